Context: an optimization exercise on an open-source flow, tuned for small area, a short achievable clock period and few clock cycles per item. The choices shown serve that exercise and are no tape-out recipe. Function was checked by simulation only, so behaviour that the tests miss may differ from the original. Order is by start time. A run may have started before the one above it ended, and the first run may already hold edits. Not every run is shown, and edits may drop behaviour that the tests do not exercise.

[run.sh]
#!/bin/bash
# synth_recipe.tcl (not shown) runs the flow's synth.tcl, then flattens the netlist and writes it again
# the make line also repeats each setting of config.mk as NAME=value (left out here)
make -C /OpenROAD-flow-scripts/flow DESIGN_CONFIG=/design/flow/config.mk WORK_HOME=/design/flow/orfs CLKGATE_MAP_FILE= SYNTH_SCRIPT=/design/flow/synth_recipe.tcl finish
[constraint.sdc]
create_clock -name core_clock -period 18.0 [get_ports {clk}]
set_input_delay 3.6000 -clock core_clock [delete_from_list [all_inputs] [get_ports {clk}]]
set_output_delay 3.6000 -clock core_clock [all_outputs]
set_load 0.01 [all_outputs]
[config.mk]
export PLATFORM = sky130hd
export DESIGN_NAME = cordic_sincos_pipe
export DESIGN_NICKNAME = cordic_sincos_pipe
export VERILOG_FILES = /design/flow/design.v
export SDC_FILE = /design/flow/constraint.sdc
export NUM_CORES = 4
export LEC_CHECK = 0
export CAP_MARGIN = 20
export CORE_MARGIN = 2
export CORE_UTILIZATION = 40
export SLEW_MARGIN = 20
[design.v]
package cordic_pkg;
    typedef struct packed {
        logic valid;
        logic neg;
        logic err;
    } stage_ctrl_t;
    function automatic longint pi_q(input int unsigned width);
        pi_q = (width == 22) ? 64'sd13176795 : 64'sd0;
    endfunction
    function automatic longint half_pi_q(input int unsigned width);
        half_pi_q = (width == 22) ? 64'sd6588397 : 64'sd0;
    endfunction
    function automatic longint k_q(input int unsigned width);
        k_q = (width == 22) ? 64'sd2547003 : 64'sd0;
    endfunction
    function automatic longint atan_q(input int unsigned i, input int unsigned width);
        longint r;
        case (i)
            0:       r = 64'sd3294199;
            1:       r = 64'sd1944679;
            2:       r = 64'sd1027515;
            3:       r = 64'sd521583;
            4:       r = 64'sd261803;
            5:       r = 64'sd131029;
            6:       r = 64'sd65531;
            7:       r = 64'sd32767;
            8:       r = 64'sd16384;
            9:       r = 64'sd8192;
            10:      r = 64'sd4096;
            11:      r = 64'sd2048;
            12:      r = 64'sd1024;
            13:      r = 64'sd512;
            14:      r = 64'sd256;
            15:      r = 64'sd128;
            16:      r = 64'sd64;
            17:      r = 64'sd32;
            18:      r = 64'sd16;
            19:      r = 64'sd8;
            20:      r = 64'sd4;
            21:      r = 64'sd2;
            22:      r = 64'sd1;
            default: r = 64'sd0;
        endcase
        atan_q = (width == 22) ? r : 64'sd0;
    endfunction
    function automatic int unsigned first_iter(input int unsigned s, input int unsigned iterations,
                                               input int unsigned stages);
        int unsigned base;
        int unsigned rem;
        base = iterations / stages;
        rem  = iterations % stages;
        first_iter = s * base + ((s < rem) ? s : rem);
    endfunction
    function automatic logic [63:0] unpack_mag(input logic [31:0] f, input int unsigned width);
        logic [63:0] m;
        int          rsh;
        m   = 64'({1'b1, f[22:0]}) << 24;
        rsh = 174 - int'(width) - int'(f[30:23]);
        if (f[30:23] == 8'd0 || rsh >= 64) unpack_mag = '0;
        else if (rsh <= 0)                 unpack_mag = m;
        else                               unpack_mag = m >> rsh;
    endfunction
    function automatic logic [31:0] pack_float(input logic [63:0] v, input int unsigned width);
        logic [63:0] mag;
        logic [31:0] f;
        int          p;
        mag = v[63] ? -v : v;
        f   = '0;
        p   = -1;
        for (int i = 0; i < 64; i++) begin
            if (mag[i]) p = i;
        end
        if (p >= 0) begin
            f[31]    = v[63];
            f[30:23] = 8'(p - int'(width) + 127);
            if (p >= 23) f[22:0] = 23'(mag >> (p - 23));
            else         f[22:0] = 23'(mag << (23 - p));
        end
        pack_float = f;
    endfunction
endpackage
module cordic_stage
#(
    parameter int unsigned WIDTH = 22,
    parameter int unsigned LO    = 0,
    parameter int unsigned HI    = 1,
    parameter int unsigned TAG_W = 4
) (
    input  logic                   clk,
    input  logic                   reset,
    input  logic                   advance,
    input  logic [2:0]             in_ctrl,     
    input  logic signed [WIDTH+1:0] in_x,
    input  logic signed [WIDTH+1:0] in_y,
    input  logic signed [WIDTH+1:0] in_z,
    input  logic [TAG_W-1:0]       in_tag,
    output logic [2:0]             out_ctrl,    
    output logic signed [WIDTH+1:0] out_x,
    output logic signed [WIDTH+1:0] out_y,
    output logic signed [WIDTH+1:0] out_z,
    output logic [TAG_W-1:0]       out_tag
);
    localparam int unsigned DW = WIDTH + 2;
    localparam int unsigned NI = HI - LO;
    logic signed [DW-1:0] x_c, y_c, z_c, xs, ys;
    always_comb begin
        x_c = in_x;
        y_c = in_y;
        z_c = in_z;
        xs  = '0;
        ys  = '0;
        for (int i = 0; i < int'(NI); i++) begin
            xs = x_c >>> (int'(LO) + i);
            ys = y_c >>> (int'(LO) + i);
            if (z_c[DW-1]) begin
                x_c = x_c + ys;
                y_c = y_c - xs;
                z_c = z_c + $signed(DW'(cordic_pkg::atan_q(LO + i, WIDTH)));
            end else begin
                x_c = x_c - ys;
                y_c = y_c + xs;
                z_c = z_c - $signed(DW'(cordic_pkg::atan_q(LO + i, WIDTH)));
            end
        end
    end
    always_ff @(posedge clk) begin
        if (reset) begin
            out_ctrl <= '0;
            out_x    <= '0;
            out_y    <= '0;
            out_z    <= '0;
            out_tag  <= '0;
        end else if (advance) begin
            out_ctrl <= in_ctrl;
            out_x    <= x_c;
            out_y    <= y_c;
            out_z    <= z_c;
            out_tag  <= in_tag;
        end
    end
endmodule
module cordic_sincos_pipe
#(
    parameter int unsigned WIDTH      = 22,
    parameter int unsigned ITERATIONS = 16,
    parameter int unsigned STAGES     = 4,
    parameter int unsigned TAG_W      = 4
) (
    input  logic             clk,
    input  logic             reset,
    input  logic             clk_en,
    input  logic             in_valid,
    output logic             in_ready,
    input  logic [31:0]      angle,
    input  logic [TAG_W-1:0] in_tag,
    output logic             out_valid,
    input  logic             out_ready,
    output logic [31:0]      sin_out,
    output logic [31:0]      cos_out,
    output logic             out_err,
    output logic [TAG_W-1:0] out_tag
);
    localparam int unsigned DW = WIDTH + 2;
    localparam int unsigned FW = WIDTH + 4;
    localparam logic [FW-1:0]        PI_F      = FW'(cordic_pkg::pi_q(WIDTH));
    localparam logic [FW-1:0]        HALF_PI_F = FW'(cordic_pkg::half_pi_q(WIDTH));
    localparam logic signed [DW-1:0] K_D       = DW'(cordic_pkg::k_q(WIDTH));
    logic advance;
    logic [2:0]           ctrl [STAGES+1];    
    logic signed [DW-1:0] xs   [STAGES+1];
    logic signed [DW-1:0] ys   [STAGES+1];
    logic signed [DW-1:0] zs   [STAGES+1];
    logic [TAG_W-1:0]     tags [STAGES+1];
    assign advance  = clk_en & (~out_valid | out_ready);
    assign in_ready = advance & ~reset;
    logic [FW-1:0]        mag, fmag;
    logic                 big, fold, fsign;
    logic [2:0]           ctrl_fe;
    logic signed [DW-1:0] z_fe;
    always_comb begin
        mag           = FW'(cordic_pkg::unpack_mag(angle, WIDTH));
        big           = angle[30:23] >= 8'd129;
        fold          = mag > HALF_PI_F;
        fmag          = fold ? PI_F - mag : mag;
        fsign         = angle[31] ^ fold;
        ctrl_fe[2]    = in_valid & in_ready;
        ctrl_fe[1]    = fold;
        ctrl_fe[0]    = big | (mag > PI_F);
        z_fe          = fsign ? -$signed(DW'(fmag)) : $signed(DW'(fmag));
    end
    assign ctrl[0] = ctrl_fe;
    assign xs[0]   = K_D;
    assign ys[0]   = '0;
    assign zs[0]   = z_fe;
    assign tags[0] = in_tag;
    for (genvar s = 0; s < int'(STAGES); s++) begin : g_stage
        cordic_stage #(
            .WIDTH (WIDTH),
            .LO    (cordic_pkg::first_iter(s, ITERATIONS, STAGES)),
            .HI    (cordic_pkg::first_iter(s + 1, ITERATIONS, STAGES)),
            .TAG_W (TAG_W)
        ) u_stage (
            .clk      (clk),
            .reset    (reset),
            .advance  (advance),
            .in_ctrl  (ctrl[s]),
            .in_x     (xs[s]),
            .in_y     (ys[s]),
            .in_z     (zs[s]),
            .in_tag   (tags[s]),
            .out_ctrl (ctrl[s+1]),
            .out_x    (xs[s+1]),
            .out_y    (ys[s+1]),
            .out_z    (zs[s+1]),
            .out_tag  (tags[s+1])
        );
    end
    logic signed [DW-1:0] cos_fx, sin_fx;
    logic [2:0]           ctrl_out;
    assign ctrl_out = ctrl[STAGES];
    always_comb begin
        cos_fx  = ctrl_out[1] ? -xs[STAGES] : xs[STAGES];
        sin_fx  = ctrl_out[1] ? -ys[STAGES] : ys[STAGES];
        cos_out = ctrl_out[0] ? '0 : cordic_pkg::pack_float(64'(cos_fx), WIDTH);
        sin_out = ctrl_out[0] ? '0 : cordic_pkg::pack_float(64'(sin_fx), WIDTH);
    end
    assign out_valid = ctrl_out[2];
    assign out_err   = ctrl_out[0];
    assign out_tag   = tags[STAGES];
endmodule
==> flow_metrics.env, run 1 <==
export IMPL_wl_met1_um=106700
export IMPL_cts_buffers=37
export IMPL_wl_per_cell_um=17.72
export IMPL_grt_pass1_vias=65580
export IMPL_slew_viol_final=0
export IMPL_crit_arrival_ps=17600
export IMPL_hold_depth=2
export IMPL_fin_crit_sh_pct=95.11
export IMPL_rr_worst_depth=74
export IMPL_initial_core_util_pct=40.30
export IMPL_cts_hold_buf=0
export IMPL_tightestPinTransition_ps=1180
export IMPL_cpMaxStageDelayCell="clkdlybuf4s50_1"
export IMPL_cp_top_family="compound AO/OA/AOI/OAI gates"
export IMPL_setup_viol=0
export IMPL_fp_dieArea_um2=169700
export IMPL_end_kind="flip-flop"
export IMPL_final_nets=11330
export IMPL_coreArea_um2=165200
export IMPL_critPathLaunch="angle[30]"
export IMPL_route_met3_wl_um=9074
export IMPL_synth_warning_count=15
export IMPL_whs_ps=439.4
export IMPL_syn2layout_area_growth_pct=16.96
export IMPL_synth_largest_area_cell="ha_1"
export IMPL_yosys_top_cells_area="ha_1 18%, xnor2_1 9.9%, dfxtp_1 8.3%, a21oi_1 7.7%, nand2_1 5.5%"
export IMPL_path_class="input port to flip-flop"
export IMPL_crit_top_cell="a21oi_2"
export IMPL_drv_cap=0
export IMPL_synth_distinct_cells=128
export IMPL_r2r_setup_slack_ps=1610
export IMPL_path_max_fanout=5
export IMPL_port_buffers=111
export IMPL_ys_async_sr_fraction_pct=0
export IMPL_cts_root_buffer="clkbuf_16"
export IMPL_routed_wl_um=221800
export IMPL_ioPinCount=112
export IMPL_synth_avg_cell_area_um2=6.937
export IMPL_die_h_um=411.9
export IMPL_outcome="no timing/DRC/antenna violations"
export IMPL_num_rows=149
export IMPL_clock_skew_ps=40.14
export IMPL_drt_initial_drc_count=4650
export IMPL_yosys_most_used_dff="dfxtp_1"
export IMPL_top_layer="met5"
export IMPL_h_tree_depth=2
export IMPL_die_w_um=411.9
export IMPL_vias=69380
export IMPL_first_pass_iters=11
export IMPL_min_delay_start="g_stage[1].u_stage.out_z[10]$_SDFFE_PP0P_"
export IMPL_synth_edf_count=0
export IMPL_vias_per_cell=5.542
export IMPL_path_buf_inv=9
export IMPL_crit_cells=78
export IMPL_tritoncts="built"
export IMPL_antenna_found_initial=7
export IMPL_ant_nets=0
export IMPL_grt_ovfl_total=0
export IMPL_insertion_delay_ps=610
export IMPL_synth_seq_cells=276
export IMPL_critPathMaxStageDelay_ps=490
export IMPL_cts_buffer_depth=3
export IMPL_drive_gt1_share_pct=12.59
export IMPL_netlist_area_um2=66560
export IMPL_dp_hpwl_um=184000
export IMPL_required_ps=18480
export IMPL_fmax_ghz=0.05841
export IMPL_numClockSinks=276
export IMPL_rr_startpoint="g_stage[1].u_stage.out_y[8]$_SDFFE_PP0P_"
export IMPL_start_kind="input port"
export IMPL_netlist_instances=9595
export IMPL_grt_max_degree=169
export IMPL_grt_usage_pct=25.10
export IMPL_maxSlewHeadroom_pct=20.31
export IMPL_ys_seq_area_share_pct=8.301
export IMPL_hold_violations=0
export IMPL_min_period_ps=17120
export IMPL_yosysTopAreaCellShare_pct=17.89
export IMPL_drcViolationCount=0
export IMPL_hp_class="flip-flop to flip-flop"
export IMPL_yosysMostFrequentCell="a21oi_1"
export IMPL_grt_pass1_wl_um=350900
export IMPL_wl_met2_um=101400
export IMPL_clk_pin_slew_ps=70
export IMPL_finalWeightedCongestion=0.9504
export IMPL_ys_top_cells_by_count="1023 x a21oi_1, 979 x nand2_1, 977 x nor2_1"
## worst paths after layout
check,end
setup / recovery,g_stage[0].u_stage.out_x[23]$_SDFFE_PP0P_
hold / removal,g_stage[2].u_stage.out_z[10]$_SDFFE_PP0P_
setup reg to reg,g_stage[2].u_stage.out_y[22]$_SDFFE_PP0P_
hold reg to reg,g_stage[2].u_stage.out_z[10]$_SDFFE_PP0P_
## per-stage QoR
stage	cells	util (%)	instance area (um2)	setup TNS (ps)	setup slack, ps
finish	12520	47.14	77860	0	880.9
detailed placement	12410	45.86	75750	-1382	-380.0
global placement	12410	45.85	75740	-1336	-438.0
global route	12520	47.13	77850	-191.6	-91.08
CTS	12470	46.59	76960	0	111.5
floorplan	9595	-	66920	-15.47	-15.47
## routing by layer
| metal | GRT usage (%) | up-vias |
|---|---|---|
| li1 | - | 35380 |
| met1 | 34.65 | 32450 |
| met2 | 42.15 | 1329 |
| met3 | 2.376 | 216 |
| met4 | 5.191 | 2 |
| met5 | 0 | - |
## logic make-up after synthesis
group | after synthesis | share of synthesized area (%)
buffers and inverters | 1018 | 5.887
XOR/XNOR | 1112 | 14.70
multiplexers | 233 | 3.951
flip-flops | 276 | 8.301
adder cells (fa/ha/maj) | 986 | 18.92
AO/OA/AOI/OAI | 2835 | 26.45
AND/OR/NAND/NOR | 3135 | 21.79
## tightest hold or removal path, stage by stage, from the launching register on
cell and delay (ps):
dfxtp_1 310, nand2_1 50, a21oi_1 50
## final cells by class
type                            count  area [um2]
Clock inverter                     21       237.7
Sequential cell                   276        5529
Tap cell                         2189        2739
Inverter                          718        2718
Clock buffer                       44       972.2
Timing Repair Buffer              963        7649
Fill cell                       17030       87320
Multi-Input combinational cell   8302       58000
Antenna cell                        6       15.01
## cells in the final DEF, fill, tap and decap left out, types with 35 or more instances in the layout
cell type          n
o21bai_1         164
buf_4            835
o21a_1            72
and3_1            87
o211ai_1          37
or2_2             56
nor3_1           281
xor2_1           354
clkdlybuf4s50_1  104
a21boi_0         106
clkbuf_16         37
o31ai_1           47
xnor2_1          747
o21ai_0          609
nor2_1           975
o21ai_1           35
dfxtp_1          273
nand4_1           39
nand2b_1         100
nand3_1          172
a211oi_1          85
ha_1             940
nor2b_1           86
o31a_1            42
a31oi_1           91
mux2_2            78
a21o_1           172
nand2_1          978
or3_1            107
inv_1            702
a21oi_1          988
and2_1            69
mux2i_1          137
## flip-flops by register name, indices dropped and copies added (netlist names)
signal and count:
g_stage.u_stage.out_z 56, g_stage.u_stage.out_ctrl 12, g_stage.u_stage.out_tag 16, g_stage.u_stage.out_y 96, g_stage.u_stage.out_x 96
## what timing repair did
| item | CTS | global route |
|---|---|---|
| setup buffers | 0 | 36 |
| endpoints found under the setup margin | 0 | 52 |
| gates resized for setup | 0 | 148 |
| hold endpoints to repair | 0 | 0 |
Testbench counts, summed over its fixed seeds: cycles 32,032, items 32,000.
Power of run 1 is not shown: default switching activity piles up to over one toggle a cycle in this logic, so the estimate is an artifact.
==> run 2, diff against run 1 <==
--- a/design.v
+++ b/design.v
@@ -144,5 +144,5 @@
     parameter int unsigned WIDTH      = 22,
     parameter int unsigned ITERATIONS = 16,
-    parameter int unsigned STAGES     = 4,
+    parameter int unsigned STAGES     = 8,
     parameter int unsigned TAG_W      = 4
 ) (
@@ -161,70 +161,250 @@
     output logic [TAG_W-1:0] out_tag
 );
-    localparam int unsigned DW = WIDTH + 2;
-    localparam int unsigned FW = WIDTH + 4;
-    localparam logic [FW-1:0]        PI_F      = FW'(cordic_pkg::pi_q(WIDTH));
-    localparam logic [FW-1:0]        HALF_PI_F = FW'(cordic_pkg::half_pi_q(WIDTH));
-    localparam logic signed [DW-1:0] K_D       = DW'(cordic_pkg::k_q(WIDTH));
     logic advance;
-    logic [2:0]           ctrl [STAGES+1];    
-    logic signed [DW-1:0] xs   [STAGES+1];
-    logic signed [DW-1:0] ys   [STAGES+1];
-    logic signed [DW-1:0] zs   [STAGES+1];
-    logic [TAG_W-1:0]     tags [STAGES+1];
     assign advance  = clk_en & (~out_valid | out_ready);
     assign in_ready = advance & ~reset;
-    logic [FW-1:0]        mag, fmag;
-    logic                 big, fold, fsign;
-    logic [2:0]           ctrl_fe;
-    logic signed [DW-1:0] z_fe;
+    logic [7:0]  e_a;
+    logic [23:0] mag_a;
+    logic        err_a, fold_a, d0_a;
     always_comb begin
-        mag           = FW'(cordic_pkg::unpack_mag(angle, WIDTH));
-        big           = angle[30:23] >= 8'd129;
-        fold          = mag > HALF_PI_F;
-        fmag          = fold ? PI_F - mag : mag;
-        fsign         = angle[31] ^ fold;
-        ctrl_fe[2]    = in_valid & in_ready;
-        ctrl_fe[1]    = fold;
-        ctrl_fe[0]    = big | (mag > PI_F);
-        z_fe          = fsign ? -$signed(DW'(fmag)) : $signed(DW'(fmag));
-    end
-    assign ctrl[0] = ctrl_fe;
-    assign xs[0]   = K_D;
-    assign ys[0]   = '0;
-    assign zs[0]   = z_fe;
-    assign tags[0] = in_tag;
-    for (genvar s = 0; s < int'(STAGES); s++) begin : g_stage
-        cordic_stage #(
-            .WIDTH (WIDTH),
-            .LO    (cordic_pkg::first_iter(s, ITERATIONS, STAGES)),
-            .HI    (cordic_pkg::first_iter(s + 1, ITERATIONS, STAGES)),
-            .TAG_W (TAG_W)
-        ) u_stage (
-            .clk      (clk),
-            .reset    (reset),
-            .advance  (advance),
-            .in_ctrl  (ctrl[s]),
-            .in_x     (xs[s]),
-            .in_y     (ys[s]),
-            .in_z     (zs[s]),
-            .in_tag   (tags[s]),
-            .out_ctrl (ctrl[s+1]),
-            .out_x    (xs[s+1]),
-            .out_y    (ys[s+1]),
-            .out_z    (zs[s+1]),
-            .out_tag  (tags[s+1])
-        );
-    end
-    logic signed [DW-1:0] cos_fx, sin_fx;
-    logic [2:0]           ctrl_out;
-    assign ctrl_out = ctrl[STAGES];
+        e_a   = angle[30:23];
+        mag_a  = (e_a >= 8'd105 && e_a <= 8'd128) ? ({1'b1, angle[22:0]} >> 5'(8'd128 - e_a)) : 24'd0;
+        err_a  = (e_a >= 8'd129) || (e_a == 8'd128 && angle[22:0] > 23'h490FDB);    
+        fold_a = (e_a == 8'd128) || (e_a == 8'd127 && angle[22:1] > 22'h2487ED);    
+        d0_a   = fold_a ? (angle[31] || (e_a == 8'd128 && angle[22:0] == 23'h490FDB))
+                        : (!angle[31] || e_a < 8'd105);
+    end
+    logic             v_r0, err_r0, neg_r0, d0_r0;
+    logic [23:0]      mag_r0;
+    logic [TAG_W-1:0] tag_r0;
+    always_ff @(posedge clk) begin
+        if (reset)        v_r0 <= 1'b0;
+        else if (advance) v_r0 <= in_valid & in_ready;
+        if (advance) begin
+            err_r0 <= err_a; neg_r0 <= fold_a; d0_r0 <= d0_a; mag_r0 <= mag_a; tag_r0 <= in_tag;
+        end
+    end
+    logic [22:0] z1_s1;
+    always_comb begin
+        case ({neg_r0, d0_r0})
+            2'b01:   z1_s1 = 23'(mag_r0 - 24'd3294199);
+            2'b00:   z1_s1 = 23'(24'd3294199 - mag_r0);
+            2'b11:   z1_s1 = 23'(24'd9882596 - mag_r0);
+            default: z1_s1 = 23'(mag_r0 - 24'd9882596);
+        endcase
+    end
+    logic [21:0] z2_s1;
+    assign z2_s1 = !z1_s1[22] ? 22'(z1_s1[21:0] - 22'd1944679) : 22'(z1_s1[21:0] + 22'd1944679);
+    logic [20:0] z3_s1;
+    assign z3_s1 = !z2_s1[21] ? 21'(z2_s1[20:0] - 21'd1027515) : 21'(z2_s1[20:0] + 21'd1027515);
+    logic             v_r1, err_r1, neg_r1;
+    logic [TAG_W-1:0] tag_r1;
+    logic d0_r1;
+    logic d1_r1;
+    logic d2_r1;
+    logic [20:0] z_r1;
+    always_ff @(posedge clk) begin
+        if (reset)        v_r1 <= 1'b0;
+        else if (advance) v_r1 <= v_r0;
+        if (advance) begin
+            err_r1 <= err_r0; neg_r1 <= neg_r0; tag_r1 <= tag_r0;
+            d0_r1 <= d0_r0;
+            d1_r1 <= !z1_s1[22];
+            d2_r1 <= !z2_s1[21];
+            z_r1 <= z3_s1;
+        end
+    end
+    logic [19:0] z4_s2;
+    assign z4_s2 = !z_r1[20] ? 20'(z_r1[19:0] - 20'd521583) : 20'(z_r1[19:0] + 20'd521583);
+    logic [18:0] z5_s2;
+    assign z5_s2 = !z4_s2[19] ? 19'(z4_s2[18:0] - 19'd261803) : 19'(z4_s2[18:0] + 19'd261803);
+    logic [17:0] z6_s2;
+    assign z6_s2 = !z5_s2[18] ? 18'(z5_s2[17:0] - 18'd131029) : 18'(z5_s2[17:0] + 18'd131029);
+    logic [23:0] x4_s2;
+    logic [22:0] y4_s2;
     always_comb begin
-        cos_fx  = ctrl_out[1] ? -xs[STAGES] : xs[STAGES];
-        sin_fx  = ctrl_out[1] ? -ys[STAGES] : ys[STAGES];
-        cos_out = ctrl_out[0] ? '0 : cordic_pkg::pack_float(64'(cos_fx), WIDTH);
-        sin_out = ctrl_out[0] ? '0 : cordic_pkg::pack_float(64'(sin_fx), WIDTH);
-    end
-    assign out_valid = ctrl_out[2];
-    assign out_err   = ctrl_out[0];
-    assign out_tag   = tags[STAGES];
+        case ({!z_r1[20], d2_r1, d1_r1, d0_r1})
+            4'd0: begin x4_s2 = 24'hfcf6b7; y4_s2 = 23'h403d0d; end
+            4'd1: begin x4_s2 = 24'h3fc2f4; y4_s2 = 23'h7cf6b9; end
+            4'd2: begin x4_s2 = 24'h312ffe; y4_s2 = 23'h575066; end
+            4'd3: begin x4_s2 = 24'h28af9a; y4_s2 = 23'h312fff; end
+            4'd4: begin x4_s2 = 24'h1b538c; y4_s2 = 23'h464f9d; end
+            4'd5: begin x4_s2 = 24'h39b063; y4_s2 = 23'h1b538e; end
+            4'd6: begin x4_s2 = 24'h3e8c0c; y4_s2 = 23'h733f68; end
+            4'd7: begin x4_s2 = 24'h0cc097; y4_s2 = 23'h3e8c0a; end
+            4'd8: begin x4_s2 = 24'h0cc097; y4_s2 = 23'h4173f5; end
+            4'd9: begin x4_s2 = 24'h3e8c0a; y4_s2 = 23'h0cc097; end
+            4'd10: begin x4_s2 = 24'h39b064; y4_s2 = 23'h64ac72; end
+            4'd11: begin x4_s2 = 24'h1b538e; y4_s2 = 23'h39b063; end
+            4'd12: begin x4_s2 = 24'h28af9a; y4_s2 = 23'h4ed001; end
+            4'd13: begin x4_s2 = 24'h312fff; y4_s2 = 23'h28af9a; end
+            4'd14: begin x4_s2 = 24'h3fc2f6; y4_s2 = 23'h030948; end
+            4'd15: begin x4_s2 = 24'hfcf6b9; y4_s2 = 23'h3fc2f4; end
+            default: begin x4_s2 = '0; y4_s2 = '0; end
+        endcase
+    end
+    logic [23:0] x5_s2;
+    logic [22:0] y5_s2;
+    cs_addsub #(24) u_x5_s2 (.a(x4_s2), .b(24'($signed(y4_s2) >>> 4)), .sub(!z4_s2[19]), .s(x5_s2));
+    cs_addsub #(23) u_y5_s2 (.a(y4_s2), .b(23'($signed(x4_s2) >>> 4)), .sub(!(!z4_s2[19])), .s(y5_s2));
+    logic             v_r2, err_r2, neg_r2;
+    logic [TAG_W-1:0] tag_r2;
+    logic d5_r2;
+    logic [17:0] z_r2;
+    logic [23:0] x_r2;
+    logic [22:0] y_r2;
+    always_ff @(posedge clk) begin
+        if (reset)        v_r2 <= 1'b0;
+        else if (advance) v_r2 <= v_r1;
+        if (advance) begin
+            err_r2 <= err_r1; neg_r2 <= neg_r1; tag_r2 <= tag_r1;
+            d5_r2 <= !z5_s2[18];
+            z_r2 <= z6_s2;
+            x_r2 <= x5_s2;
+            y_r2 <= y5_s2;
+        end
+    end
+    logic [16:0] z7_s3;
+    assign z7_s3 = !z_r2[17] ? 17'(z_r2[16:0] - 17'd65531) : 17'(z_r2[16:0] + 17'd65531);
+    logic [15:0] z8_s3;
+    assign z8_s3 = !z7_s3[16] ? 16'(z7_s3[15:0] - 16'd32767) : 16'(z7_s3[15:0] + 16'd32767);
+    logic [23:0] x6_s3;
+    logic [22:0] y6_s3;
+    cs_addsub #(24) u_x6_s3 (.a(x_r2), .b(24'($signed(y_r2) >>> 5)), .sub(d5_r2), .s(x6_s3));
+    cs_addsub #(23) u_y6_s3 (.a(y_r2), .b(23'($signed(x_r2) >>> 5)), .sub(!(d5_r2)), .s(y6_s3));
+    logic [23:0] x7_s3;
+    logic [22:0] y7_s3;
+    cs_addsub #(24) u_x7_s3 (.a(x6_s3), .b(24'($signed(y6_s3) >>> 6)), .sub(!z_r2[17]), .s(x7_s3));
+    cs_addsub #(23) u_y7_s3 (.a(y6_s3), .b(23'($signed(x6_s3) >>> 6)), .sub(!(!z_r2[17])), .s(y7_s3));
+    logic [23:0] x8_s3;
+    logic [22:0] y8_s3;
+    cs_addsub #(24) u_x8_s3 (.a(x7_s3), .b(24'($signed(y7_s3) >>> 7)), .sub(!z7_s3[16]), .s(x8_s3));
+    cs_addsub #(23) u_y8_s3 (.a(y7_s3), .b(23'($signed(x7_s3) >>> 7)), .sub(!(!z7_s3[16])), .s(y8_s3));
+    logic             v_r3, err_r3, neg_r3;
+    logic [TAG_W-1:0] tag_r3;
+    logic [15:0] z_r3;
+    logic [23:0] x_r3;
+    logic [22:0] y_r3;
+    always_ff @(posedge clk) begin
+        if (reset)        v_r3 <= 1'b0;
+        else if (advance) v_r3 <= v_r2;
+        if (advance) begin
+            err_r3 <= err_r2; neg_r3 <= neg_r2; tag_r3 <= tag_r2;
+            z_r3 <= z8_s3;
+            x_r3 <= x8_s3;
+            y_r3 <= y8_s3;
+        end
+    end
+    logic [23:0] x9_s4;
+    logic [22:0] y9_s4;
+    cs_addsub #(24) u_x9_s4 (.a(x_r3), .b(24'($signed(y_r3) >>> 8)), .sub(!z_r3[15]), .s(x9_s4));
+    cs_addsub #(23) u_y9_s4 (.a(y_r3), .b(23'($signed(x_r3) >>> 8)), .sub(!(!z_r3[15])), .s(y9_s4));
+    logic [23:0] x10_s4;
+    logic [22:0] y10_s4;
+    cs_addsub #(24) u_x10_s4 (.a(x9_s4), .b(24'($signed(y9_s4) >>> 9)), .sub(z_r3[14]), .s(x10_s4));
+    cs_addsub #(23) u_y10_s4 (.a(y9_s4), .b(23'($signed(x9_s4) >>> 9)), .sub(!(z_r3[14])), .s(y10_s4));
+    logic [23:0] x11_s4;
+    logic [22:0] y11_s4;
+    cs_addsub #(24) u_x11_s4 (.a(x10_s4), .b(24'($signed(y10_s4) >>> 10)), .sub(z_r3[13]), .s(x11_s4));
+    cs_addsub #(23) u_y11_s4 (.a(y10_s4), .b(23'($signed(x10_s4) >>> 10)), .sub(!(z_r3[13])), .s(y11_s4));
+    logic             v_r4, err_r4, neg_r4;
+    logic [TAG_W-1:0] tag_r4;
+    logic [15:0] z_r4;
+    logic [23:0] x_r4;
+    logic [22:0] y_r4;
+    always_ff @(posedge clk) begin
+        if (reset)        v_r4 <= 1'b0;
+        else if (advance) v_r4 <= v_r3;
+        if (advance) begin
+            err_r4 <= err_r3; neg_r4 <= neg_r3; tag_r4 <= tag_r3;
+            z_r4 <= z_r3;
+            x_r4 <= x11_s4;
+            y_r4 <= y11_s4;
+        end
+    end
+    logic [23:0] x12_s5;
+    logic [22:0] y12_s5;
+    cs_addsub #(24) u_x12_s5 (.a(x_r4), .b(24'($signed(y_r4) >>> 11)), .sub(z_r4[12]), .s(x12_s5));
+    cs_addsub #(23) u_y12_s5 (.a(y_r4), .b(23'($signed(x_r4) >>> 11)), .sub(!(z_r4[12])), .s(y12_s5));
+    logic [23:0] x13_s5;
+    logic [22:0] y13_s5;
+    cs_addsub #(24) u_x13_s5 (.a(x12_s5), .b(24'($signed(y12_s5) >>> 12)), .sub(z_r4[11]), .s(x13_s5));
+    cs_addsub #(23) u_y13_s5 (.a(y12_s5), .b(23'($signed(x12_s5) >>> 12)), .sub(!(z_r4[11])), .s(y13_s5));
+    logic [23:0] x14_s5;
+    logic [22:0] y14_s5;
+    cs_addsub #(24) u_x14_s5 (.a(x13_s5), .b(24'($signed(y13_s5) >>> 13)), .sub(z_r4[10]), .s(x14_s5));
+    cs_addsub #(23) u_y14_s5 (.a(y13_s5), .b(23'($signed(x13_s5) >>> 13)), .sub(!(z_r4[10])), .s(y14_s5));
+    logic             v_r5, err_r5, neg_r5;
+    logic [TAG_W-1:0] tag_r5;
+    logic [15:0] z_r5;
+    logic [23:0] x_r5;
+    logic [22:0] y_r5;
+    always_ff @(posedge clk) begin
+        if (reset)        v_r5 <= 1'b0;
+        else if (advance) v_r5 <= v_r4;
+        if (advance) begin
+            err_r5 <= err_r4; neg_r5 <= neg_r4; tag_r5 <= tag_r4;
+            z_r5 <= z_r4;
+            x_r5 <= x14_s5;
+            y_r5 <= y14_s5;
+        end
+    end
+    logic [23:0] x15_s6;
+    logic [22:0] y15_s6;
+    cs_addsub #(24) u_x15_s6 (.a(x_r5), .b(24'($signed(y_r5) >>> 14)), .sub(z_r5[9]), .s(x15_s6));
+    cs_addsub #(23) u_y15_s6 (.a(y_r5), .b(23'($signed(x_r5) >>> 14)), .sub(!(z_r5[9])), .s(y15_s6));
+    logic [23:0] x16_s6;
+    logic [22:0] y16_s6;
+    cs_addsub #(24) u_x16_s6 (.a(x15_s6), .b(24'($signed(y15_s6) >>> 15)), .sub(z_r5[8]), .s(x16_s6));
+    cs_addsub #(23) u_y16_s6 (.a(y15_s6), .b(23'($signed(x15_s6) >>> 15)), .sub(!(z_r5[8])), .s(y16_s6));
+    logic             v_r6, err_r6, neg_r6;
+    logic [TAG_W-1:0] tag_r6;
+    logic [15:0] z_r6;
+    logic [22:0] ax, ay;
+    logic        sx, sy;
+    always_comb begin
+        ax = x16_s6[23] ? 23'(-x16_s6) : 23'(x16_s6);
+        ay = y16_s6[22] ? 23'(-y16_s6) : 23'(y16_s6);
+        sx = x16_s6[23] ^ neg_r5;
+        sy = y16_s6[22] ^ neg_r5;
+    end
+    function automatic logic [31:0] pack(input logic sgn, input logic [22:0] a);
+        logic [31:0] f;
+        f = '0;
+        for (int p = 0; p < 23; p++) begin
+            if (a[p]) begin
+                f[31]    = sgn;
+                f[30:23] = 8'(p + 105);
+                f[22:0]  = 23'(a << (23 - p));
+            end
+        end
+        pack = f;
+    endfunction
+    logic [22:0] ax_r, ay_r;
+    logic        sx_r, sy_r;
+    always_ff @(posedge clk) begin
+        if (reset)        v_r6 <= 1'b0;
+        else if (advance) v_r6 <= v_r5;
+        if (advance) begin
+            err_r6 <= err_r5; tag_r6 <= tag_r5;
+            ax_r <= err_r5 ? 23'd0 : ax;
+            ay_r <= err_r5 ? 23'd0 : ay;
+            sx_r <= sx; sy_r <= sy;
+        end
+    end
+    assign cos_out = pack(sx_r, ax_r);
+    assign sin_out = pack(sy_r, ay_r);
+    assign out_valid = v_r6;
+    assign out_err   = err_r6;
+    assign out_tag   = tag_r6;
+endmodule
+module cs_addsub #(parameter int unsigned W = 24) (
+    input  logic [W-1:0] a,
+    input  logic [W-1:0] b,
+    input  logic         sub,
+    output logic [W-1:0] s
+);
+    logic [W:0] t;
+    assign t = {a, 1'b1} + {b ^ {W{sub}}, sub};
+    assign s = t[W:1];
 endmodule
--- a/config.mk
+++ b/config.mk
@@ -6,4 +6,5 @@
 export NUM_CORES = 4
 export LEC_CHECK = 0
+export ABC_AREA = 1
 export CAP_MARGIN = 20
 export CORE_MARGIN = 2
==> run 2 against run 1 <==
Compared with the run above:
- critical path type is now input port to output pin
- design area shrank 21%
- flip-flop and latch count increased by 90
- synthesized area fell by 14%
- fmax grew 93%
==> flow_metrics.env, run 2 <==
export IMPL_netlist_instances=8321
export IMPL_drcViolationCount=0
export IMPL_rr_startpoint="z_r4[12]$_DFFE_PP_"
export IMPL_critPathMaxStageDelay_ps=660
export IMPL_cts_buffers=46
export IMPL_min_period_ps=8856
export IMPL_coreArea_um2=141800
export IMPL_vias=56770
export IMPL_clock_skew_ps=56.67
export IMPL_finalWeightedCongestion=0.9618
export IMPL_crit_arrival_ps=5260
export IMPL_cts_setup_buffers=0
export IMPL_synth_seq_cells=366
export IMPL_grt_setup_unrepaired="no"
export IMPL_yosys_top_cells_area="edfxtp_1 19%, ha_1 14%, nand2_1 12%, xor2_1 11%, a21oi_1 7.3%"
export IMPL_rr_endpoint="x_r5[22]$_DFFE_PP_"
export IMPL_numClockSinks=366
export IMPL_path_max_fanout=10
export IMPL_dp_hpwl_um=149900
export IMPL_grt_max_degree=164
export IMPL_ys_top_cells_by_count="1780 x nand2_1, 931 x inv_1, 832 x a21oi_1"
export IMPL_setup_viol=0
export IMPL_die_h_um=382.4
export IMPL_synth_avg_cell_area_um2=6.882
export IMPL_dp_cells=10170
export IMPL_tightestPinTransition_ps=1039
export IMPL_multi_input_area_um2=41840
export IMPL_ys_async_sr_fraction_pct=0
export IMPL_num_fill_cells=14730
export IMPL_slew_viol_final=0
export IMPL_fmax_ghz=0.1129
export IMPL_grt_ovfl_total=0
export IMPL_path_buf_inv=2
export IMPL_end_kind="output pin"
export IMPL_first_pass_iters=6
export IMPL_path_class="input port to output pin"
export IMPL_grt_pass1_wl_um=288600
export IMPL_syn2layout_area_growth_pct=7.627
export IMPL_clk_pin_slew_ps=70
export IMPL_seqCellArea_um2=10920
export IMPL_rr_worst_depth=46
export IMPL_port_buffers=107
export IMPL_mostFrequentLayoutCell="nand2_1"
export IMPL_drt_initial_drc_count=4647
export IMPL_most_common_layout_cells="1780 x nand2_1, 929 x inv_1, 832 x a21oi_1"
export IMPL_synth_edf_count=359
export IMPL_hp_class="flip-flop to flip-flop"
export IMPL_drv_cap=0
export IMPL_insertion_delay_ps=650
export IMPL_netlist_area_um2=57270
export IMPL_yosys_most_used_dff="edfxtp_1"
export IMPL_wl_per_cell_um=17.85
export IMPL_cts_root_buffer="clkbuf_16"
export IMPL_endpoint="in_ready"
export IMPL_post_cts_resized=0
export IMPL_cpMaxStageDelayCell="o21ai_1"
export IMPL_cp_top_family="buffers and inverters"
export IMPL_drive_gt1_share_pct=3.254
export IMPL_r2r_setup_slack_ps=9230
export IMPL_crit_cells=4
export IMPL_fin_cells=10250
export IMPL_ys_seq_area_share_pct=19.07
export IMPL_setup_tns_ps=0
export IMPL_outcome="no timing/DRC/antenna violations"
export IMPL_crit_top_cell="clkdlybuf4s50_1"
export IMPL_cts_hold_buf=0
export IMPL_cp_cell_sequence="clkdlybuf4s50_1 -> o21ai_1 -> nor2_1 -> clkdlybuf4s50_1"
export IMPL_routed_wl_um=183000
export IMPL_antenna_found_initial=2
export IMPL_place_ws_ps=9136
export IMPL_synth_distinct_cells=76
export IMPL_diodes=0
export IMPL_grt_usage_pct=24.07
export IMPL_tritoncts="built"
export IMPL_start_kind="input port"
export IMPL_fp_dieArea_um2=146200
export IMPL_vias_per_cell=5.538
export IMPL_yosysTopAreaCellShare_pct=18.82
export IMPL_maxSlewHeadroom_pct=30.49
export IMPL_hold_violations=0
export IMPL_fin_crit_sh_pct=49.20
export IMPL_yosysMostFrequentCell="nand2_1"
export IMPL_cts_buffer_depth=3
export IMPL_num_rows=138
export IMPL_worst_slack_ps=9144
export IMPL_final_nets=9022
export IMPL_critPathLaunch="out_ready"
export IMPL_synth_largest_area_cell="edfxtp_1"
export IMPL_die_w_um=382.4
export IMPL_initial_core_util_pct=40.40
export IMPL_h_tree_depth=2
export IMPL_ant_nets=0
export IMPL_ioPinCount=112
export IMPL_grt_pass1_vias=53410
export IMPL_required_ps=14400
export IMPL_min_delay_start="z_r3[9]$_DFFE_PP_"
export IMPL_synth_warning_count=1
run 2: cell count changes in the layout (fill, tap and decap cells not counted), moves of 227 or more:
cell / previous run / this run
nor2_1: 975 / 600
xor2_1: 354 / 695
dfxtp_1: 273 / 7
xnor2_1: 747 / 247
ha_1: 940 / 653
inv_1: 702 / 929
nand2_1: 978 / 1780
buf_4: 835 / 27
edfxtp_1: 0 / 359
nand3_1: 172 / 419
run 2: area by class of cell:
type,count,share of cell area [%]
flip-flops and latches,366,17.72
repair buffers,136,2.117
multi-input cells,6792,67.89
inverters,983,6.001
clock buffers,51,1.933
clock inverters,32,0.5095
well taps,1890,3.837
run 2: logic make-up after synthesis:
family / after synthesis / share of synthesized area, %
xor gates and xnor gates: 948 / 14.62
buffers and inverters: 1166 / 7.887
AOI/OAI and AO/OA: 1996 / 20.47
adders and majority gates: 656 / 14.37
other: 1 / 0.006548
muxes: 4 / 0.06992
DFF: 366 / 19.07
and+or+nand+nor: 3184 / 23.51
run 2: worst min-delay path by stage:
stage	slack [ps]	endpoint	cells past startpoint
2_1_floorplan	400	err_r1$_DFFE_PP_	0
3_3_place_gp	400	z_r4[11]$_DFFE_PP_	0
3_5_place_dp	410	err_r2$_DFFE_PP_	0
4_1_cts	410	z_r4[11]$_DFFE_PP_	0
5_1_grt	430	tag_r6[0]$_DFFE_PP_	0
6_report	410	z_r4[9]$_DFFE_PP_	0
run 2: through the flow:
step | utilization, % | instance area, um2 | hold slack (ps)
finish | 43.48 | 61640 | 410.2
global route | 43.48 | 61640 | 425.3
CTS | 43.47 | 61630 | 414.0
detailed placement | 42.41 | 60120 | 406.4
global placement | 42.41 | 60120 | 403.0
floorplan | - | 57280 | 400.3
run 2: routing by layer:
layer	GRT usage (%)	wire length, um	vias up
met4	6.350	4763	0
met2	40.94	84920	1563
met1	32.62	84610	26330
met3	2.035	8686	276
met5	0	0	-
li1	-	-	28610
run 2: worst reg2reg max path: cells and delay by family, from the launching register on:
| family | cells | cell delay [ps] |
|---|---|---|
| buffers and inverters | 2 | 470 |
| flip-flops | 1 | 320 |
| adder cells (fa/ha/maj) | 3 | 1090 |
| XOR/XNOR | 5 | 1700 |
| AND/OR/NAND/NOR | 18 | 1760 |
| AO/OA/AOI/OAI | 18 | 3240 |
Testbench counts for the RTL of run 2, summed over its fixed seeds: cycles 32,056, items 32,000.
Power of run 2 is left out for the same reason.
==> run 3, diff against run 2 <==
--- a/design.v
+++ b/design.v
@@ -405,6 +405,25 @@
     output logic [W-1:0] s
 );
-    logic [W:0] t;
-    assign t = {a, 1'b1} + {b ^ {W{sub}}, sub};
-    assign s = t[W:1];
+    localparam int N  = W + 1;       
+    localparam int LG = (N > 32) ? 6 : (N > 16) ? 5 : (N > 8) ? 4 : 3;
+    logic [N-1:0] g, p, g0, p0;
+    always_comb begin
+        g0[0] = sub;
+        p0[0] = 1'b0;
+        for (int i = 0; i < W; i++) begin
+            g0[i+1] = a[i] & (b[i] ^ sub);
+            p0[i+1] = a[i] ^ (b[i] ^ sub);
+        end
+        g = g0;
+        p = p0;
+        for (int k = 0; k < LG; k++) begin
+            for (int i = 0; i < N; i++) begin
+                if (((i >> k) & 1) == 1) begin
+                    g[i] = g[i] | (p[i] & g[((i >> k) << k) - 1]);
+                    p[i] = p[i] & p[((i >> k) << k) - 1];
+                end
+            end
+        end
+        for (int i = 0; i < W; i++) s[i] = p0[i+1] ^ g[i];
+    end
 endmodule
==> flow/run.sh (new file) <==
#!/bin/bash
# Standard ORFS layout (standard.sh, standard synthesis unchanged), with
# timing repair asked to leave more setup slack than the clock needs, so that
# the layout reaches a shorter achieved period. The clock and constraints are
# the design's own (constraint.sdc is not touched).
set -euo pipefail
bash standard.sh SETUP_SLACK_MARGIN=10.5 finish > run_standard.log 2>&1
==> standard.sh (new file) <==
#!/bin/bash
# synth_recipe.tcl (not shown) runs the flow's synth.tcl, then flattens the netlist and writes it again
# the make line also repeats each setting of config.mk as NAME=value (left out here)
make -C /OpenROAD-flow-scripts/flow DESIGN_CONFIG=/design/flow/config.mk WORK_HOME=/design/flow/orfs CLKGATE_MAP_FILE= SYNTH_SCRIPT=/design/flow/synth_recipe.tcl "${@:-finish}"
removed: run.sh
==> run 3 against run 2 <==
Compared with the run above:
- clock skew down 30 ps
- final cell count down 8.5%
- synthesized cell count fell by 10%
- global-route usage down 2.9 points
- setup slack improved by 1300 ps
- via count shrank 13%
- flip-flop and latch count stayed put
- fmax is 17% higher
- synthesized area down 7.1%
- design area fell by 4.6%
- largest cell class unchanged
==> flow_metrics.env, run 3 <==
export IMPL_die_h_um=368.8
export IMPL_synth_avg_cell_area_um2=7.128
export IMPL_start_kind="input port"
export IMPL_cts_hold_buf=0
export IMPL_grt_pass1_vias=46230
export IMPL_wl_per_cell_um=15.93
export IMPL_clock_skew_ps=27.15
export IMPL_fmax_ghz=0.1317
export IMPL_ys_top_cells_by_count="1648 x nand2_1, 1114 x inv_1, 646 x ha_1"
export IMPL_numClockSinks=366
export IMPL_path_class="input port to output pin"
export IMPL_vias_per_cell=5.282
export IMPL_route_met3_wl_um=7197
export IMPL_cts_root_buffer="clkbuf_16"
export IMPL_num_fill_cells=13440
export IMPL_finalWeightedCongestion=0.9453
export IMPL_grt_ovfl_total=0
export IMPL_ys_async_sr_fraction_pct=0
export IMPL_ant_nets=0
export IMPL_die_w_um=368.8
export IMPL_most_common_layout_cells="1646 x nand2_1, 1100 x inv_1, 646 x ha_1"
export IMPL_clk_pin_slew_ps=50
export IMPL_mostFrequentLayoutCell="nand2_1"
export IMPL_fp_dieArea_um2=136000
export IMPL_yosysMostFrequentCell="nand2_1"
export IMPL_routed_wl_um=149500
export IMPL_yosys_most_used_dff="edfxtp_1"
export IMPL_drcViolationCount=0
export IMPL_initial_core_util_pct=40.38
export IMPL_port_buffers=107
export IMPL_vias=49550
export IMPL_first_pass_iters=8
export IMPL_drv_cap=0
export IMPL_grt_pass1_wl_um=237900
export IMPL_insertion_delay_ps=630
export IMPL_yosysTopAreaCellShare_pct=20.26
export IMPL_fin_crit_sh_pct=42.18
export IMPL_yosys_top_cells_area="edfxtp_1 20%, ha_1 15%, nand2_1 12%, xor2_1 8.8%, inv_1 7.9%"
export IMPL_required_ps=14400
export IMPL_maxSlewHeadroom_pct=32.47
export IMPL_synth_distinct_cells=80
export IMPL_netlist_instances=7466
export IMPL_synth_edf_count=359
export IMPL_setup_viol=0
export IMPL_wl_met2_um=70960
export IMPL_netlist_area_um2=53220
export IMPL_cts_buffers=47
export IMPL_tightestPinTransition_ps=1013
export IMPL_synth_warning_count=3
export IMPL_hold_violations=0
export IMPL_drt_initial_drc_count=3574
export IMPL_min_period_ps=7593
export IMPL_tritoncts="built"
export IMPL_antenna_found_initial=4
export IMPL_grt_max_degree=79
export IMPL_dp_hpwl_um=120400
export IMPL_drive_gt1_share_pct=5.877
export IMPL_ioPinCount=112
export IMPL_num_rows=133
export IMPL_path_max_fanout=2
export IMPL_coreArea_um2=131800
export IMPL_syn2layout_area_growth_pct=10.49
export IMPL_setup_tns_ps=0
export IMPL_cts_buffer_depth=3
export IMPL_final_nets=8370
export IMPL_end_kind="output pin"
export IMPL_synth_seq_cells=366
export IMPL_slew_viol_final=0
export IMPL_wl_met1_um=66880
export IMPL_hp_class="flip-flop to flip-flop"
export IMPL_ys_seq_area_share_pct=20.52
export IMPL_grt_usage_pct=21.20
export IMPL_synth_largest_area_cell="edfxtp_1"
export IMPL_h_tree_depth=2
export IMPL_crit_arrival_ps=3990
export IMPL_outcome="no timing/DRC/antenna violations"
export IMPL_top_layer="met4"
export IMPL_grt_setup_unrepaired="yes"
==> run 3: changes by cell type in the layout (fill, tap and decap cells not counted), sizes merged, moves of 30 or more <==
cell / delta
xnor2: -61
nand2: -116
o21ai: -210
buf: +101
a21oi: -286
xor2: -163
nor2: -94
or2: +30
nand4: -42
inv: +154
a31oi: -36
nand3: -44
fa: +95
==> run 3: timing repair <==
action | CTS | global route
gates cloned | 0 | 1
resized for setup | 31 | 101
pin swaps | 2 | 22
setup buffers | 9 | 79
endpoints found under the setup margin | 48 | 108
==> run 3: worst max-delay path: stages <==
cell,delay [ps]
buf_6,90
o21ai_4,110
nor2_1,50
buf_2,130
==> run 3: cell families (layout without fill, tap and decap cells) <==
group | count (synthesis) | in the layout | synth area share, %
mux | 5 | 5 | 0.09404
simple gates | 2910 | 2910 | 23.12
other cells | 1 | 8 | 0.007046
fa+ha+maj | 744 | 744 | 18.87
compound gates | 1398 | 1398 | 15.92
xor+xnor | 726 | 726 | 12.01
buf+inv | 1316 | 1470 | 9.456
flops | 366 | 366 | 20.52
==> run 3: final cells by class <==
| class | instances | area [um2] | area share [%] |
|---|---|---|---|
| flip-flops and latches | 366 | 10920 | 18.57 |
| inverters | 1146 | 4353 | 7.403 |
| well taps | 1755 | 2196 | 3.734 |
| clock inverters | 30 | 224.0 | 0.3809 |
| diodes | 4 | 10.01 | 0.01702 |
| clock buffers | 57 | 1235 | 2.100 |
| repair buffers | 237 | 2136 | 3.632 |
| multi-input cells | 5787 | 37730 | 64.16 |
==> run 3: per-layer routing <==
metal	global-route usage, %	up-vias
met3	2.196	250
met4	6.884	0
met2	36.61	1263
met5	0	-
li1	-	25230
met1	27.57	22810
==> run 3: path summary, 6_finish.rpt <==
check / from / end / slack, ps / cells past startpoint
setup / recovery: out_ready / in_ready / 10410 / 4
hold / removal: tag_r3[1]$_DFFE_PP_ / tag_r4[1]$_DFFE_PP_ / 410 / 0
setup reg to reg: d0_r0$_DFFE_PP_ / z_r1[19]$_DFFE_PP_ / 10900 / 34
hold reg to reg: tag_r3[1]$_DFFE_PP_ / tag_r4[1]$_DFFE_PP_ / 410 / 0
==> run 3: through the flow <==
stage               instance area (um2)  utilization [%]  worst slack [ps]  cells  hold WS [ps]
detailed placement                56100            42.56              9544   9201         404.5
CTS                               57720            43.79             10210   9297         405.3
finish                            58800            44.62             10410   9382         414.8
floorplan                         53250                -              8297   7469         400.3
global route                      58800            44.62             10310   9382         422.1
global placement                  56100            42.56              9541   9201         400.6
Testbench counts for the RTL of run 3, summed over its fixed seeds: cycles 32,056, items 32,000.
Power of run 3 is left out for the same reason.
==> run 4, diff against run 3 <==
--- a/design.v
+++ b/design.v
@@ -221,34 +221,77 @@
     logic [17:0] z6_s2;
     assign z6_s2 = !z5_s2[18] ? 18'(z5_s2[17:0] - 18'd131029) : 18'(z5_s2[17:0] + 18'd131029);
-    logic [23:0] x4_s2;
-    logic [22:0] y4_s2;
+    logic [23:0] x6_s2;
+    logic [22:0] y6_s2;
     always_comb begin
-        case ({!z_r1[20], d2_r1, d1_r1, d0_r1})
-            4'd0: begin x4_s2 = 24'hfcf6b7; y4_s2 = 23'h403d0d; end
-            4'd1: begin x4_s2 = 24'h3fc2f4; y4_s2 = 23'h7cf6b9; end
-            4'd2: begin x4_s2 = 24'h312ffe; y4_s2 = 23'h575066; end
-            4'd3: begin x4_s2 = 24'h28af9a; y4_s2 = 23'h312fff; end
-            4'd4: begin x4_s2 = 24'h1b538c; y4_s2 = 23'h464f9d; end
-            4'd5: begin x4_s2 = 24'h39b063; y4_s2 = 23'h1b538e; end
-            4'd6: begin x4_s2 = 24'h3e8c0c; y4_s2 = 23'h733f68; end
-            4'd7: begin x4_s2 = 24'h0cc097; y4_s2 = 23'h3e8c0a; end
-            4'd8: begin x4_s2 = 24'h0cc097; y4_s2 = 23'h4173f5; end
-            4'd9: begin x4_s2 = 24'h3e8c0a; y4_s2 = 23'h0cc097; end
-            4'd10: begin x4_s2 = 24'h39b064; y4_s2 = 23'h64ac72; end
-            4'd11: begin x4_s2 = 24'h1b538e; y4_s2 = 23'h39b063; end
-            4'd12: begin x4_s2 = 24'h28af9a; y4_s2 = 23'h4ed001; end
-            4'd13: begin x4_s2 = 24'h312fff; y4_s2 = 23'h28af9a; end
-            4'd14: begin x4_s2 = 24'h3fc2f6; y4_s2 = 23'h030948; end
-            4'd15: begin x4_s2 = 24'hfcf6b9; y4_s2 = 23'h3fc2f4; end
-            default: begin x4_s2 = '0; y4_s2 = '0; end
+        case ({!z5_s2[18], !z4_s2[19], !z_r1[20], d2_r1, d1_r1, d0_r1})
+            6'd0: begin x6_s2 = 24'hf6fdf4; y6_s2 = 23'h40a5ce; end
+            6'd1: begin x6_s2 = 24'h3f5a33; y6_s2 = 23'h76fdf8; end
+            6'd2: begin x6_s2 = 24'h2d46ef; y6_s2 = 23'h52c83f; end
+            6'd3: begin x6_s2 = 24'h2d37c1; y6_s2 = 23'h2d46f2; end
+            6'd4: begin x6_s2 = 24'h15dd58; y6_s2 = 23'h43dca1; end
+            6'd5: begin x6_s2 = 24'h3c235f; y6_s2 = 23'h15dd5c; end
+            6'd6: begin x6_s2 = 24'h3d3ab7; y6_s2 = 23'h6d68a8; end
+            6'd7: begin x6_s2 = 24'h129757; y6_s2 = 23'h3d3ab7; end
+            6'd8: begin x6_s2 = 24'h06dd15; y6_s2 = 23'h40612e; end
+            6'd9: begin x6_s2 = 24'h3f9ed1; y6_s2 = 23'h06dd17; end
+            6'd10: begin x6_s2 = 24'h3703b6; y6_s2 = 23'h5f5193; end
+            6'd11: begin x6_s2 = 24'h20ae6d; y6_s2 = 23'h3703b7; end
+            6'd12: begin x6_s2 = 24'h23fec2; y6_s2 = 23'h4b1824; end
+            6'd13: begin x6_s2 = 24'h34e7dc; y6_s2 = 23'h23fec4; end
+            6'd14: begin x6_s2 = 24'h3febf2; y6_s2 = 23'h7d0d7d; end
+            6'd15: begin x6_s2 = 24'h02f284; y6_s2 = 23'h3febf2; end
+            6'd16: begin x6_s2 = 24'hfef34a; y6_s2 = 23'h4004e1; end
+            6'd17: begin x6_s2 = 24'h3ffb20; y6_s2 = 23'h7ef34c; end
+            6'd18: begin x6_s2 = 24'h328e13; y6_s2 = 23'h58c58e; end
+            6'd19: begin x6_s2 = 24'h273a72; y6_s2 = 23'h328e14; end
+            6'd20: begin x6_s2 = 24'h1d2eb9; y6_s2 = 23'h470d61; end
+            6'd21: begin x6_s2 = 24'h38f29f; y6_s2 = 23'h1d2ebb; end
+            6'd22: begin x6_s2 = 24'h3f1157; y6_s2 = 23'h752d68; end
+            6'd23: begin x6_s2 = 24'h0ad297; y6_s2 = 23'h3f1155; end
+            6'd24: begin x6_s2 = 24'h0ebb57; y6_s2 = 23'h41bab4; end
+            6'd25: begin x6_s2 = 24'h3e454b; y6_s2 = 23'h0ebb57; end
+            6'd26: begin x6_s2 = 24'h3aa7d8; y6_s2 = 23'h666c4c; end
+            6'd27: begin x6_s2 = 24'h1993b4; y6_s2 = 23'h3aa7d7; end
+            6'd28: begin x6_s2 = 24'h2a4d71; y6_s2 = 23'h4ffce6; end
+            6'd29: begin x6_s2 = 24'h30031a; y6_s2 = 23'h2a4d71; end
+            6'd30: begin x6_s2 = 24'h3fca8d; y6_s2 = 23'h0508e4; end
+            6'd31: begin x6_s2 = 24'hfaf71c; y6_s2 = 23'h3fca8b; end
+            6'd32: begin x6_s2 = 24'hfaf71a; y6_s2 = 23'h403576; end
+            6'd33: begin x6_s2 = 24'h3fca8b; y6_s2 = 23'h7af71c; end
+            6'd34: begin x6_s2 = 24'h300319; y6_s2 = 23'h55b28f; end
+            6'd35: begin x6_s2 = 24'h2a4d71; y6_s2 = 23'h30031a; end
+            6'd36: begin x6_s2 = 24'h1993b2; y6_s2 = 23'h455829; end
+            6'd37: begin x6_s2 = 24'h3aa7d7; y6_s2 = 23'h1993b4; end
+            6'd38: begin x6_s2 = 24'h3e454d; y6_s2 = 23'h7144a8; end
+            6'd39: begin x6_s2 = 24'h0ebb57; y6_s2 = 23'h3e454b; end
+            6'd40: begin x6_s2 = 24'h0ad297; y6_s2 = 23'h40eeaa; end
+            6'd41: begin x6_s2 = 24'h3f1155; y6_s2 = 23'h0ad297; end
+            6'd42: begin x6_s2 = 24'h38f2a0; y6_s2 = 23'h62d145; end
+            6'd43: begin x6_s2 = 24'h1d2ebb; y6_s2 = 23'h38f29f; end
+            6'd44: begin x6_s2 = 24'h273a72; y6_s2 = 23'h4d71ec; end
+            6'd45: begin x6_s2 = 24'h328e14; y6_s2 = 23'h273a72; end
+            6'd46: begin x6_s2 = 24'h3ffb22; y6_s2 = 23'h010cb5; end
+            6'd47: begin x6_s2 = 24'hfef34c; y6_s2 = 23'h3ffb20; end
+            6'd48: begin x6_s2 = 24'h02f284; y6_s2 = 23'h40140f; end
+            6'd49: begin x6_s2 = 24'h3febf2; y6_s2 = 23'h02f284; end
+            6'd50: begin x6_s2 = 24'h34e7dd; y6_s2 = 23'h5c013c; end
+            6'd51: begin x6_s2 = 24'h23fec4; y6_s2 = 23'h34e7dc; end
+            6'd52: begin x6_s2 = 24'h20ae6d; y6_s2 = 23'h48fc49; end
+            6'd53: begin x6_s2 = 24'h3703b7; y6_s2 = 23'h20ae6d; end
+            6'd54: begin x6_s2 = 24'h3f9ed5; y6_s2 = 23'h7922e8; end
+            6'd55: begin x6_s2 = 24'h06dd17; y6_s2 = 23'h3f9ed1; end
+            6'd56: begin x6_s2 = 24'h129759; y6_s2 = 23'h42c548; end
+            6'd57: begin x6_s2 = 24'h3d3ab7; y6_s2 = 23'h129757; end
+            6'd58: begin x6_s2 = 24'h3c2362; y6_s2 = 23'h6a22a4; end
+            6'd59: begin x6_s2 = 24'h15dd5c; y6_s2 = 23'h3c235f; end
+            6'd60: begin x6_s2 = 24'h2d37c3; y6_s2 = 23'h52b90e; end
+            6'd61: begin x6_s2 = 24'h2d46f2; y6_s2 = 23'h2d37c1; end
+            6'd62: begin x6_s2 = 24'h3f5a37; y6_s2 = 23'h09020a; end
+            6'd63: begin x6_s2 = 24'hf6fdf8; y6_s2 = 23'h3f5a33; end
+            default: begin x6_s2 = '0; y6_s2 = '0; end
         endcase
     end
-    logic [23:0] x5_s2;
-    logic [22:0] y5_s2;
-    cs_addsub #(24) u_x5_s2 (.a(x4_s2), .b(24'($signed(y4_s2) >>> 4)), .sub(!z4_s2[19]), .s(x5_s2));
-    cs_addsub #(23) u_y5_s2 (.a(y4_s2), .b(23'($signed(x4_s2) >>> 4)), .sub(!(!z4_s2[19])), .s(y5_s2));
     logic             v_r2, err_r2, neg_r2;
     logic [TAG_W-1:0] tag_r2;
-    logic d5_r2;
     logic [17:0] z_r2;
     logic [23:0] x_r2;
@@ -259,8 +302,7 @@
         if (advance) begin
             err_r2 <= err_r1; neg_r2 <= neg_r1; tag_r2 <= tag_r1;
-            d5_r2 <= !z5_s2[18];
             z_r2 <= z6_s2;
-            x_r2 <= x5_s2;
-            y_r2 <= y5_s2;
+            x_r2 <= x6_s2;
+            y_r2 <= y6_s2;
         end
     end
@@ -269,12 +311,8 @@
     logic [15:0] z8_s3;
     assign z8_s3 = !z7_s3[16] ? 16'(z7_s3[15:0] - 16'd32767) : 16'(z7_s3[15:0] + 16'd32767);
-    logic [23:0] x6_s3;
-    logic [22:0] y6_s3;
-    cs_addsub #(24) u_x6_s3 (.a(x_r2), .b(24'($signed(y_r2) >>> 5)), .sub(d5_r2), .s(x6_s3));
-    cs_addsub #(23) u_y6_s3 (.a(y_r2), .b(23'($signed(x_r2) >>> 5)), .sub(!(d5_r2)), .s(y6_s3));
     logic [23:0] x7_s3;
     logic [22:0] y7_s3;
-    cs_addsub #(24) u_x7_s3 (.a(x6_s3), .b(24'($signed(y6_s3) >>> 6)), .sub(!z_r2[17]), .s(x7_s3));
-    cs_addsub #(23) u_y7_s3 (.a(y6_s3), .b(23'($signed(x6_s3) >>> 6)), .sub(!(!z_r2[17])), .s(y7_s3));
+    cs_addsub #(24) u_x7_s3 (.a(x_r2), .b(24'($signed(y_r2) >>> 6)), .sub(!z_r2[17]), .s(x7_s3));
+    cs_addsub #(23) u_y7_s3 (.a(y_r2), .b(23'($signed(x_r2) >>> 6)), .sub(!(!z_r2[17])), .s(y7_s3));
     logic [23:0] x8_s3;
     logic [22:0] y8_s3;
@@ -364,5 +402,5 @@
     logic        sx, sy;
     always_comb begin
-        ax = x16_s6[23] ? 23'(-x16_s6) : 23'(x16_s6);
+        ax = x16_s6[23] ? {16'd0, 7'(-x16_s6[6:0])} : 23'(x16_s6);
         ay = y16_s6[22] ? 23'(-y16_s6) : 23'(y16_s6);
         sx = x16_s6[23] ^ neg_r5;
--- a/config.mk
+++ b/config.mk
@@ -9,4 +9,5 @@
 export CAP_MARGIN = 20
 export CORE_MARGIN = 2
-export CORE_UTILIZATION = 40
+export CORE_UTILIZATION = 65
+export PLACE_DENSITY = 0.75
 export SLEW_MARGIN = 20
==> run 4 against run 3 <==
Compared with the run above:
- first-iteration DRC count rose by 48%
- via count up 2.2%
- synthesized cell count shrank 3.4%
- die area fell by 41%
- critical path depth did not move
==> flow_metrics.env, run 4 <==
export IMPL_drive_gt1_share_pct=6.047
export IMPL_num_rows=102
export IMPL_min_to="err_r5$_DFFE_PP_"
export IMPL_synth_comb_area_leader="simple AND/OR/NAND/NOR gates"
export IMPL_min_delay_start="err_r4$_DFFE_PP_"
export IMPL_grt_setup_unrepaired="yes"
export IMPL_synth_seq_cells=364
export IMPL_setup_tns_ps=0
export IMPL_grt_pass1_wl_um=235800
export IMPL_required_ps=14400
export IMPL_ys_async_sr_fraction_pct=0
export IMPL_grt_max_degree=88
export IMPL_insertion_delay_ps=600
export IMPL_die_w_um=282.5
export IMPL_start_kind="input port"
export IMPL_netlist_instances=7211
export IMPL_path_class="input port to output pin"
export IMPL_vias_per_cell=6.075
export IMPL_synth_warning_count=3
export IMPL_outcome="no timing/DRC/antenna violations"
export IMPL_ioPinCount=112
export IMPL_fmax_ghz=0.1315
export IMPL_ys_top_cells_by_count="1635 x nand2_1, 1038 x inv_1, 556 x ha_1"
export IMPL_final_nets=7940
export IMPL_rr_endpoint="y_r4[16]$_DFFE_PP_"
export IMPL_mostFrequentLayoutCell="nand2_1"
export IMPL_path_max_fanout=2
export IMPL_largestRegisters="x_r3 x24, x_r4 x24, x_r5 x24"
export IMPL_maxSlewHeadroom_pct=27.11
export IMPL_tightestPinTransition_ps=1093
export IMPL_syn2layout_area_growth_pct=8.989
export IMPL_dp_hpwl_um=115100
export IMPL_multi_input_area_um2=35360
export IMPL_numClockSinks=364
export IMPL_setup_viol=0
export IMPL_clk_pin_slew_ps=60
export IMPL_r2r_setup_slack_ps=10720
export IMPL_drt_initial_drc_count=5280
export IMPL_slew_viol_final=0
export IMPL_grt_usage_pct=36.42
export IMPL_yosys_most_used_dff="edfxtp_1"
export IMPL_hp_class="flip-flop to flip-flop"
export IMPL_cts_root_buffer="clkbuf_16"
export IMPL_synth_distinct_cells=72
export IMPL_synthMuxAreaShare_pct=0.09930
export IMPL_fin_crit_sh_pct=42.24
export IMPL_tritoncts="built"
export IMPL_ys_seq_area_share_pct=21.55
export IMPL_end_kind="output pin"
export IMPL_vias=50630
export IMPL_first_pass_iters=9
export IMPL_ant_nets=0
export IMPL_drcViolationCount=0
export IMPL_wl_per_cell_um=18.18
export IMPL_drv_cap=0
export IMPL_synth_avg_cell_area_um2=6.990
export IMPL_most_common_layout_cells="1596 x nand2_1, 1020 x inv_1, 551 x ha_1"
export IMPL_diodes=0
export IMPL_rr_startpoint="z_r3[15]$_DFFE_PP_"
export IMPL_yosys_area_share_xor_xnor_pct=10.27
export IMPL_num_fill_cells=6462
export IMPL_initial_core_util_pct=65.39
export IMPL_grt_pass1_vias=46170
export IMPL_synth_adder_area_share_pct=17.06
export IMPL_coreArea_um2=77080
export IMPL_finalWeightedCongestion=1.111
export IMPL_fp_dieArea_um2=79790
export IMPL_yosysTopAreaCellShare_pct=21.27
export IMPL_yosys_top_cells_area="edfxtp_1 21%, ha_1 14%, nand2_1 12%, inv_1 7.7%, xor2_1 7.4%"
export IMPL_grt_ovfl_total=0
export IMPL_synth_edf_count=357
export IMPL_hold_violations=0
export IMPL_yosys_area_share_simple_pct=23.53
export IMPL_h_tree_depth=2
export IMPL_rr_worst_depth=52
export IMPL_cts_buffer_depth=3
export IMPL_die_h_um=282.5
export IMPL_yosysMostFrequentCell="nand2_1"
export IMPL_port_buffers=107
export IMPL_crit_arrival_ps=4000
export IMPL_seqCellArea_um2=10860
export IMPL_min_period_ps=7602
export IMPL_routed_wl_um=151500
export IMPL_cts_buffers=44
export IMPL_clock_skew_ps=34.65
export IMPL_synth_compound_area_share_pct=17.82
export IMPL_antenna_found_initial=3
export IMPL_hold_depth=0
export IMPL_synth_largest_area_cell="edfxtp_1"
export IMPL_netlist_area_um2=50400
-- run 4: cell count changes after synthesis, moves of 25 or more --
cell	before	now
xor2_1	534	427
ha_1	646	556
inv_1	1114	1038
o21ai_0	319	365
nand3_1	377	340
a31oi_1	43	72
nor2_1	525	551
xnor2_1	189	164
-- run 4: area by class of cell --
| type | count | area share [%] |
|---|---|---|
| tap | 1040 | 2.369 |
| multi-input combinational | 5576 | 64.36 |
| clock buffer | 49 | 2.077 |
| inverter | 1077 | 7.414 |
| clock inverter | 29 | 0.5899 |
| timing repair buffer | 198 | 3.419 |
| sequential | 364 | 19.77 |
-- run 4: routing by layer --
metal / part of all wire, % / vias to the layer above / track usage [%]
li1: - / 24380 / -
met1: 40 / 23240 / 45.72
met2: 46 / 2407 / 61.31
met3: 8.1 / 589 / 5.674
met4: 5.5 / 6 / 17.19
met5: 0.026 / - / 0
-- run 4: worst max-delay path: stages --
cell and delay, ps:
buf_6 100, o21ai_4 120, nor2_1 60, buf_2 130
-- run 4: worst max path at each step --
stage                             to               start
3_5_place_dp                in_ready           out_ready
3_3_place_gp                in_ready           out_ready
2_1_floorplan  ax_r[0]$_SDFFCE_PP0P_           out_ready
5_1_grt           y_r4[16]$_DFFE_PP_  z_r3[15]$_DFFE_PP_
4_1_cts                     in_ready              clk_en
6_report                    in_ready           out_ready
-- run 4: stage by stage --
step | utilization [%] | instances | setup WS, ps | hold WS (ps) | cell area, um2
final | 71.27 | 8333 | 10400 | 406.9 | 54930
after global routing | 71.27 | 8333 | 10130 | 420.7 | 54930
after CTS | 69.89 | 8286 | 10290 | 413.5 | 53880
after detailed placement | 67.82 | 8203 | 9531 | 405.4 | 52280
after global placement | 67.82 | 8203 | 9541 | 400.8 | 52280
after floorplan | - | 7214 | 8328 | 400.3 | 50440
-- run 4: kinds of logic (layout without fill, tap and decap cells) --
family / count (synthesis) / in the layout
mux: 5 / 5
simple gates: 2848 / 2848
flops: 364 / 364
other cells: 1 / 4
compound gates: 1490 / 1490
fa+ha+maj: 638 / 638
buf+inv: 1274 / 1353
xor+xnor: 591 / 591
-- run 4: repair_timing --
action / in CTS / in global routing
gates cloned: 0 / 3
hold buffers: 0 / 0
resized for setup: 30 / 163
pin swaps: 4 / 49
setup buffers: 5 / 44
endpoints found under the setup margin: 39 / 94
Testbench counts for the RTL of run 4, summed over its fixed seeds: cycles 32,056, items 32,000.
Power of run 4 is left out for the same reason.
==> run 5, diff against run 4 <==
--- a/design.v
+++ b/design.v
@@ -166,5 +166,5 @@
     logic [7:0]  e_a;
     logic [23:0] mag_a;
-    logic        err_a, fold_a, d0_a;
+    logic        err_a, fold_a, d0_a, neg1_a;
     always_comb begin
         e_a   = angle[30:23];
@@ -174,6 +174,7 @@
         d0_a   = fold_a ? (angle[31] || (e_a == 8'd128 && angle[22:0] == 23'h490FDB))
                         : (!angle[31] || e_a < 8'd105);
+        neg1_a = (fold_a == d0_a);
     end
-    logic             v_r0, err_r0, neg_r0, d0_r0;
+    logic             v_r0, err_r0, neg_r0, d0_r0, s_r0;
     logic [23:0]      mag_r0;
     logic [TAG_W-1:0] tag_r0;
@@ -182,20 +183,26 @@
         else if (advance) v_r0 <= in_valid & in_ready;
         if (advance) begin
-            err_r0 <= err_a; neg_r0 <= fold_a; d0_r0 <= d0_a; mag_r0 <= mag_a; tag_r0 <= in_tag;
+            err_r0 <= err_a; neg_r0 <= fold_a; d0_r0 <= d0_a; s_r0 <= neg1_a; mag_r0 <= mag_a ^ {24{neg1_a}}; tag_r0 <= in_tag;
         end
     end
+    logic [23:0] k1_s1;
     logic [22:0] z1_s1;
     always_comb begin
-        case ({neg_r0, d0_r0})
-            2'b01:   z1_s1 = 23'(mag_r0 - 24'd3294199);
-            2'b00:   z1_s1 = 23'(24'd3294199 - mag_r0);
-            2'b11:   z1_s1 = 23'(24'd9882596 - mag_r0);
-            default: z1_s1 = 23'(mag_r0 - 24'd9882596);
+        case ({neg_r0, s_r0})
+            2'b00:   k1_s1 = -24'sd3294199;
+            2'b01:   k1_s1 = 24'd3294200;
+            2'b10:   k1_s1 = -24'sd9882596;
+            default: k1_s1 = 24'd9882597;
         endcase
     end
+    logic [23:0] z1w_s1;
+    cs_addsub #(24) u_z1_s1 (.a(mag_r0), .b(k1_s1), .sub(1'b0), .s(z1w_s1));
+    assign z1_s1 = z1w_s1[22:0];
     logic [21:0] z2_s1;
-    assign z2_s1 = !z1_s1[22] ? 22'(z1_s1[21:0] - 22'd1944679) : 22'(z1_s1[21:0] + 22'd1944679);
+    cs_addsub #(22) u_z2_s1 (.a(z1_s1[21:0]), .b(22'd1944679), .sub(!z1_s1[22]), .s(z2_s1));
     logic [20:0] z3_s1;
-    assign z3_s1 = !z2_s1[21] ? 21'(z2_s1[20:0] - 21'd1027515) : 21'(z2_s1[20:0] + 21'd1027515);
+    cs_addsub #(21) u_z3_s1 (.a(z2_s1[20:0]), .b(21'd1027515), .sub(!z2_s1[21]), .s(z3_s1));
+    logic [19:0] z4_s1;
+    cs_addsub #(20) u_z4_s1 (.a(z3_s1[19:0]), .b(20'd521583), .sub(!z3_s1[20]), .s(z4_s1));
     logic             v_r1, err_r1, neg_r1;
     logic [TAG_W-1:0] tag_r1;
@@ -203,5 +210,6 @@
     logic d1_r1;
     logic d2_r1;
-    logic [20:0] z_r1;
+    logic d3_r1;
+    logic [19:0] z_r1;
     always_ff @(posedge clk) begin
         if (reset)        v_r1 <= 1'b0;
@@ -212,17 +220,16 @@
             d1_r1 <= !z1_s1[22];
             d2_r1 <= !z2_s1[21];
-            z_r1 <= z3_s1;
+            d3_r1 <= !z3_s1[20];
+            z_r1 <= z4_s1;
         end
     end
-    logic [19:0] z4_s2;
-    assign z4_s2 = !z_r1[20] ? 20'(z_r1[19:0] - 20'd521583) : 20'(z_r1[19:0] + 20'd521583);
     logic [18:0] z5_s2;
-    assign z5_s2 = !z4_s2[19] ? 19'(z4_s2[18:0] - 19'd261803) : 19'(z4_s2[18:0] + 19'd261803);
+    cs_addsub #(19) u_z5_s2 (.a(z_r1[18:0]), .b(19'd261803), .sub(!z_r1[19]), .s(z5_s2));
     logic [17:0] z6_s2;
-    assign z6_s2 = !z5_s2[18] ? 18'(z5_s2[17:0] - 18'd131029) : 18'(z5_s2[17:0] + 18'd131029);
+    cs_addsub #(18) u_z6_s2 (.a(z5_s2[17:0]), .b(18'd131029), .sub(!z5_s2[18]), .s(z6_s2));
     logic [23:0] x6_s2;
     logic [22:0] y6_s2;
     always_comb begin
-        case ({!z5_s2[18], !z4_s2[19], !z_r1[20], d2_r1, d1_r1, d0_r1})
+        case ({!z5_s2[18], !z_r1[19], d3_r1, d2_r1, d1_r1, d0_r1})
             6'd0: begin x6_s2 = 24'hf6fdf4; y6_s2 = 23'h40a5ce; end
             6'd1: begin x6_s2 = 24'h3f5a33; y6_s2 = 23'h76fdf8; end
@@ -308,7 +315,7 @@
     end
     logic [16:0] z7_s3;
-    assign z7_s3 = !z_r2[17] ? 17'(z_r2[16:0] - 17'd65531) : 17'(z_r2[16:0] + 17'd65531);
+    cs_addsub #(17) u_z7_s3 (.a(z_r2[16:0]), .b(17'd65531), .sub(!z_r2[17]), .s(z7_s3));
     logic [15:0] z8_s3;
-    assign z8_s3 = !z7_s3[16] ? 16'(z7_s3[15:0] - 16'd32767) : 16'(z7_s3[15:0] + 16'd32767);
+    cs_addsub #(16) u_z8_s3 (.a(z7_s3[15:0]), .b(16'd32767), .sub(!z7_s3[16]), .s(z8_s3));
     logic [23:0] x7_s3;
     logic [22:0] y7_s3;
==> run 5 against run 4 <==
Compared with the run above:
- the run now fails in 5_1_grt
- synthesized cell count shrank 12%
- synthesized area shrank 6.9%
==> flow_metrics.env, run 5 <==
export IMPL_synth_distinct_cells=66
export IMPL_dp_hpwl_um=103500
export IMPL_place_ws_ps=9208
export IMPL_port_buffers=107
export IMPL_antenna_found_initial=22
export IMPL_cts_buffer_depth=3
export IMPL_lastStage="5_1_grt"
export IMPL_netlist_area_um2=46940
export IMPL_initial_core_util_pct=65.67
export IMPL_ys_top_cells_by_count="1414 x nand2_1, 965 x inv_1, 583 x ha_1"
export IMPL_outcome="did not finish"
export IMPL_error="[ERROR GRT-0232] Routing congestion too high. Check the congestion heatmap in the GUI."
export IMPL_synth_avg_cell_area_um2=7.404
export IMPL_place_area_um2=48790
export IMPL_num_rows=98
export IMPL_cts_root_buffer="clkbuf_16"
export IMPL_die_w_um=272.7
export IMPL_synth_largest_area_cell="edfxtp_1"
export IMPL_grt_ovfl_total=11
export IMPL_synth_edf_count=358
export IMPL_yosysTopAreaCellShare_pct=22.90
export IMPL_endpoint_type="sequential cell input"
export IMPL_finalWeightedCongestion=1.019
export IMPL_numClockSinks=365
export IMPL_ioPinCount=112
export IMPL_grt_max_degree=173
export IMPL_ys_async_sr_fraction_pct=0
export IMPL_yosys_top_cells_area="edfxtp_1 23%, ha_1 16%, nand2_1 11%, inv_1 7.7%, xor2_1 7.4%"
export IMPL_synth_warning_count=10
export IMPL_synth_seq_cells=365
export IMPL_netlist_instances=6340
export IMPL_yosysMostFrequentCell="nand2_1"
export IMPL_ys_seq_area_share_pct=23.20
export IMPL_cts_buffers=44
export IMPL_crit_endpoint="y_r4[15]$_DFFE_PP_/D"
export IMPL_grt_usage_pct=65.52
export IMPL_yosys_most_used_dff="edfxtp_1"
export IMPL_h_tree_depth=2
export IMPL_die_h_um=272.7
## run 5: cell types whose count changed after synthesis, moves of 22 or more
cell     previous run  this run
a21oi_1           533       348
a31oi_1            72        43
nor2_1            551       417
nand3_1           340       267
inv_1            1038       965
o21ai_0           365       304
nand4_1            49        27
nand2_1          1635      1414
ha_1              556       583
xor2_1            427       399
o22ai_1            74        36
xnor2_1           164       201
## run 5: routing by layer
metal	overflow	global-route usage, %
met5	1	25.99
met4	5	60.82
met3	1	47.20
met2	4	84.76
met1	0	66.35
## run 5: logic make-up after synthesis
family	count (synthesis)	share of synthesized area (%)
buf+inv	1179	9.547
fa+ha+maj	680	19.68
other cells	1	0.007988
xor+xnor	603	11.32
mux	10	0.2132
simple gates	2391	21.48
flops	365	23.20
compound gates	1111	14.56
## run 5: how the worst max path moves through the flow
| stage | slack (ps) | start | to |
|---|---|---|---|
| CTS | 10370 | out_ready | in_ready |
| floorplan | 8310 | out_ready | ax_r[0]$_SDFFCE_PP0P_ |
| global placement | 9540 | z_r5[9]$_DFFE_PP_ | ay_r[19]$_SDFFCE_PP0P_ |
| detailed placement | 9210 | z_r5[9]$_DFFE_PP_ | ay_r[19]$_SDFFCE_PP0P_ |
## run 5: timing repair
| item | CTS |
|---|---|
| setup buffers | 195 |
| gates cloned | 11 |
| hold buffers | 0 |
| pin swaps | 127 |
| setup endpoints to repair | 158 |
| gates resized for setup | 288 |
## run 5: per-stage QoR
| step | utilization, % | cells |
|---|---|---|
| 2_1_floorplan | - | 6343 |
| 3_5_place_dp | 68.26 | 7254 |
| 3_3_place_gp | 68.25 | 7254 |
| 4_1_cts | 74.38 | 7541 |
Testbench counts for the RTL of run 5, summed over its fixed seeds: cycles 32,056, items 32,000.
==> run 6, diff against run 5 <==
--- a/design.v
+++ b/design.v
@@ -228,80 +228,13 @@
     logic [17:0] z6_s2;
     cs_addsub #(18) u_z6_s2 (.a(z5_s2[17:0]), .b(18'd131029), .sub(!z5_s2[18]), .s(z6_s2));
-    logic [23:0] x6_s2;
-    logic [22:0] y6_s2;
-    always_comb begin
-        case ({!z5_s2[18], !z_r1[19], d3_r1, d2_r1, d1_r1, d0_r1})
-            6'd0: begin x6_s2 = 24'hf6fdf4; y6_s2 = 23'h40a5ce; end
-            6'd1: begin x6_s2 = 24'h3f5a33; y6_s2 = 23'h76fdf8; end
-            6'd2: begin x6_s2 = 24'h2d46ef; y6_s2 = 23'h52c83f; end
-            6'd3: begin x6_s2 = 24'h2d37c1; y6_s2 = 23'h2d46f2; end
-            6'd4: begin x6_s2 = 24'h15dd58; y6_s2 = 23'h43dca1; end
-            6'd5: begin x6_s2 = 24'h3c235f; y6_s2 = 23'h15dd5c; end
-            6'd6: begin x6_s2 = 24'h3d3ab7; y6_s2 = 23'h6d68a8; end
-            6'd7: begin x6_s2 = 24'h129757; y6_s2 = 23'h3d3ab7; end
-            6'd8: begin x6_s2 = 24'h06dd15; y6_s2 = 23'h40612e; end
-            6'd9: begin x6_s2 = 24'h3f9ed1; y6_s2 = 23'h06dd17; end
-            6'd10: begin x6_s2 = 24'h3703b6; y6_s2 = 23'h5f5193; end
-            6'd11: begin x6_s2 = 24'h20ae6d; y6_s2 = 23'h3703b7; end
-            6'd12: begin x6_s2 = 24'h23fec2; y6_s2 = 23'h4b1824; end
-            6'd13: begin x6_s2 = 24'h34e7dc; y6_s2 = 23'h23fec4; end
-            6'd14: begin x6_s2 = 24'h3febf2; y6_s2 = 23'h7d0d7d; end
-            6'd15: begin x6_s2 = 24'h02f284; y6_s2 = 23'h3febf2; end
-            6'd16: begin x6_s2 = 24'hfef34a; y6_s2 = 23'h4004e1; end
-            6'd17: begin x6_s2 = 24'h3ffb20; y6_s2 = 23'h7ef34c; end
-            6'd18: begin x6_s2 = 24'h328e13; y6_s2 = 23'h58c58e; end
-            6'd19: begin x6_s2 = 24'h273a72; y6_s2 = 23'h328e14; end
-            6'd20: begin x6_s2 = 24'h1d2eb9; y6_s2 = 23'h470d61; end
-            6'd21: begin x6_s2 = 24'h38f29f; y6_s2 = 23'h1d2ebb; end
-            6'd22: begin x6_s2 = 24'h3f1157; y6_s2 = 23'h752d68; end
-            6'd23: begin x6_s2 = 24'h0ad297; y6_s2 = 23'h3f1155; end
-            6'd24: begin x6_s2 = 24'h0ebb57; y6_s2 = 23'h41bab4; end
-            6'd25: begin x6_s2 = 24'h3e454b; y6_s2 = 23'h0ebb57; end
-            6'd26: begin x6_s2 = 24'h3aa7d8; y6_s2 = 23'h666c4c; end
-            6'd27: begin x6_s2 = 24'h1993b4; y6_s2 = 23'h3aa7d7; end
-            6'd28: begin x6_s2 = 24'h2a4d71; y6_s2 = 23'h4ffce6; end
-            6'd29: begin x6_s2 = 24'h30031a; y6_s2 = 23'h2a4d71; end
-            6'd30: begin x6_s2 = 24'h3fca8d; y6_s2 = 23'h0508e4; end
-            6'd31: begin x6_s2 = 24'hfaf71c; y6_s2 = 23'h3fca8b; end
-            6'd32: begin x6_s2 = 24'hfaf71a; y6_s2 = 23'h403576; end
-            6'd33: begin x6_s2 = 24'h3fca8b; y6_s2 = 23'h7af71c; end
-            6'd34: begin x6_s2 = 24'h300319; y6_s2 = 23'h55b28f; end
-            6'd35: begin x6_s2 = 24'h2a4d71; y6_s2 = 23'h30031a; end
-            6'd36: begin x6_s2 = 24'h1993b2; y6_s2 = 23'h455829; end
-            6'd37: begin x6_s2 = 24'h3aa7d7; y6_s2 = 23'h1993b4; end
-            6'd38: begin x6_s2 = 24'h3e454d; y6_s2 = 23'h7144a8; end
-            6'd39: begin x6_s2 = 24'h0ebb57; y6_s2 = 23'h3e454b; end
-            6'd40: begin x6_s2 = 24'h0ad297; y6_s2 = 23'h40eeaa; end
-            6'd41: begin x6_s2 = 24'h3f1155; y6_s2 = 23'h0ad297; end
-            6'd42: begin x6_s2 = 24'h38f2a0; y6_s2 = 23'h62d145; end
-            6'd43: begin x6_s2 = 24'h1d2ebb; y6_s2 = 23'h38f29f; end
-            6'd44: begin x6_s2 = 24'h273a72; y6_s2 = 23'h4d71ec; end
-            6'd45: begin x6_s2 = 24'h328e14; y6_s2 = 23'h273a72; end
-            6'd46: begin x6_s2 = 24'h3ffb22; y6_s2 = 23'h010cb5; end
-            6'd47: begin x6_s2 = 24'hfef34c; y6_s2 = 23'h3ffb20; end
-            6'd48: begin x6_s2 = 24'h02f284; y6_s2 = 23'h40140f; end
-            6'd49: begin x6_s2 = 24'h3febf2; y6_s2 = 23'h02f284; end
-            6'd50: begin x6_s2 = 24'h34e7dd; y6_s2 = 23'h5c013c; end
-            6'd51: begin x6_s2 = 24'h23fec4; y6_s2 = 23'h34e7dc; end
-            6'd52: begin x6_s2 = 24'h20ae6d; y6_s2 = 23'h48fc49; end
-            6'd53: begin x6_s2 = 24'h3703b7; y6_s2 = 23'h20ae6d; end
-            6'd54: begin x6_s2 = 24'h3f9ed5; y6_s2 = 23'h7922e8; end
-            6'd55: begin x6_s2 = 24'h06dd17; y6_s2 = 23'h3f9ed1; end
-            6'd56: begin x6_s2 = 24'h129759; y6_s2 = 23'h42c548; end
-            6'd57: begin x6_s2 = 24'h3d3ab7; y6_s2 = 23'h129757; end
-            6'd58: begin x6_s2 = 24'h3c2362; y6_s2 = 23'h6a22a4; end
-            6'd59: begin x6_s2 = 24'h15dd5c; y6_s2 = 23'h3c235f; end
-            6'd60: begin x6_s2 = 24'h2d37c3; y6_s2 = 23'h52b90e; end
-            6'd61: begin x6_s2 = 24'h2d46f2; y6_s2 = 23'h2d37c1; end
-            6'd62: begin x6_s2 = 24'h3f5a37; y6_s2 = 23'h09020a; end
-            6'd63: begin x6_s2 = 24'hf6fdf8; y6_s2 = 23'h3f5a33; end
-            default: begin x6_s2 = '0; y6_s2 = '0; end
-        endcase
-    end
     logic             v_r2, err_r2, neg_r2;
     logic [TAG_W-1:0] tag_r2;
+    logic d0_r2;
+    logic d1_r2;
+    logic d2_r2;
+    logic d3_r2;
+    logic d4_r2;
+    logic d5_r2;
     logic [17:0] z_r2;
-    logic [23:0] x_r2;
-    logic [22:0] y_r2;
     always_ff @(posedge clk) begin
         if (reset)        v_r2 <= 1'b0;
@@ -309,7 +242,11 @@
         if (advance) begin
             err_r2 <= err_r1; neg_r2 <= neg_r1; tag_r2 <= tag_r1;
+            d0_r2 <= d0_r1;
+            d1_r2 <= d1_r1;
+            d2_r2 <= d2_r1;
+            d3_r2 <= d3_r1;
+            d4_r2 <= !z_r1[19];
+            d5_r2 <= !z5_s2[18];
             z_r2 <= z6_s2;
-            x_r2 <= x6_s2;
-            y_r2 <= y6_s2;
         end
     end
@@ -318,8 +255,79 @@
     logic [15:0] z8_s3;
     cs_addsub #(16) u_z8_s3 (.a(z7_s3[15:0]), .b(16'd32767), .sub(!z7_s3[16]), .s(z8_s3));
+    logic [23:0] x6_s3;
+    logic [22:0] y6_s3;
+    always_comb begin
+        case ({d5_r2, d4_r2, d3_r2, d2_r2, d1_r2, d0_r2})
+            6'd0: begin x6_s3 = 24'hf6fdf4; y6_s3 = 23'h40a5ce; end
+            6'd1: begin x6_s3 = 24'h3f5a33; y6_s3 = 23'h76fdf8; end
+            6'd2: begin x6_s3 = 24'h2d46ef; y6_s3 = 23'h52c83f; end
+            6'd3: begin x6_s3 = 24'h2d37c1; y6_s3 = 23'h2d46f2; end
+            6'd4: begin x6_s3 = 24'h15dd58; y6_s3 = 23'h43dca1; end
+            6'd5: begin x6_s3 = 24'h3c235f; y6_s3 = 23'h15dd5c; end
+            6'd6: begin x6_s3 = 24'h3d3ab7; y6_s3 = 23'h6d68a8; end
+            6'd7: begin x6_s3 = 24'h129757; y6_s3 = 23'h3d3ab7; end
+            6'd8: begin x6_s3 = 24'h06dd15; y6_s3 = 23'h40612e; end
+            6'd9: begin x6_s3 = 24'h3f9ed1; y6_s3 = 23'h06dd17; end
+            6'd10: begin x6_s3 = 24'h3703b6; y6_s3 = 23'h5f5193; end
+            6'd11: begin x6_s3 = 24'h20ae6d; y6_s3 = 23'h3703b7; end
+            6'd12: begin x6_s3 = 24'h23fec2; y6_s3 = 23'h4b1824; end
+            6'd13: begin x6_s3 = 24'h34e7dc; y6_s3 = 23'h23fec4; end
+            6'd14: begin x6_s3 = 24'h3febf2; y6_s3 = 23'h7d0d7d; end
+            6'd15: begin x6_s3 = 24'h02f284; y6_s3 = 23'h3febf2; end
+            6'd16: begin x6_s3 = 24'hfef34a; y6_s3 = 23'h4004e1; end
+            6'd17: begin x6_s3 = 24'h3ffb20; y6_s3 = 23'h7ef34c; end
+            6'd18: begin x6_s3 = 24'h328e13; y6_s3 = 23'h58c58e; end
+            6'd19: begin x6_s3 = 24'h273a72; y6_s3 = 23'h328e14; end
+            6'd20: begin x6_s3 = 24'h1d2eb9; y6_s3 = 23'h470d61; end
+            6'd21: begin x6_s3 = 24'h38f29f; y6_s3 = 23'h1d2ebb; end
+            6'd22: begin x6_s3 = 24'h3f1157; y6_s3 = 23'h752d68; end
+            6'd23: begin x6_s3 = 24'h0ad297; y6_s3 = 23'h3f1155; end
+            6'd24: begin x6_s3 = 24'h0ebb57; y6_s3 = 23'h41bab4; end
+            6'd25: begin x6_s3 = 24'h3e454b; y6_s3 = 23'h0ebb57; end
+            6'd26: begin x6_s3 = 24'h3aa7d8; y6_s3 = 23'h666c4c; end
+            6'd27: begin x6_s3 = 24'h1993b4; y6_s3 = 23'h3aa7d7; end
+            6'd28: begin x6_s3 = 24'h2a4d71; y6_s3 = 23'h4ffce6; end
+            6'd29: begin x6_s3 = 24'h30031a; y6_s3 = 23'h2a4d71; end
+            6'd30: begin x6_s3 = 24'h3fca8d; y6_s3 = 23'h0508e4; end
+            6'd31: begin x6_s3 = 24'hfaf71c; y6_s3 = 23'h3fca8b; end
+            6'd32: begin x6_s3 = 24'hfaf71a; y6_s3 = 23'h403576; end
+            6'd33: begin x6_s3 = 24'h3fca8b; y6_s3 = 23'h7af71c; end
+            6'd34: begin x6_s3 = 24'h300319; y6_s3 = 23'h55b28f; end
+            6'd35: begin x6_s3 = 24'h2a4d71; y6_s3 = 23'h30031a; end
+            6'd36: begin x6_s3 = 24'h1993b2; y6_s3 = 23'h455829; end
+            6'd37: begin x6_s3 = 24'h3aa7d7; y6_s3 = 23'h1993b4; end
+            6'd38: begin x6_s3 = 24'h3e454d; y6_s3 = 23'h7144a8; end
+            6'd39: begin x6_s3 = 24'h0ebb57; y6_s3 = 23'h3e454b; end
+            6'd40: begin x6_s3 = 24'h0ad297; y6_s3 = 23'h40eeaa; end
+            6'd41: begin x6_s3 = 24'h3f1155; y6_s3 = 23'h0ad297; end
+            6'd42: begin x6_s3 = 24'h38f2a0; y6_s3 = 23'h62d145; end
+            6'd43: begin x6_s3 = 24'h1d2ebb; y6_s3 = 23'h38f29f; end
+            6'd44: begin x6_s3 = 24'h273a72; y6_s3 = 23'h4d71ec; end
+            6'd45: begin x6_s3 = 24'h328e14; y6_s3 = 23'h273a72; end
+            6'd46: begin x6_s3 = 24'h3ffb22; y6_s3 = 23'h010cb5; end
+            6'd47: begin x6_s3 = 24'hfef34c; y6_s3 = 23'h3ffb20; end
+            6'd48: begin x6_s3 = 24'h02f284; y6_s3 = 23'h40140f; end
+            6'd49: begin x6_s3 = 24'h3febf2; y6_s3 = 23'h02f284; end
+            6'd50: begin x6_s3 = 24'h34e7dd; y6_s3 = 23'h5c013c; end
+            6'd51: begin x6_s3 = 24'h23fec4; y6_s3 = 23'h34e7dc; end
+            6'd52: begin x6_s3 = 24'h20ae6d; y6_s3 = 23'h48fc49; end
+            6'd53: begin x6_s3 = 24'h3703b7; y6_s3 = 23'h20ae6d; end
+            6'd54: begin x6_s3 = 24'h3f9ed5; y6_s3 = 23'h7922e8; end
+            6'd55: begin x6_s3 = 24'h06dd17; y6_s3 = 23'h3f9ed1; end
+            6'd56: begin x6_s3 = 24'h129759; y6_s3 = 23'h42c548; end
+            6'd57: begin x6_s3 = 24'h3d3ab7; y6_s3 = 23'h129757; end
+            6'd58: begin x6_s3 = 24'h3c2362; y6_s3 = 23'h6a22a4; end
+            6'd59: begin x6_s3 = 24'h15dd5c; y6_s3 = 23'h3c235f; end
+            6'd60: begin x6_s3 = 24'h2d37c3; y6_s3 = 23'h52b90e; end
+            6'd61: begin x6_s3 = 24'h2d46f2; y6_s3 = 23'h2d37c1; end
+            6'd62: begin x6_s3 = 24'h3f5a37; y6_s3 = 23'h09020a; end
+            6'd63: begin x6_s3 = 24'hf6fdf8; y6_s3 = 23'h3f5a33; end
+            default: begin x6_s3 = '0; y6_s3 = '0; end
+        endcase
+    end
     logic [23:0] x7_s3;
     logic [22:0] y7_s3;
-    cs_addsub #(24) u_x7_s3 (.a(x_r2), .b(24'($signed(y_r2) >>> 6)), .sub(!z_r2[17]), .s(x7_s3));
-    cs_addsub #(23) u_y7_s3 (.a(y_r2), .b(23'($signed(x_r2) >>> 6)), .sub(!(!z_r2[17])), .s(y7_s3));
+    cs_addsub #(24) u_x7_s3 (.a(x6_s3), .b(24'($signed(y6_s3) >>> 6)), .sub(!z_r2[17]), .s(x7_s3));
+    cs_addsub #(23) u_y7_s3 (.a(y6_s3), .b(23'($signed(x6_s3) >>> 6)), .sub(!(!z_r2[17])), .s(y7_s3));
     logic [23:0] x8_s3;
     logic [22:0] y8_s3;
--- a/config.mk
+++ b/config.mk
@@ -9,5 +9,4 @@
 export CAP_MARGIN = 20
 export CORE_MARGIN = 2
-export CORE_UTILIZATION = 65
-export PLACE_DENSITY = 0.75
+export CORE_UTILIZATION = 40
 export SLEW_MARGIN = 20
==> run 6 against run 5 <==
Compared with the run above:
- the run now finishes clean
- synthesized cell count is 0.30% lower
- synthesized area down 0.64%
==> flow_metrics.env, run 6 <==
export IMPL_yosysTopAreaCellShare_pct=20.47
export IMPL_synth_seq_cells=371
export IMPL_vias=44080
export IMPL_routed_wl_um=144700
export IMPL_fmax_ghz=0.1305
export IMPL_cts_buffer_depth=3
export IMPL_grt_max_degree=110
export IMPL_fin_crit_sh_pct=42.58
export IMPL_rr_startpoint="z_r4[12]$_DFFE_PP_"
export IMPL_netlist_instances=6321
export IMPL_cpMaxStageDelayCell="edfxtp_1"
export IMPL_end_kind="flip-flop"
export IMPL_crit_arrival_ps=8160
export IMPL_synth_distinct_cells=70
export IMPL_path_class="flip-flop to flip-flop"
export IMPL_fp_dieArea_um2=119400
export IMPL_first_pass_iters=6
export IMPL_finalWeightedCongestion=0.9544
export IMPL_num_rows=125
export IMPL_place_ws_ps=9217
export IMPL_min_delay_start="d0_r0$_DFFE_PP_"
export IMPL_path_max_fanout=6
export IMPL_syn2layout_area_growth_pct=24.39
export IMPL_synth_largest_area_cell="edfxtp_1"
export IMPL_tritoncts="built"
export IMPL_antenna_found_initial=3
export IMPL_coreArea_um2=115900
export IMPL_worst_slack_ps=10340
export IMPL_ys_seq_area_share_pct=22.75
export IMPL_synth_avg_cell_area_um2=7.379
export IMPL_grt_ovfl_total=0
export IMPL_ant_nets=0
export IMPL_setup_viol=0
export IMPL_ys_top_cells_by_count="1375 x nand2_1, 963 x inv_1, 586 x ha_1"
export IMPL_setup_tns_ps=0
export IMPL_cts_hold_buf=0
export IMPL_most_common_layout_cells="1155 x nand2_1, 920 x inv_1, 535 x ha_1"
export IMPL_clk_pin_slew_ps=60
export IMPL_grt_pass1_vias=41450
export IMPL_final_nets=7457
export IMPL_diodes=0
export IMPL_drv_cap=0
export IMPL_grt_pass1_wl_um=220400
export IMPL_die_w_um=345.5
export IMPL_hold_depth=0
export IMPL_slew_viol_final=0
export IMPL_h_tree_depth=2
export IMPL_mostFrequentLayoutCell="nand2_1"
export IMPL_synth_edf_count=318
export IMPL_r2r_setup_slack_ps=10340
export IMPL_netlist_area_um2=46640
export IMPL_grt_usage_pct=22.50
export IMPL_drcViolationCount=0
export IMPL_outcome="no timing/DRC/antenna violations"
export IMPL_die_h_um=345.5
export IMPL_grt_setup_unrepaired="yes"
export IMPL_largestRegisters="x_r3 x24, x_r4 x24, x_r5 x24"
export IMPL_wl_per_cell_um=17.44
export IMPL_ioPinCount=112
export IMPL_vias_per_cell=5.314
export IMPL_initial_core_util_pct=40.25
export IMPL_hp_class="flip-flop to flip-flop"
export IMPL_cts_buffers=47
export IMPL_drive_gt1_share_pct=19.11
export IMPL_rr_endpoint="x_r5[15]$_DFFE_PP_"
export IMPL_port_buffers=107
export IMPL_hold_violations=0
export IMPL_yosys_most_used_dff="edfxtp_1"
export IMPL_tightestPinTransition_ps=1341
export IMPL_min_period_ps=7665
export IMPL_maxSlewHeadroom_pct=10.48
export IMPL_yosys_top_cells_area="edfxtp_1 20%, ha_1 16%, nand2_1 11%, inv_1 7.7%, xor2_1 7.5%"
export IMPL_rr_worst_depth=56
export IMPL_ys_async_sr_fraction_pct=0
export IMPL_critPathMaxStageDelay_ps=480
export IMPL_dp_hpwl_um=104100
export IMPL_clock_skew_ps=32.97
export IMPL_synth_warning_count=10
export IMPL_start_kind="flip-flop"
export IMPL_drt_initial_drc_count=3049
export IMPL_cts_root_buffer="clkbuf_16"
export IMPL_numClockSinks=371
export IMPL_yosysMostFrequentCell="nand2_1"
export IMPL_insertion_delay_ps=640
export IMPL_min_to="d0_r1$_DFFE_PP_"
export IMPL_required_ps=18490
export IMPL_crit_top_cell="buf_4"
[run 6: worst max-delay path by stage]
stage / startpoint / end / cells after the start
after detailed placement: z_r3[15]$_DFFE_PP_ / y_r4[22]$_DFFE_PP_ / 51
after CTS: z_r4[12]$_DFFE_PP_ / x_r5[15]$_DFFE_PP_ / 53
after global placement: z_r4[12]$_DFFE_PP_ / x_r5[16]$_DFFE_PP_ / 49
after floorplan: out_ready / in_ready / 3
final: z_r4[12]$_DFFE_PP_ / x_r5[15]$_DFFE_PP_ / 56
after global routing: z_r4[12]$_DFFE_PP_ / y_r5[14]$_DFFE_PP_ / 59
[run 6: layer usage]
layer / up-vias / track usage, % / part of all wire (%)
li1: 21830 / - / -
met1: 20630 / 28.10 / 42
met2: 1286 / 39.57 / 49
met3: 335 / 2.743 / 4.8
met4: 2 / 8.360 / 3.9
met5: - / 0 / 0.0090
[run 6: kinds of logic (layout without fill, tap and decap cells)]
group	after synthesis	count (layout)	synth area share [%]
and+or+nand+nor	2346	2350	21.19
buffers and inverters	1172	1616	9.544
AOI/OAI and AO/OA	1125	1125	14.90
adders and majority gates	683	683	19.88
xor gates and xnor gates	612	612	11.49
DFF	371	371	22.75
muxes	11	11	0.2361
other	1	4	0.008040
[run 6: worst max-delay path, delay by kind of cell, from the launching register on]
kind	cells	cell delay [ps]
buf+inv	20	2340
simple gates	22	1910
compound gates	9	1580
fa+ha+maj	3	950
flops	1	480
xor+xnor	2	240
[run 6: layout make-up]
type / count / area, um2
Inverter: 997 / 3841
Sequential cell: 371 / 10610
Clock buffer: 53 / 1240
Tap cell: 1524 / 1907
Fill cell: 11000 / 57870
Multi-Input combinational cell: 4785 / 35260
Clock inverter: 35 / 356.6
Timing Repair Buffer: 529 / 4782
Timing Repair inverter: 2 / 17.52
[run 6: timing repair]
item	CTS	global route
resized for setup	214	703
setup buffers	118	252
gates cloned	6	7
pin swaps	70	325
setup endpoints to repair	157	173
[run 6: per-stage QoR]
stage	area, um2	utilization, %	hold slack (ps)	instances
global route	58020	50.06	417.9	8296
CTS	52820	45.58	401.4	8036
detailed placement	49330	42.57	404.5	7824
finish	58020	50.06	398.7	8296
global placement	49330	42.57	400.3	7824
floorplan	46720	-	400.3	6324
Testbench counts for the RTL of run 6, summed over its fixed seeds: cycles 32,056, items 32,000.
Power of run 6 is left out for the same reason.
==> run 7, diff against run 6 <==
==> flow/run.sh (replaced) <==
#!/bin/bash
# Standard ORFS layout (standard.sh, standard synthesis unchanged), with
# timing repair asked to leave more setup slack than the clock needs, so that
# the layout reaches a shorter achieved period, and the port buffers made from
# buf_2 instead of the default clkdlybuf4s50_1. The clock and constraints are
# the design's own (constraint.sdc is not touched); every port still gets a
# buffer.
set -euo pipefail
export BUFFER_PORTS_ARGS="-buffer_cell sky130_fd_sc_hd__buf_2"
bash standard.sh SETUP_SLACK_MARGIN=10.5 finish > run_standard.log 2>&1
--- a/config.mk
+++ b/config.mk
@@ -10,3 +10,4 @@
 export CORE_MARGIN = 2
 export CORE_UTILIZATION = 40
+export CTS_BUF_LIST = sky130_fd_sc_hd__clkbuf_4 sky130_fd_sc_hd__clkbuf_8
 export SLEW_MARGIN = 20
==> run 7 against run 6 <==
Compared with the run above:
- setup slack worse by 52 ps
- register-to-register slack worse by 50 ps
- final cell count fell by 0.43%
- highest routed layer is now met4
- die area is the same
- via count fell by 0.14%
- largest cell class unchanged
- core utilization down 1.4 points
- synthesized cell count unchanged
- clock skew up 21 ps
- critical path depth up 1
- design area is 2.9% lower
- clock-buffer cell count up 39
- global-route usage decreased by 0.39 points
==> flow_metrics.env, run 7 <==
export IMPL_setup_viol=0
export IMPL_outcome="no timing/DRC/antenna violations"
export IMPL_clk_pin_slew_ps=60
export IMPL_h_tree_depth=3
export IMPL_syn2layout_area_growth_pct=20.83
export IMPL_start_kind="flip-flop"
export IMPL_fin_crit_sh_pct=42.87
export IMPL_first_pass_iters=7
export IMPL_tritoncts="built"
export IMPL_grt_usage_pct=22.11
export IMPL_rr_startpoint="z_r4[12]$_DFFE_PP_"
export IMPL_grt_pass1_wl_um=216700
export IMPL_synth_seq_cells=371
export IMPL_ioPinCount=112
export IMPL_num_rows=125
export IMPL_cts_root_buffer="clkbuf_8"
export IMPL_netlist_instances=6321
export IMPL_cts_hold_buf=0
export IMPL_synth_avg_cell_area_um2=7.379
export IMPL_critPathMaxStageDelay_ps=460
export IMPL_routed_wl_um=141300
export IMPL_end_kind="flip-flop"
export IMPL_finalWeightedCongestion=0.9646
export IMPL_yosysMostFrequentCell="nand2_1"
export IMPL_fmax_ghz=0.1296
export IMPL_die_h_um=345.5
export IMPL_grt_pass1_vias=41120
export IMPL_most_common_layout_cells="1174 x nand2_1, 919 x inv_1, 538 x ha_1"
export IMPL_cpMaxStageDelayCell="edfxtp_1"
export IMPL_postLayoutCoreUtil_pct=48.63
export IMPL_die_w_um=345.5
export IMPL_ys_async_sr_fraction_pct=0
export IMPL_place_area_um2=48760
export IMPL_ant_nets=0
export IMPL_final_nets=7406
export IMPL_crit_arrival_ps=8160
export IMPL_num_fill_cells=11250
export IMPL_coreArea_um2=115900
export IMPL_required_ps=18440
export IMPL_vias_per_cell=5.330
export IMPL_multi_input_area_um2=35000
export IMPL_drive_gt1_share_pct=19.70
export IMPL_synth_edf_count=318
export IMPL_synth_warning_count=10
export IMPL_wl_per_cell_um=17.11
export IMPL_path_class="flip-flop to flip-flop"
export IMPL_clock_skew_ps=53.70
export IMPL_critPathLaunch="z_r4[12]$_DFFE_PP_"
export IMPL_numClockSinks=371
export IMPL_synth_largest_area_cell="edfxtp_1"
export IMPL_insertion_delay_ps=720
export IMPL_hold_violations=0
export IMPL_path_max_fanout=6
export IMPL_synth_distinct_cells=70
export IMPL_largestRegisters="x_r3 x24, x_r4 x24, x_r5 x24"
export IMPL_min_period_ps=7717
export IMPL_whs_ps=398.3
export IMPL_tightestPinTransition_ps=1301
export IMPL_drcViolationCount=0
export IMPL_port_buffers=107
export IMPL_seqCellArea_um2=10610
export IMPL_yosys_most_used_dff="edfxtp_1"
export IMPL_ys_top_cells_by_count="1375 x nand2_1, 963 x inv_1, 586 x ha_1"
export IMPL_min_delay_start="z_r3[11]$_DFFE_PP_"
export IMPL_initial_core_util_pct=40.25
export IMPL_yosysTopAreaCellShare_pct=20.47
export IMPL_vias=44020
export IMPL_drv_cap=0
export IMPL_hp_class="flip-flop to flip-flop"
export IMPL_grt_ovfl_total=0
export IMPL_dp_hpwl_um=103000
export IMPL_maxSlewHeadroom_pct=13.15
export IMPL_grt_setup_unrepaired="yes"
export IMPL_drt_initial_drc_count=3445
export IMPL_setup_tns_ps=0
export IMPL_netlist_area_um2=46640
export IMPL_ys_seq_area_share_pct=22.75
export IMPL_antenna_found_initial=2
export IMPL_cts_buffers=71
export IMPL_grt_max_degree=161
export IMPL_yosys_top_cells_area="edfxtp_1 20%, ha_1 16%, nand2_1 11%, inv_1 7.7%, xor2_1 7.5%"
export IMPL_fp_dieArea_um2=119400
export IMPL_cts_buffer_depth=3
export IMPL_slew_viol_final=0
export IMPL_crit_top_cell="nand2_2"
export IMPL_design_area_um2=56360
export IMPL_mostFrequentLayoutCell="nand2_1"
run 7: cell types whose count changed in the layout (fill, tap and decap cells not counted), sizes merged, moves of 2 or more:
cell           change
bufbuf             -2
nand2              +3
clkdlybuf4s50    -103
clkinvlp          -11
buf               +28
clkinv             +7
inv                +2
clkbuf            +41
run 7: kinds of logic after synthesis:
kind of cell    share of synthesized area (%)
xor+xnor                                11.49
buf+inv                                 9.544
fa+ha+maj                               19.88
mux                                    0.2361
compound gates                          14.90
simple gates                            21.19
other cells                          0.008040
flops                                   22.75
run 7: path summary, 6_finish.rpt:
| kind | end | slack (ps) | cells after the start |
|---|---|---|---|
| max reg2reg | x_r5[10]$_DFFE_PP_ | 10280 | 57 |
| min reg2reg | z_r4[11]$_DFFE_PP_ | 400 | 0 |
| max | x_r5[10]$_DFFE_PP_ | 10280 | 57 |
| min | z_r4[11]$_DFFE_PP_ | 400 | 0 |
run 7: routing by layer:
layer	routed length [um]	vias up	global-route usage, %	part of all wire, %
li1	-	21750	-	-
met1	60000	20540	28.08	42
met2	68240	1403	38.11	48
met3	7550	338	2.625	5.3
met4	5523	0	8.763	3.9
met5	0	-	0	0
run 7: critical path, delay by kind of cell (launching register included):
kind	cells	cell delay (ps)
xor+xnor	4	690
fa+ha+maj	3	990
compound gates	11	1750
simple gates	33	2780
buf+inv	6	780
flops	1	460
run 7: cell type report:
type | count | share of cell area, %
Multi-Input combinational cell | 4787 | 62.10
Sequential cell | 371 | 18.83
Inverter | 997 | 6.727
Timing Repair Buffer | 454 | 6.314
Tap cell | 1524 | 3.383
Clock buffer | 92 | 2.069
Clock inverter | 34 | 0.5728
Antenna cell | 1 | 0.004440
run 7: per-stage QoR:
stage / cells / worst slack, ps
after floorplan: 6324 / 10420
after global placement: 7816 / 9359
after detailed placement: 7816 / 9165
after CTS: 8056 / 10370
after global routing: 8260 / 9950
final: 8260 / 10280
run 7: repair_timing:
item | in CTS | in global routing
gates cloned | 6 | 8
resized for setup | 186 | 633
setup buffers | 108 | 195
setup endpoints to repair | 157 | 159
pin swaps | 63 | 333
Power of run 7 is left out for the same reason.
==> run 8, diff against run 7 <==
--- a/design.v
+++ b/design.v
@@ -255,75 +255,102 @@
     logic [15:0] z8_s3;
     cs_addsub #(16) u_z8_s3 (.a(z7_s3[15:0]), .b(16'd32767), .sub(!z7_s3[16]), .s(z8_s3));
+    logic [5:0] dl_s3;
+    assign dl_s3 = {d5_r2, d4_r2, d3_r2, d2_r2, d1_r2, d0_r2};
     logic [23:0] x6_s3;
     logic [22:0] y6_s3;
-    always_comb begin
-        case ({d5_r2, d4_r2, d3_r2, d2_r2, d1_r2, d0_r2})
-            6'd0: begin x6_s3 = 24'hf6fdf4; y6_s3 = 23'h40a5ce; end
-            6'd1: begin x6_s3 = 24'h3f5a33; y6_s3 = 23'h76fdf8; end
-            6'd2: begin x6_s3 = 24'h2d46ef; y6_s3 = 23'h52c83f; end
-            6'd3: begin x6_s3 = 24'h2d37c1; y6_s3 = 23'h2d46f2; end
-            6'd4: begin x6_s3 = 24'h15dd58; y6_s3 = 23'h43dca1; end
-            6'd5: begin x6_s3 = 24'h3c235f; y6_s3 = 23'h15dd5c; end
-            6'd6: begin x6_s3 = 24'h3d3ab7; y6_s3 = 23'h6d68a8; end
-            6'd7: begin x6_s3 = 24'h129757; y6_s3 = 23'h3d3ab7; end
-            6'd8: begin x6_s3 = 24'h06dd15; y6_s3 = 23'h40612e; end
-            6'd9: begin x6_s3 = 24'h3f9ed1; y6_s3 = 23'h06dd17; end
-            6'd10: begin x6_s3 = 24'h3703b6; y6_s3 = 23'h5f5193; end
-            6'd11: begin x6_s3 = 24'h20ae6d; y6_s3 = 23'h3703b7; end
-            6'd12: begin x6_s3 = 24'h23fec2; y6_s3 = 23'h4b1824; end
-            6'd13: begin x6_s3 = 24'h34e7dc; y6_s3 = 23'h23fec4; end
-            6'd14: begin x6_s3 = 24'h3febf2; y6_s3 = 23'h7d0d7d; end
-            6'd15: begin x6_s3 = 24'h02f284; y6_s3 = 23'h3febf2; end
-            6'd16: begin x6_s3 = 24'hfef34a; y6_s3 = 23'h4004e1; end
-            6'd17: begin x6_s3 = 24'h3ffb20; y6_s3 = 23'h7ef34c; end
-            6'd18: begin x6_s3 = 24'h328e13; y6_s3 = 23'h58c58e; end
-            6'd19: begin x6_s3 = 24'h273a72; y6_s3 = 23'h328e14; end
-            6'd20: begin x6_s3 = 24'h1d2eb9; y6_s3 = 23'h470d61; end
-            6'd21: begin x6_s3 = 24'h38f29f; y6_s3 = 23'h1d2ebb; end
-            6'd22: begin x6_s3 = 24'h3f1157; y6_s3 = 23'h752d68; end
-            6'd23: begin x6_s3 = 24'h0ad297; y6_s3 = 23'h3f1155; end
-            6'd24: begin x6_s3 = 24'h0ebb57; y6_s3 = 23'h41bab4; end
-            6'd25: begin x6_s3 = 24'h3e454b; y6_s3 = 23'h0ebb57; end
-            6'd26: begin x6_s3 = 24'h3aa7d8; y6_s3 = 23'h666c4c; end
-            6'd27: begin x6_s3 = 24'h1993b4; y6_s3 = 23'h3aa7d7; end
-            6'd28: begin x6_s3 = 24'h2a4d71; y6_s3 = 23'h4ffce6; end
-            6'd29: begin x6_s3 = 24'h30031a; y6_s3 = 23'h2a4d71; end
-            6'd30: begin x6_s3 = 24'h3fca8d; y6_s3 = 23'h0508e4; end
-            6'd31: begin x6_s3 = 24'hfaf71c; y6_s3 = 23'h3fca8b; end
-            6'd32: begin x6_s3 = 24'hfaf71a; y6_s3 = 23'h403576; end
-            6'd33: begin x6_s3 = 24'h3fca8b; y6_s3 = 23'h7af71c; end
-            6'd34: begin x6_s3 = 24'h300319; y6_s3 = 23'h55b28f; end
-            6'd35: begin x6_s3 = 24'h2a4d71; y6_s3 = 23'h30031a; end
-            6'd36: begin x6_s3 = 24'h1993b2; y6_s3 = 23'h455829; end
-            6'd37: begin x6_s3 = 24'h3aa7d7; y6_s3 = 23'h1993b4; end
-            6'd38: begin x6_s3 = 24'h3e454d; y6_s3 = 23'h7144a8; end
-            6'd39: begin x6_s3 = 24'h0ebb57; y6_s3 = 23'h3e454b; end
-            6'd40: begin x6_s3 = 24'h0ad297; y6_s3 = 23'h40eeaa; end
-            6'd41: begin x6_s3 = 24'h3f1155; y6_s3 = 23'h0ad297; end
-            6'd42: begin x6_s3 = 24'h38f2a0; y6_s3 = 23'h62d145; end
-            6'd43: begin x6_s3 = 24'h1d2ebb; y6_s3 = 23'h38f29f; end
-            6'd44: begin x6_s3 = 24'h273a72; y6_s3 = 23'h4d71ec; end
-            6'd45: begin x6_s3 = 24'h328e14; y6_s3 = 23'h273a72; end
-            6'd46: begin x6_s3 = 24'h3ffb22; y6_s3 = 23'h010cb5; end
-            6'd47: begin x6_s3 = 24'hfef34c; y6_s3 = 23'h3ffb20; end
-            6'd48: begin x6_s3 = 24'h02f284; y6_s3 = 23'h40140f; end
-            6'd49: begin x6_s3 = 24'h3febf2; y6_s3 = 23'h02f284; end
-            6'd50: begin x6_s3 = 24'h34e7dd; y6_s3 = 23'h5c013c; end
-            6'd51: begin x6_s3 = 24'h23fec4; y6_s3 = 23'h34e7dc; end
-            6'd52: begin x6_s3 = 24'h20ae6d; y6_s3 = 23'h48fc49; end
-            6'd53: begin x6_s3 = 24'h3703b7; y6_s3 = 23'h20ae6d; end
-            6'd54: begin x6_s3 = 24'h3f9ed5; y6_s3 = 23'h7922e8; end
-            6'd55: begin x6_s3 = 24'h06dd17; y6_s3 = 23'h3f9ed1; end
-            6'd56: begin x6_s3 = 24'h129759; y6_s3 = 23'h42c548; end
-            6'd57: begin x6_s3 = 24'h3d3ab7; y6_s3 = 23'h129757; end
-            6'd58: begin x6_s3 = 24'h3c2362; y6_s3 = 23'h6a22a4; end
-            6'd59: begin x6_s3 = 24'h15dd5c; y6_s3 = 23'h3c235f; end
-            6'd60: begin x6_s3 = 24'h2d37c3; y6_s3 = 23'h52b90e; end
-            6'd61: begin x6_s3 = 24'h2d46f2; y6_s3 = 23'h2d37c1; end
-            6'd62: begin x6_s3 = 24'h3f5a37; y6_s3 = 23'h09020a; end
-            6'd63: begin x6_s3 = 24'hf6fdf8; y6_s3 = 23'h3f5a33; end
-            default: begin x6_s3 = '0; y6_s3 = '0; end
-        endcase
-    end
+    localparam logic [63:0] T_x6_s3_0 = 64'h53f40bee53f40bee;
+    assign x6_s3[0] = T_x6_s3_0[dl_s3];
+    localparam logic [63:0] T_x6_s3_1 = 64'h76a259b323ed54e6;
+    assign x6_s3[1] = T_x6_s3_1[dl_s3];
+    localparam logic [63:0] T_x6_s3_2 = 64'h4afda3e0c9e0ade5;
+    assign x6_s3[2] = T_x6_s3_2[dl_s3];
+    localparam logic [63:0] T_x6_s3_3 = 64'h89148847e6312834;
+    assign x6_s3[3] = T_x6_s3_3[dl_s3];
+    localparam logic [63:0] T_x6_s3_4 = 64'hebe63bbdbdfc67f3;
+    assign x6_s3[4] = T_x6_s3_4[dl_s3];
+    localparam logic [63:0] T_x6_s3_5 = 64'he6325c18181a4c47;
+    assign x6_s3[5] = T_x6_s3_5[dl_s3];
+    localparam logic [63:0] T_x6_s3_6 = 64'hbd5e92e817497abd;
+    assign x6_s3[6] = T_x6_s3_6[dl_s3];
+    localparam logic [63:0] T_x6_s3_7 = 64'hb26f0d324cb0f64d;
+    assign x6_s3[7] = T_x6_s3_7[dl_s3];
+    localparam logic [63:0] T_x6_s3_8 = 64'h9da6c2fdbf4365b9;
+    assign x6_s3[8] = T_x6_s3_8[dl_s3];
+    localparam logic [63:0] T_x6_s3_9 = 64'h777ffdb7edbffeee;
+    assign x6_s3[9] = T_x6_s3_9[dl_s3];
+    localparam logic [63:0] T_x6_s3_10 = 64'hb9dc286996143b9d;
+    assign x6_s3[10] = T_x6_s3_10[dl_s3];
+    localparam logic [63:0] T_x6_s3_11 = 64'hcada788a511e5b53;
+    assign x6_s3[11] = T_x6_s3_11[dl_s3];
+    localparam logic [63:0] T_x6_s3_12 = 64'hdbc9d79189eb93db;
+    assign x6_s3[12] = T_x6_s3_12[dl_s3];
+    localparam logic [63:0] T_x6_s3_13 = 64'h961fdca1853bf869;
+    assign x6_s3[13] = T_x6_s3_13[dl_s3];
+    localparam logic [63:0] T_x6_s3_14 = 64'he88fc54bd2a3f117;
+    assign x6_s3[14] = T_x6_s3_14[dl_s3];
+    localparam logic [63:0] T_x6_s3_15 = 64'h89dfe5b3cda7fb91;
+    assign x6_s3[15] = T_x6_s3_15[dl_s3];
+    localparam logic [63:0] T_x6_s3_16 = 64'h7a6a5a12485a565e;
+    assign x6_s3[16] = T_x6_s3_16[dl_s3];
+    localparam logic [63:0] T_x6_s3_17 = 64'hc1ebf3ebd7cfd783;
+    assign x6_s3[17] = T_x6_s3_17[dl_s3];
+    localparam logic [63:0] T_x6_s3_18 = 64'hfee6dac2435b677f;
+    assign x6_s3[18] = T_x6_s3_18[dl_s3];
+    localparam logic [63:0] T_x6_s3_19 = 64'h7642cffbdff3426e;
+    assign x6_s3[19] = T_x6_s3_19[dl_s3];
+    localparam logic [63:0] T_x6_s3_20 = 64'hcf66ee77ee7766f3;
+    assign x6_s3[20] = T_x6_s3_20[dl_s3];
+    localparam logic [63:0] T_x6_s3_21 = 64'hf67ef66ff66f7e6f;
+    assign x6_s3[21] = T_x6_s3_21[dl_s3];
+    localparam logic [63:0] T_x6_s3_22 = 64'h8000800180010001;
+    assign x6_s3[22] = T_x6_s3_22[dl_s3];
+    localparam logic [63:0] T_x6_s3_23 = 64'h8000800180010001;
+    assign x6_s3[23] = T_x6_s3_23[dl_s3];
+    localparam logic [63:0] T_y6_s3_0 = 64'haab14e94aab14e94;
+    assign y6_s3[0] = T_y6_s3_0[dl_s3];
+    localparam logic [63:0] T_y6_s3_1 = 64'hda012b8d9a248f8d;
+    assign y6_s3[1] = T_y6_s3_1[dl_s3];
+    localparam logic [63:0] T_y6_s3_2 = 64'h1e2f5e275f8e7ba5;
+    assign y6_s3[2] = T_y6_s3_2[dl_s3];
+    localparam logic [63:0] T_y6_s3_3 = 64'h597d19de84664167;
+    assign y6_s3[3] = T_y6_s3_3[dl_s3];
+    localparam logic [63:0] T_y6_s3_4 = 64'h8a8c6a2b2ba8ceae;
+    assign y6_s3[4] = T_y6_s3_4[dl_s3];
+    localparam logic [63:0] T_y6_s3_5 = 64'h8464f1717171d9de;
+    assign y6_s3[5] = T_y6_s3_5[dl_s3];
+    localparam logic [63:0] T_y6_s3_6 = 64'h2bf834817ed3e02b;
+    assign y6_s3[6] = T_y6_s3_6[dl_s3];
+    localparam logic [63:0] T_y6_s3_7 = 64'h24ca5b64d925acdb;
+    assign y6_s3[7] = T_y6_s3_7[dl_s3];
+    localparam logic [63:0] T_y6_s3_8 = 64'h3b0c94ab2ad6cf23;
+    assign y6_s3[8] = T_y6_s3_8[dl_s3];
+    localparam logic [63:0] T_y6_s3_9 = 64'heeeaab2e8b2aa888;
+    assign y6_s3[9] = T_y6_s3_9[dl_s3];
+    localparam logic [63:0] T_y6_s3_10 = 64'h23b941c33c7d623b;
+    assign y6_s3[10] = T_y6_s3_10[dl_s3];
+    localparam logic [63:0] T_y6_s3_11 = 64'h90b0e110f778f2f6;
+    assign y6_s3[11] = T_y6_s3_11[dl_s3];
+    localparam logic [63:0] T_y6_s3_12 = 64'hb293be37138236b2;
+    assign y6_s3[12] = T_y6_s3_12[dl_s3];
+    localparam logic [63:0] T_y6_s3_13 = 64'h3c7ab9071f62a1c3;
+    assign y6_s3[13] = T_y6_s3_13[dl_s3];
+    localparam logic [63:0] T_y6_s3_14 = 64'h811a9fd2b406a77e;
+    assign y6_s3[14] = T_y6_s3_14[dl_s3];
+    localparam logic [63:0] T_y6_s3_15 = 64'h13ba8f269b0ea237;
+    assign y6_s3[15] = T_y6_s3_15[dl_s3];
+    localparam logic [63:0] T_y6_s3_16 = 64'he0c0f074d1f0fcf8;
+    assign y6_s3[16] = T_y6_s3_16[dl_s3];
+    localparam logic [63:0] T_y6_s3_17 = 64'h9782a682be9abe16;
+    assign y6_s3[17] = T_y6_s3_17[dl_s3];
+    localparam logic [63:0] T_y6_s3_18 = 64'ha88cb094d6f2ceea;
+    assign y6_s3[18] = T_y6_s3_18[dl_s3];
+    localparam logic [63:0] T_y6_s3_19 = 64'hecd49aa2baa6d4c8;
+    assign y6_s3[19] = T_y6_s3_19[dl_s3];
+    localparam logic [63:0] T_y6_s3_20 = 64'h9acc88ee88eecca6;
+    assign y6_s3[20] = T_y6_s3_20[dl_s3];
+    localparam logic [63:0] T_y6_s3_21 = 64'hace8accaaccae8ca;
+    assign y6_s3[21] = T_y6_s3_21[dl_s3];
+    localparam logic [63:0] T_y6_s3_22 = 64'h1555155715575557;
+    assign y6_s3[22] = T_y6_s3_22[dl_s3];
     logic [23:0] x7_s3;
     logic [22:0] y7_s3;
--- a/config.mk
+++ b/config.mk
@@ -9,5 +9,6 @@
 export CAP_MARGIN = 20
 export CORE_MARGIN = 2
-export CORE_UTILIZATION = 40
+export CORE_UTILIZATION = 55
 export CTS_BUF_LIST = sky130_fd_sc_hd__clkbuf_4 sky130_fd_sc_hd__clkbuf_8
+export PLACE_DENSITY = 0.68
 export SLEW_MARGIN = 20
==> run 8 against run 7 <==
Compared with the run above:
- global-route usage up 10 points
- synthesized cell count grew 0.21%
- critical path type unchanged
- critical endpoint unchanged
- core utilization rose by 20 points
- largest cell class unchanged
- final cell count fell by 4.4%
- clock-buffer cell count decreased by 6
- first-iteration DRC count rose by 5.1%
==> flow_metrics.env, run 8 <==
export IMPL_clock_skew_ps=79.37
export IMPL_cts_buffer_depth=3
export IMPL_slew_viol_final=0
export IMPL_coreArea_um2=83420
export IMPL_postLayoutCoreUtil_pct=68.16
export IMPL_ys_seq_area_share_pct=20.96
export IMPL_fp_dieArea_um2=86390
export IMPL_drt_initial_drc_count=3619
export IMPL_dp_hpwl_um=107100
export IMPL_drv_cap=0
export IMPL_ant_nets=0
export IMPL_ioPinCount=112
export IMPL_num_rows=106
export IMPL_synth_distinct_cells=72
export IMPL_dp_cells=7393
export IMPL_hold_violations=0
export IMPL_grt_usage_pct=32.25
export IMPL_required_ps=18380
export IMPL_setup_viol=0
export IMPL_start_kind="flip-flop"
export IMPL_first_pass_iters=8
export IMPL_grt_pass1_wl_um=222800
export IMPL_worst_slack_ps=10370
export IMPL_mostFrequentLayoutCell="nand2_1"
export IMPL_antenna_found_initial=3
export IMPL_ys_async_sr_fraction_pct=0
export IMPL_hp_class="flip-flop to flip-flop"
export IMPL_die_w_um=293.9
export IMPL_fmax_ghz=0.1311
export IMPL_synth_avg_cell_area_um2=7.299
export IMPL_num_fill_cells=6770
export IMPL_h_tree_depth=3
export IMPL_end_kind="flip-flop"
export IMPL_yosys_top_cells_area="edfxtp_1 21%, ha_1 16%, nand2_1 11%, inv_1 7.9%, xor2_1 7.8%"
export IMPL_tightestPinTransition_ps=1345
export IMPL_syn2layout_area_growth_pct=22.99
export IMPL_yosys_most_used_dff="edfxtp_1"
export IMPL_drcViolationCount=0
export IMPL_crit_top_cell="nand2_1"
export IMPL_synth_warning_count=10
export IMPL_drive_gt1_share_pct=23.32
export IMPL_synth_edf_count=318
export IMPL_ys_top_cells_by_count="1411 x nand2_1, 979 x inv_1, 600 x ha_1"
export IMPL_path_max_fanout=12
export IMPL_yosysTopAreaCellShare_pct=20.66
export IMPL_die_h_um=293.9
export IMPL_min_period_ps=7628
export IMPL_routed_wl_um=153000
export IMPL_numClockSinks=325
export IMPL_vias_per_cell=5.784
export IMPL_netlist_area_um2=46230
export IMPL_port_buffers=107
export IMPL_grt_max_degree=173
export IMPL_tritoncts="built"
export IMPL_synth_seq_cells=325
export IMPL_cts_buffers=66
export IMPL_grt_ovfl_total=0
export IMPL_path_class="flip-flop to flip-flop"
export IMPL_wl_per_cell_um=19.38
export IMPL_yosysMostFrequentCell="nand2_1"
export IMPL_netlist_instances=6334
export IMPL_cpMaxStageDelayCell="edfxtp_1"
export IMPL_synth_largest_area_cell="edfxtp_1"
export IMPL_setup_tns_ps=0
export IMPL_finalWeightedCongestion=1.050
export IMPL_fin_crit_sh_pct=42.38
export IMPL_place_ws_ps=8876
export IMPL_crit_arrival_ps=8010
export IMPL_insertion_delay_ps=720
export IMPL_fin_cells=7896
export IMPL_cts_root_buffer="clkbuf_8"
export IMPL_vias=45670
export IMPL_grt_setup_unrepaired="yes"
export IMPL_clk_pin_slew_ps=80
export IMPL_initial_core_util_pct=55.42
export IMPL_outcome="no timing/DRC/antenna violations"
export IMPL_maxSlewHeadroom_pct=10.23
export IMPL_most_common_layout_cells="1164 x nand2_1, 898 x inv_1, 536 x ha_1"
export IMPL_final_nets=7500
export IMPL_largestRegisters="x_r3 x24, x_r4 x24, x_r5 x24"
export IMPL_critPathMaxStageDelay_ps=450
export IMPL_grt_pass1_vias=42250
## run 8: cell types whose count changed after synthesis, moves of 11 or more
cell      before   now
a21oi_1      331   372
a31oi_1       52    32
clkbuf_1     142   127
dfxtp_1       53     7
ha_1         586   600
inv_1        963   979
inv_2          8    19
nand2_1     1375  1411
nor2_1       419   377
o21ai_0      310   290
o221ai_1      76    63
xor2_1       402   414
## run 8: cell families after synthesis
logic type               Yosys count  share of synthesized area, %
AO/OA/AOI/OAI                   1132                         15.07
XOR/XNOR                         621                         11.80
adder cells (fa/ha/maj)          697                         20.44
buffers and inverters           1192                         9.811
flip-flops                       325                         20.96
multiplexers                       6                        0.1299
other                              1                      0.008112
AND/OR/NAND/NOR                 2360                         21.78
## run 8: cell type report
| cell class | count | area, um2 | area share [%] |
|---|---|---|---|
| clock inverter | 35 | 365.4 | 0.6425 |
| timing repair inverter | 1 | 7.507 | 0.01320 |
| multi-input combinational | 4822 | 36100 | 63.48 |
| tap | 1080 | 1351 | 2.377 |
| antenna | 1 | 2.502 | 0.004401 |
| sequential | 325 | 9689 | 17.04 |
| timing repair buffer | 523 | 4295 | 7.554 |
| clock buffer | 86 | 1090 | 1.917 |
| inverter | 1023 | 3963 | 6.969 |
## run 8: critical path, delay by kind of cell, from the launching register on
kind	cells	cell delay (ps)
AOI/OAI and AO/OA	10	1680
buffers and inverters	5	990
and+or+nand+nor	28	2290
adders and majority gates	3	1050
DFF	1	450
xor gates and xnor gates	4	830
## run 8: worst paths after layout
kind / start / end / slack, ps / cells after the start
worst max register to register: z_r4[12]$_DFFE_PP_ / x_r5[10]$_DFFE_PP_ / 10370 / 50
worst min register to register: tag_r5[0]$_DFFE_PP_ / tag_r6[0]$_DFFE_PP_ / 360 / 0
worst max-delay path: z_r4[12]$_DFFE_PP_ / x_r5[10]$_DFFE_PP_ / 10370 / 50
worst min-delay path: tag_r5[0]$_DFFE_PP_ / tag_r6[0]$_DFFE_PP_ / 360 / 0
## run 8: metrics by stage
stage / area [um2] / hold WS [ps]
5_1_grt: 56860 / 379.5
3_3_place_gp: 47750 / 401.2
4_1_cts: 51680 / 363.5
6_report: 56860 / 356.4
3_5_place_dp: 47750 / 404.5
2_1_floorplan: 46270 / 400.3
## run 8: repair_timing
item / in CTS / in global routing
setup buffers: 138 / 228
hold buffers: 0 / 0
pin swaps: 92 / 373
gates resized for setup: 305 / 786
setup endpoints to repair: 152 / 159
gates cloned: 7 / 7
## run 8: layer usage
layer / global-route usage, % / routed length [um] / vias to the layer above
li1: - / - / 21880
met1: 37.38 / 57090 / 21420
met2: 57.74 / 76310 / 1783
met3: 4.781 / 10160 / 586
met4: 16.09 / 9422 / 2
met5: 0 / 12 / -
Testbench counts for the RTL of run 8, summed over its fixed seeds: cycles 32,056, items 32,000.
Power of run 8 is left out for the same reason.
==> run 9, diff against run 8 <==
==> design.v: back to that of run 4 <==
==> run 9 against run 8 <==
Compared with the run above:
- synthesized cell count up 14%
- sequential share of layout area up 2.9 points
- via count up 7.4%
- core utilization down 8.4 points
- final cell count up 8.0%
- first-iteration DRC count up 25%
- highest routed layer is now met4
- clock-buffer cell count down 3
- critical path type is now input port to output pin
- non-clock buffer count down 322
- routed wire length down 3.2%
==> flow_metrics.env, run 9 <==
export IMPL_start_kind="input port"
export IMPL_min_to="neg_r3$_DFFE_PP_"
export IMPL_setup_tns_ps=0
export IMPL_rr_startpoint="z_r3[15]$_DFFE_PP_"
export IMPL_die_w_um=306.7
export IMPL_grt_usage_pct=30.30
export IMPL_grt_setup_unrepaired="yes"
export IMPL_hold_violations=0
export IMPL_cts_root_buffer="clkbuf_8"
export IMPL_first_pass_iters=8
export IMPL_postLayoutCoreUtil_pct=59.76
export IMPL_synth_edf_count=357
export IMPL_ant_nets=0
export IMPL_drt_initial_drc_count=4507
export IMPL_synth_warning_count=3
export IMPL_synth_seq_cells=364
export IMPL_ys_async_sr_fraction_pct=0
export IMPL_ys_top_cells_by_count="1635 x nand2_1, 1038 x inv_1, 556 x ha_1"
export IMPL_maxSlewHeadroom_pct=31.87
export IMPL_end_kind="output pin"
export IMPL_cts_hold_buf=0
export IMPL_r2r_setup_slack_ps=10780
export IMPL_ioPinCount=112
export IMPL_crit_arrival_ps=3980
export IMPL_netlist_instances=7211
export IMPL_cts_buffer_depth=3
export IMPL_clock_skew_ps=48.61
export IMPL_yosys_top_cells_area="edfxtp_1 21%, ha_1 14%, nand2_1 12%, inv_1 7.7%, xor2_1 7.4%"
export IMPL_yosysTopAreaCellShare_pct=21.27
export IMPL_grt_max_degree=150
export IMPL_grt_pass1_vias=44990
export IMPL_mostFrequentLayoutCell="nand2_1"
export IMPL_routed_wl_um=148200
export IMPL_slew_viol_final=0
export IMPL_tightestPinTransition_ps=1018
export IMPL_h_tree_depth=3
export IMPL_path_max_fanout=2
export IMPL_hp_class="flip-flop to flip-flop"
export IMPL_required_ps=14400
export IMPL_initial_core_util_pct=55.24
export IMPL_drive_gt1_share_pct=7.790
export IMPL_yosysMostFrequentCell="nand2_1"
export IMPL_min_period_ps=7585
export IMPL_num_rows=111
export IMPL_antenna_found_initial=1
export IMPL_rr_endpoint="x_r4[16]$_DFFE_PP_"
export IMPL_wl_per_cell_um=17.37
export IMPL_vias_per_cell=5.750
export IMPL_die_h_um=306.7
export IMPL_synth_distinct_cells=72
export IMPL_grt_pass1_wl_um=233200
export IMPL_hold_depth=0
export IMPL_fin_crit_sh_pct=42.14
export IMPL_min_delay_start="neg_r2$_DFFE_PP_"
export IMPL_netlist_area_um2=50400
export IMPL_final_nets=7970
export IMPL_setup_viol=0
export IMPL_synth_largest_area_cell="edfxtp_1"
export IMPL_ys_seq_area_share_pct=21.55
export IMPL_most_common_layout_cells="1598 x nand2_1, 1027 x inv_1, 554 x ha_1"
export IMPL_insertion_delay_ps=700
export IMPL_drv_cap=0
export IMPL_fp_dieArea_um2=94080
export IMPL_largestRegisters="x_r3 x24, x_r4 x24, x_r5 x24"
export IMPL_syn2layout_area_growth_pct=8.189
export IMPL_clk_pin_slew_ps=50
export IMPL_dp_hpwl_um=113800
export IMPL_port_buffers=107
export IMPL_coreArea_um2=91250
export IMPL_tritoncts="built"
export IMPL_cts_buffers=69
export IMPL_drcViolationCount=0
export IMPL_finalWeightedCongestion=1.017
export IMPL_numClockSinks=364
export IMPL_grt_ovfl_total=0
export IMPL_vias=49050
export IMPL_synth_avg_cell_area_um2=6.990
export IMPL_outcome="no timing/DRC/antenna violations"
export IMPL_path_class="input port to output pin"
export IMPL_fmax_ghz=0.1318
export IMPL_rr_worst_depth=49
export IMPL_yosys_most_used_dff="edfxtp_1"
run 9: cell families after synthesis:
group                      Yosys count  synth area share [%]
buffers and inverters             1274                 9.669
xor gates and xnor gates           591                 10.27
other                                1              0.007440
and+or+nand+nor                   2848                 23.53
DFF                                364                 21.55
AOI/OAI and AO/OA                 1490                 17.82
muxes                                5               0.09930
adders and majority gates          638                 17.06
run 9: routing by layer:
layer  GRT usage [%]  routed length (um)
met1           39.87               63680
met2           50.59               68850
met3           4.059                9803
met4           11.48                5817
met5               0                   0
run 9: cell type report:
type                            instances  area (um2)
Antenna cell                            1       2.502
Clock buffer                           83        1067
Clock inverter                         40       310.3
Fill cell                            8564       36720
Inverter                             1077        4060
Multi-Input combinational cell       5578       35360
Sequential cell                       364       10860
Tap cell                             1186        1484
Timing Repair Buffer                  201        1390
run 9: worst max-delay path by stage:
stage	start	end	slack, ps	cells after the start
CTS	out_ready	in_ready	10390	4
floorplan	out_ready	ax_r[0]$_SDFFCE_PP0P_	8330	2
global route	z_r3[15]$_DFFE_PP_	x_r4[16]$_DFFE_PP_	10290	54
detailed placement	z_r3[15]$_DFFE_PP_	x_r4[16]$_DFFE_PP_	10040	44
finish	out_ready	in_ready	10420	4
global placement	z_r1[20]$_DFFE_PP_	z_r2[15]$_DFFE_PP_	10220	35
run 9: critical path: stages:
cell and delay [ps]:
buf_6 90, o21ai_4 110, nor2_1 50, buf_2 130
run 9: repair_timing:
item | 4_1_cts | 5_1_grt
pin swaps | 2 | 42
endpoints found under the setup margin | 24 | 79
gates resized for setup | 13 | 146
setup buffers | 1 | 54
gates cloned | 1 | 4
run 9: per-stage QoR:
| step | hold slack, ps | std cells | area [um2] | setup slack [ps] |
|---|---|---|---|---|
| 2_1_floorplan | 400.3 | 7214 | 50440 | 8328 |
| 3_5_place_dp | 404.5 | 8346 | 51920 | 10040 |
| 4_1_cts | 413.3 | 8471 | 53390 | 10390 |
| 5_1_grt | 419.7 | 8530 | 54530 | 10290 |
| 6_report | 412.7 | 8530 | 54530 | 10420 |
| 3_3_place_gp | 401.2 | 8346 | 51920 | 10220 |
Testbench counts for the RTL of run 9, summed over its fixed seeds: cycles 32,056, items 32,000.
Power of run 9 is left out for the same reason.
==> run 10, diff against run 9 <==
--- a/design.v
+++ b/design.v
@@ -166,5 +166,5 @@
     logic [7:0]  e_a;
     logic [23:0] mag_a;
-    logic        err_a, fold_a, d0_a;
+    logic        err_a, fold_a, d0_a, neg1_a;
     always_comb begin
         e_a   = angle[30:23];
@@ -174,6 +174,7 @@
         d0_a   = fold_a ? (angle[31] || (e_a == 8'd128 && angle[22:0] == 23'h490FDB))
                         : (!angle[31] || e_a < 8'd105);
+        neg1_a = (fold_a == d0_a);
     end
-    logic             v_r0, err_r0, neg_r0, d0_r0;
+    logic             v_r0, err_r0, neg_r0, d0_r0, s_r0;
     logic [23:0]      mag_r0;
     logic [TAG_W-1:0] tag_r0;
@@ -182,16 +183,20 @@
         else if (advance) v_r0 <= in_valid & in_ready;
         if (advance) begin
-            err_r0 <= err_a; neg_r0 <= fold_a; d0_r0 <= d0_a; mag_r0 <= mag_a; tag_r0 <= in_tag;
+            err_r0 <= err_a; neg_r0 <= fold_a; d0_r0 <= d0_a; s_r0 <= neg1_a; mag_r0 <= mag_a ^ {24{neg1_a}}; tag_r0 <= in_tag;
         end
     end
+    logic [23:0] k1_s1;
     logic [22:0] z1_s1;
     always_comb begin
-        case ({neg_r0, d0_r0})
-            2'b01:   z1_s1 = 23'(mag_r0 - 24'd3294199);
-            2'b00:   z1_s1 = 23'(24'd3294199 - mag_r0);
-            2'b11:   z1_s1 = 23'(24'd9882596 - mag_r0);
-            default: z1_s1 = 23'(mag_r0 - 24'd9882596);
+        case ({neg_r0, s_r0})
+            2'b00:   k1_s1 = -24'sd3294199;
+            2'b01:   k1_s1 = 24'd3294200;
+            2'b10:   k1_s1 = -24'sd9882596;
+            default: k1_s1 = 24'd9882597;
         endcase
     end
+    logic [23:0] z1w_s1;
+    cs_addsub #(24) u_z1_s1 (.a(mag_r0), .b(k1_s1), .sub(1'b0), .s(z1w_s1));
+    assign z1_s1 = z1w_s1[22:0];
     logic [21:0] z2_s1;
     assign z2_s1 = !z1_s1[22] ? 22'(z1_s1[21:0] - 22'd1944679) : 22'(z1_s1[21:0] + 22'd1944679);
@@ -221,75 +226,102 @@
     logic [17:0] z6_s2;
     assign z6_s2 = !z5_s2[18] ? 18'(z5_s2[17:0] - 18'd131029) : 18'(z5_s2[17:0] + 18'd131029);
+    logic [5:0] dl_s2;
+    assign dl_s2 = {!z5_s2[18], !z4_s2[19], !z_r1[20], d2_r1, d1_r1, d0_r1};
     logic [23:0] x6_s2;
     logic [22:0] y6_s2;
-    always_comb begin
-        case ({!z5_s2[18], !z4_s2[19], !z_r1[20], d2_r1, d1_r1, d0_r1})
-            6'd0: begin x6_s2 = 24'hf6fdf4; y6_s2 = 23'h40a5ce; end
-            6'd1: begin x6_s2 = 24'h3f5a33; y6_s2 = 23'h76fdf8; end
-            6'd2: begin x6_s2 = 24'h2d46ef; y6_s2 = 23'h52c83f; end
-            6'd3: begin x6_s2 = 24'h2d37c1; y6_s2 = 23'h2d46f2; end
-            6'd4: begin x6_s2 = 24'h15dd58; y6_s2 = 23'h43dca1; end
-            6'd5: begin x6_s2 = 24'h3c235f; y6_s2 = 23'h15dd5c; end
-            6'd6: begin x6_s2 = 24'h3d3ab7; y6_s2 = 23'h6d68a8; end
-            6'd7: begin x6_s2 = 24'h129757; y6_s2 = 23'h3d3ab7; end
-            6'd8: begin x6_s2 = 24'h06dd15; y6_s2 = 23'h40612e; end
-            6'd9: begin x6_s2 = 24'h3f9ed1; y6_s2 = 23'h06dd17; end
-            6'd10: begin x6_s2 = 24'h3703b6; y6_s2 = 23'h5f5193; end
-            6'd11: begin x6_s2 = 24'h20ae6d; y6_s2 = 23'h3703b7; end
-            6'd12: begin x6_s2 = 24'h23fec2; y6_s2 = 23'h4b1824; end
-            6'd13: begin x6_s2 = 24'h34e7dc; y6_s2 = 23'h23fec4; end
-            6'd14: begin x6_s2 = 24'h3febf2; y6_s2 = 23'h7d0d7d; end
-            6'd15: begin x6_s2 = 24'h02f284; y6_s2 = 23'h3febf2; end
-            6'd16: begin x6_s2 = 24'hfef34a; y6_s2 = 23'h4004e1; end
-            6'd17: begin x6_s2 = 24'h3ffb20; y6_s2 = 23'h7ef34c; end
-            6'd18: begin x6_s2 = 24'h328e13; y6_s2 = 23'h58c58e; end
-            6'd19: begin x6_s2 = 24'h273a72; y6_s2 = 23'h328e14; end
-            6'd20: begin x6_s2 = 24'h1d2eb9; y6_s2 = 23'h470d61; end
-            6'd21: begin x6_s2 = 24'h38f29f; y6_s2 = 23'h1d2ebb; end
-            6'd22: begin x6_s2 = 24'h3f1157; y6_s2 = 23'h752d68; end
-            6'd23: begin x6_s2 = 24'h0ad297; y6_s2 = 23'h3f1155; end
-            6'd24: begin x6_s2 = 24'h0ebb57; y6_s2 = 23'h41bab4; end
-            6'd25: begin x6_s2 = 24'h3e454b; y6_s2 = 23'h0ebb57; end
-            6'd26: begin x6_s2 = 24'h3aa7d8; y6_s2 = 23'h666c4c; end
-            6'd27: begin x6_s2 = 24'h1993b4; y6_s2 = 23'h3aa7d7; end
-            6'd28: begin x6_s2 = 24'h2a4d71; y6_s2 = 23'h4ffce6; end
-            6'd29: begin x6_s2 = 24'h30031a; y6_s2 = 23'h2a4d71; end
-            6'd30: begin x6_s2 = 24'h3fca8d; y6_s2 = 23'h0508e4; end
-            6'd31: begin x6_s2 = 24'hfaf71c; y6_s2 = 23'h3fca8b; end
-            6'd32: begin x6_s2 = 24'hfaf71a; y6_s2 = 23'h403576; end
-            6'd33: begin x6_s2 = 24'h3fca8b; y6_s2 = 23'h7af71c; end
-            6'd34: begin x6_s2 = 24'h300319; y6_s2 = 23'h55b28f; end
-            6'd35: begin x6_s2 = 24'h2a4d71; y6_s2 = 23'h30031a; end
-            6'd36: begin x6_s2 = 24'h1993b2; y6_s2 = 23'h455829; end
-            6'd37: begin x6_s2 = 24'h3aa7d7; y6_s2 = 23'h1993b4; end
-            6'd38: begin x6_s2 = 24'h3e454d; y6_s2 = 23'h7144a8; end
-            6'd39: begin x6_s2 = 24'h0ebb57; y6_s2 = 23'h3e454b; end
-            6'd40: begin x6_s2 = 24'h0ad297; y6_s2 = 23'h40eeaa; end
-            6'd41: begin x6_s2 = 24'h3f1155; y6_s2 = 23'h0ad297; end
-            6'd42: begin x6_s2 = 24'h38f2a0; y6_s2 = 23'h62d145; end
-            6'd43: begin x6_s2 = 24'h1d2ebb; y6_s2 = 23'h38f29f; end
-            6'd44: begin x6_s2 = 24'h273a72; y6_s2 = 23'h4d71ec; end
-            6'd45: begin x6_s2 = 24'h328e14; y6_s2 = 23'h273a72; end
-            6'd46: begin x6_s2 = 24'h3ffb22; y6_s2 = 23'h010cb5; end
-            6'd47: begin x6_s2 = 24'hfef34c; y6_s2 = 23'h3ffb20; end
-            6'd48: begin x6_s2 = 24'h02f284; y6_s2 = 23'h40140f; end
-            6'd49: begin x6_s2 = 24'h3febf2; y6_s2 = 23'h02f284; end
-            6'd50: begin x6_s2 = 24'h34e7dd; y6_s2 = 23'h5c013c; end
-            6'd51: begin x6_s2 = 24'h23fec4; y6_s2 = 23'h34e7dc; end
-            6'd52: begin x6_s2 = 24'h20ae6d; y6_s2 = 23'h48fc49; end
-            6'd53: begin x6_s2 = 24'h3703b7; y6_s2 = 23'h20ae6d; end
-            6'd54: begin x6_s2 = 24'h3f9ed5; y6_s2 = 23'h7922e8; end
-            6'd55: begin x6_s2 = 24'h06dd17; y6_s2 = 23'h3f9ed1; end
-            6'd56: begin x6_s2 = 24'h129759; y6_s2 = 23'h42c548; end
-            6'd57: begin x6_s2 = 24'h3d3ab7; y6_s2 = 23'h129757; end
-            6'd58: begin x6_s2 = 24'h3c2362; y6_s2 = 23'h6a22a4; end
-            6'd59: begin x6_s2 = 24'h15dd5c; y6_s2 = 23'h3c235f; end
-            6'd60: begin x6_s2 = 24'h2d37c3; y6_s2 = 23'h52b90e; end
-            6'd61: begin x6_s2 = 24'h2d46f2; y6_s2 = 23'h2d37c1; end
-            6'd62: begin x6_s2 = 24'h3f5a37; y6_s2 = 23'h09020a; end
-            6'd63: begin x6_s2 = 24'hf6fdf8; y6_s2 = 23'h3f5a33; end
-            default: begin x6_s2 = '0; y6_s2 = '0; end
-        endcase
-    end
+    localparam logic [63:0] T_x6_s2_0 = 64'h53f40bee53f40bee;
+    assign x6_s2[0] = T_x6_s2_0[dl_s2];
+    localparam logic [63:0] T_x6_s2_1 = 64'h76a259b323ed54e6;
+    assign x6_s2[1] = T_x6_s2_1[dl_s2];
+    localparam logic [63:0] T_x6_s2_2 = 64'h4afda3e0c9e0ade5;
+    assign x6_s2[2] = T_x6_s2_2[dl_s2];
+    localparam logic [63:0] T_x6_s2_3 = 64'h89148847e6312834;
+    assign x6_s2[3] = T_x6_s2_3[dl_s2];
+    localparam logic [63:0] T_x6_s2_4 = 64'hebe63bbdbdfc67f3;
+    assign x6_s2[4] = T_x6_s2_4[dl_s2];
+    localparam logic [63:0] T_x6_s2_5 = 64'he6325c18181a4c47;
+    assign x6_s2[5] = T_x6_s2_5[dl_s2];
+    localparam logic [63:0] T_x6_s2_6 = 64'hbd5e92e817497abd;
+    assign x6_s2[6] = T_x6_s2_6[dl_s2];
+    localparam logic [63:0] T_x6_s2_7 = 64'hb26f0d324cb0f64d;
+    assign x6_s2[7] = T_x6_s2_7[dl_s2];
+    localparam logic [63:0] T_x6_s2_8 = 64'h9da6c2fdbf4365b9;
+    assign x6_s2[8] = T_x6_s2_8[dl_s2];
+    localparam logic [63:0] T_x6_s2_9 = 64'h777ffdb7edbffeee;
+    assign x6_s2[9] = T_x6_s2_9[dl_s2];
+    localparam logic [63:0] T_x6_s2_10 = 64'hb9dc286996143b9d;
+    assign x6_s2[10] = T_x6_s2_10[dl_s2];
+    localparam logic [63:0] T_x6_s2_11 = 64'hcada788a511e5b53;
+    assign x6_s2[11] = T_x6_s2_11[dl_s2];
+    localparam logic [63:0] T_x6_s2_12 = 64'hdbc9d79189eb93db;
+    assign x6_s2[12] = T_x6_s2_12[dl_s2];
+    localparam logic [63:0] T_x6_s2_13 = 64'h961fdca1853bf869;
+    assign x6_s2[13] = T_x6_s2_13[dl_s2];
+    localparam logic [63:0] T_x6_s2_14 = 64'he88fc54bd2a3f117;
+    assign x6_s2[14] = T_x6_s2_14[dl_s2];
+    localparam logic [63:0] T_x6_s2_15 = 64'h89dfe5b3cda7fb91;
+    assign x6_s2[15] = T_x6_s2_15[dl_s2];
+    localparam logic [63:0] T_x6_s2_16 = 64'h7a6a5a12485a565e;
+    assign x6_s2[16] = T_x6_s2_16[dl_s2];
+    localparam logic [63:0] T_x6_s2_17 = 64'hc1ebf3ebd7cfd783;
+    assign x6_s2[17] = T_x6_s2_17[dl_s2];
+    localparam logic [63:0] T_x6_s2_18 = 64'hfee6dac2435b677f;
+    assign x6_s2[18] = T_x6_s2_18[dl_s2];
+    localparam logic [63:0] T_x6_s2_19 = 64'h7642cffbdff3426e;
+    assign x6_s2[19] = T_x6_s2_19[dl_s2];
+    localparam logic [63:0] T_x6_s2_20 = 64'hcf66ee77ee7766f3;
+    assign x6_s2[20] = T_x6_s2_20[dl_s2];
+    localparam logic [63:0] T_x6_s2_21 = 64'hf67ef66ff66f7e6f;
+    assign x6_s2[21] = T_x6_s2_21[dl_s2];
+    localparam logic [63:0] T_x6_s2_22 = 64'h8000800180010001;
+    assign x6_s2[22] = T_x6_s2_22[dl_s2];
+    localparam logic [63:0] T_x6_s2_23 = 64'h8000800180010001;
+    assign x6_s2[23] = T_x6_s2_23[dl_s2];
+    localparam logic [63:0] T_y6_s2_0 = 64'haab14e94aab14e94;
+    assign y6_s2[0] = T_y6_s2_0[dl_s2];
+    localparam logic [63:0] T_y6_s2_1 = 64'hda012b8d9a248f8d;
+    assign y6_s2[1] = T_y6_s2_1[dl_s2];
+    localparam logic [63:0] T_y6_s2_2 = 64'h1e2f5e275f8e7ba5;
+    assign y6_s2[2] = T_y6_s2_2[dl_s2];
+    localparam logic [63:0] T_y6_s2_3 = 64'h597d19de84664167;
+    assign y6_s2[3] = T_y6_s2_3[dl_s2];
+    localparam logic [63:0] T_y6_s2_4 = 64'h8a8c6a2b2ba8ceae;
+    assign y6_s2[4] = T_y6_s2_4[dl_s2];
+    localparam logic [63:0] T_y6_s2_5 = 64'h8464f1717171d9de;
+    assign y6_s2[5] = T_y6_s2_5[dl_s2];
+    localparam logic [63:0] T_y6_s2_6 = 64'h2bf834817ed3e02b;
+    assign y6_s2[6] = T_y6_s2_6[dl_s2];
+    localparam logic [63:0] T_y6_s2_7 = 64'h24ca5b64d925acdb;
+    assign y6_s2[7] = T_y6_s2_7[dl_s2];
+    localparam logic [63:0] T_y6_s2_8 = 64'h3b0c94ab2ad6cf23;
+    assign y6_s2[8] = T_y6_s2_8[dl_s2];
+    localparam logic [63:0] T_y6_s2_9 = 64'heeeaab2e8b2aa888;
+    assign y6_s2[9] = T_y6_s2_9[dl_s2];
+    localparam logic [63:0] T_y6_s2_10 = 64'h23b941c33c7d623b;
+    assign y6_s2[10] = T_y6_s2_10[dl_s2];
+    localparam logic [63:0] T_y6_s2_11 = 64'h90b0e110f778f2f6;
+    assign y6_s2[11] = T_y6_s2_11[dl_s2];
+    localparam logic [63:0] T_y6_s2_12 = 64'hb293be37138236b2;
+    assign y6_s2[12] = T_y6_s2_12[dl_s2];
+    localparam logic [63:0] T_y6_s2_13 = 64'h3c7ab9071f62a1c3;
+    assign y6_s2[13] = T_y6_s2_13[dl_s2];
+    localparam logic [63:0] T_y6_s2_14 = 64'h811a9fd2b406a77e;
+    assign y6_s2[14] = T_y6_s2_14[dl_s2];
+    localparam logic [63:0] T_y6_s2_15 = 64'h13ba8f269b0ea237;
+    assign y6_s2[15] = T_y6_s2_15[dl_s2];
+    localparam logic [63:0] T_y6_s2_16 = 64'he0c0f074d1f0fcf8;
+    assign y6_s2[16] = T_y6_s2_16[dl_s2];
+    localparam logic [63:0] T_y6_s2_17 = 64'h9782a682be9abe16;
+    assign y6_s2[17] = T_y6_s2_17[dl_s2];
+    localparam logic [63:0] T_y6_s2_18 = 64'ha88cb094d6f2ceea;
+    assign y6_s2[18] = T_y6_s2_18[dl_s2];
+    localparam logic [63:0] T_y6_s2_19 = 64'hecd49aa2baa6d4c8;
+    assign y6_s2[19] = T_y6_s2_19[dl_s2];
+    localparam logic [63:0] T_y6_s2_20 = 64'h9acc88ee88eecca6;
+    assign y6_s2[20] = T_y6_s2_20[dl_s2];
+    localparam logic [63:0] T_y6_s2_21 = 64'hace8accaaccae8ca;
+    assign y6_s2[21] = T_y6_s2_21[dl_s2];
+    localparam logic [63:0] T_y6_s2_22 = 64'h1555155715575557;
+    assign y6_s2[22] = T_y6_s2_22[dl_s2];
     logic             v_r2, err_r2, neg_r2;
     logic [TAG_W-1:0] tag_r2;
==> run 10 against run 9 <==
Compared with the run above:
- synthesized cell count shrank 5.6%
- first-iteration DRC count shrank 13%
- clock-buffer cell count rose by 6
- clock skew increased by 24 ps
- highest routed layer is now met5
- still clean on timing, DRC and antenna
- critical path depth stayed put
- synthesized area is 2.2% lower
- via count shrank 3.9%
==> flow_metrics.env, run 10 <==
export IMPL_end_kind="output pin"
export IMPL_endpoint="in_ready"
export IMPL_outcome="no timing/DRC/antenna violations"
export IMPL_seqCellArea_um2=10890
export IMPL_synth_largest_area_cell="edfxtp_1"
export IMPL_synth_edf_count=358
export IMPL_final_nets=7600
export IMPL_ys_seq_area_share_pct=22.09
export IMPL_grt_pass1_vias=44000
export IMPL_syn2layout_area_growth_pct=8.667
export IMPL_num_fill_cells=8317
export IMPL_yosysTopAreaCellShare_pct=21.80
export IMPL_drive_gt1_share_pct=7.677
export IMPL_wl_met2_um=73860
export IMPL_ys_async_sr_fraction_pct=0
export IMPL_die_h_um=303.4
export IMPL_setup_tns_ps=0
export IMPL_h_tree_depth=3
export IMPL_critPathLaunch="out_ready"
export IMPL_drv_cap=0
export IMPL_required_ps=14400
export IMPL_cts_buffers=72
export IMPL_grt_ovfl_total=0
export IMPL_setup_viol=0
export IMPL_vias_per_cell=5.802
export IMPL_path_class="input port to output pin"
export IMPL_r2r_setup_slack_ps=10880
export IMPL_crit_arrival_ps=4000
export IMPL_clk_pin_slew_ps=70
export IMPL_drcViolationCount=0
export IMPL_insertion_delay_ps=720
export IMPL_cts_hold_buf=0
export IMPL_path_max_fanout=2
export IMPL_cts_buffer_depth=3
export IMPL_rr_startpoint="z_r1[20]$_DFFE_PP_"
export IMPL_largestRegisters="x_r3 x24, x_r4 x24, x_r5 x24"
export IMPL_num_rows=109
export IMPL_grt_usage_pct=32.91
export IMPL_rr_worst_depth=47
export IMPL_netlist_instances=6804
export IMPL_fin_crit_sh_pct=42.22
export IMPL_yosys_most_used_dff="edfxtp_1"
export IMPL_yosysMostFrequentCell="nand2_1"
export IMPL_synth_distinct_cells=84
export IMPL_numClockSinks=365
export IMPL_port_buffers=107
export IMPL_grt_setup_unrepaired="yes"
export IMPL_drt_initial_drc_count=3930
export IMPL_routed_wl_um=156600
export IMPL_multi_input_area_um2=34300
export IMPL_ys_top_cells_by_count="1439 x nand2_1, 979 x inv_1, 574 x ha_1"
export IMPL_hp_class="flip-flop to flip-flop"
export IMPL_wl_met1_um=63000
export IMPL_fmax_ghz=0.1316
export IMPL_first_pass_iters=9
export IMPL_yosys_top_cells_area="edfxtp_1 22%, ha_1 15%, nand2_1 11%, xor2_1 7.9%, inv_1 7.5%"
export IMPL_synth_avg_cell_area_um2=7.246
export IMPL_top_layer="met5"
export IMPL_start_kind="input port"
export IMPL_rr_endpoint="z_r2[17]$_DFFE_PP_"
export IMPL_clock_skew_ps=72.38
export IMPL_most_common_layout_cells="1430 x nand2_1, 973 x inv_1, 567 x ha_1"
export IMPL_coreArea_um2=88650
export IMPL_hold_violations=0
export IMPL_finalWeightedCongestion=1.102
export IMPL_grt_max_degree=158
export IMPL_tritoncts="built"
export IMPL_slew_viol_final=0
export IMPL_wl_per_cell_um=19.28
export IMPL_die_w_um=303.4
export IMPL_route_met3_wl_um=10170
export IMPL_grt_pass1_wl_um=238700
export IMPL_fp_dieArea_um2=92050
export IMPL_dp_hpwl_um=121800
export IMPL_synth_seq_cells=365
export IMPL_vias=47130
export IMPL_mostFrequentLayoutCell="nand2_1"
export IMPL_netlist_area_um2=49300
export IMPL_synth_warning_count=3
export IMPL_antenna_found_initial=3
export IMPL_maxSlewHeadroom_pct=24.07
export IMPL_ant_nets=0
export IMPL_min_period_ps=7600
export IMPL_ioPinCount=112
export IMPL_cts_root_buffer="clkbuf_8"
export IMPL_initial_core_util_pct=55.62
export IMPL_tightestPinTransition_ps=1139
==> run 10: worst min-delay path by stage <==
stage               depth (start not counted)  slack, ps             endpoint                start
finish                                      0        380    z_r4[9]$_DFFE_PP_    z_r3[9]$_DFFE_PP_
global route                                0        400    z_r4[9]$_DFFE_PP_    z_r3[9]$_DFFE_PP_
CTS                                         0        380    z_r4[9]$_DFFE_PP_    z_r3[9]$_DFFE_PP_
detailed placement                          0        400     err_r5$_DFFE_PP_     err_r4$_DFFE_PP_
global placement                            0        400  tag_r6[2]$_DFFE_PP_  tag_r5[2]$_DFFE_PP_
floorplan                                   0        400      d0_r1$_DFFE_PP_      d0_r0$_DFFE_PP_
==> run 10: what timing repair did <==
item	4_1_cts	5_1_grt
cloned	4	4
setup buffers	2	40
pin swaps	2	26
resized for setup	29	93
endpoints found under the setup margin	35	98
==> run 10: cell type report <==
cell class                 instances  share of cell area [%]
multi-input combinational       5249                   64.02
sequential                       365                   20.33
inverter                        1009                   7.116
timing repair buffer             203                   2.894
tap                             1165                   2.721
clock buffer                      89                   2.111
clock inverter                    41                  0.8081
antenna                            1                0.004671
==> run 10: critical path: stages <==
cell and delay (ps):
buf_6 90, o21ai_4 120, nor2_1 50, buf_2 130
==> run 10: metrics by stage <==
| step | area (um2) | hold slack (ps) | utilization (%) | setup WS (ps) | std cells |
|---|---|---|---|---|---|
| 2_1_floorplan | 49330 | 400.3 | - | 8312 | 6807 |
| 3_3_place_gp | 50910 | 400.0 | 57.43 | 9253 | 7941 |
| 5_1_grt | 53580 | 400.0 | 60.44 | 10280 | 8122 |
| 3_5_place_dp | 50910 | 404.5 | 57.43 | 9208 | 7941 |
| 4_1_cts | 52750 | 375.7 | 59.51 | 10380 | 8077 |
| 6_report | 53580 | 377.8 | 60.44 | 10400 | 8122 |
==> run 10: cell families (layout without fill, tap and decap cells) <==
logic type | count (synthesis) | in the layout | synth area share, %
buf+inv | 1193 | 1342 | 9.271
xor+xnor | 634 | 634 | 11.28
simple gates | 2565 | 2565 | 22.03
compound gates | 1378 | 1378 | 17.12
other cells | 1 | 5 | 0.007606
mux | 9 | 9 | 0.1827
flops | 365 | 365 | 22.09
fa+ha+maj | 659 | 659 | 18.02
==> run 10: layer usage <==
metal	up-vias	GRT usage [%]
met4	4	16.99
met3	452	5.162
met5	-	0
met2	1666	56.67
li1	23230	-
met1	21780	39.69
Testbench counts for the RTL of run 10, summed over its fixed seeds: cycles 32,056, items 32,000.
Power of run 10 is left out for the same reason.
==> run 11, diff against run 10 <==
--- a/design.v
+++ b/design.v
@@ -203,4 +203,6 @@
     logic [20:0] z3_s1;
     assign z3_s1 = !z2_s1[21] ? 21'(z2_s1[20:0] - 21'd1027515) : 21'(z2_s1[20:0] + 21'd1027515);
+    logic [19:0] z4_s1;
+    assign z4_s1 = !z3_s1[20] ? 20'(z3_s1[19:0] - 20'd521583) : 20'(z3_s1[19:0] + 20'd521583);
     logic             v_r1, err_r1, neg_r1;
     logic [TAG_W-1:0] tag_r1;
@@ -208,5 +210,6 @@
     logic d1_r1;
     logic d2_r1;
-    logic [20:0] z_r1;
+    logic d3_r1;
+    logic [19:0] z_r1;
     always_ff @(posedge clk) begin
         if (reset)        v_r1 <= 1'b0;
@@ -217,15 +220,14 @@
             d1_r1 <= !z1_s1[22];
             d2_r1 <= !z2_s1[21];
-            z_r1 <= z3_s1;
+            d3_r1 <= !z3_s1[20];
+            z_r1 <= z4_s1;
         end
     end
-    logic [19:0] z4_s2;
-    assign z4_s2 = !z_r1[20] ? 20'(z_r1[19:0] - 20'd521583) : 20'(z_r1[19:0] + 20'd521583);
     logic [18:0] z5_s2;
-    assign z5_s2 = !z4_s2[19] ? 19'(z4_s2[18:0] - 19'd261803) : 19'(z4_s2[18:0] + 19'd261803);
+    assign z5_s2 = !z_r1[19] ? 19'(z_r1[18:0] - 19'd261803) : 19'(z_r1[18:0] + 19'd261803);
     logic [17:0] z6_s2;
     assign z6_s2 = !z5_s2[18] ? 18'(z5_s2[17:0] - 18'd131029) : 18'(z5_s2[17:0] + 18'd131029);
     logic [5:0] dl_s2;
-    assign dl_s2 = {!z5_s2[18], !z4_s2[19], !z_r1[20], d2_r1, d1_r1, d0_r1};
+    assign dl_s2 = {!z5_s2[18], !z_r1[19], d3_r1, d2_r1, d1_r1, d0_r1};
     logic [23:0] x6_s2;
     logic [22:0] y6_s2;
==> run 11 against run 10 <==
Compared with the run above:
- still clean on timing, DRC and antenna
- register-to-register slack worse by 540 ps
- fmax is 0.82% lower
- clock skew decreased by 31 ps
- design area rose by 4.5%
- die area shrank 1.3%
- critical path depth grew 57
- worst hold slack improved by 39 ps
- routed wire length fell by 4.7%
- setup slack got worse by 63 ps
- synthesized cell count shrank 1.1%
- flip-flop and latch count is the same
- via count fell by 0.91%
==> flow_metrics.env, run 11 <==
export IMPL_initial_core_util_pct=55.32
export IMPL_place_ws_ps=9299
export IMPL_critPathMaxStageDelay_ps=460
export IMPL_grt_max_degree=169
export IMPL_worst_slack_ps=10340
export IMPL_cts_hold_buf=0
export IMPL_grt_usage_pct=31.04
export IMPL_setup_tns_ps=0
export IMPL_hp_class="flip-flop to flip-flop"
export IMPL_port_buffers=107
export IMPL_r2r_setup_slack_ps=10340
export IMPL_grt_pass1_vias=42420
export IMPL_yosys_top_cells_area="edfxtp_1 22%, ha_1 14%, nand2_1 12%, inv_1 7.9%, xor2_1 7.3%"
export IMPL_min_period_ps=7663
export IMPL_most_common_layout_cells="1325 x nand2_1, 988 x inv_1, 543 x ha_1"
export IMPL_antenna_found_initial=3
export IMPL_netlist_instances=6731
export IMPL_outcome="no timing/DRC/antenna violations"
export IMPL_maxSlewHeadroom_pct=23.41
export IMPL_grt_ovfl_total=0
export IMPL_yosysTopAreaCellShare_pct=22.09
export IMPL_setup_viol=0
export IMPL_die_h_um=301.4
export IMPL_synth_distinct_cells=72
export IMPL_vias_per_cell=5.707
export IMPL_drcViolationCount=0
export IMPL_grt_setup_unrepaired="yes"
export IMPL_fmax_ghz=0.1305
export IMPL_ys_async_sr_fraction_pct=0
export IMPL_cts_root_buffer="clkbuf_8"
export IMPL_finalWeightedCongestion=1.012
export IMPL_drive_gt1_share_pct=15.95
export IMPL_required_ps=18430
export IMPL_crit_top_cell="nand2_2"
export IMPL_synth_seq_cells=365
export IMPL_tightestPinTransition_ps=1146
export IMPL_num_rows=109
export IMPL_min_to="err_r5$_DFFE_PP_"
export IMPL_largestRegisters="x_r3 x24, x_r4 x24, x_r5 x24"
export IMPL_hold_depth=0
export IMPL_ys_top_cells_by_count="1529 x nand2_1, 1022 x inv_1, 563 x ha_1"
export IMPL_routed_wl_um=149200
export IMPL_synth_edf_count=358
export IMPL_num_fill_cells=7913
export IMPL_slew_viol_final=0
export IMPL_cts_buffers=72
export IMPL_ant_nets=0
export IMPL_rr_startpoint="z_r4[12]$_DFFE_PP_"
export IMPL_clk_pin_slew_ps=50
export IMPL_cpMaxStageDelayCell="edfxtp_1"
export IMPL_vias=46700
export IMPL_cts_buffer_depth=3
export IMPL_ioPinCount=112
export IMPL_insertion_delay_ps=700
export IMPL_yosysMostFrequentCell="nand2_1"
export IMPL_fp_dieArea_um2=90870
export IMPL_coreArea_um2=87970
export IMPL_clock_skew_ps=41.03
export IMPL_dp_hpwl_um=110500
export IMPL_synth_largest_area_cell="edfxtp_1"
export IMPL_seqCellArea_um2=10890
export IMPL_drv_cap=0
export IMPL_start_kind="flip-flop"
export IMPL_tritoncts="built"
export IMPL_grt_pass1_wl_um=226600
export IMPL_die_w_um=301.4
export IMPL_min_delay_start="err_r4$_DFFE_PP_"
export IMPL_rr_endpoint="y_r5[19]$_DFFE_PP_"
export IMPL_yosys_most_used_dff="edfxtp_1"
export IMPL_wl_per_cell_um=18.23
export IMPL_path_max_fanout=6
export IMPL_h_tree_depth=3
export IMPL_rr_worst_depth=61
export IMPL_mostFrequentLayoutCell="nand2_1"
export IMPL_synth_avg_cell_area_um2=7.229
export IMPL_netlist_area_um2=48660
export IMPL_fin_crit_sh_pct=42.57
export IMPL_final_nets=7654
export IMPL_end_kind="flip-flop"
export IMPL_crit_arrival_ps=8090
export IMPL_drt_initial_drc_count=3736
export IMPL_path_class="flip-flop to flip-flop"
export IMPL_hold_violations=0
export IMPL_ys_seq_area_share_pct=22.38
export IMPL_syn2layout_area_growth_pct=15.10
export IMPL_first_pass_iters=6
export IMPL_multi_input_area_um2=35790
export IMPL_numClockSinks=365
export IMPL_synth_warning_count=3
run 11: cell families after synthesis:
family	share of synthesized area, %
XOR/XNOR	11.31
multiplexers	0.3085
AO/OA/AOI/OAI	15.80
buffers and inverters	9.696
other	0.007706
flip-flops	22.38
AND/OR/NAND/NOR	22.48
adder cells (fa/ha/maj)	18.01
run 11: routing by layer:
layer	track usage, %	wire length [um]
met5	0	13
met4	11.96	6071
met3	3.386	8755
met2	50.82	69450
met1	42.07	64890
run 11: how the worst max path moves through the flow:
stage	from	slack, ps	endpoint
after floorplan	out_ready	8310	ax_r[0]$_SDFFCE_PP0P_
after global placement	z_r5[9]$_DFFE_PP_	9510	ax_r[21]$_SDFFCE_PP0P_
after detailed placement	z_r5[9]$_DFFE_PP_	9300	ax_r[19]$_SDFFCE_PP0P_
after CTS	out_ready	10380	in_ready
after global routing	z_r4[12]$_DFFE_PP_	9800	y_r5[19]$_DFFE_PP_
final	z_r4[12]$_DFFE_PP_	10340	y_r5[19]$_DFFE_PP_
run 11: cell type report:
cell class	instances	share of cell area [%]
Multi-Input combinational cell	5137	63.90
Sequential cell	365	19.44
Inverter	1053	7.079
Timing Repair Buffer	334	4.457
Tap cell	1165	2.603
Clock buffer	86	1.968
Clock inverter	40	0.5272
Timing Repair inverter	1	0.01340
Antenna cell	2	0.008936
run 11: through the flow:
| stage | instance area, um2 | utilization (%) | cells | hold WS (ps) |
|---|---|---|---|---|
| after global routing | 56010 | 63.67 | 8183 | 419.8 |
| after global placement | 50240 | 57.12 | 7858 | 400.4 |
| final | 56010 | 63.67 | 8183 | 417.0 |
| after CTS | 52680 | 59.88 | 8036 | 417.9 |
| after floorplan | 48730 | - | 6734 | 400.3 |
| after detailed placement | 50240 | 57.12 | 7858 | 405.4 |
run 11: what timing repair did:
| item | CTS | global route |
|---|---|---|
| pin swaps | 31 | 307 |
| endpoints found under the setup margin | 125 | 159 |
| gates cloned | 3 | 5 |
| setup buffers | 49 | 140 |
| resized for setup | 120 | 547 |
run 11: critical path: cells and delay by family (launching register included):
kind / cells / cell delay, ps
fa+ha+maj: 3 / 840
xor+xnor: 3 / 450
simple gates: 39 / 3350
buf+inv: 6 / 720
compound gates: 10 / 1590
flops: 1 / 460
Testbench counts for the RTL of run 11, summed over its fixed seeds: cycles 32,056, items 32,000.
Power of run 11 is left out for the same reason.
==> run 12, diff against run 11 <==
--- a/design.v
+++ b/design.v
@@ -203,6 +203,4 @@
     logic [20:0] z3_s1;
     assign z3_s1 = !z2_s1[21] ? 21'(z2_s1[20:0] - 21'd1027515) : 21'(z2_s1[20:0] + 21'd1027515);
-    logic [19:0] z4_s1;
-    assign z4_s1 = !z3_s1[20] ? 20'(z3_s1[19:0] - 20'd521583) : 20'(z3_s1[19:0] + 20'd521583);
     logic             v_r1, err_r1, neg_r1;
     logic [TAG_W-1:0] tag_r1;
@@ -210,6 +208,5 @@
     logic d1_r1;
     logic d2_r1;
-    logic d3_r1;
-    logic [19:0] z_r1;
+    logic [20:0] z_r1;
     always_ff @(posedge clk) begin
         if (reset)        v_r1 <= 1'b0;
@@ -220,14 +217,15 @@
             d1_r1 <= !z1_s1[22];
             d2_r1 <= !z2_s1[21];
-            d3_r1 <= !z3_s1[20];
-            z_r1 <= z4_s1;
+            z_r1 <= z3_s1;
         end
     end
+    logic [19:0] z4_s2;
+    assign z4_s2 = !z_r1[20] ? 20'(z_r1[19:0] - 20'd521583) : 20'(z_r1[19:0] + 20'd521583);
     logic [18:0] z5_s2;
-    assign z5_s2 = !z_r1[19] ? 19'(z_r1[18:0] - 19'd261803) : 19'(z_r1[18:0] + 19'd261803);
+    assign z5_s2 = !z4_s2[19] ? 19'(z4_s2[18:0] - 19'd261803) : 19'(z4_s2[18:0] + 19'd261803);
     logic [17:0] z6_s2;
     assign z6_s2 = !z5_s2[18] ? 18'(z5_s2[17:0] - 18'd131029) : 18'(z5_s2[17:0] + 18'd131029);
     logic [5:0] dl_s2;
-    assign dl_s2 = {!z5_s2[18], !z_r1[19], d3_r1, d2_r1, d1_r1, d0_r1};
+    assign dl_s2 = {!z5_s2[18], !z4_s2[19], !z_r1[20], d2_r1, d1_r1, d0_r1};
     logic [23:0] x6_s2;
     logic [22:0] y6_s2;
@@ -347,10 +345,10 @@
     logic [23:0] x7_s3;
     logic [22:0] y7_s3;
-    cs_addsub #(24) u_x7_s3 (.a(x_r2), .b(24'($signed(y_r2) >>> 6)), .sub(!z_r2[17]), .s(x7_s3));
-    cs_addsub #(23) u_y7_s3 (.a(y_r2), .b(23'($signed(x_r2) >>> 6)), .sub(!(!z_r2[17])), .s(y7_s3));
+    cs_addsub_bk #(24) u_x7_s3 (.a(x_r2), .b(24'($signed(y_r2) >>> 6)), .sub(!z_r2[17]), .s(x7_s3));
+    cs_addsub_bk #(23) u_y7_s3 (.a(y_r2), .b(23'($signed(x_r2) >>> 6)), .sub(!(!z_r2[17])), .s(y7_s3));
     logic [23:0] x8_s3;
     logic [22:0] y8_s3;
-    cs_addsub #(24) u_x8_s3 (.a(x7_s3), .b(24'($signed(y7_s3) >>> 7)), .sub(!z7_s3[16]), .s(x8_s3));
-    cs_addsub #(23) u_y8_s3 (.a(y7_s3), .b(23'($signed(x7_s3) >>> 7)), .sub(!(!z7_s3[16])), .s(y8_s3));
+    cs_addsub_bk #(24) u_x8_s3 (.a(x7_s3), .b(24'($signed(y7_s3) >>> 7)), .sub(!z7_s3[16]), .s(x8_s3));
+    cs_addsub_bk #(23) u_y8_s3 (.a(y7_s3), .b(23'($signed(x7_s3) >>> 7)), .sub(!(!z7_s3[16])), .s(y8_s3));
     logic             v_r3, err_r3, neg_r3;
     logic [TAG_W-1:0] tag_r3;
@@ -424,10 +422,10 @@
     logic [23:0] x15_s6;
     logic [22:0] y15_s6;
-    cs_addsub #(24) u_x15_s6 (.a(x_r5), .b(24'($signed(y_r5) >>> 14)), .sub(z_r5[9]), .s(x15_s6));
-    cs_addsub #(23) u_y15_s6 (.a(y_r5), .b(23'($signed(x_r5) >>> 14)), .sub(!(z_r5[9])), .s(y15_s6));
+    cs_addsub_bk #(24) u_x15_s6 (.a(x_r5), .b(24'($signed(y_r5) >>> 14)), .sub(z_r5[9]), .s(x15_s6));
+    cs_addsub_bk #(23) u_y15_s6 (.a(y_r5), .b(23'($signed(x_r5) >>> 14)), .sub(!(z_r5[9])), .s(y15_s6));
     logic [23:0] x16_s6;
     logic [22:0] y16_s6;
-    cs_addsub #(24) u_x16_s6 (.a(x15_s6), .b(24'($signed(y15_s6) >>> 15)), .sub(z_r5[8]), .s(x16_s6));
-    cs_addsub #(23) u_y16_s6 (.a(y15_s6), .b(23'($signed(x15_s6) >>> 15)), .sub(!(z_r5[8])), .s(y16_s6));
+    cs_addsub_bk #(24) u_x16_s6 (.a(x15_s6), .b(24'($signed(y15_s6) >>> 15)), .sub(z_r5[8]), .s(x16_s6));
+    cs_addsub_bk #(23) u_y16_s6 (.a(y15_s6), .b(23'($signed(x15_s6) >>> 15)), .sub(!(z_r5[8])), .s(y16_s6));
     logic             v_r6, err_r6, neg_r6;
     logic [TAG_W-1:0] tag_r6;
@@ -497,4 +495,37 @@
             end
         end
+        for (int i = 0; i < W; i++) s[i] = p0[i+1] ^ g[i];
+    end
+endmodule
+module cs_addsub_bk #(parameter int unsigned W = 24) (
+    input  logic [W-1:0] a,
+    input  logic [W-1:0] b,
+    input  logic         sub,
+    output logic [W-1:0] s
+);
+    localparam int N  = W + 1;       
+    localparam int LG = (N > 32) ? 6 : (N > 16) ? 5 : (N > 8) ? 4 : 3;
+    logic [N-1:0] g, p, g0, p0;
+    always_comb begin
+        g0[0] = sub;
+        p0[0] = 1'b0;
+        for (int i = 0; i < W; i++) begin
+            g0[i+1] = a[i] & (b[i] ^ sub);
+            p0[i+1] = a[i] ^ (b[i] ^ sub);
+        end
+        g = g0;
+        p = p0;
+        for (int k = 0; k < LG; k++) begin
+            for (int i = (2 << k) - 1; i < N; i += (2 << k)) begin
+                g[i] = g[i] | (p[i] & g[i - (1 << k)]);
+                p[i] = p[i] & p[i - (1 << k)];
+            end
+        end
+        for (int k = LG - 2; k >= 0; k--) begin
+            for (int i = 3 * (1 << k) - 1; i < N; i += (2 << k)) begin
+                g[i] = g[i] | (p[i] & g[i - (1 << k)]);
+                p[i] = p[i] & p[i - (1 << k)];
+            end
+        end
         for (int i = 0; i < W; i++) s[i] = p0[i+1] ^ g[i];
     end
==> run 12 against run 11 <==
Compared with the run above:
- routed wire length is 3.7% lower
- design area fell by 4.2%
- final cell count shrank 5.3%
- flip-flop and latch count stayed put
- synthesized area up 0.48%
- global-route usage is 0.80 points lower
- core utilization shrank 2.9 points
- fmax is 0.78% higher
- synthesized cell count decreased by 5.0%
- sequential share of layout area up 0.85 points
- non-clock buffer count fell by 102
- critical path type is now input port to output pin
- largest cell class unchanged
==> flow_metrics.env, run 12 <==
export IMPL_min_period_ps=7604
export IMPL_path_max_fanout=2
export IMPL_slew_viol_final=0
export IMPL_insertion_delay_ps=730
export IMPL_hold_depth=0
export IMPL_drive_gt1_share_pct=10.88
export IMPL_numClockSinks=365
export IMPL_routed_wl_um=143600
export IMPL_port_buffers=107
export IMPL_num_fill_cells=8119
export IMPL_final_nets=7302
export IMPL_h_tree_depth=3
export IMPL_path_class="input port to output pin"
export IMPL_ioPinCount=112
export IMPL_crit_cells=4
export IMPL_clock_skew_ps=62.57
export IMPL_fp_dieArea_um2=91300
export IMPL_grt_usage_pct=30.24
export IMPL_ys_async_sr_fraction_pct=0
export IMPL_grt_max_degree=155
export IMPL_worst_slack_ps=10400
export IMPL_yosysTopAreaCellShare_pct=21.99
export IMPL_die_h_um=302.2
export IMPL_tritoncts="built"
export IMPL_cts_hold_buf=0
export IMPL_synth_seq_cells=365
export IMPL_coreArea_um2=88240
export IMPL_cts_buffers=73
export IMPL_vias=44660
export IMPL_ant_nets=0
export IMPL_fin_crit_sh_pct=42.24
export IMPL_outcome="no timing/DRC/antenna violations"
export IMPL_clk_pin_slew_ps=60
export IMPL_yosys_area_share_simple_pct=20.02
export IMPL_first_pass_iters=7
export IMPL_synth_adder_area_share_pct=20.91
export IMPL_dp_hpwl_um=110900
export IMPL_ys_seq_area_share_pct=22.27
export IMPL_drv_cap=0
export IMPL_yosysMostFrequentCell="nand2_1"
export IMPL_start_kind="input port"
export IMPL_initial_core_util_pct=55.41
export IMPL_netlist_area_um2=48900
export IMPL_synth_largest_area_cell="edfxtp_1"
export IMPL_path_buf_inv=2
export IMPL_cpMaxStageDelayCell="o21ai_4"
export IMPL_setup_viol=0
export IMPL_yosys_top_cells_area="edfxtp_1 22%, ha_1 15%, nand2_1 9.7%, xor2_1 7.9%, inv_1 6.7%"
export IMPL_yosys_most_used_dff="edfxtp_1"
export IMPL_fmax_ghz=0.1315
export IMPL_end_kind="output pin"
export IMPL_die_w_um=302.2
export IMPL_synth_warning_count=5
export IMPL_antenna_found_initial=3
export IMPL_yosys_area_share_xor_xnor_pct=11.71
export IMPL_grt_pass1_vias=42520
export IMPL_wl_per_cell_um=18.54
export IMPL_drt_initial_drc_count=4157
export IMPL_tightestPinTransition_ps=1162
export IMPL_synth_avg_cell_area_um2=7.645
export IMPL_largestRegisters="x_r3 x24, x_r4 x24, x_r5 x24"
export IMPL_grt_busiest_layer="met2"
export IMPL_netlist_instances=6396
export IMPL_ys_top_cells_by_count="1269 x nand2_1, 870 x inv_1, 590 x ha_1"
export IMPL_setup_tns_ps=0
export IMPL_drcViolationCount=0
export IMPL_hp_class="flip-flop to flip-flop"
export IMPL_critPathMaxStageDelay_ps=130
export IMPL_cts_root_buffer="clkbuf_8"
export IMPL_cts_buffer_depth=3
export IMPL_grt_pass1_wl_um=220800
export IMPL_synthMuxAreaShare_pct=0.2252
export IMPL_rr_worst_depth=54
export IMPL_synth_comb_area_leader="adder cells"
export IMPL_vias_per_cell=5.764
export IMPL_required_ps=14400
export IMPL_most_common_layout_cells="1242 x nand2_1, 854 x inv_1, 575 x ha_1"
export IMPL_crit_arrival_ps=4000
export IMPL_grt_setup_unrepaired="yes"
export IMPL_synth_edf_count=358
export IMPL_grt_ovfl_total=0
export IMPL_num_rows=109
export IMPL_maxSlewHeadroom_pct=22.02
export IMPL_use_met3_pct=4.539
export IMPL_finalWeightedCongestion=1.044
export IMPL_whs_ps=398.2
export IMPL_grt_use_met2_pct=53.72
export IMPL_syn2layout_area_growth_pct=9.724
export IMPL_cp_top_family="buffers and inverters"
export IMPL_cp_cell_sequence="buf_6 -> o21ai_4 -> nor2_1 -> buf_2"
export IMPL_use_met1_pct=34.84
export IMPL_mostFrequentLayoutCell="nand2_1"
export IMPL_synth_distinct_cells=81
export IMPL_place_ws_ps=9443
export IMPL_hold_violations=0
export IMPL_synth_compound_area_share_pct=16.37
==> run 12: cell types whose count changed after synthesis, sizes merged, moves of 26 or more <==
cell    delta
inv      -155
ha        +27
nor2      -34
xor2      +40
fa        +56
clkbuf    -26
o21ai     -42
nand2    -200
nand3     -52
==> run 12: worst paths after layout <==
check / start / to / slack [ps]
setup / recovery: out_ready / in_ready / 10400
hold reg to reg: err_r2$_DFFE_PP_ / err_r3$_DFFE_PP_ / 400
setup reg to reg: z_r4[12]$_DFFE_PP_ / x_r5[16]$_DFFE_PP_ / 10630
hold / removal: err_r2$_DFFE_PP_ / err_r3$_DFFE_PP_ / 400
==> run 12: cells by family (layout without fill, tap and decap cells) <==
group	Yosys count	in the layout
muxes	11	11
adders and majority gates	732	732
AOI/OAI and AO/OA	1287	1287
xor gates and xnor gates	645	645
other	1	5
buffers and inverters	1078	1261
DFF	365	365
and+or+nand+nor	2277	2277
==> run 12: timing repair <==
item | 4_1_cts | 5_1_grt
resized for setup | 36 | 172
endpoints found under the setup margin | 62 | 112
pin swaps | 7 | 81
setup buffers | 12 | 67
cloned | 0 | 5
==> run 12: layer usage <==
layer  vias to the layer above  wire length (um)
met5                         -                27
met1                     20600             55840
met2                      1629             70860
li1                      21990                 -
met4                         4              8218
met3                       440              8666
==> run 12: area by class of cell <==
class	count	area (um2)	area share (%)
timing repair buffer	232	1649	3.074
sequential	365	10890	20.30
tap	1165	1458	2.717
clock buffer	89	1144	2.132
inverter	901	3417	6.369
multi-input combinational	4956	34760	64.80
antenna	1	2.502	0.004664
clock inverter	39	325.3	0.6064
==> run 12: metrics by stage <==
step	util, %	cells	instance area (um2)
floorplan	-	6399	48930
global placement	57.22	7535	50490
detailed placement	57.22	7535	50490
CTS	59.18	7675	52220
global route	60.80	7748	53650
finish	60.80	7748	53650
Testbench counts for the RTL of run 12, summed over its fixed seeds: cycles 32,056, items 32,000.
Power of run 12 is left out for the same reason.
==> run 13, diff against run 12 <==
--- a/config.mk
+++ b/config.mk
@@ -10,5 +10,5 @@
 export CORE_MARGIN = 2
 export CORE_UTILIZATION = 55
-export CTS_BUF_LIST = sky130_fd_sc_hd__clkbuf_4 sky130_fd_sc_hd__clkbuf_8
+export CTS_BUF_LIST = sky130_fd_sc_hd__clkbuf_4
 export PLACE_DENSITY = 0.68
 export SLEW_MARGIN = 20
==> run 13 against run 12 <==
Compared with the run above:
- flip-flop and latch count stayed put
- via count rose by 0.41%
- final cell count up 0.99%
- core utilization decreased by 0.25 points
- routed wire length is 0.52% lower
- global-route usage about the same
- die area is the same
- synthesized area unchanged
- clock-buffer cell count up 54
==> flow_metrics.env, run 13 <==
export IMPL_synth_distinct_cells=81
export IMPL_synth_largest_area_cell="edfxtp_1"
export IMPL_hold_violations=0
export IMPL_ys_async_sr_fraction_pct=0
export IMPL_required_ps=14400
export IMPL_fp_dieArea_um2=91300
export IMPL_synth_adder_area_share_pct=20.91
export IMPL_dp_hpwl_um=110900
export IMPL_yosys_top_cells_area="edfxtp_1 22%, ha_1 15%, nand2_1 9.7%, xor2_1 7.9%, inv_1 6.7%"
export IMPL_place_area_um2=50490
export IMPL_drcViolationCount=0
export IMPL_finalWeightedCongestion=1.044
export IMPL_cp_top_family="buffers and inverters"
export IMPL_cts_buffers=103
export IMPL_yosys_area_share_xor_xnor_pct=11.71
export IMPL_grt_pass1_vias=42820
export IMPL_cts_root_buffer="clkbuf_4"
export IMPL_ys_top_cells_by_count="1269 x nand2_1, 870 x inv_1, 590 x ha_1"
export IMPL_yosysMostFrequentCell="nand2_1"
export IMPL_synth_seq_cells=365
export IMPL_antenna_found_initial=2
export IMPL_path_class="input port to output pin"
export IMPL_start_kind="input port"
export IMPL_fmax_ghz=0.1315
export IMPL_path_buf_inv=2
export IMPL_yosys_most_used_dff="edfxtp_1"
export IMPL_vias_per_cell=5.730
export IMPL_critPathMaxStageDelay_ps=130
export IMPL_tightestPinTransition_ps=1108
export IMPL_cpMaxStageDelayCell="o21ai_4"
export IMPL_cts_buffer_depth=3
export IMPL_drv_cap=0
export IMPL_wl_per_cell_um=18.26
export IMPL_synth_warning_count=5
export IMPL_die_h_um=302.2
export IMPL_synth_compound_area_share_pct=16.37
export IMPL_setup_viol=0
export IMPL_synthMuxAreaShare_pct=0.2252
export IMPL_port_buffers=107
export IMPL_outcome="no timing/DRC/antenna violations"
export IMPL_ioPinCount=112
export IMPL_path_max_fanout=2
export IMPL_largestRegisters="x_r3 x24, x_r4 x24, x_r5 x24"
export IMPL_numClockSinks=365
export IMPL_grt_pass1_wl_um=221000
export IMPL_yosys_area_share_simple_pct=20.02
export IMPL_ant_nets=0
export IMPL_drt_initial_drc_count=3850
export IMPL_maxSlewHeadroom_pct=25.66
export IMPL_initial_core_util_pct=55.41
export IMPL_r2r_setup_slack_ps=10680
export IMPL_most_common_layout_cells="1245 x nand2_1, 851 x inv_1, 583 x ha_1"
export IMPL_end_kind="output pin"
export IMPL_grt_max_degree=155
export IMPL_netlist_area_um2=48900
export IMPL_slew_viol_final=0
export IMPL_cp_cell_sequence="buf_6 -> o21ai_4 -> nor2_1 -> buf_2"
export IMPL_die_w_um=302.2
export IMPL_design_area_um2=53430
export IMPL_drive_gt1_share_pct=11.60
export IMPL_mostFrequentLayoutCell="nand2_1"
export IMPL_first_pass_iters=9
export IMPL_netlist_instances=6396
export IMPL_yosysTopAreaCellShare_pct=21.99
export IMPL_synth_avg_cell_area_um2=7.645
export IMPL_insertion_delay_ps=970
export IMPL_routed_wl_um=142900
export IMPL_vias=44840
export IMPL_synth_edf_count=358
export IMPL_num_fill_cells=8191
export IMPL_num_rows=109
export IMPL_ys_seq_area_share_pct=22.27
export IMPL_grt_ovfl_total=0
export IMPL_fin_crit_sh_pct=42.24
export IMPL_clock_skew_ps=82.78
export IMPL_h_tree_depth=3
export IMPL_coreArea_um2=88240
export IMPL_setup_tns_ps=0
export IMPL_hp_class="flip-flop to flip-flop"
export IMPL_whs_ps=363.3
export IMPL_final_nets=7352
export IMPL_min_period_ps=7604
export IMPL_syn2layout_area_growth_pct=9.268
export IMPL_crit_arrival_ps=4000
export IMPL_grt_setup_unrepaired="yes"
export IMPL_tritoncts="built"
export IMPL_cts_hold_buf=0
export IMPL_synth_comb_area_leader="adder cells"
export IMPL_grt_usage_pct=30.24
export IMPL_clk_pin_slew_ps=60
## run 13: cell counts after synthesis
No cell type changed its count.
## run 13: routing by layer
layer	GRT usage, %	vias up	wire [um]
met5	0	-	0
met3	4.525	429	8147
met2	54.03	1577	71060
met4	15.65	0	7749
li1	-	22120	-
met1	34.98	20710	55910
## run 13: cell type report
cell class	instances	area, um2	share of cell area, %
sequential	365	10890	20.38
tap	1165	1458	2.728
clock buffer	143	1074	2.009
inverter	901	3445	6.447
clock inverter	38	191.4	0.3583
antenna	5	12.51	0.02342
timing repair buffer	252	1743	3.262
multi-input combinational	4956	34610	64.79
## run 13: what timing repair did
action	CTS	global route
gates cloned	0	2
hold endpoints to repair	0	0
pin swaps	7	69
resized for setup	36	157
setup endpoints to repair	65	121
setup buffers	16	86
## run 13: kinds of logic after synthesis
logic type | count (synthesis)
buf+inv | 1078
other cells | 1
mux | 11
xor+xnor | 645
flops | 365
compound gates | 1287
fa+ha+maj | 732
simple gates | 2277
## run 13: path summary, 6_finish.rpt
| check | start | end | cells after the start |
|---|---|---|---|
| min reg2reg | z_r3[10]$_DFFE_PP_ | z_r4[10]$_DFFE_PP_ | 0 |
| max | out_ready | in_ready | 4 |
| max reg2reg | z_r4[12]$_DFFE_PP_ | x_r5[16]$_DFFE_PP_ | 50 |
| min | z_r3[10]$_DFFE_PP_ | z_r4[10]$_DFFE_PP_ | 0 |
## run 13: per-stage QoR
stage,utilization (%),cells,worst slack [ps]
2_1_floorplan,-,6399,8312
3_3_place_gp,57.22,7535,9677
3_5_place_dp,57.22,7535,9443
4_1_cts,58.99,7732,10320
5_1_grt,60.55,7824,10230
6_report,60.55,7825,10400
Power of run 13 is left out for the same reason.
==> run 14, diff against run 13 <==
--- a/design.v
+++ b/design.v
@@ -226,107 +226,13 @@
     logic [17:0] z6_s2;
     assign z6_s2 = !z5_s2[18] ? 18'(z5_s2[17:0] - 18'd131029) : 18'(z5_s2[17:0] + 18'd131029);
-    logic [5:0] dl_s2;
-    assign dl_s2 = {!z5_s2[18], !z4_s2[19], !z_r1[20], d2_r1, d1_r1, d0_r1};
-    logic [23:0] x6_s2;
-    logic [22:0] y6_s2;
-    localparam logic [63:0] T_x6_s2_0 = 64'h53f40bee53f40bee;
-    assign x6_s2[0] = T_x6_s2_0[dl_s2];
-    localparam logic [63:0] T_x6_s2_1 = 64'h76a259b323ed54e6;
-    assign x6_s2[1] = T_x6_s2_1[dl_s2];
-    localparam logic [63:0] T_x6_s2_2 = 64'h4afda3e0c9e0ade5;
-    assign x6_s2[2] = T_x6_s2_2[dl_s2];
-    localparam logic [63:0] T_x6_s2_3 = 64'h89148847e6312834;
-    assign x6_s2[3] = T_x6_s2_3[dl_s2];
-    localparam logic [63:0] T_x6_s2_4 = 64'hebe63bbdbdfc67f3;
-    assign x6_s2[4] = T_x6_s2_4[dl_s2];
-    localparam logic [63:0] T_x6_s2_5 = 64'he6325c18181a4c47;
-    assign x6_s2[5] = T_x6_s2_5[dl_s2];
-    localparam logic [63:0] T_x6_s2_6 = 64'hbd5e92e817497abd;
-    assign x6_s2[6] = T_x6_s2_6[dl_s2];
-    localparam logic [63:0] T_x6_s2_7 = 64'hb26f0d324cb0f64d;
-    assign x6_s2[7] = T_x6_s2_7[dl_s2];
-    localparam logic [63:0] T_x6_s2_8 = 64'h9da6c2fdbf4365b9;
-    assign x6_s2[8] = T_x6_s2_8[dl_s2];
-    localparam logic [63:0] T_x6_s2_9 = 64'h777ffdb7edbffeee;
-    assign x6_s2[9] = T_x6_s2_9[dl_s2];
-    localparam logic [63:0] T_x6_s2_10 = 64'hb9dc286996143b9d;
-    assign x6_s2[10] = T_x6_s2_10[dl_s2];
-    localparam logic [63:0] T_x6_s2_11 = 64'hcada788a511e5b53;
-    assign x6_s2[11] = T_x6_s2_11[dl_s2];
-    localparam logic [63:0] T_x6_s2_12 = 64'hdbc9d79189eb93db;
-    assign x6_s2[12] = T_x6_s2_12[dl_s2];
-    localparam logic [63:0] T_x6_s2_13 = 64'h961fdca1853bf869;
-    assign x6_s2[13] = T_x6_s2_13[dl_s2];
-    localparam logic [63:0] T_x6_s2_14 = 64'he88fc54bd2a3f117;
-    assign x6_s2[14] = T_x6_s2_14[dl_s2];
-    localparam logic [63:0] T_x6_s2_15 = 64'h89dfe5b3cda7fb91;
-    assign x6_s2[15] = T_x6_s2_15[dl_s2];
-    localparam logic [63:0] T_x6_s2_16 = 64'h7a6a5a12485a565e;
-    assign x6_s2[16] = T_x6_s2_16[dl_s2];
-    localparam logic [63:0] T_x6_s2_17 = 64'hc1ebf3ebd7cfd783;
-    assign x6_s2[17] = T_x6_s2_17[dl_s2];
-    localparam logic [63:0] T_x6_s2_18 = 64'hfee6dac2435b677f;
-    assign x6_s2[18] = T_x6_s2_18[dl_s2];
-    localparam logic [63:0] T_x6_s2_19 = 64'h7642cffbdff3426e;
-    assign x6_s2[19] = T_x6_s2_19[dl_s2];
-    localparam logic [63:0] T_x6_s2_20 = 64'hcf66ee77ee7766f3;
-    assign x6_s2[20] = T_x6_s2_20[dl_s2];
-    localparam logic [63:0] T_x6_s2_21 = 64'hf67ef66ff66f7e6f;
-    assign x6_s2[21] = T_x6_s2_21[dl_s2];
-    localparam logic [63:0] T_x6_s2_22 = 64'h8000800180010001;
-    assign x6_s2[22] = T_x6_s2_22[dl_s2];
-    localparam logic [63:0] T_x6_s2_23 = 64'h8000800180010001;
-    assign x6_s2[23] = T_x6_s2_23[dl_s2];
-    localparam logic [63:0] T_y6_s2_0 = 64'haab14e94aab14e94;
-    assign y6_s2[0] = T_y6_s2_0[dl_s2];
-    localparam logic [63:0] T_y6_s2_1 = 64'hda012b8d9a248f8d;
-    assign y6_s2[1] = T_y6_s2_1[dl_s2];
-    localparam logic [63:0] T_y6_s2_2 = 64'h1e2f5e275f8e7ba5;
-    assign y6_s2[2] = T_y6_s2_2[dl_s2];
-    localparam logic [63:0] T_y6_s2_3 = 64'h597d19de84664167;
-    assign y6_s2[3] = T_y6_s2_3[dl_s2];
-    localparam logic [63:0] T_y6_s2_4 = 64'h8a8c6a2b2ba8ceae;
-    assign y6_s2[4] = T_y6_s2_4[dl_s2];
-    localparam logic [63:0] T_y6_s2_5 = 64'h8464f1717171d9de;
-    assign y6_s2[5] = T_y6_s2_5[dl_s2];
-    localparam logic [63:0] T_y6_s2_6 = 64'h2bf834817ed3e02b;
-    assign y6_s2[6] = T_y6_s2_6[dl_s2];
-    localparam logic [63:0] T_y6_s2_7 = 64'h24ca5b64d925acdb;
-    assign y6_s2[7] = T_y6_s2_7[dl_s2];
-    localparam logic [63:0] T_y6_s2_8 = 64'h3b0c94ab2ad6cf23;
-    assign y6_s2[8] = T_y6_s2_8[dl_s2];
-    localparam logic [63:0] T_y6_s2_9 = 64'heeeaab2e8b2aa888;
-    assign y6_s2[9] = T_y6_s2_9[dl_s2];
-    localparam logic [63:0] T_y6_s2_10 = 64'h23b941c33c7d623b;
-    assign y6_s2[10] = T_y6_s2_10[dl_s2];
-    localparam logic [63:0] T_y6_s2_11 = 64'h90b0e110f778f2f6;
-    assign y6_s2[11] = T_y6_s2_11[dl_s2];
-    localparam logic [63:0] T_y6_s2_12 = 64'hb293be37138236b2;
-    assign y6_s2[12] = T_y6_s2_12[dl_s2];
-    localparam logic [63:0] T_y6_s2_13 = 64'h3c7ab9071f62a1c3;
-    assign y6_s2[13] = T_y6_s2_13[dl_s2];
-    localparam logic [63:0] T_y6_s2_14 = 64'h811a9fd2b406a77e;
-    assign y6_s2[14] = T_y6_s2_14[dl_s2];
-    localparam logic [63:0] T_y6_s2_15 = 64'h13ba8f269b0ea237;
-    assign y6_s2[15] = T_y6_s2_15[dl_s2];
-    localparam logic [63:0] T_y6_s2_16 = 64'he0c0f074d1f0fcf8;
-    assign y6_s2[16] = T_y6_s2_16[dl_s2];
-    localparam logic [63:0] T_y6_s2_17 = 64'h9782a682be9abe16;
-    assign y6_s2[17] = T_y6_s2_17[dl_s2];
-    localparam logic [63:0] T_y6_s2_18 = 64'ha88cb094d6f2ceea;
-    assign y6_s2[18] = T_y6_s2_18[dl_s2];
-    localparam logic [63:0] T_y6_s2_19 = 64'hecd49aa2baa6d4c8;
-    assign y6_s2[19] = T_y6_s2_19[dl_s2];
-    localparam logic [63:0] T_y6_s2_20 = 64'h9acc88ee88eecca6;
-    assign y6_s2[20] = T_y6_s2_20[dl_s2];
-    localparam logic [63:0] T_y6_s2_21 = 64'hace8accaaccae8ca;
-    assign y6_s2[21] = T_y6_s2_21[dl_s2];
-    localparam logic [63:0] T_y6_s2_22 = 64'h1555155715575557;
-    assign y6_s2[22] = T_y6_s2_22[dl_s2];
     logic             v_r2, err_r2, neg_r2;
     logic [TAG_W-1:0] tag_r2;
+    logic d0_r2;
+    logic d1_r2;
+    logic d2_r2;
+    logic d3_r2;
+    logic d4_r2;
+    logic d5_r2;
     logic [17:0] z_r2;
-    logic [23:0] x_r2;
-    logic [22:0] y_r2;
     always_ff @(posedge clk) begin
         if (reset)        v_r2 <= 1'b0;
@@ -334,7 +240,11 @@
         if (advance) begin
             err_r2 <= err_r1; neg_r2 <= neg_r1; tag_r2 <= tag_r1;
+            d0_r2 <= d0_r1;
+            d1_r2 <= d1_r1;
+            d2_r2 <= d2_r1;
+            d3_r2 <= !z_r1[20];
+            d4_r2 <= !z4_s2[19];
+            d5_r2 <= !z5_s2[18];
             z_r2 <= z6_s2;
-            x_r2 <= x6_s2;
-            y_r2 <= y6_s2;
         end
     end
@@ -343,12 +253,110 @@
     logic [15:0] z8_s3;
     assign z8_s3 = !z7_s3[16] ? 16'(z7_s3[15:0] - 16'd32767) : 16'(z7_s3[15:0] + 16'd32767);
+    logic [5:0] dl_s3;
+    assign dl_s3 = {d5_r2, d4_r2, d3_r2, d2_r2, d1_r2, d0_r2};
+    logic [23:0] x6_s3;
+    logic [22:0] y6_s3;
+    localparam logic [63:0] T_x6_s3_0 = 64'h53f40bee53f40bee;
+    assign x6_s3[0] = T_x6_s3_0[dl_s3];
+    localparam logic [63:0] T_x6_s3_1 = 64'h76a259b323ed54e6;
+    assign x6_s3[1] = T_x6_s3_1[dl_s3];
+    localparam logic [63:0] T_x6_s3_2 = 64'h4afda3e0c9e0ade5;
+    assign x6_s3[2] = T_x6_s3_2[dl_s3];
+    localparam logic [63:0] T_x6_s3_3 = 64'h89148847e6312834;
+    assign x6_s3[3] = T_x6_s3_3[dl_s3];
+    localparam logic [63:0] T_x6_s3_4 = 64'hebe63bbdbdfc67f3;
+    assign x6_s3[4] = T_x6_s3_4[dl_s3];
+    localparam logic [63:0] T_x6_s3_5 = 64'he6325c18181a4c47;
+    assign x6_s3[5] = T_x6_s3_5[dl_s3];
+    localparam logic [63:0] T_x6_s3_6 = 64'hbd5e92e817497abd;
+    assign x6_s3[6] = T_x6_s3_6[dl_s3];
+    localparam logic [63:0] T_x6_s3_7 = 64'hb26f0d324cb0f64d;
+    assign x6_s3[7] = T_x6_s3_7[dl_s3];
+    localparam logic [63:0] T_x6_s3_8 = 64'h9da6c2fdbf4365b9;
+    assign x6_s3[8] = T_x6_s3_8[dl_s3];
+    localparam logic [63:0] T_x6_s3_9 = 64'h777ffdb7edbffeee;
+    assign x6_s3[9] = T_x6_s3_9[dl_s3];
+    localparam logic [63:0] T_x6_s3_10 = 64'hb9dc286996143b9d;
+    assign x6_s3[10] = T_x6_s3_10[dl_s3];
+    localparam logic [63:0] T_x6_s3_11 = 64'hcada788a511e5b53;
+    assign x6_s3[11] = T_x6_s3_11[dl_s3];
+    localparam logic [63:0] T_x6_s3_12 = 64'hdbc9d79189eb93db;
+    assign x6_s3[12] = T_x6_s3_12[dl_s3];
+    localparam logic [63:0] T_x6_s3_13 = 64'h961fdca1853bf869;
+    assign x6_s3[13] = T_x6_s3_13[dl_s3];
+    localparam logic [63:0] T_x6_s3_14 = 64'he88fc54bd2a3f117;
+    assign x6_s3[14] = T_x6_s3_14[dl_s3];
+    localparam logic [63:0] T_x6_s3_15 = 64'h89dfe5b3cda7fb91;
+    assign x6_s3[15] = T_x6_s3_15[dl_s3];
+    localparam logic [63:0] T_x6_s3_16 = 64'h7a6a5a12485a565e;
+    assign x6_s3[16] = T_x6_s3_16[dl_s3];
+    localparam logic [63:0] T_x6_s3_17 = 64'hc1ebf3ebd7cfd783;
+    assign x6_s3[17] = T_x6_s3_17[dl_s3];
+    localparam logic [63:0] T_x6_s3_18 = 64'hfee6dac2435b677f;
+    assign x6_s3[18] = T_x6_s3_18[dl_s3];
+    localparam logic [63:0] T_x6_s3_19 = 64'h7642cffbdff3426e;
+    assign x6_s3[19] = T_x6_s3_19[dl_s3];
+    localparam logic [63:0] T_x6_s3_20 = 64'hcf66ee77ee7766f3;
+    assign x6_s3[20] = T_x6_s3_20[dl_s3];
+    localparam logic [63:0] T_x6_s3_21 = 64'hf67ef66ff66f7e6f;
+    assign x6_s3[21] = T_x6_s3_21[dl_s3];
+    localparam logic [63:0] T_x6_s3_22 = 64'h8000800180010001;
+    assign x6_s3[22] = T_x6_s3_22[dl_s3];
+    localparam logic [63:0] T_x6_s3_23 = 64'h8000800180010001;
+    assign x6_s3[23] = T_x6_s3_23[dl_s3];
+    localparam logic [63:0] T_y6_s3_0 = 64'haab14e94aab14e94;
+    assign y6_s3[0] = T_y6_s3_0[dl_s3];
+    localparam logic [63:0] T_y6_s3_1 = 64'hda012b8d9a248f8d;
+    assign y6_s3[1] = T_y6_s3_1[dl_s3];
+    localparam logic [63:0] T_y6_s3_2 = 64'h1e2f5e275f8e7ba5;
+    assign y6_s3[2] = T_y6_s3_2[dl_s3];
+    localparam logic [63:0] T_y6_s3_3 = 64'h597d19de84664167;
+    assign y6_s3[3] = T_y6_s3_3[dl_s3];
+    localparam logic [63:0] T_y6_s3_4 = 64'h8a8c6a2b2ba8ceae;
+    assign y6_s3[4] = T_y6_s3_4[dl_s3];
+    localparam logic [63:0] T_y6_s3_5 = 64'h8464f1717171d9de;
+    assign y6_s3[5] = T_y6_s3_5[dl_s3];
+    localparam logic [63:0] T_y6_s3_6 = 64'h2bf834817ed3e02b;
+    assign y6_s3[6] = T_y6_s3_6[dl_s3];
+    localparam logic [63:0] T_y6_s3_7 = 64'h24ca5b64d925acdb;
+    assign y6_s3[7] = T_y6_s3_7[dl_s3];
+    localparam logic [63:0] T_y6_s3_8 = 64'h3b0c94ab2ad6cf23;
+    assign y6_s3[8] = T_y6_s3_8[dl_s3];
+    localparam logic [63:0] T_y6_s3_9 = 64'heeeaab2e8b2aa888;
+    assign y6_s3[9] = T_y6_s3_9[dl_s3];
+    localparam logic [63:0] T_y6_s3_10 = 64'h23b941c33c7d623b;
+    assign y6_s3[10] = T_y6_s3_10[dl_s3];
+    localparam logic [63:0] T_y6_s3_11 = 64'h90b0e110f778f2f6;
+    assign y6_s3[11] = T_y6_s3_11[dl_s3];
+    localparam logic [63:0] T_y6_s3_12 = 64'hb293be37138236b2;
+    assign y6_s3[12] = T_y6_s3_12[dl_s3];
+    localparam logic [63:0] T_y6_s3_13 = 64'h3c7ab9071f62a1c3;
+    assign y6_s3[13] = T_y6_s3_13[dl_s3];
+    localparam logic [63:0] T_y6_s3_14 = 64'h811a9fd2b406a77e;
+    assign y6_s3[14] = T_y6_s3_14[dl_s3];
+    localparam logic [63:0] T_y6_s3_15 = 64'h13ba8f269b0ea237;
+    assign y6_s3[15] = T_y6_s3_15[dl_s3];
+    localparam logic [63:0] T_y6_s3_16 = 64'he0c0f074d1f0fcf8;
+    assign y6_s3[16] = T_y6_s3_16[dl_s3];
+    localparam logic [63:0] T_y6_s3_17 = 64'h9782a682be9abe16;
+    assign y6_s3[17] = T_y6_s3_17[dl_s3];
+    localparam logic [63:0] T_y6_s3_18 = 64'ha88cb094d6f2ceea;
+    assign y6_s3[18] = T_y6_s3_18[dl_s3];
+    localparam logic [63:0] T_y6_s3_19 = 64'hecd49aa2baa6d4c8;
+    assign y6_s3[19] = T_y6_s3_19[dl_s3];
+    localparam logic [63:0] T_y6_s3_20 = 64'h9acc88ee88eecca6;
+    assign y6_s3[20] = T_y6_s3_20[dl_s3];
+    localparam logic [63:0] T_y6_s3_21 = 64'hace8accaaccae8ca;
+    assign y6_s3[21] = T_y6_s3_21[dl_s3];
+    localparam logic [63:0] T_y6_s3_22 = 64'h1555155715575557;
+    assign y6_s3[22] = T_y6_s3_22[dl_s3];
     logic [23:0] x7_s3;
     logic [22:0] y7_s3;
-    cs_addsub_bk #(24) u_x7_s3 (.a(x_r2), .b(24'($signed(y_r2) >>> 6)), .sub(!z_r2[17]), .s(x7_s3));
-    cs_addsub_bk #(23) u_y7_s3 (.a(y_r2), .b(23'($signed(x_r2) >>> 6)), .sub(!(!z_r2[17])), .s(y7_s3));
+    cs_addsub #(24) u_x7_s3 (.a(x6_s3), .b(24'($signed(y6_s3) >>> 6)), .sub(!z_r2[17]), .s(x7_s3));
+    cs_addsub #(23) u_y7_s3 (.a(y6_s3), .b(23'($signed(x6_s3) >>> 6)), .sub(!(!z_r2[17])), .s(y7_s3));
     logic [23:0] x8_s3;
     logic [22:0] y8_s3;
-    cs_addsub_bk #(24) u_x8_s3 (.a(x7_s3), .b(24'($signed(y7_s3) >>> 7)), .sub(!z7_s3[16]), .s(x8_s3));
-    cs_addsub_bk #(23) u_y8_s3 (.a(y7_s3), .b(23'($signed(x7_s3) >>> 7)), .sub(!(!z7_s3[16])), .s(y8_s3));
+    cs_addsub #(24) u_x8_s3 (.a(x7_s3), .b(24'($signed(y7_s3) >>> 7)), .sub(!z7_s3[16]), .s(x8_s3));
+    cs_addsub #(23) u_y8_s3 (.a(y7_s3), .b(23'($signed(x7_s3) >>> 7)), .sub(!(!z7_s3[16])), .s(y8_s3));
     logic             v_r3, err_r3, neg_r3;
     logic [TAG_W-1:0] tag_r3;
--- a/config.mk
+++ b/config.mk
@@ -10,5 +10,5 @@
 export CORE_MARGIN = 2
 export CORE_UTILIZATION = 55
-export CTS_BUF_LIST = sky130_fd_sc_hd__clkbuf_4
+export CTS_BUF_LIST = sky130_fd_sc_hd__clkbuf_4 sky130_fd_sc_hd__clkbuf_8
 export PLACE_DENSITY = 0.68
 export SLEW_MARGIN = 20
==> run 14 against run 13 <==
Compared with the run above:
- synthesized area shrank 1.9%
- via count grew 1.6%
- fmax increased by 0.21%
- routed wire length shrank 1.6%
- clock-buffer cell count shrank 65
- critical path depth unchanged
- worst hold slack better by 51 ps
- non-clock buffer count fell by 7
- synthesized cell count increased by 2.6%
- sequential share of layout area is 2.0 points lower
- first-iteration DRC count up 4.0%
- critical path type unchanged
==> flow_metrics.env, run 14 <==
export IMPL_cts_buffers=67
export IMPL_grt_setup_unrepaired="yes"
export IMPL_clk_pin_slew_ps=50
export IMPL_die_h_um=299.3
export IMPL_grt_max_degree=165
export IMPL_cts_buffer_depth=3
export IMPL_synth_edf_count=318
export IMPL_ys_seq_area_share_pct=20.20
export IMPL_synth_warning_count=5
export IMPL_syn2layout_area_growth_pct=10.07
export IMPL_setup_viol=0
export IMPL_grt_pass1_wl_um=219500
export IMPL_clock_skew_ps=39.68
export IMPL_crit_arrival_ps=3990
export IMPL_fin_crit_sh_pct=42.16
export IMPL_yosys_most_used_dff="edfxtp_1"
export IMPL_grt_usage_pct=30.08
export IMPL_maxSlewHeadroom_pct=32.34
export IMPL_drv_cap=0
export IMPL_dp_hpwl_um=108800
export IMPL_vias=45570
export IMPL_start_kind="input port"
export IMPL_num_rows=108
export IMPL_first_pass_iters=8
export IMPL_wl_per_cell_um=17.77
export IMPL_end_kind="output pin"
export IMPL_ant_nets=0
export IMPL_die_w_um=299.3
export IMPL_synth_distinct_cells=79
export IMPL_drcViolationCount=0
export IMPL_fmax_ghz=0.1318
export IMPL_path_buf_inv=2
export IMPL_min_period_ps=7588
export IMPL_most_common_layout_cells="1319 x nand2_1, 938 x inv_1, 606 x ha_1"
export IMPL_path_class="input port to output pin"
export IMPL_hold_violations=0
export IMPL_port_buffers=107
export IMPL_tritoncts="built"
export IMPL_mostFrequentLayoutCell="nand2_1"
export IMPL_ys_top_cells_by_count="1354 x nand2_1, 949 x inv_1, 612 x ha_1"
export IMPL_outcome="no timing/DRC/antenna violations"
export IMPL_h_tree_depth=3
export IMPL_yosysTopAreaCellShare_pct=19.91
export IMPL_netlist_area_um2=47960
export IMPL_cts_hold_buf=0
export IMPL_postLayoutCoreUtil_pct=60.95
export IMPL_slew_viol_final=0
export IMPL_cpMaxStageDelayCell="o21ai_4"
export IMPL_final_nets=7472
export IMPL_grt_pass1_vias=42460
export IMPL_yosys_top_cells_area="edfxtp_1 20%, ha_1 16%, nand2_1 11%, xor2_1 8.3%, inv_1 7.4%"
export IMPL_ioPinCount=112
export IMPL_initial_core_util_pct=55.37
export IMPL_num_fill_cells=7992
export IMPL_grt_ovfl_total=0
export IMPL_drive_gt1_share_pct=9.387
export IMPL_antenna_found_initial=2
export IMPL_required_ps=14400
export IMPL_ys_async_sr_fraction_pct=0
export IMPL_tightestPinTransition_ps=1011
export IMPL_largestRegisters="x_r3 x24, x_r4 x24, x_r5 x24"
export IMPL_synth_avg_cell_area_um2=7.306
export IMPL_synth_seq_cells=325
export IMPL_synth_largest_area_cell="edfxtp_1"
export IMPL_yosysMostFrequentCell="nand2_1"
export IMPL_insertion_delay_ps=740
export IMPL_setup_tns_ps=0
export IMPL_path_max_fanout=2
export IMPL_critPathMaxStageDelay_ps=130
export IMPL_hp_class="flip-flop to flip-flop"
export IMPL_numClockSinks=325
export IMPL_coreArea_um2=86620
export IMPL_cp_top_family="buffers and inverters"
export IMPL_finalWeightedCongestion=1.070
export IMPL_drt_initial_drc_count=4004
export IMPL_cts_root_buffer="clkbuf_8"
export IMPL_cp_cell_sequence="buf_6 -> o21ai_4 -> nor2_2 -> buf_2"
export IMPL_fp_dieArea_um2=89590
export IMPL_netlist_instances=6565
export IMPL_vias_per_cell=5.761
export IMPL_routed_wl_um=140500
run 14: changes by cell type after synthesis, moves of 17 or more:
cell,change
a21oi_1,+53
edfxtp_1,-40
fa_1,-28
ha_1,+22
inv_1,+79
nand2_1,+85
nand2_2,-57
nand3_1,+21
nor2_1,+40
nor3_1,+18
o21ai_0,+17
xor2_1,+17
run 14: through the flow:
step                      cell area, um2  setup WS [ps]  cells  hold slack [ps]
after floorplan                    48000           8917   6568            400.3
after global placement             49580           9907   7694            400.4
after detailed placement           49590           9720   7694            405.4
after CTS                          51170          10380   7822            406.7
after global routing               52790          10290   7910            422.9
final                              52790          10410   7910            413.9
run 14: cells by family (layout without fill, tap and decap cells):
| kind of cell | after synthesis | count (layout) | share of synthesized area, % |
|---|---|---|---|
| compound gates | 1339 | 1339 | 17.19 |
| mux | 7 | 7 | 0.1461 |
| other cells | 1 | 5 | 0.007818 |
| buf+inv | 1158 | 1344 | 9.203 |
| flops | 325 | 325 | 20.20 |
| xor+xnor | 646 | 646 | 11.97 |
| fa+ha+maj | 726 | 726 | 20.72 |
| simple gates | 2363 | 2363 | 20.56 |
run 14: final cells by class:
cell class              instances  area, um2  area share, %
clock inverters                40      399.1         0.7560
well taps                    1155       1445          2.737
repair inverters                1      5.005       0.009480
multi-input cells            5085      34860          66.04
clock buffers                  78       1005          1.903
flip-flops and latches        325       9689          18.35
repair buffers                245       1665          3.154
diodes                          1      2.502       0.004740
inverters                     980       3717          7.041
run 14: what timing repair did:
action	CTS	global route
resized for setup	21	201
setup buffers	10	84
pin swaps	3	72
endpoints found under the setup margin	57	147
cloned	0	3
run 14: per-layer routing:
metal	routed length, um	track usage, %
met4	6684	13.83
met2	67180	51.21
met1	56890	37.39
met3	9771	4.805
met5	13	0
run 14: path summary, 6_finish.rpt:
path	start	endpoint	slack, ps	depth (start not counted)
max reg2reg	z_r4[12]$_DFFE_PP_	x_r5[16]$_DFFE_PP_	10710	48
max	out_ready	in_ready	10410	4
min	tag_r3[1]$_DFFE_PP_	tag_r4[1]$_DFFE_PP_	410	0
min reg2reg	tag_r3[1]$_DFFE_PP_	tag_r4[1]$_DFFE_PP_	410	0
Testbench counts for the RTL of run 14, summed over its fixed seeds: cycles 32,056, items 32,000.
Power of run 14 is left out for the same reason.
==> run 15, diff against run 14 <==
--- a/design.v
+++ b/design.v
@@ -353,10 +353,10 @@
     logic [23:0] x7_s3;
     logic [22:0] y7_s3;
-    cs_addsub #(24) u_x7_s3 (.a(x6_s3), .b(24'($signed(y6_s3) >>> 6)), .sub(!z_r2[17]), .s(x7_s3));
-    cs_addsub #(23) u_y7_s3 (.a(y6_s3), .b(23'($signed(x6_s3) >>> 6)), .sub(!(!z_r2[17])), .s(y7_s3));
+    cs_addsub_bk #(24) u_x7_s3 (.a(x6_s3), .b(24'($signed(y6_s3) >>> 6)), .sub(!z_r2[17]), .s(x7_s3));
+    cs_addsub_bk #(23) u_y7_s3 (.a(y6_s3), .b(23'($signed(x6_s3) >>> 6)), .sub(!(!z_r2[17])), .s(y7_s3));
     logic [23:0] x8_s3;
     logic [22:0] y8_s3;
-    cs_addsub #(24) u_x8_s3 (.a(x7_s3), .b(24'($signed(y7_s3) >>> 7)), .sub(!z7_s3[16]), .s(x8_s3));
-    cs_addsub #(23) u_y8_s3 (.a(y7_s3), .b(23'($signed(x7_s3) >>> 7)), .sub(!(!z7_s3[16])), .s(y8_s3));
+    cs_addsub_bk #(24) u_x8_s3 (.a(x7_s3), .b(24'($signed(y7_s3) >>> 7)), .sub(!z7_s3[16]), .s(x8_s3));
+    cs_addsub_bk #(23) u_y8_s3 (.a(y7_s3), .b(23'($signed(x7_s3) >>> 7)), .sub(!(!z7_s3[16])), .s(y8_s3));
     logic             v_r3, err_r3, neg_r3;
     logic [TAG_W-1:0] tag_r3;
--- a/config.mk
+++ b/config.mk
@@ -10,5 +10,5 @@
 export CORE_MARGIN = 2
 export CORE_UTILIZATION = 55
-export CTS_BUF_LIST = sky130_fd_sc_hd__clkbuf_4 sky130_fd_sc_hd__clkbuf_8
+export CTS_BUF_LIST = sky130_fd_sc_hd__clkbuf_4
 export PLACE_DENSITY = 0.68
 export SLEW_MARGIN = 20
==> run 15 against run 14 <==
Compared with the run above:
- critical path type unchanged
- first-iteration DRC count shrank 0.92%
- flip-flop and latch count unchanged
- clock-buffer cell count grew 43
- still clean
==> flow_metrics.env, run 15 <==
export IMPL_maxSlewHeadroom_pct=24.24
export IMPL_num_rows=108
export IMPL_drcViolationCount=0
export IMPL_tightestPinTransition_ps=1136
export IMPL_grt_pass1_vias=42650
export IMPL_numClockSinks=325
export IMPL_hp_class="flip-flop to flip-flop"
export IMPL_cpMaxStageDelayCell="buf_2"
export IMPL_clk_pin_slew_ps=60
export IMPL_final_nets=7438
export IMPL_netlist_area_um2=47980
export IMPL_tritoncts="built"
export IMPL_path_buf_inv=2
export IMPL_routed_wl_um=148500
export IMPL_required_ps=14400
export IMPL_ioPinCount=112
export IMPL_crit_arrival_ps=3990
export IMPL_most_common_layout_cells="1263 x nand2_1, 923 x inv_1, 584 x ha_1"
export IMPL_die_w_um=299.4
export IMPL_min_period_ps=7591
export IMPL_cts_root_buffer="clkbuf_4"
export IMPL_synth_avg_cell_area_um2=7.453
export IMPL_outcome="no timing/DRC/antenna violations"
export IMPL_yosysMostFrequentCell="nand2_1"
export IMPL_path_class="input port to output pin"
export IMPL_finalWeightedCongestion=1.057
export IMPL_grt_pass1_wl_um=228100
export IMPL_synth_largest_area_cell="edfxtp_1"
export IMPL_clock_skew_ps=95.95
export IMPL_synth_seq_cells=325
export IMPL_h_tree_depth=3
export IMPL_yosys_most_used_dff="edfxtp_1"
export IMPL_vias=45540
export IMPL_setup_viol=0
export IMPL_whs_ps=390.5
export IMPL_synth_warning_count=5
export IMPL_cts_buffers=94
export IMPL_grt_usage_pct=31.67
export IMPL_dp_hpwl_um=114000
export IMPL_yosysTopAreaCellShare_pct=19.90
export IMPL_mostFrequentLayoutCell="nand2_1"
export IMPL_end_kind="output pin"
export IMPL_initial_core_util_pct=55.40
export IMPL_slew_viol_final=0
export IMPL_first_pass_iters=7
export IMPL_largestRegisters="x_r3 x24, x_r4 x24, x_r5 x24"
export IMPL_netlist_instances=6438
export IMPL_fmax_ghz=0.1317
export IMPL_num_fill_cells=8038
export IMPL_critPathMaxStageDelay_ps=130
export IMPL_cp_top_family="buffers and inverters"
export IMPL_synth_edf_count=318
export IMPL_insertion_delay_ps=960
export IMPL_cp_cell_sequence="buf_6 -> o21ai_4 -> nor2_1 -> buf_2"
export IMPL_setup_tns_ps=0
export IMPL_antenna_found_initial=4
export IMPL_cts_hold_buf=0
export IMPL_yosys_top_cells_area="edfxtp_1 20%, ha_1 16%, nand2_1 10%, xor2_1 7.9%, inv_1 7.4%"
export IMPL_ys_seq_area_share_pct=20.19
export IMPL_syn2layout_area_growth_pct=11.09
export IMPL_die_h_um=299.4
export IMPL_grt_ovfl_total=0
export IMPL_start_kind="input port"
export IMPL_fin_crit_sh_pct=42.17
export IMPL_coreArea_um2=86620
export IMPL_cts_buffer_depth=3
export IMPL_ant_nets=0
export IMPL_fp_dieArea_um2=89620
export IMPL_grt_max_degree=183
export IMPL_drt_initial_drc_count=3967
export IMPL_ys_top_cells_by_count="1294 x nand2_1, 943 x inv_1, 595 x ha_1"
export IMPL_wl_per_cell_um=18.82
export IMPL_synth_distinct_cells=81
export IMPL_grt_setup_unrepaired="yes"
export IMPL_port_buffers=107
export IMPL_ys_async_sr_fraction_pct=0
export IMPL_vias_per_cell=5.769
export IMPL_drive_gt1_share_pct=12.49
export IMPL_path_max_fanout=2
export IMPL_hold_violations=0
export IMPL_drv_cap=0
==> run 15: logic make-up (layout without fill, tap and decap cells) <==
family | count (synthesis) | count (layout) | share of synthesized area (%)
xor gates and xnor gates | 637 | 637 | 11.77
AOI/OAI and AO/OA | 1278 | 1278 | 16.57
adders and majority gates | 737 | 737 | 21.44
muxes | 9 | 9 | 0.1877
and+or+nand+nor | 2295 | 2295 | 20.50
buffers and inverters | 1156 | 1451 | 9.324
other | 1 | 7 | 0.007815
DFF | 325 | 325 | 20.19
==> run 15: worst paths after layout <==
kind	startpoint	end	slack, ps	depth (start not counted)
min	tag_r2[3]$_DFFE_PP_	tag_r3[3]$_DFFE_PP_	390	0
min reg2reg	tag_r2[3]$_DFFE_PP_	tag_r3[3]$_DFFE_PP_	390	0
max reg2reg	z_r4[12]$_DFFE_PP_	y_r5[16]$_DFFE_PP_	10790	47
max	out_ready	in_ready	10410	4
==> run 15: what timing repair did <==
item,in CTS,in global routing
endpoints found under the setup margin,63,145
resized for setup,50,227
hold endpoints to repair,0,0
setup buffers,15,131
pin swaps,7,100
gates cloned,0,4
==> run 15: cell type report <==
cell class / count / area (um2) / area share [%]
multi-input combinational: 4960 / 34920 / 65.50
clock buffer: 121 / 908.4 / 1.704
tap: 1155 / 1445 / 2.711
timing repair buffer: 299 / 2127 / 3.990
antenna: 3 / 7.507 / 0.01408
inverter: 980 / 3747 / 7.030
sequential: 325 / 9689 / 18.18
clock inverter: 51 / 462.9 / 0.8685
==> run 15: per-stage QoR <==
step                cells  area, um2  utilization (%)  setup WS [ps]
CTS                  7756      51250            59.17          10320
floorplan            6441      48010                -           8917
global placement     7569      49540            57.19           9783
global route         7893      53300            61.54          10330
detailed placement   7569      49550            57.20           9683
finish               7894      53300            61.54          10410
==> run 15: routing by layer <==
layer	wire length [um]	up-vias	track usage (%)
met5	13	-	0
met2	70980	1666	54.03
met1	61860	21260	40.47
met4	5663	2	11.76
li1	-	22250	-
met3	10010	360	4.863
Testbench counts for the RTL of run 15, summed over its fixed seeds: cycles 32,056, items 32,000.
Power of run 15 is left out for the same reason.
==> run 16, diff against run 15 <==
--- a/design.v
+++ b/design.v
@@ -353,10 +353,10 @@
     logic [23:0] x7_s3;
     logic [22:0] y7_s3;
-    cs_addsub_bk #(24) u_x7_s3 (.a(x6_s3), .b(24'($signed(y6_s3) >>> 6)), .sub(!z_r2[17]), .s(x7_s3));
-    cs_addsub_bk #(23) u_y7_s3 (.a(y6_s3), .b(23'($signed(x6_s3) >>> 6)), .sub(!(!z_r2[17])), .s(y7_s3));
+    cs_addsub #(24) u_x7_s3 (.a(x6_s3), .b(24'($signed(y6_s3) >>> 6)), .sub(!z_r2[17]), .s(x7_s3));
+    cs_addsub #(23) u_y7_s3 (.a(y6_s3), .b(23'($signed(x6_s3) >>> 6)), .sub(!(!z_r2[17])), .s(y7_s3));
     logic [23:0] x8_s3;
     logic [22:0] y8_s3;
-    cs_addsub_bk #(24) u_x8_s3 (.a(x7_s3), .b(24'($signed(y7_s3) >>> 7)), .sub(!z7_s3[16]), .s(x8_s3));
-    cs_addsub_bk #(23) u_y8_s3 (.a(y7_s3), .b(23'($signed(x7_s3) >>> 7)), .sub(!(!z7_s3[16])), .s(y8_s3));
+    cs_addsub #(24) u_x8_s3 (.a(x7_s3), .b(24'($signed(y7_s3) >>> 7)), .sub(!z7_s3[16]), .s(x8_s3));
+    cs_addsub #(23) u_y8_s3 (.a(y7_s3), .b(23'($signed(x7_s3) >>> 7)), .sub(!(!z7_s3[16])), .s(y8_s3));
     logic             v_r3, err_r3, neg_r3;
     logic [TAG_W-1:0] tag_r3;
==> run 16 against run 15 <==
Compared with the run above:
- fmax about the same
- global-route usage shrank 1.6 points
- clock-buffer cell count grew 9
- via count grew 0.72%
- routed wire length down 5.2%
- setup slack improved by 3.2 ps
- non-clock buffer count down 34
==> flow_metrics.env, run 16 <==
export IMPL_setup_viol=0
export IMPL_grt_usage_pct=30.07
export IMPL_cpMaxStageDelayCell="buf_2"
export IMPL_hold_depth=0
export IMPL_cts_hold_buf=0
export IMPL_yosysMostFrequentCell="nand2_1"
export IMPL_drive_gt1_share_pct=10.50
export IMPL_synth_warning_count=5
export IMPL_cts_buffers=94
export IMPL_vias=45870
export IMPL_grt_busiest_layer="met2"
export IMPL_path_max_fanout=2
export IMPL_ys_async_sr_fraction_pct=0
export IMPL_ioPinCount=112
export IMPL_ant_nets=0
export IMPL_tightestPinTransition_ps=1020
export IMPL_finalWeightedCongestion=1.070
export IMPL_tritoncts="built"
export IMPL_yosys_top_cells_area="edfxtp_1 20%, ha_1 16%, nand2_1 11%, xor2_1 8.3%, inv_1 7.4%"
export IMPL_mostFrequentLayoutCell="nand2_1"
export IMPL_port_buffers=107
export IMPL_grt_max_degree=165
export IMPL_die_h_um=299.3
export IMPL_h_tree_depth=3
export IMPL_synth_largest_area_cell="edfxtp_1"
export IMPL_antenna_found_initial=2
export IMPL_synth_distinct_cells=79
export IMPL_syn2layout_area_growth_pct=10.05
export IMPL_start_kind="input port"
export IMPL_drt_initial_drc_count=3949
export IMPL_ys_seq_area_share_pct=20.20
export IMPL_min_delay_start="tag_r4[0]$_DFFE_PP_"
export IMPL_fp_dieArea_um2=89590
export IMPL_largestRegisters="x_r3 x24, x_r4 x24, x_r5 x24"
export IMPL_maxSlewHeadroom_pct=31.73
export IMPL_rr_endpoint="y_r5[16]$_DFFE_PP_"
export IMPL_routed_wl_um=140800
export IMPL_min_period_ps=7588
export IMPL_wl_per_cell_um=17.63
export IMPL_drv_cap=0
export IMPL_path_class="input port to output pin"
export IMPL_required_ps=14400
export IMPL_rr_startpoint="z_r4[12]$_DFFE_PP_"
export IMPL_coreArea_um2=86620
export IMPL_setup_tns_ps=0
export IMPL_cts_root_buffer="clkbuf_4"
export IMPL_yosys_most_used_dff="edfxtp_1"
export IMPL_use_met3_pct=4.965
export IMPL_netlist_area_um2=47960
export IMPL_rr_worst_depth=51
export IMPL_grt_setup_unrepaired="yes"
export IMPL_final_nets=7519
export IMPL_num_rows=108
export IMPL_hp_class="flip-flop to flip-flop"
export IMPL_drcViolationCount=0
export IMPL_most_common_layout_cells="1315 x nand2_1, 929 x inv_1, 606 x ha_1"
export IMPL_slew_viol_final=0
export IMPL_fmax_ghz=0.1318
export IMPL_synth_seq_cells=325
export IMPL_ys_top_cells_by_count="1354 x nand2_1, 949 x inv_1, 612 x ha_1"
export IMPL_netlist_instances=6565
export IMPL_synth_edf_count=318
export IMPL_die_w_um=299.3
export IMPL_vias_per_cell=5.745
export IMPL_grt_use_met2_pct=51.26
export IMPL_synth_avg_cell_area_um2=7.306
export IMPL_num_fill_cells=8057
export IMPL_insertion_delay_ps=960
export IMPL_cts_buffer_depth=3
export IMPL_hold_violations=0
export IMPL_r2r_setup_slack_ps=10750
export IMPL_numClockSinks=325
export IMPL_end_kind="output pin"
export IMPL_critPathMaxStageDelay_ps=130
export IMPL_dp_hpwl_um=108800
export IMPL_grt_ovfl_total=0
export IMPL_first_pass_iters=9
export IMPL_grt_pass1_vias=42640
export IMPL_grt_pass1_wl_um=219400
export IMPL_initial_core_util_pct=55.37
export IMPL_crit_arrival_ps=3990
export IMPL_min_to="tag_r5[0]$_DFFE_PP_"
export IMPL_yosysTopAreaCellShare_pct=19.91
export IMPL_cp_cell_sequence="buf_6 -> o21ai_4 -> nor2_2 -> buf_2"
export IMPL_clock_skew_ps=60.49
export IMPL_outcome="no timing/DRC/antenna violations"
export IMPL_use_met1_pct=37.27
export IMPL_clk_pin_slew_ps=60
export IMPL_fin_crit_sh_pct=42.16
[run 16: repair_timing]
item,4_1_cts,5_1_grt
endpoints found under the setup margin,60,159
setup buffers,10,103
gates resized for setup,22,218
cloned,0,4
pin swaps,3,85
[run 16: kinds of logic after synthesis]
| family | after synthesis | synth area share (%) |
|---|---|---|
| AO/OA/AOI/OAI | 1339 | 17.19 |
| XOR/XNOR | 646 | 11.97 |
| adder cells (fa/ha/maj) | 726 | 20.72 |
| buffers and inverters | 1158 | 9.203 |
| flip-flops | 325 | 20.20 |
| multiplexers | 7 | 0.1461 |
| other | 1 | 0.007818 |
| AND/OR/NAND/NOR | 2363 | 20.56 |
[run 16: worst max-delay path, delay by kind of cell]
kind,cells,cell delay (ps)
buffers and inverters,2,230
and+or+nand+nor,1,40
AOI/OAI and AO/OA,1,120
[run 16: final cells by class]
cell class	instances	area [um2]	area share, %
sequential	325	9689	18.36
inverter	980	3751	7.106
clock inverter	40	222.7	0.4219
clock buffer	130	975.9	1.849
antenna	3	7.507	0.01422
tap	1155	1445	2.738
timing repair inverter	1	5.005	0.009481
multi-input combinational	5085	34870	66.05
timing repair buffer	265	1823	3.454
[run 16: worst max path at each step]
| stage | startpoint | slack, ps | end |
|---|---|---|---|
| finish | out_ready | 10410 | in_ready |
| global placement | neg_r0$_DFFE_PP_ | 9910 | z_r1[19]$_DFFE_PP_ |
| CTS | out_ready | 10380 | in_ready |
| floorplan | out_ready | 8920 | ax_r[0]$_SDFFCE_PP0P_ |
| detailed placement | neg_r0$_DFFE_PP_ | 9720 | z_r1[19]$_DFFE_PP_ |
| global route | z_r4[12]$_DFFE_PP_ | 10310 | y_r5[16]$_DFFE_PP_ |
[run 16: metal layers]
layer / wire length (um) / part of all wire [%] / vias to the layer above
li1: - / - / 22610
met4: 6936 / 4.9 / 2
met3: 10190 / 7.2 / 473
met1: 56680 / 40 / 20990
met2: 66930 / 48 / 1791
met5: 8 / 0.0057 / -
[run 16: through the flow]
| stage | setup slack, ps | utilization [%] | instance area [um2] | hold slack [ps] | cells |
|---|---|---|---|---|---|
| after CTS | 10380 | 58.86 | 50980 | 408.8 | 7874 |
| final | 10410 | 60.94 | 52790 | 407.8 | 7984 |
| after global routing | 10310 | 60.93 | 52780 | 420.5 | 7981 |
| after detailed placement | 9720 | 57.25 | 49590 | 405.4 | 7694 |
| after floorplan | 8917 | - | 48000 | 400.3 | 6568 |
| after global placement | 9907 | 57.24 | 49580 | 400.4 | 7694 |
Testbench counts for the RTL of run 16, summed over its fixed seeds: cycles 32,056, items 32,000.
Power of run 16 is left out for the same reason.

port drivers added, routing unchanged:
How much do the figures lean on ideal ports? The routed layouts below were timed once more, with nothing changed but the port constraints.
Step 1 sets driving cells, clkbuf_16 on the clock port and buf_2 on the other inputs (assumed; they add their load-dependent delay and slew).
Step 2 adds t to the input delays and takes it off the output delays; t is the mean of the earliest and latest rising clock arrival at the registers after step 1. Input paths then give back, and output paths get back, about the clock's delay inside the block.
Slacks: ideal / step 1 / step 2; pairs: ideal / step 1.
| run | t (ns) | setup WS [ns] | slew at the worst register clock pin (ns) | pins driven straight from the clock port |
|---|---|---|---|---|
| run 1 | 0.663 | 0.881 / 0.834 / 0.171 | 0.07 / 0.07 | 1 |
| run 2 | 0.703 | 9.144 / 9.121 / 9.121 | 0.07 / 0.07 | 1 |
| run 3 | 0.690 | 10.407 / 10.374 / 10.358 | 0.08 / 0.08 | 1 |
| run 4 | 0.655 | 10.397 / 10.364 / 10.364 | 0.08 / 0.08 | 1 |
| run 6 | 0.695 | 10.335 / 10.335 / 10.059 | 0.07 / 0.07 | 1 |
| run 7 | 0.772 | 10.283 / 10.283 / 10.252 | 0.07 / 0.07 | 1 |
| run 8 | 0.748 | 10.372 / 10.349 / 10.349 | 0.08 / 0.08 | 1 |
| run 9 | 0.737 | 10.415 / 10.382 / 10.382 | 0.07 / 0.07 | 1 |
| run 10 | 0.752 | 10.400 / 10.368 / 10.361 | 0.08 / 0.08 | 1 |
| run 11 | 0.748 | 10.337 / 10.337 / 10.337 | 0.07 / 0.07 | 1 |
| run 12 | 0.761 | 10.396 / 10.359 / 10.359 | 0.07 / 0.07 | 1 |
| run 13 | 1.008 | 10.396 / 10.359 / 10.359 | 0.08 / 0.08 | 1 |
| run 14 | 0.795 | 10.412 / 10.375 / 10.375 | 0.08 / 0.08 | 1 |
| run 15 | 0.973 | 10.409 / 10.373 / 10.373 | 0.09 / 0.09 | 1 |
| run 16 | 0.997 | 10.412 / 10.374 / 10.374 | 0.08 / 0.08 | 1 |
After both steps every run listed still meets setup and hold. The setup slack of run 1, which loses most, moves by -0.047 ns with the drivers and by -0.710 ns with both steps.
